Source: an optimization exercise on an open RTL-to-GDS flow (aim: small area and few clock cycles). Production flows keep margins and buffers that such runs may drop.
At most, simulation tests tie the RTL to the original design; equivalence was not proved.
Runs are listed by start time; runs that overlapped did not see each other's results, and the first one shown may already differ from the original design.
Some runs may be left out. An edit can pass the tests and still lose a function that they never use.
No functional check of the RTL was part of run 5.

<file path="config.mk">
export PLATFORM = sky130hd
export DESIGN_NAME = galvo_shape_point_generator
export DESIGN_NICKNAME = galvo_shape_point_generator
export VERILOG_FILES = /design/flow/design.v
export SDC_FILE = /design/flow/constraint.sdc
export NUM_CORES = 4
export LEC_CHECK = 0
export CAP_MARGIN = 20
export CORE_MARGIN = 2
export CORE_UTILIZATION = 40
export SLEW_MARGIN = 20
</file>
<file path="constraint.sdc">
create_clock -name core_clock -period 11.5 [get_ports {i_clk}]
set_input_delay 2.3000 -clock core_clock [delete_from_list [all_inputs] [get_ports {i_clk}]]
set_output_delay 2.3000 -clock core_clock [all_outputs]
set_load 0.01 [all_outputs]
</file>
<file path="design.v">
package gspg_pkg;
    localparam int GSPG_POINTS_DEFAULT = 256;
    localparam int SINE_ROM_SIZE       = 255;
    localparam int QUEUE_DEPTH         = 4;
    localparam logic [1:0] SHP_SQUARE = 2'd0;
    localparam logic [1:0] SHP_RECT   = 2'd1;
    localparam logic [1:0] SHP_CIRCLE = 2'd2;
    localparam logic [0:0] REG_AMP_PCT   = 1'b0;
    localparam logic [6:0] AMP_PCT_RESET = 7'd100;
    localparam logic [15:0] DAC_CENTER   = 16'h8000;
endpackage
import gspg_pkg::*;
module gspg_front #(
    parameter int POINTS = gspg_pkg::GSPG_POINTS_DEFAULT
) (
    input  logic              i_clk,
    input  logic              i_rst_n,
    input  logic              i_valid,
    output logic              o_ready,
    input  logic [2:0]        i_keys,
    input  logic              i_full,
    output logic              o_push,
    output logic [(2 + 8 + 8 + ((POINTS / 4 > 1) ? $clog2(POINTS / 4) : 1) + 2)-1:0] o_item
);
    localparam int ITEM_W = (2 + 8 + 8 + ((POINTS / 4 > 1) ? $clog2(POINTS / 4) : 1) + 2);
    localparam int IDX_W  = $clog2(POINTS);
    localparam int SEG    = ((POINTS / 4 < 1) ? 1 : POINTS / 4);
    localparam int T_W    = ((POINTS / 4 > 1) ? $clog2(POINTS / 4) : 1);
    localparam int K_STEP = SINE_ROM_SIZE / POINTS;
    localparam int K_REM  = SINE_ROM_SIZE % POINTS;
    logic [2:0]       r_keys, n_keys;
    logic [1:0]       r_shape, n_shape;
    logic [IDX_W-1:0] r_idx, n_idx;
    logic [IDX_W-1:0] r_rem, n_rem;
    logic [7:0]       r_k, n_k;
    logic [T_W-1:0]   r_t, n_t;
    logic [1:0]       r_side, n_side;
    logic             accept;
    logic             restart;
    logic [2:0]       fell;
    logic [1:0]       pick;
    logic [IDX_W-1:0] c_idx, c_rem;
    logic [7:0]       c_k;
    logic [T_W-1:0]   c_t;
    logic [1:0]       c_side;
    logic [IDX_W:0]   rem_sum;
    assign o_ready = !i_full;
    assign accept  = i_valid && !i_full;
    assign o_push  = accept;
    always_comb begin
        fell = r_keys & ~i_keys;
        pick = r_shape;
        if (fell[0]) begin
            pick = SHP_SQUARE;
        end
        if (fell[1]) begin
            pick = SHP_RECT;
        end
        if (fell[2]) begin
            pick = SHP_CIRCLE;
        end
        restart = (pick != r_shape);
        c_idx   = restart ? '0 : r_idx;
        c_rem   = restart ? '0 : r_rem;
        c_k     = restart ? '0 : r_k;
        c_t     = restart ? '0 : r_t;
        c_side  = restart ? '0 : r_side;
        rem_sum = {1'b0, c_rem} + (IDX_W+1)'(K_REM);
    end
    assign o_item = {pick, 8'(c_idx), c_k, c_t, c_side};
    always_comb begin
        n_keys  = r_keys;
        n_shape = r_shape;
        n_idx   = r_idx;
        n_rem   = r_rem;
        n_k     = r_k;
        n_t     = r_t;
        n_side  = r_side;
        if (accept) begin
            n_keys  = i_keys;
            n_shape = pick;
            if (c_idx == IDX_W'(POINTS - 1)) begin
                n_idx  = '0;
                n_rem  = '0;
                n_k    = '0;
                n_t    = '0;
                n_side = '0;
            end else begin
                n_idx = c_idx + 1'b1;
                if (rem_sum >= (IDX_W+1)'(POINTS)) begin
                    n_rem = IDX_W'(rem_sum - (IDX_W+1)'(POINTS));
                    n_k   = c_k + 8'(K_STEP + 1);
                end else begin
                    n_rem = IDX_W'(rem_sum);
                    n_k   = c_k + 8'(K_STEP);
                end
                if (c_t == T_W'(SEG - 1)) begin
                    n_t    = '0;
                    n_side = (c_side == 2'd3) ? 2'd3 : c_side + 2'd1;
                end else begin
                    n_t    = c_t + 1'b1;
                    n_side = c_side;
                end
            end
        end
    end
    always_ff @(posedge i_clk) begin
        if (!i_rst_n) begin
            r_keys  <= 3'b111;
            r_shape <= SHP_CIRCLE;
            r_idx   <= '0;
            r_rem   <= '0;
            r_k     <= '0;
            r_t     <= '0;
            r_side  <= '0;
        end else begin
            r_keys  <= n_keys;
            r_shape <= n_shape;
            r_idx   <= n_idx;
            r_rem   <= n_rem;
            r_k     <= n_k;
            r_t     <= n_t;
            r_side  <= n_side;
        end
    end
endmodule
import gspg_pkg::*;
module gspg_queue #(
    parameter int WIDTH = 8,
    parameter int DEPTH = gspg_pkg::QUEUE_DEPTH
) (
    input  logic             i_clk,
    input  logic             i_rst_n,
    input  logic             i_push,
    input  logic [WIDTH-1:0] i_data,
    input  logic             i_pop,
    output logic [WIDTH-1:0] o_data,
    output logic             o_full,
    output logic             o_empty
);
    localparam int PTR_W = (DEPTH > 1) ? $clog2(DEPTH) : 1;
    logic [WIDTH-1:0] r_mem [DEPTH];
    logic [PTR_W:0]   r_wr, n_wr;
    logic [PTR_W:0]   r_rd, n_rd;
    logic [PTR_W:0]   count;
    assign count   = r_wr - r_rd;
    assign o_full  = (count == (PTR_W+1)'(DEPTH));
    assign o_empty = (count == '0);
    assign o_data  = r_mem[r_rd[PTR_W-1:0]];
    always_comb begin
        n_wr = r_wr;
        n_rd = r_rd;
        if (i_push) begin
            n_wr = (r_wr[PTR_W-1:0] == PTR_W'(DEPTH - 1)) ?
                   {~r_wr[PTR_W], {PTR_W{1'b0}}} : r_wr + 1'b1;
        end
        if (i_pop) begin
            n_rd = (r_rd[PTR_W-1:0] == PTR_W'(DEPTH - 1)) ?
                   {~r_rd[PTR_W], {PTR_W{1'b0}}} : r_rd + 1'b1;
        end
    end
    always_ff @(posedge i_clk) begin
        if (i_push) begin
            r_mem[r_wr[PTR_W-1:0]] <= i_data;
        end
    end
    always_ff @(posedge i_clk) begin
        if (!i_rst_n) begin
            r_wr <= '0;
            r_rd <= '0;
        end else begin
            r_wr <= n_wr;
            r_rd <= n_rd;
        end
    end
endmodule
import gspg_pkg::*;
module gspg_back #(
    parameter int POINTS = gspg_pkg::GSPG_POINTS_DEFAULT
) (
    input  logic              i_clk,
    input  logic              i_rst_n,
    input  logic [6:0]        i_amp_pct,
    input  logic              i_empty,
    input  logic [(2 + 8 + 8 + ((POINTS / 4 > 1) ? $clog2(POINTS / 4) : 1) + 2)-1:0] i_item,
    output logic              o_pop,
    output logic              o_valid,
    input  logic              i_ready,
    output logic [15:0]       o_x,
    output logic [15:0]       o_y,
    output logic [1:0]        o_shape,
    output logic [7:0]        o_pnum
);
    localparam int ITEM_W = (2 + 8 + 8 + ((POINTS / 4 > 1) ? $clog2(POINTS / 4) : 1) + 2);
    function automatic logic [15:0] sine_rom(input logic [7:0] idx);
        case (idx)
            8'd0: sine_rom = 16'd32967;
            8'd1: sine_rom = 16'd33775;
            8'd2: sine_rom = 16'd34581;
            8'd3: sine_rom = 16'd35387;
            8'd4: sine_rom = 16'd36190;
            8'd5: sine_rom = 16'd36992;
            8'd6: sine_rom = 16'd37791;
            8'd7: sine_rom = 16'd38588;
            8'd8: sine_rom = 16'd39380;
            8'd9: sine_rom = 16'd40169;
            8'd10: sine_rom = 16'd40953;
            8'd11: sine_rom = 16'd41732;
            8'd12: sine_rom = 16'd42506;
            8'd13: sine_rom = 16'd43274;
            8'd14: sine_rom = 16'd44035;
            8'd15: sine_rom = 16'd44790;
            8'd16: sine_rom = 16'd45537;
            8'd17: sine_rom = 16'd46277;
            8'd18: sine_rom = 16'd47008;
            8'd19: sine_rom = 16'd47731;
            8'd20: sine_rom = 16'd48444;
            8'd21: sine_rom = 16'd49148;
            8'd22: sine_rom = 16'd49842;
            8'd23: sine_rom = 16'd50526;
            8'd24: sine_rom = 16'd51199;
            8'd25: sine_rom = 16'd51861;
            8'd26: sine_rom = 16'd52511;
            8'd27: sine_rom = 16'd53149;
            8'd28: sine_rom = 16'd53775;
            8'd29: sine_rom = 16'd54388;
            8'd30: sine_rom = 16'd54988;
            8'd31: sine_rom = 16'd55575;
            8'd32: sine_rom = 16'd56147;
            8'd33: sine_rom = 16'd56706;
            8'd34: sine_rom = 16'd57250;
            8'd35: sine_rom = 16'd57779;
            8'd36: sine_rom = 16'd58292;
            8'd37: sine_rom = 16'd58791;
            8'd38: sine_rom = 16'd59273;
            8'd39: sine_rom = 16'd59740;
            8'd40: sine_rom = 16'd60190;
            8'd41: sine_rom = 16'd60623;
            8'd42: sine_rom = 16'd61040;
            8'd43: sine_rom = 16'd61439;
            8'd44: sine_rom = 16'd61821;
            8'd45: sine_rom = 16'd62185;
            8'd46: sine_rom = 16'd62532;
            8'd47: sine_rom = 16'd62860;
            8'd48: sine_rom = 16'd63170;
            8'd49: sine_rom = 16'd63462;
            8'd50: sine_rom = 16'd63735;
            8'd51: sine_rom = 16'd63989;
            8'd52: sine_rom = 16'd64224;
            8'd53: sine_rom = 16'd64440;
            8'd54: sine_rom = 16'd64637;
            8'd55: sine_rom = 16'd64815;
            8'd56: sine_rom = 16'd64973;
            8'd57: sine_rom = 16'd65112;
            8'd58: sine_rom = 16'd65230;
            8'd59: sine_rom = 16'd65330;
            8'd60: sine_rom = 16'd65409;
            8'd61: sine_rom = 16'd65469;
            8'd62: sine_rom = 16'd65509;
            8'd63: sine_rom = 16'd65528;
            8'd64: sine_rom = 16'd65528;
            8'd65: sine_rom = 16'd65509;
            8'd66: sine_rom = 16'd65469;
            8'd67: sine_rom = 16'd65409;
            8'd68: sine_rom = 16'd65330;
            8'd69: sine_rom = 16'd65230;
            8'd70: sine_rom = 16'd65112;
            8'd71: sine_rom = 16'd64973;
            8'd72: sine_rom = 16'd64815;
            8'd73: sine_rom = 16'd64637;
            8'd74: sine_rom = 16'd64440;
            8'd75: sine_rom = 16'd64224;
            8'd76: sine_rom = 16'd63989;
            8'd77: sine_rom = 16'd63735;
            8'd78: sine_rom = 16'd63462;
            8'd79: sine_rom = 16'd63170;
            8'd80: sine_rom = 16'd62860;
            8'd81: sine_rom = 16'd62532;
            8'd82: sine_rom = 16'd62185;
            8'd83: sine_rom = 16'd61821;
            8'd84: sine_rom = 16'd61439;
            8'd85: sine_rom = 16'd61040;
            8'd86: sine_rom = 16'd60623;
            8'd87: sine_rom = 16'd60190;
            8'd88: sine_rom = 16'd59740;
            8'd89: sine_rom = 16'd59273;
            8'd90: sine_rom = 16'd58791;
            8'd91: sine_rom = 16'd58292;
            8'd92: sine_rom = 16'd57779;
            8'd93: sine_rom = 16'd57250;
            8'd94: sine_rom = 16'd56706;
            8'd95: sine_rom = 16'd56147;
            8'd96: sine_rom = 16'd55575;
            8'd97: sine_rom = 16'd54988;
            8'd98: sine_rom = 16'd54388;
            8'd99: sine_rom = 16'd53775;
            8'd100: sine_rom = 16'd53149;
            8'd101: sine_rom = 16'd52511;
            8'd102: sine_rom = 16'd51861;
            8'd103: sine_rom = 16'd51199;
            8'd104: sine_rom = 16'd50526;
            8'd105: sine_rom = 16'd49842;
            8'd106: sine_rom = 16'd49148;
            8'd107: sine_rom = 16'd48444;
            8'd108: sine_rom = 16'd47731;
            8'd109: sine_rom = 16'd47008;
            8'd110: sine_rom = 16'd46277;
            8'd111: sine_rom = 16'd45537;
            8'd112: sine_rom = 16'd44790;
            8'd113: sine_rom = 16'd44035;
            8'd114: sine_rom = 16'd43274;
            8'd115: sine_rom = 16'd42506;
            8'd116: sine_rom = 16'd41732;
            8'd117: sine_rom = 16'd40953;
            8'd118: sine_rom = 16'd40169;
            8'd119: sine_rom = 16'd39380;
            8'd120: sine_rom = 16'd38588;
            8'd121: sine_rom = 16'd37791;
            8'd122: sine_rom = 16'd36992;
            8'd123: sine_rom = 16'd36190;
            8'd124: sine_rom = 16'd35387;
            8'd125: sine_rom = 16'd34581;
            8'd126: sine_rom = 16'd33775;
            8'd127: sine_rom = 16'd32967;
            8'd128: sine_rom = 16'd32160;
            8'd129: sine_rom = 16'd31353;
            8'd130: sine_rom = 16'd30547;
            8'd131: sine_rom = 16'd29742;
            8'd132: sine_rom = 16'd28939;
            8'd133: sine_rom = 16'd28139;
            8'd134: sine_rom = 16'd27341;
            8'd135: sine_rom = 16'd26547;
            8'd136: sine_rom = 16'd25756;
            8'd137: sine_rom = 16'd24969;
            8'd138: sine_rom = 16'd24188;
            8'd139: sine_rom = 16'd23411;
            8'd140: sine_rom = 16'd22640;
            8'd141: sine_rom = 16'd21876;
            8'd142: sine_rom = 16'd21118;
            8'd143: sine_rom = 16'd20367;
            8'd144: sine_rom = 16'd19623;
            8'd145: sine_rom = 16'd18888;
            8'd146: sine_rom = 16'd18161;
            8'd147: sine_rom = 16'd17443;
            8'd148: sine_rom = 16'd16734;
            8'd149: sine_rom = 16'd16034;
            8'd150: sine_rom = 16'd15345;
            8'd151: sine_rom = 16'd14667;
            8'd152: sine_rom = 16'd14000;
            8'd153: sine_rom = 16'd13344;
            8'd154: sine_rom = 16'd12699;
            8'd155: sine_rom = 16'd12067;
            8'd156: sine_rom = 16'd11448;
            8'd157: sine_rom = 16'd10841;
            8'd158: sine_rom = 16'd10248;
            8'd159: sine_rom = 16'd9668;
            8'd160: sine_rom = 16'd9103;
            8'd161: sine_rom = 16'd8552;
            8'd162: sine_rom = 16'd8015;
            8'd163: sine_rom = 16'd7494;
            8'd164: sine_rom = 16'd6988;
            8'd165: sine_rom = 16'd6497;
            8'd166: sine_rom = 16'd6022;
            8'd167: sine_rom = 16'd5564;
            8'd168: sine_rom = 16'd5122;
            8'd169: sine_rom = 16'd4697;
            8'd170: sine_rom = 16'd4289;
            8'd171: sine_rom = 16'd3899;
            8'd172: sine_rom = 16'd3526;
            8'd173: sine_rom = 16'd3170;
            8'd174: sine_rom = 16'd2833;
            8'd175: sine_rom = 16'd2514;
            8'd176: sine_rom = 16'd2213;
            8'd177: sine_rom = 16'd1930;
            8'd178: sine_rom = 16'd1667;
            8'd179: sine_rom = 16'd1422;
            8'd180: sine_rom = 16'd1196;
            8'd181: sine_rom = 16'd990;
            8'd182: sine_rom = 16'd802;
            8'd183: sine_rom = 16'd635;
            8'd184: sine_rom = 16'd486;
            8'd185: sine_rom = 16'd358;
            8'd186: sine_rom = 16'd248;
            8'd187: sine_rom = 16'd159;
            8'd188: sine_rom = 16'd90;
            8'd189: sine_rom = 16'd40;
            8'd190: sine_rom = 16'd10;
            8'd191: sine_rom = 16'd0;
            8'd192: sine_rom = 16'd10;
            8'd193: sine_rom = 16'd40;
            8'd194: sine_rom = 16'd90;
            8'd195: sine_rom = 16'd159;
            8'd196: sine_rom = 16'd248;
            8'd197: sine_rom = 16'd358;
            8'd198: sine_rom = 16'd486;
            8'd199: sine_rom = 16'd635;
            8'd200: sine_rom = 16'd802;
            8'd201: sine_rom = 16'd990;
            8'd202: sine_rom = 16'd1196;
            8'd203: sine_rom = 16'd1422;
            8'd204: sine_rom = 16'd1667;
            8'd205: sine_rom = 16'd1930;
            8'd206: sine_rom = 16'd2213;
            8'd207: sine_rom = 16'd2514;
            8'd208: sine_rom = 16'd2833;
            8'd209: sine_rom = 16'd3170;
            8'd210: sine_rom = 16'd3526;
            8'd211: sine_rom = 16'd3899;
            8'd212: sine_rom = 16'd4289;
            8'd213: sine_rom = 16'd4697;
            8'd214: sine_rom = 16'd5122;
            8'd215: sine_rom = 16'd5564;
            8'd216: sine_rom = 16'd6022;
            8'd217: sine_rom = 16'd6497;
            8'd218: sine_rom = 16'd6988;
            8'd219: sine_rom = 16'd7494;
            8'd220: sine_rom = 16'd8015;
            8'd221: sine_rom = 16'd8552;
            8'd222: sine_rom = 16'd9103;
            8'd223: sine_rom = 16'd9668;
            8'd224: sine_rom = 16'd10248;
            8'd225: sine_rom = 16'd10841;
            8'd226: sine_rom = 16'd11448;
            8'd227: sine_rom = 16'd12067;
            8'd228: sine_rom = 16'd12699;
            8'd229: sine_rom = 16'd13344;
            8'd230: sine_rom = 16'd14000;
            8'd231: sine_rom = 16'd14667;
            8'd232: sine_rom = 16'd15345;
            8'd233: sine_rom = 16'd16034;
            8'd234: sine_rom = 16'd16734;
            8'd235: sine_rom = 16'd17443;
            8'd236: sine_rom = 16'd18161;
            8'd237: sine_rom = 16'd18888;
            8'd238: sine_rom = 16'd19623;
            8'd239: sine_rom = 16'd20367;
            8'd240: sine_rom = 16'd21118;
            8'd241: sine_rom = 16'd21876;
            8'd242: sine_rom = 16'd22640;
            8'd243: sine_rom = 16'd23411;
            8'd244: sine_rom = 16'd24188;
            8'd245: sine_rom = 16'd24969;
            8'd246: sine_rom = 16'd25756;
            8'd247: sine_rom = 16'd26547;
            8'd248: sine_rom = 16'd27341;
            8'd249: sine_rom = 16'd28139;
            8'd250: sine_rom = 16'd28939;
            8'd251: sine_rom = 16'd29742;
            8'd252: sine_rom = 16'd30547;
            8'd253: sine_rom = 16'd31353;
            8'd254: sine_rom = 16'd32160;
            default: sine_rom = 16'd0;
        endcase
    endfunction
    function automatic logic [14:0] amp_of_pct(input logic [6:0] pct);
        logic [6:0]  p;
        logic [14:0] base;
        logic [12:0] y;
        logic [26:0] yq;
        p    = (pct > 7'd100) ? 7'd100 : pct;
        base = 15'(p) * 15'd327;
        y    = 13'(p) * 13'd67;
        yq   = 27'(y) * 27'd10486;
        amp_of_pct = base + 15'(yq[26:20]);
    endfunction
    localparam int SEG   = ((POINTS / 4 < 1) ? 1 : POINTS / 4);
    localparam int T_W   = ((POINTS / 4 > 1) ? $clog2(POINTS / 4) : 1);
    localparam int ST_W  = 16 + T_W;
    localparam int DIV_S = 16 + $clog2(SEG);
    localparam logic [17:0] DIV_M =
        18'(((longint'(1) << DIV_S) + longint'(SEG) - 1) / longint'(SEG));
    logic [14:0] r_amp;
    logic [15:0] r_step_full, r_step_half;
    logic [33:0] step_full_p, step_half_p;
    logic        en;
    logic [1:0]  i_shape, i_side;
    logic [7:0]  i_pnum, i_k, kx;
    logic [8:0]  kx9;
    logic [T_W-1:0] i_t;
    logic [15:0] step_sel;
    logic             r1_v;
    logic [1:0]       r1_shape, r1_side;
    logic [7:0]       r1_pnum;
    logic [15:0]      r1_rom_x, r1_rom_y;
    logic [ST_W-1:0]  r1_st;
    logic signed [17:0] hw, hh, st, dx, dy;
    logic [15:0] mag_x, mag_y;
    logic        r2_v;
    logic [1:0]  r2_shape;
    logic [7:0]  r2_pnum;
    logic [15:0] r2_sq_x, r2_sq_y;
    logic [30:0] r2_prod_x, r2_prod_y;
    logic        r2_neg_x, r2_neg_y;
    logic [15:0] q_x, q_y;
    logic [15:0] circ_x, circ_y;
    logic        r3_v;
    logic [1:0]  r3_shape;
    logic [7:0]  r3_pnum;
    logic [15:0] r3_x, r3_y;
    assign step_full_p = 34'({r_amp, 1'b0}) * 34'(DIV_M);
    assign step_half_p = 34'({1'b0, r_amp[14:1], 1'b0}) * 34'(DIV_M);
    always_ff @(posedge i_clk) begin
        r_amp       <= amp_of_pct(i_amp_pct);
        r_step_full <= 16'(step_full_p >> DIV_S);
        r_step_half <= 16'(step_half_p >> DIV_S);
    end
    assign en    = !r3_v || i_ready;
    assign o_pop = en && !i_empty;
    assign i_shape = i_item[ITEM_W-1 -: 2];
    assign i_pnum  = i_item[ITEM_W-3 -: 8];
    assign i_k     = i_item[ITEM_W-11 -: 8];
    assign i_t     = i_item[T_W+1:2];
    assign i_side  = i_item[1:0];
    always_comb begin
        kx9      = {1'b0, i_k} + 9'd64;
        kx       = (kx9 >= 9'(SINE_ROM_SIZE)) ? 8'(kx9 - 9'(SINE_ROM_SIZE)) : kx9[7:0];
        step_sel = (i_shape == SHP_RECT && !i_side[0]) ? r_step_half : r_step_full;
    end
    always_ff @(posedge i_clk) begin
        if (en) begin
            r1_shape <= i_shape;
            r1_side  <= i_side;
            r1_pnum  <= i_pnum;
            r1_rom_x <= sine_rom(kx);
            r1_rom_y <= sine_rom(i_k);
            r1_st    <= ST_W'(step_sel) * ST_W'(i_t);
        end
    end
    always_comb begin
        hw = 18'(r_amp);
        hh = (r1_shape == SHP_RECT) ? 18'(r_amp[14:1]) : 18'(r_amp);
        st = 18'(r1_st);
        case (r1_side)
            2'd0: begin
                dx = hw;
                dy = hh - st;
            end
            2'd1: begin
                dx = hw - st;
                dy = -hh;
            end
            2'd2: begin
                dx = -hw;
                dy = -hh + st;
            end
            default: begin
                dx = -hw + st;
                dy = hh;
            end
        endcase
        mag_x = r1_rom_x[15] ? {1'b0, r1_rom_x[14:0]} : DAC_CENTER - r1_rom_x;
        mag_y = r1_rom_y[15] ? {1'b0, r1_rom_y[14:0]} : DAC_CENTER - r1_rom_y;
    end
    always_ff @(posedge i_clk) begin
        if (en) begin
            r2_shape  <= r1_shape;
            r2_pnum   <= r1_pnum;
            r2_sq_x   <= DAC_CENTER + dx[15:0];
            r2_sq_y   <= DAC_CENTER + dy[15:0];
            r2_prod_x <= 31'(r_amp) * 31'(mag_x);
            r2_prod_y <= 31'(r_amp) * 31'(mag_y);
            r2_neg_x  <= !r1_rom_x[15];
            r2_neg_y  <= !r1_rom_y[15];
        end
    end
    always_comb begin
        q_x    = 16'((r2_prod_x + (r2_prod_x >> 15) + 31'd1) >> 15);
        q_y    = 16'((r2_prod_y + (r2_prod_y >> 15) + 31'd1) >> 15);
        circ_x = DAC_CENTER + (r2_neg_x ? -q_x : q_x);
        circ_y = DAC_CENTER + (r2_neg_y ? -q_y : q_y);
    end
    always_ff @(posedge i_clk) begin
        if (en) begin
            r3_shape <= r2_shape;
            r3_pnum  <= r2_pnum;
            if (r2_shape == SHP_SQUARE || r2_shape == SHP_RECT) begin
                r3_x <= r2_sq_x;
                r3_y <= r2_sq_y;
            end else begin
                r3_x <= circ_x;
                r3_y <= circ_y;
            end
        end
    end
    always_ff @(posedge i_clk) begin
        if (!i_rst_n) begin
            r1_v <= 1'b0;
            r2_v <= 1'b0;
            r3_v <= 1'b0;
        end else if (en) begin
            r1_v <= o_pop;
            r2_v <= r1_v;
            r3_v <= r2_v;
        end
    end
    assign o_valid = r3_v;
    assign o_x     = r3_x;
    assign o_y     = r3_y;
    assign o_shape = r3_shape;
    assign o_pnum  = r3_pnum;
endmodule
import gspg_pkg::*;
module galvo_shape_point_generator #(
    parameter int POINTS_PER_SHAPE = gspg_pkg::GSPG_POINTS_DEFAULT
) (
    input  logic        i_clk,
    input  logic        i_rst_n,
    input  logic        s_axis_tvalid,
    output logic        s_axis_tready,
    input  logic [7:0]  s_axis_tdata,   
    output logic        m_axis_tvalid,
    input  logic        m_axis_tready,
    output logic [47:0] m_axis_tdata,   
    input  logic        psel,
    input  logic        penable,
    input  logic        pwrite,
    input  logic [2:0]  paddr,
    input  logic [31:0] pwdata,
    output logic [31:0] prdata,
    output logic        pready
);
    localparam int ITEM_W = (2 + 8 + 8 + ((POINTS_PER_SHAPE / 4 > 1) ? $clog2(POINTS_PER_SHAPE / 4) : 1) + 2);
    logic [6:0]        r_amp_pct;
    logic              cfg_wr;
    logic              q_push, q_pop, q_full, q_empty;
    logic [ITEM_W-1:0] q_in, q_out;
    logic [15:0]       x_code, y_code;
    logic [1:0]        shape_code;
    logic [7:0]        point_number;
    assign pready = 1'b1;
    assign cfg_wr = psel && penable && pwrite && pready && (paddr[2] == REG_AMP_PCT);
    assign prdata = (paddr[2] == REG_AMP_PCT) ? {25'd0, r_amp_pct} : 32'd0;
    always_ff @(posedge i_clk) begin
        if (!i_rst_n) begin
            r_amp_pct <= AMP_PCT_RESET;
        end else if (cfg_wr) begin
            r_amp_pct <= pwdata[6:0];
        end
    end
    gspg_front #(.POINTS(POINTS_PER_SHAPE)) u_front (
        .i_clk   (i_clk),
        .i_rst_n (i_rst_n),
        .i_valid (s_axis_tvalid),
        .o_ready (s_axis_tready),
        .i_keys  (s_axis_tdata[2:0]),
        .i_full  (q_full),
        .o_push  (q_push),
        .o_item  (q_in)
    );
    gspg_queue #(.WIDTH(ITEM_W), .DEPTH(QUEUE_DEPTH)) u_queue (
        .i_clk   (i_clk),
        .i_rst_n (i_rst_n),
        .i_push  (q_push),
        .i_data  (q_in),
        .i_pop   (q_pop),
        .o_data  (q_out),
        .o_full  (q_full),
        .o_empty (q_empty)
    );
    gspg_back #(.POINTS(POINTS_PER_SHAPE)) u_back (
        .i_clk     (i_clk),
        .i_rst_n   (i_rst_n),
        .i_amp_pct (r_amp_pct),
        .i_empty   (q_empty),
        .i_item    (q_out),
        .o_pop     (q_pop),
        .o_valid   (m_axis_tvalid),
        .i_ready   (m_axis_tready),
        .o_x       (x_code),
        .o_y       (y_code),
        .o_shape   (shape_code),
        .o_pnum    (point_number)
    );
    assign m_axis_tdata = {6'd0, point_number, shape_code, y_code, x_code};
endmodule
</file>
<file path="run.sh">
#!/bin/bash
# synth_recipe.tcl (not shown) runs the flow's synth.tcl, then flattens the netlist and writes it again
# the make line also repeats each setting of config.mk as NAME=value (left out here)
make -C /OpenROAD-flow-scripts/flow DESIGN_CONFIG=/design/flow/config.mk WORK_HOME=/design/flow/orfs CLKGATE_MAP_FILE= SYNTH_SCRIPT=/design/flow/synth_recipe.tcl finish
</file>
==> results.ini, run 1 <==
[status]
outcome = no timing/DRC/antenna violations

[finish]
layout_commonest_cell = nand2_1
regArea_um2 = 10980
multiInputGateArea_um2 = 37160
n_fill_cell = 12830
final_cell_mix = nand2_1 (641), inv_1 (631), ha_1 (530)
layout.nets = 6825
syn2layout_area_growth_pct = 7.824
drive_gt1_share_pct = 6.218

[timing]
min_period_ps = 10670
timing.final.crit_share_pct = 92.76
max_freq_mhz = 93.74
grt_setup_unrepaired = no
skew_ps = 45.54
tightest_slew_ps = 1145
drv_slew = 0
finalSetupViolations = 0
tns_ps = 0
maxSlewHeadroom_pct = 22.67
hold_viol = 0

[route]
drt_iter0_drc = 4646
ant_nets = 0
dr.pass1.iters = 8
drc = 0
via_per_inst = 5.851
num_vias = 44260
wire_per_inst_um = 22.64
routed_wl_mm = 171.3

[yosys]
ys.flop_type = edfxtp_1
synth.avg_cell_area_um2 = 8.821
async_flop_share_pct = 0
synth-edff-count = 312
syn_inst = 5892
synth_cell_types = 103
yosysWarnings = 4
synth_seq_cells = 392
seq_area_frac_synth_pct = 21.11
syn_area_um2 = 51970

[placed_design]
io_buffer_count = 68
place.gp.congestion = 1.007
hpwl_mm = 122.8

[flow_run]
maxCapViolCount = 0

[grt]
grt_max_degree = 75
grt_pass1_vias = 44140
grt_pass1_wl_mm = 264.9
antenna_found_initial = 4
grt_remaining_overflow = 0
track_usage_pct = 25.67

[cts]
root_buffer = clkbuf_16
clock_latency_ps = 660
numCtsBuffers = 50
clk_path_buf_depth = 3
clk_pin_slew_ps = 60
cts.sinks = 392
cts_setup_buffers = 0
tritoncts = built
htreeDepth = 2
cts_resized = 0
ctsHoldBuffers = 0

[worst_setup_path]
worstPathArrival_ps = 11210
cp_common_cell = ha_1
critPathKind = reg -> reg
startpoint_type = flip-flop
cp_slowest_cell = fa_1
crit_required_ps = 12040
critPathCaptureType = flip-flop
crit_fanout = 7
slowest_delay_ps = 520

[floorplan]
ioPinCount = 133
die_x_um = 364.5
rows = 132
core-area_um2 = 129200
die_y_um = 364.5
initial_utilization_pct = 40.24
dieArea_um2 = 132800

[hold_path]
min_path_type = reg -> reg

[cells in the mapped netlist (69+ instances only)]
library cell,number,area [um2]
xnor2_1,171,1498
dfxtp_1,80,1602
nand3_1,96,480.5
a31oi_1,72,450.4
nor2_1,385,1445
inv_1,633,2376
edfxtp_1,312,9369
and2_1,259,1620
o21ai_0,282,1411
a21oi_1,331,1657
xor2_1,96,840.8
a21o_1,69,518.0
nor3_1,134,670.6
clkbuf_1,263,987.2
fa_1,462,9249
ha_1,530,6631
nor2b_1,75,469.2
nand2_1,641,2406
[area by class of cell]
type	instances	area share [%]
Clock buffer	60	2.353
Multi-Input combinational cell	4506	66.31
Sequential cell	392	19.59
Inverter	643	4.320
Timing Repair Buffer	190	2.862
Clock inverter	31	0.6698
Tap cell	1742	3.889
Antenna cell	1	0.004465
[metrics by stage]
stage          std cells  hold slack, ps  worst slack (ps)  area (um2)  utilization [%]
2_1_floorplan       5922           354.0              1012       52090                -
3_3_place_gp        7473           402.9             383.7       54290            42.04
3_5_place_dp        7473           406.5             216.4       54290            42.04
4_1_cts             7564           430.0             146.2       55990            43.35
5_1_grt             7564           437.9             28.54       56040            43.39
6_report            7565           424.4             832.1       56040            43.39
[cell families (layout without fill, tap and decap cells)]
| logic type | count (synthesis) | in the layout | share of synthesized area, % |
|---|---|---|---|
| other | 2 | 33 | 0.01445 |
| xor gates and xnor gates | 267 | 267 | 4.499 |
| muxes | 100 | 100 | 2.795 |
| AOI/OAI and AO/OA | 1332 | 1332 | 16.92 |
| DFF | 392 | 392 | 21.11 |
| and+or+nand+nor | 1783 | 1783 | 16.19 |
| buffers and inverters | 1024 | 924 | 7.925 |
| adders and majority gates | 992 | 992 | 30.55 |
[worst paths after layout]
kind	startpoint	to	slack, ps	depth (start not counted)
setup reg to reg	r_amp_pct[0]	u_back.r_amp[13]	830	51
hold reg to reg	u_back.r2_pnum[5]	u_back.r3_pnum[5]	420	0
hold / removal	u_back.r2_pnum[5]	u_back.r3_pnum[5]	420	0
setup / recovery	r_amp_pct[0]	u_back.r_amp[13]	830	51
[critical path: cells and delay by family, from the launching register on]
family / cells / cell delay [ps]
adders and majority gates: 13 / 4620
AOI/OAI and AO/OA: 20 / 3510
and+or+nand+nor: 8 / 1100
xor gates and xnor gates: 3 / 540
buffers and inverters: 7 / 420
DFF: 1 / 330
[registers in the layout, indices dropped and copies added, names as in the netlist, 10 cells and up, named ones only]
name and flops:
u_back.r1_rom_y 16, u_back.r_step_full 10, u_back.r1_st 16, u_back.r3_x 16, u_back.r2_sq_x 16, u_back.r3_y 16
u_back.r2_sq_y 16, u_back.r_amp 15, u_queue.r_mem 104, u_back.r2_prod_y 31, u_back.r1_rom_x 16, u_back.r2_prod_x 31
[routing by layer]
metal  share of wire (%)  vias to the layer above  track usage (%)  wire length [um]
li1                    -                    20130                -                 -
met1                  43                    21840            34.41             72950
met2                  45                     1867            40.66             77060
met3                 8.4                      418            5.282             14350
met4                 4.0                        6            9.901              6915
met5               0.020                        -                0                34
Testbench counts, summed over its fixed seeds: cycles 24,032.
Power of run 1 is left out: the tool's default activity adds up to more than one toggle a clock period on the data nets, which glitch-free logic cannot reach.
==> run 2: too many edits to list; what changed since run 1 <==
design.v: 675 -> 1063 lines; modules unchanged: 0
  gspg_front: edited, 114 -> 65 lines
  gspg_amp: new, 83 lines
  gspg_back: edited, 424 -> 789 lines, shown in part
  gspg_fa: new, 10 lines
  gspg_ha: new, 9 lines
  gspg_pp3: new, 11 lines
  gspg_pp2: new, 9 lines
  galvo_shape_point_generator: edited, 73 -> 76 lines
  removed: gspg_queue
  code outside the modules changed too, not shown
==> module gspg_front as of run 2 <==
module gspg_front (
    input  logic       i_clk,
    input  logic       i_rst_n,
    input  logic       i_busy,
    input  logic       i_valid,
    output logic       o_ready,
    input  logic [2:0] i_keys,
    input  logic       i_ready,
    output logic       o_valid,
    output logic       o_accept,
    output logic [1:0] o_shape,
    output logic [7:0] o_idx,
    output logic [1:0] o_n_shape,
    output logic [7:0] o_n_idx
);
    logic       r_valid;
    logic [2:0] r_keys;
    logic [1:0] r_shape;
    logic [7:0] r_idx;
    logic [2:0] fell;
    logic [1:0] pick;
    logic       accept;
    assign o_ready = !i_busy && (!r_valid || i_ready);
    assign accept  = i_valid && o_ready;
    always_comb begin
        fell = r_keys & ~i_keys;
        pick = r_shape;
        if (fell[0]) begin
            pick = SHP_SQUARE;
        end
        if (fell[1]) begin
            pick = SHP_RECT;
        end
        if (fell[2]) begin
            pick = SHP_CIRCLE;
        end
        o_n_shape = r_shape;
        o_n_idx   = r_idx;
        if (accept) begin
            o_n_shape = pick;
            o_n_idx   = (pick != r_shape) ? 8'd0 : r_idx + 8'd1;
        end
    end
    always_ff @(posedge i_clk) begin
        if (!i_rst_n) begin
            r_valid <= 1'b0;
            r_keys  <= 3'b111;
            r_shape <= SHP_CIRCLE;
            r_idx   <= 8'd255;
        end else begin
            if (o_ready) begin
                r_valid <= i_valid;
            end
            if (accept) begin
                r_keys <= i_keys;
            end
            r_shape <= o_n_shape;
            r_idx   <= o_n_idx;
        end
    end
    assign o_valid  = r_valid;
    assign o_accept = accept;
    assign o_shape  = r_shape;
    assign o_idx    = r_idx;
endmodule
==> module gspg_amp as of run 2 <==
module gspg_amp (
    input  logic        i_clk,
    input  logic        i_rst_n,
    input  logic        i_wr,
    input  logic [6:0]  i_wdata,
    output logic [6:0]  o_pct,
    output logic [14:0] o_amp,
    output logic [16:0] o_amp3,
    output logic        o_full,
    output logic        o_busy,
    input  logic        i_accept,
    input  logic [1:0]  i_n_shape,
    input  logic [7:0]  i_n_idx,
    output logic [15:0] o_v
);
    logic [6:0]  r_pct;
    logic [14:0] r_amp;
    logic [16:0] r_amp3;
    logic [6:0]  r_rem;
    logic        r_busy, r_phase;
    logic [5:0]  r_cnt;
    logic [15:0] r_v;
    logic [6:0]  p, q0;
    logic [7:0]  rem2;
    logic        ge;
    logic        sq, half;
    logic [14:0] ampp;
    logic [9:0]  step;
    logic [15:0] v_load, v_step;
    always_comb begin
        p    = (i_wdata > 7'd100) ? 7'd100 : i_wdata;
        q0   = p - 7'd1;
        rem2 = {r_rem, r_amp[14]};
        ge   = (rem2 >= 8'd100);
        sq   = !i_n_shape[1];
        half = i_n_shape[0] && !i_n_idx[6];
        ampp = half ? {1'b0, r_amp[14:1]} : r_amp;
        step = ampp[14:5];
        v_load = {1'b0, ampp};
        v_step = r_v - {6'd0, step};
    end
    always_ff @(posedge i_clk) begin
        if (!i_rst_n) begin
            r_pct  <= AMP_PCT_RESET;
            r_amp  <= 15'd32767;
            r_busy <= 1'b0;
        end else if (i_wr) begin
            r_pct   <= i_wdata;
            r_rem   <= (p == 7'd0) ? 7'd0 : q0;
            r_amp   <= (p == 7'd0) ? 15'd0 : {8'hff, ~q0};
            r_busy  <= 1'b1;
            r_phase <= 1'b0;
            r_cnt   <= 6'd0;
        end else if (r_busy && !r_phase) begin
            r_rem <= ge ? 7'(rem2 - 8'd100) : rem2[6:0];
            r_amp <= {r_amp[13:0], ge};
            r_cnt <= r_cnt + 6'd1;
            if (r_cnt == 6'd14) begin
                r_phase <= 1'b1;
                r_cnt   <= 6'd0;
            end
        end else if (r_busy) begin
            r_cnt <= r_cnt + 6'd1;
            if (!sq || r_cnt == i_n_idx[5:0]) begin
                r_busy <= 1'b0;
            end
        end
    end
    always_ff @(posedge i_clk) begin
        r_amp3 <= 17'(r_amp) + {1'b0, r_amp, 1'b0};
        if (r_busy && r_phase) begin
            r_v <= (r_cnt == 6'd0) ? v_load : v_step;
        end else if (i_accept) begin
            r_v <= (i_n_idx[5:0] == 6'd0) ? v_load : v_step;
        end
    end
    assign o_pct  = r_pct;
    assign o_amp  = r_amp;
    assign o_amp3 = r_amp3;
    assign o_full = (r_pct >= 7'd100);
    assign o_busy = r_busy;
    assign o_v    = r_v;
endmodule
==> module gspg_back, changes in run 2, first 46 of 1202 lines <==
@@ -1,424 +1,789 @@
-module gspg_back #(
-    parameter int POINTS = gspg_pkg::GSPG_POINTS_DEFAULT
-) (
-    input  logic              i_clk,
-    input  logic              i_rst_n,
-    input  logic [6:0]        i_amp_pct,
-    input  logic              i_empty,
-    input  logic [(2 + 8 + 8 + ((POINTS / 4 > 1) ? $clog2(POINTS / 4) : 1) + 2)-1:0] i_item,
-    output logic              o_pop,
-    output logic              o_valid,
-    input  logic              i_ready,
-    output logic [15:0]       o_x,
-    output logic [15:0]       o_y,
-    output logic [1:0]        o_shape,
-    output logic [7:0]        o_pnum
+module gspg_back (
+    input  logic        i_clk,
+    input  logic [14:0] i_amp,
+    input  logic [16:0] i_amp3,
+    input  logic        i_full,
+    input  logic [1:0]  i_shape,
+    input  logic [7:0]  i_idx,
+    input  logic [7:0]  i_n_idx,
+    input  logic [15:0] i_v,
+    output logic [15:0] o_x,
+    output logic [15:0] o_y
 );
-    localparam int ITEM_W = (2 + 8 + 8 + ((POINTS / 4 > 1) ? $clog2(POINTS / 4) : 1) + 2);
-    function automatic logic [15:0] sine_rom(input logic [7:0] idx);
-        case (idx)
-            8'd0: sine_rom = 16'd32967;
-            8'd1: sine_rom = 16'd33775;
-            8'd2: sine_rom = 16'd34581;
-            8'd3: sine_rom = 16'd35387;
-            8'd4: sine_rom = 16'd36190;
-            8'd5: sine_rom = 16'd36992;
-            8'd6: sine_rom = 16'd37791;
-            8'd7: sine_rom = 16'd38588;
-            8'd8: sine_rom = 16'd39380;
-            8'd9: sine_rom = 16'd40169;
-            8'd10: sine_rom = 16'd40953;
-            8'd11: sine_rom = 16'd41732;
-            8'd12: sine_rom = 16'd42506;
-            8'd13: sine_rom = 16'd43274;
-            8'd14: sine_rom = 16'd44035;
==> module gspg_fa as of run 2 <==
module gspg_fa (
    input  logic i_a,
    input  logic i_b,
    input  logic i_c,
    output logic o_s,
    output logic o_c
);
    assign o_s = i_a ^ i_b ^ i_c;
    assign o_c = (i_a & i_b) | (i_a & i_c) | (i_b & i_c);
endmodule
==> module gspg_ha as of run 2 <==
module gspg_ha (
    input  logic i_a,
    input  logic i_b,
    output logic o_s,
    output logic o_c
);
    assign o_s = i_a ^ i_b;
    assign o_c = i_a & i_b;
endmodule
==> module gspg_pp3 as of run 2 <==
module gspg_pp3 (
    input  logic i_s1,
    input  logic i_a,
    input  logic i_s2,
    input  logic i_b,
    input  logic i_s3,
    input  logic i_c,
    output logic o_p
);
    assign o_p = (i_s1 & i_a) | (i_s2 & i_b) | (i_s3 & i_c);
endmodule
==> module gspg_pp2 as of run 2 <==
module gspg_pp2 (
    input  logic i_s1,
    input  logic i_a,
    input  logic i_s2,
    input  logic i_b,
    output logic o_p
);
    assign o_p = (i_s1 & i_a) | (i_s2 & i_b);
endmodule
==> module galvo_shape_point_generator as of run 2 <==
module galvo_shape_point_generator #(
    parameter int POINTS_PER_SHAPE = gspg_pkg::GSPG_POINTS_DEFAULT
) (
    input  logic        i_clk,
    input  logic        i_rst_n,
    input  logic        s_axis_tvalid,
    output logic        s_axis_tready,
    input  logic [7:0]  s_axis_tdata,   
    output logic        m_axis_tvalid,
    input  logic        m_axis_tready,
    output logic [47:0] m_axis_tdata,   
    input  logic        psel,
    input  logic        penable,
    input  logic        pwrite,
    input  logic [2:0]  paddr,
    input  logic [31:0] pwdata,
    output logic [31:0] prdata,
    output logic        pready
);
    logic        cfg_wr;
    logic [6:0]  amp_pct;
    logic [14:0] amp;
    logic [16:0] amp3;
    logic        amp_full, busy;
    logic        accept;
    logic [1:0]  shape_code, n_shape;
    logic [7:0]  point_number, n_idx;
    logic [15:0] side_v;
    logic [15:0] x_code, y_code;
    assign pready = 1'b1;
    assign cfg_wr = psel && penable && pwrite && !paddr[2];
    assign prdata = paddr[2] ? 32'd0 : {25'd0, amp_pct};
    gspg_amp u_amp (
        .i_clk     (i_clk),
        .i_rst_n   (i_rst_n),
        .i_wr      (cfg_wr),
        .i_wdata   (pwdata[6:0]),
        .o_pct     (amp_pct),
        .o_amp     (amp),
        .o_amp3    (amp3),
        .o_full    (amp_full),
        .o_busy    (busy),
        .i_accept  (accept),
        .i_n_shape (n_shape),
        .i_n_idx   (n_idx),
        .o_v       (side_v)
    );
    gspg_front u_front (
        .i_clk     (i_clk),
        .i_rst_n   (i_rst_n),
        .i_busy    (busy),
        .i_valid   (s_axis_tvalid),
        .o_ready   (s_axis_tready),
        .i_keys    (s_axis_tdata[2:0]),
        .i_ready   (m_axis_tready),
        .o_valid   (m_axis_tvalid),
        .o_accept  (accept),
        .o_shape   (shape_code),
        .o_idx     (point_number),
        .o_n_shape (n_shape),
        .o_n_idx   (n_idx)
    );
    gspg_back u_back (
        .i_clk   (i_clk),
        .i_amp   (amp),
        .i_amp3  (amp3),
        .i_full  (amp_full),
        .i_shape (shape_code),
        .i_idx   (point_number),
        .i_n_idx (n_idx),
        .i_v     (side_v),
        .o_x     (x_code),
        .o_y     (y_code)
    );
    assign m_axis_tdata = {6'd0, point_number, shape_code, y_code, x_code};
endmodule
--- a/config.mk
+++ b/config.mk
@@ -11 +11,2 @@
 export SLEW_MARGIN = 20
+export SYNTH_HIERARCHICAL = 1
==> results.ini, run 2 <==
[placed_design]
place.gp.congestion = 0.9377
hpwl_mm = 65.17
io_buffer_count = 68

[yosys]
synth.avg_cell_area_um2 = 7.785
yosysWarnings = 9
syn_area_um2 = 25010
synth_seq_cells = 116
synth_top_area_share_pct = 12.65
synthTopCellsByArea = fa_1 (13%), ha_1 (8.4%), a222oi_1 (7.9%)
seq_area_frac_synth_pct = 10.48
synth_cell_types = 110
synthMostInstantiatedCell = inv_1
syn_inst = 3213
ys.flop_type = dfxtp_1
synth_top_area_cell = fa_1
async_flop_share_pct = 0
synth-edff-count = 30
synthTopCellsByCount = inv_1 (259), nand2_1 (252), nor2_1 (233)

[worst_setup_path]
startpoint_type = flip-flop
crit_required_ps = 9200
worstPathArrival_ps = 8810
cp_slowest_cell = clkdlybuf4s50_1
slowest_delay_ps = 580
crit_fanout = 17
critPathKind = reg -> out
critPathCaptureType = output pin

[timing]
timing.final.crit_share_pct = 96.61
grt_setup_unrepaired = no
tightest_slew_ps = 1176
drv_slew = 0
finalSetupViolations = 0
max_freq_mhz = 90.01
tns_ps = 0
maxSlewHeadroom_pct = 21.53
hold_viol = 0
min_period_ps = 11110
skew_ps = 18.72

[cts]
clk_pin_slew_ps = 60
tritoncts = built
cts.sinks = 116
clock_latency_ps = 440
numCtsBuffers = 17
htreeDepth = 4
ctsHoldBuffers = 0
clk_path_buf_depth = 2
root_buffer = clkbuf_16

[route]
via_per_inst = 6.460
wire_per_inst_um = 21.88
num_vias = 26360
ant_nets = 0
routed_wl_mm = 89.30
dr.pass1.iters = 12
drc = 0
drt_iter0_drc = 4659

[grt]
grt_pass1_wl_mm = 138.9
track_usage_pct = 26.82
grt_max_degree = 64
grt_remaining_overflow = 0
grt_pass1_vias = 23970
antenna_found_initial = 1

[finish]
layout_commonest_cell = inv_1
layout.nets = 3606
drive_gt1_share_pct = 8.295
final_cell_mix = inv_1 (258), nand2_1 (252), nor2_1 (232)
largest_register_ff_count = 17
syn2layout_area_growth_pct = 9.675

[flow_run]
maxCapViolCount = 0

[floorplan]
rows = 91
dieArea_um2 = 64550
initial_utilization_pct = 40.53
die_x_um = 254.1
die_y_um = 254.1
core-area_um2 = 61710
ioPinCount = 133

[hold_path]
min_path_type = reg -> reg

[status]
outcome = no timing/DRC/antenna violations

## run 2: changes by cell type after synthesis, moves of 152 or more
cell / change
nand2_1: -389
inv_1: -374
ha_1: -362
fa_1: -304
edfxtp_1: -282
a222oi_1: +197
and2_1: -187
nor2_1: -152
## run 2: per-layer routing
metal / track usage [%] / share of wire [%] / wire, um
met4: 7.966 / 2.6 / 2347
met5: 0 / 0 / 0
met2: 42.03 / 44 / 39540
met3: 4.220 / 9.6 / 8564
met1: 37.79 / 44 / 38850
## run 2: repair_timing
item | CTS | global route
pin swaps | 0 | 1
resized for setup | 8 | 43
hold endpoints to repair | 0 | 0
setup endpoints to repair | 9 | 16
setup buffers | 0 | 1
## run 2: worst max-delay path, delay by kind of cell (launching register included)
family	cells	cell delay, ps
adder cells (fa/ha/maj)	8	3150
AO/OA/AOI/OAI	13	2540
AND/OR/NAND/NOR	5	1060
buffers and inverters	2	690
XOR/XNOR	3	620
flip-flops	1	350
## run 2: final cells by class
class | instances | area (um2)
flip-flops and latches | 116 | 2630
multi-input cells | 2651 | 20650
inverters | 266 | 1011
fillers | 6313 | 34280
well taps | 837 | 1047
clock inverters | 13 | 118.9
repair buffers | 178 | 1509
diodes | 1 | 2.502
clock buffers | 19 | 464.2
## run 2: Yosys stat by module, one instance, submodules excluded
module                       area (um2)  cells inside
gspg_back                         13080          1995
gspg_amp                           4509           487
gspg_front                        750.7            89
galvo_shape_point_generator       319.1            42
gspg_fa                           20.02             1
gspg_pp3                          13.76             2
gspg_ha                           12.51             1
gspg_pp2                          8.758             1
## run 2: logic make-up after synthesis
logic type | share of synthesized area, %
AOI/OAI and AO/OA | 32.03
xor gates and xnor gates | 6.033
adders and majority gates | 21.18
buffers and inverters | 8.129
DFF | 10.48
muxes | 3.166
other | 0.03002
and+or+nand+nor | 18.94
## run 2: through the flow
stage               hold WS [ps]  instance area, um2  util, %  setup WS (ps)  std cells
floorplan                  433.9               25130        -           1772       3243
global placement           446.0               26690    43.24          271.3       4047
detailed placement         454.7               26690    43.24          227.0       4047
CTS                        471.1               27290    44.22          24.97       4079
global route               500.1               27430    44.45          15.54       4080
finish                     461.8               27430    44.45          390.1       4081
## run 2: path summary, 6_finish.rpt
path	start	endpoint	slack, ps	cells after the start
setup reg to reg	u_amp.r_busy	u_back.r_m_x[2]	4060	23
setup / recovery	u_back.r_m_y[0]	m_axis_tdata[28]	390	31
hold reg to reg	u_front.r_keys[0]	u_front.r_keys[0]	460	2
hold / removal	u_front.r_keys[0]	u_front.r_keys[0]	460	2
Testbench counts for the RTL of run 2, summed over its fixed seeds: cycles 24,085.
Power of run 2 is left out for the same reason.
==> run 3, diff against run 2 <==
==> design.v (replaced) <==
package gspg_pkg;
    localparam int GSPG_POINTS_DEFAULT = 256;
    localparam logic [1:0] SHP_SQUARE = 2'd0;
    localparam logic [1:0] SHP_RECT   = 2'd1;
    localparam logic [1:0] SHP_CIRCLE = 2'd2;
    localparam logic [6:0] AMP_PCT_RESET = 7'd100;
endpackage
import gspg_pkg::*;
module gspg_front (
    input  logic       i_clk,
    input  logic       i_rst_n,
    input  logic       i_busy,
    input  logic       i_valid,
    output logic       o_ready,
    input  logic [2:0] i_keys,
    input  logic       i_ready,
    output logic       o_valid,
    output logic       o_accept,
    output logic [1:0] o_shape,
    output logic [7:0] o_idx,
    output logic [1:0] o_n_shape,
    output logic [7:0] o_n_idx
);
    logic       r_valid;
    logic [2:0] r_keys;
    logic [1:0] r_shape;
    logic [7:0] r_idx;
    logic [2:0] fell;
    logic [1:0] pick;
    logic       accept;
    assign o_ready = !i_busy && (!r_valid || i_ready);
    assign accept  = i_valid && o_ready;
    always_comb begin
        fell = r_keys & ~i_keys;
        pick = r_shape;
        if (fell[0]) begin
            pick = SHP_SQUARE;
        end
        if (fell[1]) begin
            pick = SHP_RECT;
        end
        if (fell[2]) begin
            pick = SHP_CIRCLE;
        end
        o_n_shape = r_shape;
        o_n_idx   = r_idx;
        if (accept) begin
            o_n_shape = pick;
            o_n_idx   = (pick != r_shape) ? 8'd0 : r_idx + 8'd1;
        end
    end
    always_ff @(posedge i_clk) begin
        if (!i_rst_n) begin
            r_valid <= 1'b0;
            r_keys  <= 3'b111;
            r_shape <= SHP_CIRCLE;
            r_idx   <= 8'd255;
        end else begin
            if (o_ready) begin
                r_valid <= i_valid;
            end
            if (accept) begin
                r_keys <= i_keys;
            end
            r_shape <= o_n_shape;
            r_idx   <= o_n_idx;
        end
    end
    assign o_valid  = r_valid;
    assign o_accept = accept;
    assign o_shape  = r_shape;
    assign o_idx    = r_idx;
endmodule
import gspg_pkg::*;
module gspg_amp (
    input  logic        i_clk,
    input  logic        i_rst_n,
    input  logic        i_wr,
    input  logic [6:0]  i_wdata,
    output logic [6:0]  o_pct,
    output logic [14:0] o_amp,
    output logic [16:0] o_amp3,
    output logic        o_full,
    output logic        o_busy,
    input  logic        i_accept,
    input  logic [1:0]  i_n_shape,
    input  logic [7:0]  i_n_idx,
    output logic [15:0] o_v
);
    logic [6:0]  r_pct;
    logic [14:0] r_amp;
    logic [16:0] r_amp3;
    logic [6:0]  r_rem;
    logic        r_busy, r_phase;
    logic [5:0]  r_cnt;
    logic [15:0] r_v;
    logic [6:0]  p, q0;
    logic [7:0]  rem2;
    logic        ge;
    logic        sq, half;
    logic [14:0] ampp;
    logic [9:0]  step;
    logic [15:0] v_load, v_step;
    logic [16:0] amp3;
    logic [15:0] c3;
    logic [16:0] cv;
    always_comb begin
        p    = (i_wdata > 7'd100) ? 7'd100 : i_wdata;
        q0   = p - 7'd1;
        rem2 = {r_rem, r_amp[14]};
        ge   = (rem2 >= 8'd100);
        sq   = !i_n_shape[1];
        half = i_n_shape[0] && !i_n_idx[6];
        ampp = half ? {1'b0, r_amp[14:1]} : r_amp;
        step = ampp[14:5];
        v_load = {1'b0, ampp};
    end
    always_ff @(posedge i_clk) begin
        if (!i_rst_n) begin
            r_pct  <= AMP_PCT_RESET;
            r_amp  <= 15'd32767;
            r_busy <= 1'b0;
        end else if (i_wr) begin
            r_pct   <= i_wdata;
            r_rem   <= (p == 7'd0) ? 7'd0 : q0;
            r_amp   <= (p == 7'd0) ? 15'd0 : {8'hff, ~q0};
            r_busy  <= 1'b1;
            r_phase <= 1'b0;
            r_cnt   <= 6'd0;
        end else if (r_busy && !r_phase) begin
            r_rem <= ge ? 7'(rem2 - 8'd100) : rem2[6:0];
            r_amp <= {r_amp[13:0], ge};
            r_cnt <= r_cnt + 6'd1;
            if (r_cnt == 6'd14) begin
                r_phase <= 1'b1;
                r_cnt   <= 6'd0;
            end
        end else if (r_busy) begin
            r_cnt <= r_cnt + 6'd1;
            if (!sq || r_cnt == i_n_idx[5:0]) begin
                r_busy <= 1'b0;
            end
        end
    end
    always_ff @(posedge i_clk) begin
        r_amp3 <= amp3;
        if (r_busy && r_phase) begin
            r_v <= (r_cnt == 6'd0) ? v_load : v_step;
        end else if (i_accept) begin
            r_v <= (i_n_idx[5:0] == 6'd0) ? v_load : v_step;
        end
    end
    assign amp3[0] = r_amp[0];
    assign c3[1]   = 1'b0;
    for (genvar i = 1; i < 15; i++) begin : g_amp3
        gspg_fa u_fa (.i_a(r_amp[i]), .i_b(r_amp[i-1]), .i_c(c3[i]), .o_s(amp3[i]), .o_c(c3[i+1]));
    end
    assign amp3[15] = r_amp[14] ^ c3[15];
    assign amp3[16] = r_amp[14] & c3[15];
    assign cv[0] = 1'b1;
    for (genvar i = 0; i < 16; i++) begin : g_vstep
        if (i < 10) begin : g_full
            gspg_fa u_fa (.i_a(r_v[i]), .i_b(~step[i]), .i_c(cv[i]), .o_s(v_step[i]), .o_c(cv[i+1]));
        end else begin : g_borrow
            assign v_step[i] = ~(r_v[i] ^ cv[i]);
            assign cv[i+1]   = r_v[i] | cv[i];
        end
    end
    assign o_pct  = r_pct;
    assign o_amp  = r_amp;
    assign o_amp3 = r_amp3;
    assign o_full = (r_pct >= 7'd100);
    assign o_busy = r_busy;
    assign o_v    = r_v;
endmodule
import gspg_pkg::*;
module gspg_back (
    input  logic        i_clk,
    input  logic [14:0] i_amp,
    input  logic [16:0] i_amp3,
    input  logic        i_full,
    input  logic [1:0]  i_shape,
    input  logic [7:0]  i_idx,
    input  logic [7:0]  i_n_idx,
    input  logic [15:0] i_v,
    output logic [15:0] o_x,
    output logic [15:0] o_y
);
    logic [7:0]  k;
    logic        lobe_x, lobe_y;
    logic [5:0]  g_x, g_y;
    logic [14:0] m_x, m_y;
    logic [14:0] r_m_x, r_m_y;
    logic        r_lobe_x, r_lobe_y;
    always_comb begin
        k      = (i_n_idx == 8'd0) ? 8'd0 : i_n_idx - 8'd1;
        lobe_y = k[7];
        if (lobe_y) begin
            g_y = i_n_idx[6] ? ~k[5:0] : i_n_idx[5:0];
        end else begin
            g_y = k[6] ? ~k[5:0] : k[5:0];
        end
        lobe_x = (k >= 8'd64) && (k <= 8'd190);
        if (lobe_x) begin
            g_x = i_n_idx[6] ? i_n_idx[5:0] : ~k[5:0];
        end else begin
            g_x = i_n_idx[7] ? i_n_idx[5:0] : ~k[5:0];
        end
    end
    gspg_rom u_rom_x (.i_a({g_x, lobe_x}), .o_m(m_x));
    gspg_rom u_rom_y (.i_a({g_y, lobe_y}), .o_m(m_y));
    always_ff @(posedge i_clk) begin
        r_m_x    <= m_x;
        r_m_y    <= m_y;
        r_lobe_x <= lobe_x;
        r_lobe_y <= lobe_y;
    end
    logic        c_x, c_y;
    logic [15:0] u_x, u_y;
    logic        n_x, n_y, ci_x, ci_y;
    logic [15:0] r_x, r_y;
    logic [14:0] h_x, h_y;
    gspg_mul u_mul_x (.i_amp(i_amp), .i_amp3(i_amp3), .i_m(r_m_x), .o_h(h_x), .o_c(c_x));
    gspg_mul u_mul_y (.i_amp(i_amp), .i_amp3(i_amp3), .i_m(r_m_y), .o_h(h_y), .o_c(c_y));
    gspg_inc u_inc_x (.i_u(u_x), .i_n(n_x), .i_ci(ci_x), .o_r(r_x));
    gspg_inc u_inc_y (.i_u(u_y), .i_n(n_y), .i_ci(ci_y), .o_r(r_y));
    logic        circle, rect;
    logic [1:0]  side;
    logic [14:0] hh;
    logic        trough_x, trough_y;
    always_comb begin
        circle = i_shape[1];
        rect   = i_shape[0];
        side   = i_idx[7:6];
        hh     = rect ? {1'b0, i_amp[14:1]} : i_amp;
        if (circle) begin
            u_x  = {1'b0, h_x};
            n_x  = r_lobe_x;
            ci_x = c_x ^ r_lobe_x;
            u_y  = {1'b0, h_y};
            n_y  = r_lobe_y;
            ci_y = c_y ^ r_lobe_y;
        end else begin
            u_x  = side[0] ? i_v : {1'b0, i_amp};
            n_x  = side[1];
            ci_x = side[1];
            u_y  = side[0] ? {1'b0, hh} : i_v;
            n_y  = side[0] ^ side[1];
            ci_y = n_y;
        end
        trough_x = circle && i_full && r_lobe_x && (&r_m_x);
        trough_y = circle && i_full && r_lobe_y && (&r_m_y);
        o_x = {~r_x[15], r_x[14:1], r_x[0] & ~trough_x};
        o_y = {~r_y[15], r_y[14:1], r_y[0] & ~trough_y};
    end
endmodule
module gspg_mul (
    input  logic [14:0] i_amp,
    input  logic [16:0] i_amp3,
    input  logic [14:0] i_m,
    output logic [14:0] o_h,
    output logic        o_c
);
    logic [29:0] p;
    logic n1, n2, n3, n4, n5, n6, n7, n8, n9;
    logic n10, n11, n12, n13, n14, n15, n16, n17, n18, n19;
    logic n20, n21, n22, n23, n24, n25, n26, n27, n28, n29;
    logic n30, n31, n32, n33, n34, n35, n36, n37, n38, n39;
    logic n40, n41, n42, n43, n44, n45, n46, n47, n48, n49;
    logic n50, n51, n52, n53, n54, n55, n56, n57, n58, n59;
    logic n60, n61, n62, n63, n64, n65, n66, n67, n68, n69;
    logic n70, n71, n72, n73, n74, n75, n76, n77, n78, n79;
    logic n80, n81, n82, n83, n84, n85, n86, n87, n88, n89;
    logic n90, n91, n92, n93, n94, n95, n96, n97, n98, n99;
    logic n100, n101, n102, n103, n104, n105, n106, n107, n108, n109;
    logic n110, n111, n112, n113, n114, n115, n116, n117, n118, n119;
    logic n120, n121, n122, n123, n124, n125, n126, n127, n128, n129;
    logic n130, n131, n132, n133, n134, n135, n136, n137, n138, n139;
    logic n140, n141, n142, n143, n144, n145, n146, n147, n148, n149;
    logic n150, n151, n152, n153, n154, n155, n156, n157, n158, n159;
    logic n160, n161, n162, n163, n164, n165, n166, n167, n168, n169;
    logic n170, n171, n172, n173, n174, n175, n176, n177, n178, n179;
    logic n180, n181, n182, n183, n184, n185, n186, n187, n188, n189;
    logic n190, n191, n192, n193, n194, n195, n196, n197, n198, n199;
    logic n200, n201, n202, n203, n204, n205, n206, n207, n208, n209;
    logic n210, n211, n212, n213, n214, n215, n216, n217, n218, n219;
    logic n220, n221, n222, n223, n224, n225, n226, n227, n228, n229;
    logic n230, n231, n232, n233, n234, n235, n236, n237, n238, n239;
    logic n240, n241, n242, n243, n244, n245, n246, n247, n248, n249;
    logic n250, n251, n252, n253, n254, n255, n256, n257, n258, n259;
    logic n260, n261, n262, n263, n264, n265, n266, n267, n268, n269;
    logic n270, n271, n272, n273, n274, n275, n276, n277, n278, n279;
    logic n280, n281, n282, n283, n284, n285, n286, n287, n288, n289;
    logic n290, n291, n292, n293, n294, n295, n296, n297, n298, n299;
    logic n300, n301, n302, n303, n304, n305, n306, n307, n308, n309;
    logic n310, n311, n312, n313, n314, n315, n316, n317, n318, n319;
    logic n320, n321, n322, n323, n324, n325, n326, n327, n328, n329;
    logic n330, n331, n332, n333, n334, n335, n336, n337, n338, n339;
    logic n340, n341, n342, n343, n344, n345, n346, n347, n348, n349;
    logic n350, n351, n352, n353, n354, n355, n356, n357, n358, n359;
    logic n360, n361, n362, n363, n364, n365, n366, n367, n368, n369;
    logic n370, n371, n372, n373, n374, n375, n376, n377, n378, n379;
    logic n380, n381, n382, n383, n384, n385, n386, n387, n388, n389;
    logic n390, n391, n392, n393, n394, n395, n396, n397, n398, n399;
    logic n400, n401, n402, n403, n404, n405, n406, n407, n408, n409;
    logic n410, n411, n412, n413, n414, n415, n416, n417, n418, n419;
    logic n420, n421, n422, n423, n424, n425, n426, n427, n428, n429;
    logic n430, n431, n432, n433, n434, n435, n436, n437, n438, n439;
    logic n440, n441, n442, n443, n444, n445, n446, n447, n448, n449;
    logic n450, n451, n452, n453, n454, n455, n456, n457, n458, n459;
    logic n460, n461, n462, n463, n464, n465, n466, n467, n468, n469;
    logic n470, n471, n472, n473, n474, n475, n476, n477, n478, n479;
    logic n480, n481, n482, n483, n484, n485, n486, n487, n488, n489;
    logic n490, n491, n492, n493, n494, n495, n496, n497, n498, n499;
    logic n500, n501, n502, n503, n504, n505, n506, n507, n508, n509;
    logic n510, n511, n512, n513, n514, n515, n516, n517, n518, n519;
    logic n520, n521, n522, n523, n524, n525, n526, n527, n528, n529;
    logic n530, n531, n532, n533, n534, n535, n536, n537, n538, n539;
    logic n540, n541, n542, n543, n544;
    assign n1 = i_m[0] & ~i_m[1];
    assign n2 = ~i_m[0] & i_m[1];
    assign n3 = i_m[0] & i_m[1];
    gspg_pp3n u_n4 (.i_s1(n1), .i_a(i_amp[0]), .i_s2(n3), .i_b(i_amp3[0]), .i_s3(1'b0), .i_c(1'b0), .o_p_n(n4));
    gspg_pp3n u_n5 (.i_s1(n1), .i_a(i_amp[1]), .i_s2(n2), .i_b(i_amp[0]), .i_s3(n3), .i_c(i_amp3[1]), .o_p_n(n5));
    gspg_pp3n u_n6 (.i_s1(n1), .i_a(i_amp[2]), .i_s2(n2), .i_b(i_amp[1]), .i_s3(n3), .i_c(i_amp3[2]), .o_p_n(n6));
    gspg_pp3n u_n7 (.i_s1(n1), .i_a(i_amp[3]), .i_s2(n2), .i_b(i_amp[2]), .i_s3(n3), .i_c(i_amp3[3]), .o_p_n(n7));
    gspg_pp3n u_n8 (.i_s1(n1), .i_a(i_amp[4]), .i_s2(n2), .i_b(i_amp[3]), .i_s3(n3), .i_c(i_amp3[4]), .o_p_n(n8));
    gspg_pp3n u_n9 (.i_s1(n1), .i_a(i_amp[5]), .i_s2(n2), .i_b(i_amp[4]), .i_s3(n3), .i_c(i_amp3[5]), .o_p_n(n9));
    gspg_pp3n u_n10 (.i_s1(n1), .i_a(i_amp[6]), .i_s2(n2), .i_b(i_amp[5]), .i_s3(n3), .i_c(i_amp3[6]), .o_p_n(n10));
    gspg_pp3n u_n11 (.i_s1(n1), .i_a(i_amp[7]), .i_s2(n2), .i_b(i_amp[6]), .i_s3(n3), .i_c(i_amp3[7]), .o_p_n(n11));
    gspg_pp3n u_n12 (.i_s1(n1), .i_a(i_amp[8]), .i_s2(n2), .i_b(i_amp[7]), .i_s3(n3), .i_c(i_amp3[8]), .o_p_n(n12));
    gspg_pp3n u_n13 (.i_s1(n1), .i_a(i_amp[9]), .i_s2(n2), .i_b(i_amp[8]), .i_s3(n3), .i_c(i_amp3[9]), .o_p_n(n13));
    gspg_pp3n u_n14 (.i_s1(n1), .i_a(i_amp[10]), .i_s2(n2), .i_b(i_amp[9]), .i_s3(n3), .i_c(i_amp3[10]), .o_p_n(n14));
    gspg_pp3n u_n15 (.i_s1(n1), .i_a(i_amp[11]), .i_s2(n2), .i_b(i_amp[10]), .i_s3(n3), .i_c(i_amp3[11]), .o_p_n(n15));
    gspg_pp3n u_n16 (.i_s1(n1), .i_a(i_amp[12]), .i_s2(n2), .i_b(i_amp[11]), .i_s3(n3), .i_c(i_amp3[12]), .o_p_n(n16));
    gspg_pp3n u_n17 (.i_s1(n1), .i_a(i_amp[13]), .i_s2(n2), .i_b(i_amp[12]), .i_s3(n3), .i_c(i_amp3[13]), .o_p_n(n17));
    gspg_pp3n u_n18 (.i_s1(n1), .i_a(i_amp[14]), .i_s2(n2), .i_b(i_amp[13]), .i_s3(n3), .i_c(i_amp3[14]), .o_p_n(n18));
    gspg_pp3n u_n19 (.i_s1(n2), .i_a(i_amp[14]), .i_s2(n3), .i_b(i_amp3[15]), .i_s3(1'b0), .i_c(1'b0), .o_p_n(n19));
    assign n20 = ~(n3 & i_amp3[16]);
    assign n21 = i_m[2] & ~i_m[3];
    assign n22 = ~i_m[2] & i_m[3];
    assign n23 = i_m[2] & i_m[3];
    gspg_pp3n u_n24 (.i_s1(n21), .i_a(i_amp[0]), .i_s2(n23), .i_b(i_amp3[0]), .i_s3(1'b0), .i_c(1'b0), .o_p_n(n24));
    gspg_pp3n u_n25 (.i_s1(n21), .i_a(i_amp[1]), .i_s2(n22), .i_b(i_amp[0]), .i_s3(n23), .i_c(i_amp3[1]), .o_p_n(n25));
    gspg_pp3n u_n26 (.i_s1(n21), .i_a(i_amp[2]), .i_s2(n22), .i_b(i_amp[1]), .i_s3(n23), .i_c(i_amp3[2]), .o_p_n(n26));
    gspg_pp3n u_n27 (.i_s1(n21), .i_a(i_amp[3]), .i_s2(n22), .i_b(i_amp[2]), .i_s3(n23), .i_c(i_amp3[3]), .o_p_n(n27));
    gspg_pp3n u_n28 (.i_s1(n21), .i_a(i_amp[4]), .i_s2(n22), .i_b(i_amp[3]), .i_s3(n23), .i_c(i_amp3[4]), .o_p_n(n28));
    gspg_pp3n u_n29 (.i_s1(n21), .i_a(i_amp[5]), .i_s2(n22), .i_b(i_amp[4]), .i_s3(n23), .i_c(i_amp3[5]), .o_p_n(n29));
    gspg_pp3n u_n30 (.i_s1(n21), .i_a(i_amp[6]), .i_s2(n22), .i_b(i_amp[5]), .i_s3(n23), .i_c(i_amp3[6]), .o_p_n(n30));
    gspg_pp3n u_n31 (.i_s1(n21), .i_a(i_amp[7]), .i_s2(n22), .i_b(i_amp[6]), .i_s3(n23), .i_c(i_amp3[7]), .o_p_n(n31));
    gspg_pp3n u_n32 (.i_s1(n21), .i_a(i_amp[8]), .i_s2(n22), .i_b(i_amp[7]), .i_s3(n23), .i_c(i_amp3[8]), .o_p_n(n32));
    gspg_pp3n u_n33 (.i_s1(n21), .i_a(i_amp[9]), .i_s2(n22), .i_b(i_amp[8]), .i_s3(n23), .i_c(i_amp3[9]), .o_p_n(n33));
    gspg_pp3n u_n34 (.i_s1(n21), .i_a(i_amp[10]), .i_s2(n22), .i_b(i_amp[9]), .i_s3(n23), .i_c(i_amp3[10]), .o_p_n(n34));
    gspg_pp3n u_n35 (.i_s1(n21), .i_a(i_amp[11]), .i_s2(n22), .i_b(i_amp[10]), .i_s3(n23), .i_c(i_amp3[11]), .o_p_n(n35));
    gspg_pp3n u_n36 (.i_s1(n21), .i_a(i_amp[12]), .i_s2(n22), .i_b(i_amp[11]), .i_s3(n23), .i_c(i_amp3[12]), .o_p_n(n36));
    gspg_pp3n u_n37 (.i_s1(n21), .i_a(i_amp[13]), .i_s2(n22), .i_b(i_amp[12]), .i_s3(n23), .i_c(i_amp3[13]), .o_p_n(n37));
    gspg_pp3n u_n38 (.i_s1(n21), .i_a(i_amp[14]), .i_s2(n22), .i_b(i_amp[13]), .i_s3(n23), .i_c(i_amp3[14]), .o_p_n(n38));
    gspg_pp3n u_n39 (.i_s1(n22), .i_a(i_amp[14]), .i_s2(n23), .i_b(i_amp3[15]), .i_s3(1'b0), .i_c(1'b0), .o_p_n(n39));
    assign n40 = ~(n23 & i_amp3[16]);
    assign n41 = i_m[4] & ~i_m[5];
    assign n42 = ~i_m[4] & i_m[5];
    assign n43 = i_m[4] & i_m[5];
    gspg_pp3n u_n44 (.i_s1(n41), .i_a(i_amp[0]), .i_s2(n43), .i_b(i_amp3[0]), .i_s3(1'b0), .i_c(1'b0), .o_p_n(n44));
    gspg_pp3n u_n45 (.i_s1(n41), .i_a(i_amp[1]), .i_s2(n42), .i_b(i_amp[0]), .i_s3(n43), .i_c(i_amp3[1]), .o_p_n(n45));
    gspg_pp3n u_n46 (.i_s1(n41), .i_a(i_amp[2]), .i_s2(n42), .i_b(i_amp[1]), .i_s3(n43), .i_c(i_amp3[2]), .o_p_n(n46));
    gspg_pp3n u_n47 (.i_s1(n41), .i_a(i_amp[3]), .i_s2(n42), .i_b(i_amp[2]), .i_s3(n43), .i_c(i_amp3[3]), .o_p_n(n47));
    gspg_pp3n u_n48 (.i_s1(n41), .i_a(i_amp[4]), .i_s2(n42), .i_b(i_amp[3]), .i_s3(n43), .i_c(i_amp3[4]), .o_p_n(n48));
    gspg_pp3n u_n49 (.i_s1(n41), .i_a(i_amp[5]), .i_s2(n42), .i_b(i_amp[4]), .i_s3(n43), .i_c(i_amp3[5]), .o_p_n(n49));
    gspg_pp3n u_n50 (.i_s1(n41), .i_a(i_amp[6]), .i_s2(n42), .i_b(i_amp[5]), .i_s3(n43), .i_c(i_amp3[6]), .o_p_n(n50));
    gspg_pp3n u_n51 (.i_s1(n41), .i_a(i_amp[7]), .i_s2(n42), .i_b(i_amp[6]), .i_s3(n43), .i_c(i_amp3[7]), .o_p_n(n51));
    gspg_pp3n u_n52 (.i_s1(n41), .i_a(i_amp[8]), .i_s2(n42), .i_b(i_amp[7]), .i_s3(n43), .i_c(i_amp3[8]), .o_p_n(n52));
    gspg_pp3n u_n53 (.i_s1(n41), .i_a(i_amp[9]), .i_s2(n42), .i_b(i_amp[8]), .i_s3(n43), .i_c(i_amp3[9]), .o_p_n(n53));
    gspg_pp3n u_n54 (.i_s1(n41), .i_a(i_amp[10]), .i_s2(n42), .i_b(i_amp[9]), .i_s3(n43), .i_c(i_amp3[10]), .o_p_n(n54));
    gspg_pp3n u_n55 (.i_s1(n41), .i_a(i_amp[11]), .i_s2(n42), .i_b(i_amp[10]), .i_s3(n43), .i_c(i_amp3[11]), .o_p_n(n55));
    gspg_pp3n u_n56 (.i_s1(n41), .i_a(i_amp[12]), .i_s2(n42), .i_b(i_amp[11]), .i_s3(n43), .i_c(i_amp3[12]), .o_p_n(n56));
    gspg_pp3n u_n57 (.i_s1(n41), .i_a(i_amp[13]), .i_s2(n42), .i_b(i_amp[12]), .i_s3(n43), .i_c(i_amp3[13]), .o_p_n(n57));
    gspg_pp3n u_n58 (.i_s1(n41), .i_a(i_amp[14]), .i_s2(n42), .i_b(i_amp[13]), .i_s3(n43), .i_c(i_amp3[14]), .o_p_n(n58));
    gspg_pp3n u_n59 (.i_s1(n42), .i_a(i_amp[14]), .i_s2(n43), .i_b(i_amp3[15]), .i_s3(1'b0), .i_c(1'b0), .o_p_n(n59));
    assign n60 = ~(n43 & i_amp3[16]);
    assign n61 = i_m[6] & ~i_m[7];
    assign n62 = ~i_m[6] & i_m[7];
    assign n63 = i_m[6] & i_m[7];
    gspg_pp3n u_n64 (.i_s1(n61), .i_a(i_amp[0]), .i_s2(n63), .i_b(i_amp3[0]), .i_s3(1'b0), .i_c(1'b0), .o_p_n(n64));
    gspg_pp3n u_n65 (.i_s1(n61), .i_a(i_amp[1]), .i_s2(n62), .i_b(i_amp[0]), .i_s3(n63), .i_c(i_amp3[1]), .o_p_n(n65));
    gspg_pp3n u_n66 (.i_s1(n61), .i_a(i_amp[2]), .i_s2(n62), .i_b(i_amp[1]), .i_s3(n63), .i_c(i_amp3[2]), .o_p_n(n66));
    gspg_pp3n u_n67 (.i_s1(n61), .i_a(i_amp[3]), .i_s2(n62), .i_b(i_amp[2]), .i_s3(n63), .i_c(i_amp3[3]), .o_p_n(n67));
    gspg_pp3n u_n68 (.i_s1(n61), .i_a(i_amp[4]), .i_s2(n62), .i_b(i_amp[3]), .i_s3(n63), .i_c(i_amp3[4]), .o_p_n(n68));
    gspg_pp3n u_n69 (.i_s1(n61), .i_a(i_amp[5]), .i_s2(n62), .i_b(i_amp[4]), .i_s3(n63), .i_c(i_amp3[5]), .o_p_n(n69));
    gspg_pp3n u_n70 (.i_s1(n61), .i_a(i_amp[6]), .i_s2(n62), .i_b(i_amp[5]), .i_s3(n63), .i_c(i_amp3[6]), .o_p_n(n70));
    gspg_pp3n u_n71 (.i_s1(n61), .i_a(i_amp[7]), .i_s2(n62), .i_b(i_amp[6]), .i_s3(n63), .i_c(i_amp3[7]), .o_p_n(n71));
    gspg_pp3n u_n72 (.i_s1(n61), .i_a(i_amp[8]), .i_s2(n62), .i_b(i_amp[7]), .i_s3(n63), .i_c(i_amp3[8]), .o_p_n(n72));
    gspg_pp3n u_n73 (.i_s1(n61), .i_a(i_amp[9]), .i_s2(n62), .i_b(i_amp[8]), .i_s3(n63), .i_c(i_amp3[9]), .o_p_n(n73));
    gspg_pp3n u_n74 (.i_s1(n61), .i_a(i_amp[10]), .i_s2(n62), .i_b(i_amp[9]), .i_s3(n63), .i_c(i_amp3[10]), .o_p_n(n74));
    gspg_pp3n u_n75 (.i_s1(n61), .i_a(i_amp[11]), .i_s2(n62), .i_b(i_amp[10]), .i_s3(n63), .i_c(i_amp3[11]), .o_p_n(n75));
    gspg_pp3n u_n76 (.i_s1(n61), .i_a(i_amp[12]), .i_s2(n62), .i_b(i_amp[11]), .i_s3(n63), .i_c(i_amp3[12]), .o_p_n(n76));
    gspg_pp3n u_n77 (.i_s1(n61), .i_a(i_amp[13]), .i_s2(n62), .i_b(i_amp[12]), .i_s3(n63), .i_c(i_amp3[13]), .o_p_n(n77));
    gspg_pp3n u_n78 (.i_s1(n61), .i_a(i_amp[14]), .i_s2(n62), .i_b(i_amp[13]), .i_s3(n63), .i_c(i_amp3[14]), .o_p_n(n78));
    gspg_pp3n u_n79 (.i_s1(n62), .i_a(i_amp[14]), .i_s2(n63), .i_b(i_amp3[15]), .i_s3(1'b0), .i_c(1'b0), .o_p_n(n79));
    assign n80 = ~(n63 & i_amp3[16]);
    assign n81 = i_m[8] & ~i_m[9];
    assign n82 = ~i_m[8] & i_m[9];
    assign n83 = i_m[8] & i_m[9];
    gspg_pp3n u_n84 (.i_s1(n81), .i_a(i_amp[0]), .i_s2(n83), .i_b(i_amp3[0]), .i_s3(1'b0), .i_c(1'b0), .o_p_n(n84));
    gspg_pp3n u_n85 (.i_s1(n81), .i_a(i_amp[1]), .i_s2(n82), .i_b(i_amp[0]), .i_s3(n83), .i_c(i_amp3[1]), .o_p_n(n85));
    gspg_pp3n u_n86 (.i_s1(n81), .i_a(i_amp[2]), .i_s2(n82), .i_b(i_amp[1]), .i_s3(n83), .i_c(i_amp3[2]), .o_p_n(n86));
    gspg_pp3n u_n87 (.i_s1(n81), .i_a(i_amp[3]), .i_s2(n82), .i_b(i_amp[2]), .i_s3(n83), .i_c(i_amp3[3]), .o_p_n(n87));
    gspg_pp3n u_n88 (.i_s1(n81), .i_a(i_amp[4]), .i_s2(n82), .i_b(i_amp[3]), .i_s3(n83), .i_c(i_amp3[4]), .o_p_n(n88));
    gspg_pp3n u_n89 (.i_s1(n81), .i_a(i_amp[5]), .i_s2(n82), .i_b(i_amp[4]), .i_s3(n83), .i_c(i_amp3[5]), .o_p_n(n89));
    gspg_pp3n u_n90 (.i_s1(n81), .i_a(i_amp[6]), .i_s2(n82), .i_b(i_amp[5]), .i_s3(n83), .i_c(i_amp3[6]), .o_p_n(n90));
    gspg_pp3n u_n91 (.i_s1(n81), .i_a(i_amp[7]), .i_s2(n82), .i_b(i_amp[6]), .i_s3(n83), .i_c(i_amp3[7]), .o_p_n(n91));
    gspg_pp3n u_n92 (.i_s1(n81), .i_a(i_amp[8]), .i_s2(n82), .i_b(i_amp[7]), .i_s3(n83), .i_c(i_amp3[8]), .o_p_n(n92));
    gspg_pp3n u_n93 (.i_s1(n81), .i_a(i_amp[9]), .i_s2(n82), .i_b(i_amp[8]), .i_s3(n83), .i_c(i_amp3[9]), .o_p_n(n93));
    gspg_pp3n u_n94 (.i_s1(n81), .i_a(i_amp[10]), .i_s2(n82), .i_b(i_amp[9]), .i_s3(n83), .i_c(i_amp3[10]), .o_p_n(n94));
    gspg_pp3n u_n95 (.i_s1(n81), .i_a(i_amp[11]), .i_s2(n82), .i_b(i_amp[10]), .i_s3(n83), .i_c(i_amp3[11]), .o_p_n(n95));
    gspg_pp3n u_n96 (.i_s1(n81), .i_a(i_amp[12]), .i_s2(n82), .i_b(i_amp[11]), .i_s3(n83), .i_c(i_amp3[12]), .o_p_n(n96));
    gspg_pp3n u_n97 (.i_s1(n81), .i_a(i_amp[13]), .i_s2(n82), .i_b(i_amp[12]), .i_s3(n83), .i_c(i_amp3[13]), .o_p_n(n97));
    gspg_pp3n u_n98 (.i_s1(n81), .i_a(i_amp[14]), .i_s2(n82), .i_b(i_amp[13]), .i_s3(n83), .i_c(i_amp3[14]), .o_p_n(n98));
    gspg_pp3n u_n99 (.i_s1(n82), .i_a(i_amp[14]), .i_s2(n83), .i_b(i_amp3[15]), .i_s3(1'b0), .i_c(1'b0), .o_p_n(n99));
    assign n100 = ~(n83 & i_amp3[16]);
    assign n101 = i_m[10] & ~i_m[11];
    assign n102 = ~i_m[10] & i_m[11];
    assign n103 = i_m[10] & i_m[11];
    gspg_pp3n u_n104 (.i_s1(n101), .i_a(i_amp[0]), .i_s2(n103), .i_b(i_amp3[0]), .i_s3(1'b0), .i_c(1'b0), .o_p_n(n104));
    gspg_pp3n u_n105 (.i_s1(n101), .i_a(i_amp[1]), .i_s2(n102), .i_b(i_amp[0]), .i_s3(n103), .i_c(i_amp3[1]), .o_p_n(n105));
    gspg_pp3n u_n106 (.i_s1(n101), .i_a(i_amp[2]), .i_s2(n102), .i_b(i_amp[1]), .i_s3(n103), .i_c(i_amp3[2]), .o_p_n(n106));
    gspg_pp3n u_n107 (.i_s1(n101), .i_a(i_amp[3]), .i_s2(n102), .i_b(i_amp[2]), .i_s3(n103), .i_c(i_amp3[3]), .o_p_n(n107));
    gspg_pp3n u_n108 (.i_s1(n101), .i_a(i_amp[4]), .i_s2(n102), .i_b(i_amp[3]), .i_s3(n103), .i_c(i_amp3[4]), .o_p_n(n108));
    gspg_pp3n u_n109 (.i_s1(n101), .i_a(i_amp[5]), .i_s2(n102), .i_b(i_amp[4]), .i_s3(n103), .i_c(i_amp3[5]), .o_p_n(n109));
    gspg_pp3n u_n110 (.i_s1(n101), .i_a(i_amp[6]), .i_s2(n102), .i_b(i_amp[5]), .i_s3(n103), .i_c(i_amp3[6]), .o_p_n(n110));
    gspg_pp3n u_n111 (.i_s1(n101), .i_a(i_amp[7]), .i_s2(n102), .i_b(i_amp[6]), .i_s3(n103), .i_c(i_amp3[7]), .o_p_n(n111));
    gspg_pp3n u_n112 (.i_s1(n101), .i_a(i_amp[8]), .i_s2(n102), .i_b(i_amp[7]), .i_s3(n103), .i_c(i_amp3[8]), .o_p_n(n112));
    gspg_pp3n u_n113 (.i_s1(n101), .i_a(i_amp[9]), .i_s2(n102), .i_b(i_amp[8]), .i_s3(n103), .i_c(i_amp3[9]), .o_p_n(n113));
    gspg_pp3n u_n114 (.i_s1(n101), .i_a(i_amp[10]), .i_s2(n102), .i_b(i_amp[9]), .i_s3(n103), .i_c(i_amp3[10]), .o_p_n(n114));
    gspg_pp3n u_n115 (.i_s1(n101), .i_a(i_amp[11]), .i_s2(n102), .i_b(i_amp[10]), .i_s3(n103), .i_c(i_amp3[11]), .o_p_n(n115));
    gspg_pp3n u_n116 (.i_s1(n101), .i_a(i_amp[12]), .i_s2(n102), .i_b(i_amp[11]), .i_s3(n103), .i_c(i_amp3[12]), .o_p_n(n116));
    gspg_pp3n u_n117 (.i_s1(n101), .i_a(i_amp[13]), .i_s2(n102), .i_b(i_amp[12]), .i_s3(n103), .i_c(i_amp3[13]), .o_p_n(n117));
    gspg_pp3n u_n118 (.i_s1(n101), .i_a(i_amp[14]), .i_s2(n102), .i_b(i_amp[13]), .i_s3(n103), .i_c(i_amp3[14]), .o_p_n(n118));
    gspg_pp3n u_n119 (.i_s1(n102), .i_a(i_amp[14]), .i_s2(n103), .i_b(i_amp3[15]), .i_s3(1'b0), .i_c(1'b0), .o_p_n(n119));
    assign n120 = ~(n103 & i_amp3[16]);
    assign n121 = i_m[12] & ~i_m[13];
    assign n122 = ~i_m[12] & i_m[13];
    assign n123 = i_m[12] & i_m[13];
    gspg_pp3n u_n124 (.i_s1(n121), .i_a(i_amp[0]), .i_s2(n123), .i_b(i_amp3[0]), .i_s3(1'b0), .i_c(1'b0), .o_p_n(n124));
    gspg_pp3n u_n125 (.i_s1(n121), .i_a(i_amp[1]), .i_s2(n122), .i_b(i_amp[0]), .i_s3(n123), .i_c(i_amp3[1]), .o_p_n(n125));
    gspg_pp3n u_n126 (.i_s1(n121), .i_a(i_amp[2]), .i_s2(n122), .i_b(i_amp[1]), .i_s3(n123), .i_c(i_amp3[2]), .o_p_n(n126));
    gspg_pp3n u_n127 (.i_s1(n121), .i_a(i_amp[3]), .i_s2(n122), .i_b(i_amp[2]), .i_s3(n123), .i_c(i_amp3[3]), .o_p_n(n127));
    gspg_pp3n u_n128 (.i_s1(n121), .i_a(i_amp[4]), .i_s2(n122), .i_b(i_amp[3]), .i_s3(n123), .i_c(i_amp3[4]), .o_p_n(n128));
    gspg_pp3n u_n129 (.i_s1(n121), .i_a(i_amp[5]), .i_s2(n122), .i_b(i_amp[4]), .i_s3(n123), .i_c(i_amp3[5]), .o_p_n(n129));
    gspg_pp3n u_n130 (.i_s1(n121), .i_a(i_amp[6]), .i_s2(n122), .i_b(i_amp[5]), .i_s3(n123), .i_c(i_amp3[6]), .o_p_n(n130));
    gspg_pp3n u_n131 (.i_s1(n121), .i_a(i_amp[7]), .i_s2(n122), .i_b(i_amp[6]), .i_s3(n123), .i_c(i_amp3[7]), .o_p_n(n131));
    gspg_pp3n u_n132 (.i_s1(n121), .i_a(i_amp[8]), .i_s2(n122), .i_b(i_amp[7]), .i_s3(n123), .i_c(i_amp3[8]), .o_p_n(n132));
    gspg_pp3n u_n133 (.i_s1(n121), .i_a(i_amp[9]), .i_s2(n122), .i_b(i_amp[8]), .i_s3(n123), .i_c(i_amp3[9]), .o_p_n(n133));
    gspg_pp3n u_n134 (.i_s1(n121), .i_a(i_amp[10]), .i_s2(n122), .i_b(i_amp[9]), .i_s3(n123), .i_c(i_amp3[10]), .o_p_n(n134));
    gspg_pp3n u_n135 (.i_s1(n121), .i_a(i_amp[11]), .i_s2(n122), .i_b(i_amp[10]), .i_s3(n123), .i_c(i_amp3[11]), .o_p_n(n135));
    gspg_pp3n u_n136 (.i_s1(n121), .i_a(i_amp[12]), .i_s2(n122), .i_b(i_amp[11]), .i_s3(n123), .i_c(i_amp3[12]), .o_p_n(n136));
    gspg_pp3n u_n137 (.i_s1(n121), .i_a(i_amp[13]), .i_s2(n122), .i_b(i_amp[12]), .i_s3(n123), .i_c(i_amp3[13]), .o_p_n(n137));
    gspg_pp3n u_n138 (.i_s1(n121), .i_a(i_amp[14]), .i_s2(n122), .i_b(i_amp[13]), .i_s3(n123), .i_c(i_amp3[14]), .o_p_n(n138));
    gspg_pp3n u_n139 (.i_s1(n122), .i_a(i_amp[14]), .i_s2(n123), .i_b(i_amp3[15]), .i_s3(1'b0), .i_c(1'b0), .o_p_n(n139));
    assign n140 = ~(n123 & i_amp3[16]);
    assign n141 = ~(i_m[14] & i_amp[0]);
    assign n142 = ~(i_m[14] & i_amp[1]);
    assign n143 = ~(i_m[14] & i_amp[2]);
    assign n144 = ~(i_m[14] & i_amp[3]);
    assign n145 = ~(i_m[14] & i_amp[4]);
    assign n146 = ~(i_m[14] & i_amp[5]);
    assign n147 = ~(i_m[14] & i_amp[6]);
    assign n148 = ~(i_m[14] & i_amp[7]);
    assign n149 = ~(i_m[14] & i_amp[8]);
    assign n150 = ~(i_m[14] & i_amp[9]);
    assign n151 = ~(i_m[14] & i_amp[10]);
    assign n152 = ~(i_m[14] & i_amp[11]);
    assign n153 = ~(i_m[14] & i_amp[12]);
    assign n154 = ~(i_m[14] & i_amp[13]);
    assign n155 = ~(i_m[14] & i_amp[14]);
    gspg_fa u_n156 (.i_a(n16), .i_b(n34), .i_c(1'b1), .o_s(n156), .o_c(n157));
    gspg_fa u_n158 (.i_a(n17), .i_b(n35), .i_c(n53), .o_s(n158), .o_c(n159));
    gspg_fa u_n160 (.i_a(n18), .i_b(n36), .i_c(n54), .o_s(n160), .o_c(n161));
    gspg_fa u_n162 (.i_a(n72), .i_b(n90), .i_c(1'b1), .o_s(n162), .o_c(n163));
    gspg_fa u_n164 (.i_a(n19), .i_b(n37), .i_c(n55), .o_s(n164), .o_c(n165));
    gspg_fa u_n166 (.i_a(n73), .i_b(n91), .i_c(n109), .o_s(n166), .o_c(n167));
    gspg_fa u_n168 (.i_a(n20), .i_b(n38), .i_c(n56), .o_s(n168), .o_c(n169));
    gspg_fa u_n170 (.i_a(n74), .i_b(n92), .i_c(n110), .o_s(n170), .o_c(n171));
    gspg_fa u_n172 (.i_a(n39), .i_b(n57), .i_c(n75), .o_s(n172), .o_c(n173));
    gspg_fa u_n174 (.i_a(n93), .i_b(n111), .i_c(1'b1), .o_s(n174), .o_c(n175));
    gspg_fa u_n176 (.i_a(n40), .i_b(n58), .i_c(n76), .o_s(n176), .o_c(n177));
    gspg_fa u_n178 (.i_a(n94), .i_b(n112), .i_c(1'b1), .o_s(n178), .o_c(n179));
    gspg_fa u_n180 (.i_a(n59), .i_b(n77), .i_c(n95), .o_s(n180), .o_c(n181));
    gspg_fa u_n182 (.i_a(n60), .i_b(n78), .i_c(1'b1), .o_s(n182), .o_c(n183));
    gspg_fa u_n184 (.i_a(n12), .i_b(n30), .i_c(1'b1), .o_s(n184), .o_c(n185));
    gspg_fa u_n186 (.i_a(n13), .i_b(n31), .i_c(n49), .o_s(n186), .o_c(n187));
    gspg_fa u_n188 (.i_a(n14), .i_b(n32), .i_c(n50), .o_s(n188), .o_c(n189));
    gspg_fa u_n190 (.i_a(n68), .i_b(n86), .i_c(1'b1), .o_s(n190), .o_c(n191));
    gspg_fa u_n192 (.i_a(n15), .i_b(n33), .i_c(n51), .o_s(n192), .o_c(n193));
    gspg_fa u_n194 (.i_a(n69), .i_b(n87), .i_c(n105), .o_s(n194), .o_c(n195));
    gspg_fa u_n196 (.i_a(n156), .i_b(n52), .i_c(n70), .o_s(n196), .o_c(n197));
    gspg_fa u_n198 (.i_a(n88), .i_b(n106), .i_c(n124), .o_s(n198), .o_c(n199));
    gspg_fa u_n200 (.i_a(n157), .i_b(n158), .i_c(n71), .o_s(n200), .o_c(n201));
    gspg_fa u_n202 (.i_a(n89), .i_b(n107), .i_c(n125), .o_s(n202), .o_c(n203));
    gspg_fa u_n204 (.i_a(n159), .i_b(n160), .i_c(n162), .o_s(n204), .o_c(n205));
    gspg_fa u_n206 (.i_a(n108), .i_b(n126), .i_c(n141), .o_s(n206), .o_c(n207));
    gspg_fa u_n208 (.i_a(n161), .i_b(n163), .i_c(n164), .o_s(n208), .o_c(n209));
    gspg_fa u_n210 (.i_a(n166), .i_b(n127), .i_c(n142), .o_s(n210), .o_c(n211));
    gspg_fa u_n212 (.i_a(n165), .i_b(n167), .i_c(n168), .o_s(n212), .o_c(n213));
    gspg_fa u_n214 (.i_a(n170), .i_b(n128), .i_c(n143), .o_s(n214), .o_c(n215));
    gspg_fa u_n216 (.i_a(n169), .i_b(n171), .i_c(n172), .o_s(n216), .o_c(n217));
    gspg_fa u_n218 (.i_a(n174), .i_b(n129), .i_c(n144), .o_s(n218), .o_c(n219));
    gspg_fa u_n220 (.i_a(n173), .i_b(n175), .i_c(n176), .o_s(n220), .o_c(n221));
    gspg_fa u_n222 (.i_a(n178), .i_b(n130), .i_c(n145), .o_s(n222), .o_c(n223));
    gspg_fa u_n224 (.i_a(n177), .i_b(n179), .i_c(n180), .o_s(n224), .o_c(n225));
    gspg_fa u_n226 (.i_a(n113), .i_b(n131), .i_c(n146), .o_s(n226), .o_c(n227));
    gspg_fa u_n228 (.i_a(n181), .i_b(n182), .i_c(n96), .o_s(n228), .o_c(n229));
    gspg_fa u_n230 (.i_a(n114), .i_b(n132), .i_c(n147), .o_s(n230), .o_c(n231));
    gspg_fa u_n232 (.i_a(n183), .i_b(n79), .i_c(n97), .o_s(n232), .o_c(n233));
    gspg_fa u_n234 (.i_a(n115), .i_b(n133), .i_c(n148), .o_s(n234), .o_c(n235));
    gspg_fa u_n236 (.i_a(n80), .i_b(n98), .i_c(n116), .o_s(n236), .o_c(n237));
    gspg_fa u_n238 (.i_a(n134), .i_b(n149), .i_c(1'b1), .o_s(n238), .o_c(n239));
    gspg_fa u_n240 (.i_a(n99), .i_b(n117), .i_c(n135), .o_s(n240), .o_c(n241));
    gspg_fa u_n242 (.i_a(n100), .i_b(n118), .i_c(1'b1), .o_s(n242), .o_c(n243));
    gspg_fa u_n244 (.i_a(n10), .i_b(n28), .i_c(1'b1), .o_s(n244), .o_c(n245));
    gspg_fa u_n246 (.i_a(n11), .i_b(n29), .i_c(n47), .o_s(n246), .o_c(n247));
    gspg_fa u_n248 (.i_a(n184), .i_b(n48), .i_c(n66), .o_s(n248), .o_c(n249));
    gspg_fa u_n250 (.i_a(n185), .i_b(n186), .i_c(n67), .o_s(n250), .o_c(n251));
    gspg_fa u_n252 (.i_a(n187), .i_b(n188), .i_c(n190), .o_s(n252), .o_c(n253));
    gspg_fa u_n254 (.i_a(n189), .i_b(n191), .i_c(n192), .o_s(n254), .o_c(n255));
    gspg_fa u_n256 (.i_a(n193), .i_b(n195), .i_c(n196), .o_s(n256), .o_c(n257));
    gspg_fa u_n258 (.i_a(n197), .i_b(n199), .i_c(n200), .o_s(n258), .o_c(n259));
    gspg_fa u_n260 (.i_a(n201), .i_b(n203), .i_c(n204), .o_s(n260), .o_c(n261));
    gspg_fa u_n262 (.i_a(n205), .i_b(n207), .i_c(n208), .o_s(n262), .o_c(n263));
    gspg_fa u_n264 (.i_a(n209), .i_b(n211), .i_c(n212), .o_s(n264), .o_c(n265));
    gspg_fa u_n266 (.i_a(n213), .i_b(n215), .i_c(n216), .o_s(n266), .o_c(n267));
    gspg_fa u_n268 (.i_a(n217), .i_b(n219), .i_c(n220), .o_s(n268), .o_c(n269));
    gspg_fa u_n270 (.i_a(n221), .i_b(n223), .i_c(n224), .o_s(n270), .o_c(n271));
    gspg_fa u_n272 (.i_a(n225), .i_b(n227), .i_c(n228), .o_s(n272), .o_c(n273));
    gspg_fa u_n274 (.i_a(n229), .i_b(n231), .i_c(n232), .o_s(n274), .o_c(n275));
    gspg_fa u_n276 (.i_a(n233), .i_b(n235), .i_c(n236), .o_s(n276), .o_c(n277));
    gspg_fa u_n278 (.i_a(n237), .i_b(n239), .i_c(n240), .o_s(n278), .o_c(n279));
    gspg_fa u_n280 (.i_a(n241), .i_b(n242), .i_c(n136), .o_s(n280), .o_c(n281));
    gspg_fa u_n282 (.i_a(n243), .i_b(n119), .i_c(n137), .o_s(n282), .o_c(n283));
    gspg_fa u_n284 (.i_a(n120), .i_b(n138), .i_c(1'b1), .o_s(n284), .o_c(n285));
    gspg_fa u_n286 (.i_a(n8), .i_b(n26), .i_c(1'b1), .o_s(n286), .o_c(n287));
    gspg_fa u_n288 (.i_a(n9), .i_b(n27), .i_c(n45), .o_s(n288), .o_c(n289));
    gspg_fa u_n290 (.i_a(n244), .i_b(n46), .i_c(n64), .o_s(n290), .o_c(n291));
    gspg_fa u_n292 (.i_a(n245), .i_b(n246), .i_c(n65), .o_s(n292), .o_c(n293));
    gspg_fa u_n294 (.i_a(n247), .i_b(n248), .i_c(n84), .o_s(n294), .o_c(n295));
    gspg_fa u_n296 (.i_a(n249), .i_b(n250), .i_c(n85), .o_s(n296), .o_c(n297));
    gspg_fa u_n298 (.i_a(n251), .i_b(n252), .i_c(n104), .o_s(n298), .o_c(n299));
    gspg_fa u_n300 (.i_a(n253), .i_b(n254), .i_c(n194), .o_s(n300), .o_c(n301));
    gspg_fa u_n302 (.i_a(n255), .i_b(n256), .i_c(n198), .o_s(n302), .o_c(n303));
    gspg_fa u_n304 (.i_a(n257), .i_b(n258), .i_c(n202), .o_s(n304), .o_c(n305));
    gspg_fa u_n306 (.i_a(n259), .i_b(n260), .i_c(n206), .o_s(n306), .o_c(n307));
    gspg_fa u_n308 (.i_a(n261), .i_b(n262), .i_c(n210), .o_s(n308), .o_c(n309));
    gspg_fa u_n310 (.i_a(n263), .i_b(n264), .i_c(n214), .o_s(n310), .o_c(n311));
    gspg_fa u_n312 (.i_a(n265), .i_b(n266), .i_c(n218), .o_s(n312), .o_c(n313));
    gspg_fa u_n314 (.i_a(n267), .i_b(n268), .i_c(n222), .o_s(n314), .o_c(n315));
    gspg_fa u_n316 (.i_a(n269), .i_b(n270), .i_c(n226), .o_s(n316), .o_c(n317));
    gspg_fa u_n318 (.i_a(n271), .i_b(n272), .i_c(n230), .o_s(n318), .o_c(n319));
    gspg_fa u_n320 (.i_a(n273), .i_b(n274), .i_c(n234), .o_s(n320), .o_c(n321));
    gspg_fa u_n322 (.i_a(n275), .i_b(n276), .i_c(n238), .o_s(n322), .o_c(n323));
    gspg_fa u_n324 (.i_a(n277), .i_b(n278), .i_c(n150), .o_s(n324), .o_c(n325));
    gspg_fa u_n326 (.i_a(n279), .i_b(n280), .i_c(n151), .o_s(n326), .o_c(n327));
    gspg_fa u_n328 (.i_a(n281), .i_b(n282), .i_c(n152), .o_s(n328), .o_c(n329));
    gspg_fa u_n330 (.i_a(n283), .i_b(n284), .i_c(n153), .o_s(n330), .o_c(n331));
    gspg_fa u_n332 (.i_a(n285), .i_b(n139), .i_c(n154), .o_s(n332), .o_c(n333));
    gspg_fa u_n334 (.i_a(n140), .i_b(n155), .i_c(1'b1), .o_s(n334), .o_c(n335));
    assign n336 = ~n4;
    assign n337 = ~n5;
    assign n338 = ~(n6 | n24);
    assign n339 = n6 ^ n24;
    assign n340 = ~(n7 | n25);
    assign n341 = n7 ^ n25;
    assign n342 = ~(n286 | n44);
    assign n343 = n286 ^ n44;
    assign n344 = ~(n287 | n288);
    assign n345 = n287 ^ n288;
    assign n346 = ~(n289 | n290);
    assign n347 = n289 ^ n290;
    assign n348 = ~(n291 | n292);
    assign n349 = n291 ^ n292;
    assign n350 = ~(n293 | n294);
    assign n351 = n293 ^ n294;
    assign n352 = ~(n295 | n296);
    assign n353 = n295 ^ n296;
    assign n354 = ~(n297 | n298);
    assign n355 = n297 ^ n298;
    assign n356 = ~(n299 | n300);
    assign n357 = n299 ^ n300;
    assign n358 = ~(n301 | n302);
    assign n359 = n301 ^ n302;
    assign n360 = ~(n303 | n304);
    assign n361 = n303 ^ n304;
    assign n362 = ~(n305 | n306);
    assign n363 = n305 ^ n306;
    assign n364 = ~(n307 | n308);
    assign n365 = n307 ^ n308;
    assign n366 = ~(n309 | n310);
    assign n367 = n309 ^ n310;
    assign n368 = ~(n311 | n312);
    assign n369 = n311 ^ n312;
    assign n370 = ~(n313 | n314);
    assign n371 = n313 ^ n314;
    assign n372 = ~(n315 | n316);
    assign n373 = n315 ^ n316;
    assign n374 = ~(n317 | n318);
    assign n375 = n317 ^ n318;
    assign n376 = ~(n319 | n320);
    assign n377 = n319 ^ n320;
    assign n378 = ~(n321 | n322);
    assign n379 = n321 ^ n322;
    assign n380 = ~(n323 | n324);
    assign n381 = n323 ^ n324;
    assign n382 = ~(n325 | n326);
    assign n383 = n325 ^ n326;
    assign n384 = ~(n327 | n328);
    assign n385 = n327 ^ n328;
    assign n386 = ~(n329 | n330);
    assign n387 = n329 ^ n330;
    assign n388 = ~(n331 | n332);
    assign n389 = n331 ^ n332;
    assign n390 = ~(n333 | n334);
    assign n391 = n333 ^ n334;
    assign n392 = ~n335;
    assign n393 = n337 & n336;
    assign n394 = n340 | (n341 & n338);
    assign n395 = n341 & n339;
    assign n396 = n344 | (n345 & n342);
    assign n397 = n345 & n343;
    assign n398 = n348 | (n349 & n346);
    assign n399 = n349 & n347;
    assign n400 = n352 | (n353 & n350);
    assign n401 = n353 & n351;
    assign n402 = n356 | (n357 & n354);
    assign n403 = n357 & n355;
    assign n404 = n360 | (n361 & n358);
    assign n405 = n361 & n359;
    assign n406 = n364 | (n365 & n362);
    assign n407 = n365 & n363;
    assign n408 = n368 | (n369 & n366);
    assign n409 = n369 & n367;
    assign n410 = n372 | (n373 & n370);
    assign n411 = n373 & n371;
    assign n412 = n376 | (n377 & n374);
    assign n413 = n377 & n375;
    assign n414 = n380 | (n381 & n378);
    assign n415 = n381 & n379;
    assign n416 = n384 | (n385 & n382);
    assign n417 = n385 & n383;
    assign n418 = n388 | (n389 & n386);
    assign n419 = n389 & n387;
    assign n420 = n392 & n390;
    assign n421 = n392 & n391;
    assign n422 = n395 & n393;
    assign n423 = n398 | (n399 & n396);
    assign n424 = n399 & n397;
    assign n425 = n402 | (n403 & n400);
    assign n426 = n403 & n401;
    assign n427 = n406 | (n407 & n404);
    assign n428 = n407 & n405;
    assign n429 = n410 | (n411 & n408);
    assign n430 = n411 & n409;
    assign n431 = n414 | (n415 & n412);
    assign n432 = n415 & n413;
    assign n433 = n418 | (n419 & n416);
    assign n434 = n419 & n417;
    assign n435 = n423 | (n424 & n394);
    assign n436 = n424 & n422;
    assign n437 = n427 | (n428 & n425);
    assign n438 = n428 & n426;
    assign n439 = n431 | (n432 & n429);
    assign n440 = n432 & n430;
    assign n441 = n437 | (n438 & n435);
    assign n442 = n438 & n436;
    assign n443 = n439 | (n440 & n441);
    assign n444 = n440 & n442;
    assign n445 = n425 | (n426 & n435);
    assign n446 = n426 & n436;
    assign n447 = n429 | (n430 & n441);
    assign n448 = n430 & n442;
    assign n449 = n433 | (n434 & n443);
    assign n450 = n434 & n444;
    assign n451 = n396 | (n397 & n394);
    assign n452 = n397 & n422;
    assign n453 = n400 | (n401 & n435);
    assign n454 = n401 & n436;
    assign n455 = n404 | (n405 & n445);
    assign n456 = n405 & n446;
    assign n457 = n408 | (n409 & n441);
    assign n458 = n409 & n442;
    assign n459 = n412 | (n413 & n447);
    assign n460 = n413 & n448;
    assign n461 = n416 | (n417 & n443);
    assign n462 = n417 & n444;
    assign n463 = n420 | (n421 & n449);
    assign n464 = n421 & n450;
    assign n465 = n339 & n393;
    assign n466 = n342 | (n343 & n394);
    assign n467 = n343 & n422;
    assign n468 = n346 | (n347 & n451);
    assign n469 = n347 & n452;
    assign n470 = n350 | (n351 & n435);
    assign n471 = n351 & n436;
    assign n472 = n354 | (n355 & n453);
    assign n473 = n355 & n454;
    assign n474 = n358 | (n359 & n445);
    assign n475 = n359 & n446;
    assign n476 = n362 | (n363 & n455);
    assign n477 = n363 & n456;
    assign n478 = n366 | (n367 & n441);
    assign n479 = n367 & n442;
    assign n480 = n370 | (n371 & n457);
    assign n481 = n371 & n458;
    assign n482 = n374 | (n375 & n447);
    assign n483 = n375 & n448;
    assign n484 = n378 | (n379 & n459);
    assign n485 = n379 & n460;
    assign n486 = n382 | (n383 & n443);
    assign n487 = n383 & n444;
    assign n488 = n386 | (n387 & n461);
    assign n489 = n387 & n462;
    assign n490 = n390 | (n391 & n449);
    assign n491 = n391 & n450;
    assign p[0] = n336;
    assign p[1] = n337;
    assign p[2] = n339;
    assign p[3] = n341 ^ n338;
    assign p[4] = n343 ^ n394;
    assign p[5] = n345 ^ n466;
    assign p[6] = n347 ^ n451;
    assign p[7] = n349 ^ n468;
    assign p[8] = n351 ^ n435;
    assign p[9] = n353 ^ n470;
    assign p[10] = n355 ^ n453;
    assign p[11] = n357 ^ n472;
    assign p[12] = n359 ^ n445;
    assign p[13] = n361 ^ n474;
    assign p[14] = n363 ^ n455;
    assign p[15] = n365 ^ n476;
    assign p[16] = n367 ^ n441;
    assign p[17] = n369 ^ n478;
    assign p[18] = n371 ^ n457;
    assign p[19] = n373 ^ n480;
    assign p[20] = n375 ^ n447;
    assign p[21] = n377 ^ n482;
    assign p[22] = n379 ^ n459;
    assign p[23] = n381 ^ n484;
    assign p[24] = n383 ^ n443;
    assign p[25] = n385 ^ n486;
    assign p[26] = n387 ^ n461;
    assign p[27] = n389 ^ n488;
    assign p[28] = n391 ^ n449;
    assign p[29] = n392 ^ n490;
    assign n492 = p[0] | p[15];
    assign n493 = p[1] & p[16];
    assign n494 = p[1] | p[16];
    assign n495 = p[2] & p[17];
    assign n496 = p[2] | p[17];
    assign n497 = p[3] & p[18];
    assign n498 = p[3] | p[18];
    assign n499 = p[4] & p[19];
    assign n500 = p[4] | p[19];
    assign n501 = p[5] & p[20];
    assign n502 = p[5] | p[20];
    assign n503 = p[6] & p[21];
    assign n504 = p[6] | p[21];
    assign n505 = p[7] & p[22];
    assign n506 = p[7] | p[22];
    assign n507 = p[8] & p[23];
    assign n508 = p[8] | p[23];
    assign n509 = p[9] & p[24];
    assign n510 = p[9] | p[24];
    assign n511 = p[10] & p[25];
    assign n512 = p[10] | p[25];
    assign n513 = p[11] & p[26];
    assign n514 = p[11] | p[26];
    assign n515 = p[12] & p[27];
    assign n516 = p[12] | p[27];
    assign n517 = p[13] & p[28];
    assign n518 = p[13] | p[28];
    assign n519 = p[14] & p[29];
    assign n520 = p[14] | p[29];
    assign n521 = n493 | (n494 & n492);
    assign n522 = n497 | (n498 & n495);
    assign n523 = n498 & n496;
    assign n524 = n501 | (n502 & n499);
    assign n525 = n502 & n500;
    assign n526 = n505 | (n506 & n503);
    assign n527 = n506 & n504;
    assign n528 = n509 | (n510 & n507);
    assign n529 = n510 & n508;
    assign n530 = n513 | (n514 & n511);
    assign n531 = n514 & n512;
    assign n532 = n517 | (n518 & n515);
    assign n533 = n518 & n516;
    assign n534 = n522 | (n523 & n521);
    assign n535 = n526 | (n527 & n524);
    assign n536 = n527 & n525;
    assign n537 = n530 | (n531 & n528);
    assign n538 = n531 & n529;
    assign n539 = n519 | (n520 & n532);
    assign n540 = n520 & n533;
    assign n541 = n535 | (n536 & n534);
    assign n542 = n539 | (n540 & n537);
    assign n543 = n540 & n538;
    assign n544 = n542 | (n543 & n541);
    assign o_c = n544;
    assign o_h = p[29:15];
endmodule
module gspg_inc (
    input  logic [15:0] i_u,
    input  logic        i_n,
    input  logic        i_ci,
    output logic [15:0] o_r
);
    logic n1, n2, n3, n4, n5, n6, n7, n8, n9, n10;
    logic n11, n12, n13, n14, n15, n16, n17, n18, n19, n20;
    logic n21, n22, n23, n24, n25, n26, n27, n28, n29, n30;
    logic n31, n32, n33, n34, n35, n36, n37, n38;
    assign n1 = i_u[0] ^ i_n;
    assign n2 = i_u[1] ^ i_n;
    assign n3 = i_u[2] ^ i_n;
    assign n4 = i_u[3] ^ i_n;
    assign n5 = i_u[4] ^ i_n;
    assign n6 = i_u[5] ^ i_n;
    assign n7 = i_u[6] ^ i_n;
    assign n8 = i_u[7] ^ i_n;
    assign n9 = i_u[8] ^ i_n;
    assign n10 = i_u[9] ^ i_n;
    assign n11 = i_u[10] ^ i_n;
    assign n12 = i_u[11] ^ i_n;
    assign n13 = i_u[12] ^ i_n;
    assign n14 = i_u[13] ^ i_n;
    assign n15 = i_u[14] ^ i_n;
    assign n16 = i_u[15] ^ i_n;
    assign n17 = n2 & n1;
    assign n18 = n4 & n3;
    assign n19 = n6 & n5;
    assign n20 = n8 & n7;
    assign n21 = n10 & n9;
    assign n22 = n12 & n11;
    assign n23 = n14 & n13;
    assign n24 = n18 & n17;
    assign n25 = n20 & n19;
    assign n26 = n22 & n21;
    assign n27 = n25 & n24;
    assign n28 = n26 & n27;
    assign n29 = n19 & n24;
    assign n30 = n21 & n27;
    assign n31 = n23 & n28;
    assign n32 = n3 & n17;
    assign n33 = n5 & n24;
    assign n34 = n7 & n29;
    assign n35 = n9 & n27;
    assign n36 = n11 & n30;
    assign n37 = n13 & n28;
    assign n38 = n15 & n31;
    assign o_r[0] = n1 ^ i_ci;
    assign o_r[1] = n2 ^ (i_ci & n1);
    assign o_r[2] = n3 ^ (i_ci & n17);
    assign o_r[3] = n4 ^ (i_ci & n32);
    assign o_r[4] = n5 ^ (i_ci & n24);
    assign o_r[5] = n6 ^ (i_ci & n33);
    assign o_r[6] = n7 ^ (i_ci & n29);
    assign o_r[7] = n8 ^ (i_ci & n34);
    assign o_r[8] = n9 ^ (i_ci & n27);
    assign o_r[9] = n10 ^ (i_ci & n35);
    assign o_r[10] = n11 ^ (i_ci & n30);
    assign o_r[11] = n12 ^ (i_ci & n36);
    assign o_r[12] = n13 ^ (i_ci & n28);
    assign o_r[13] = n14 ^ (i_ci & n37);
    assign o_r[14] = n15 ^ (i_ci & n31);
    assign o_r[15] = n16 ^ (i_ci & n38);
endmodule
module gspg_rom (
    input  logic [6:0]  i_a,
    output logic [14:0] o_m
);
    function automatic logic [14:0] mag_rom(input logic [6:0] a);
        case (a)
            7'd0: mag_rom = 15'd199;
            7'd1: mag_rom = 15'd32767;
            7'd2: mag_rom = 15'd1007;
            7'd3: mag_rom = 15'd608;
            7'd4: mag_rom = 15'd1813;
            7'd5: mag_rom = 15'd1415;
            7'd6: mag_rom = 15'd2619;
            7'd7: mag_rom = 15'd2221;
            7'd8: mag_rom = 15'd3422;
            7'd9: mag_rom = 15'd3026;
            7'd10: mag_rom = 15'd4224;
            7'd11: mag_rom = 15'd3829;
            7'd12: mag_rom = 15'd5023;
            7'd13: mag_rom = 15'd4629;
            7'd14: mag_rom = 15'd5820;
            7'd15: mag_rom = 15'd5427;
            7'd16: mag_rom = 15'd6612;
            7'd17: mag_rom = 15'd6221;
            7'd18: mag_rom = 15'd7401;
            7'd19: mag_rom = 15'd7012;
            7'd20: mag_rom = 15'd8185;
            7'd21: mag_rom = 15'd7799;
            7'd22: mag_rom = 15'd8964;
            7'd23: mag_rom = 15'd8580;
            7'd24: mag_rom = 15'd9738;
            7'd25: mag_rom = 15'd9357;
            7'd26: mag_rom = 15'd10506;
            7'd27: mag_rom = 15'd10128;
            7'd28: mag_rom = 15'd11267;
            7'd29: mag_rom = 15'd10892;
            7'd30: mag_rom = 15'd12022;
            7'd31: mag_rom = 15'd11650;
            7'd32: mag_rom = 15'd12769;
            7'd33: mag_rom = 15'd12401;
            7'd34: mag_rom = 15'd13509;
            7'd35: mag_rom = 15'd13145;
            7'd36: mag_rom = 15'd14240;
            7'd37: mag_rom = 15'd13880;
            7'd38: mag_rom = 15'd14963;
            7'd39: mag_rom = 15'd14607;
            7'd40: mag_rom = 15'd15676;
            7'd41: mag_rom = 15'd15325;
            7'd42: mag_rom = 15'd16380;
            7'd43: mag_rom = 15'd16034;
            7'd44: mag_rom = 15'd17074;
            7'd45: mag_rom = 15'd16734;
            7'd46: mag_rom = 15'd17758;
            7'd47: mag_rom = 15'd17423;
            7'd48: mag_rom = 15'd18431;
            7'd49: mag_rom = 15'd18101;
            7'd50: mag_rom = 15'd19093;
            7'd51: mag_rom = 15'd18768;
            7'd52: mag_rom = 15'd19743;
            7'd53: mag_rom = 15'd19424;
            7'd54: mag_rom = 15'd20381;
            7'd55: mag_rom = 15'd20069;
            7'd56: mag_rom = 15'd21007;
            7'd57: mag_rom = 15'd20701;
            7'd58: mag_rom = 15'd21620;
            7'd59: mag_rom = 15'd21320;
            7'd60: mag_rom = 15'd22220;
            7'd61: mag_rom = 15'd21927;
            7'd62: mag_rom = 15'd22807;
            7'd63: mag_rom = 15'd22520;
            7'd64: mag_rom = 15'd23379;
            7'd65: mag_rom = 15'd23100;
            7'd66: mag_rom = 15'd23938;
            7'd67: mag_rom = 15'd23665;
            7'd68: mag_rom = 15'd24482;
            7'd69: mag_rom = 15'd24216;
            7'd70: mag_rom = 15'd25011;
            7'd71: mag_rom = 15'd24753;
            7'd72: mag_rom = 15'd25524;
            7'd73: mag_rom = 15'd25274;
            7'd74: mag_rom = 15'd26023;
            7'd75: mag_rom = 15'd25780;
            7'd76: mag_rom = 15'd26505;
            7'd77: mag_rom = 15'd26271;
            7'd78: mag_rom = 15'd26972;
            7'd79: mag_rom = 15'd26746;
            7'd80: mag_rom = 15'd27422;
            7'd81: mag_rom = 15'd27204;
            7'd82: mag_rom = 15'd27855;
            7'd83: mag_rom = 15'd27646;
            7'd84: mag_rom = 15'd28272;
            7'd85: mag_rom = 15'd28071;
            7'd86: mag_rom = 15'd28671;
            7'd87: mag_rom = 15'd28479;
            7'd88: mag_rom = 15'd29053;
            7'd89: mag_rom = 15'd28869;
            7'd90: mag_rom = 15'd29417;
            7'd91: mag_rom = 15'd29242;
            7'd92: mag_rom = 15'd29764;
            7'd93: mag_rom = 15'd29598;
            7'd94: mag_rom = 15'd30092;
            7'd95: mag_rom = 15'd29935;
            7'd96: mag_rom = 15'd30402;
            7'd97: mag_rom = 15'd30254;
            7'd98: mag_rom = 15'd30694;
            7'd99: mag_rom = 15'd30555;
            7'd100: mag_rom = 15'd30967;
            7'd101: mag_rom = 15'd30838;
            7'd102: mag_rom = 15'd31221;
            7'd103: mag_rom = 15'd31101;
            7'd104: mag_rom = 15'd31456;
            7'd105: mag_rom = 15'd31346;
            7'd106: mag_rom = 15'd31672;
            7'd107: mag_rom = 15'd31572;
            7'd108: mag_rom = 15'd31869;
            7'd109: mag_rom = 15'd31778;
            7'd110: mag_rom = 15'd32047;
            7'd111: mag_rom = 15'd31966;
            7'd112: mag_rom = 15'd32205;
            7'd113: mag_rom = 15'd32133;
            7'd114: mag_rom = 15'd32344;
            7'd115: mag_rom = 15'd32282;
            7'd116: mag_rom = 15'd32462;
            7'd117: mag_rom = 15'd32410;
            7'd118: mag_rom = 15'd32562;
            7'd119: mag_rom = 15'd32520;
            7'd120: mag_rom = 15'd32641;
            7'd121: mag_rom = 15'd32609;
            7'd122: mag_rom = 15'd32701;
            7'd123: mag_rom = 15'd32678;
            7'd124: mag_rom = 15'd32741;
            7'd125: mag_rom = 15'd32728;
            7'd126: mag_rom = 15'd32760;
            7'd127: mag_rom = 15'd32758;
            default: mag_rom = 15'd0;
        endcase
    endfunction
    assign o_m = mag_rom(i_a);
endmodule
module gspg_fa (
    input  logic i_a,
    input  logic i_b,
    input  logic i_c,
    output logic o_s,
    output logic o_c
);
    assign o_s = i_a ^ i_b ^ i_c;
    assign o_c = (i_a & i_b) | (i_a & i_c) | (i_b & i_c);
endmodule
module gspg_pp3n (
    input  logic i_s1,
    input  logic i_a,
    input  logic i_s2,
    input  logic i_b,
    input  logic i_s3,
    input  logic i_c,
    output logic o_p_n
);
    assign o_p_n = ~((i_s1 & i_a) | (i_s2 & i_b) | (i_s3 & i_c));
endmodule
import gspg_pkg::*;
module galvo_shape_point_generator #(
    parameter int POINTS_PER_SHAPE = gspg_pkg::GSPG_POINTS_DEFAULT
) (
    input  logic        i_clk,
    input  logic        i_rst_n,
    input  logic        s_axis_tvalid,
    output logic        s_axis_tready,
    input  logic [7:0]  s_axis_tdata,   
    output logic        m_axis_tvalid,
    input  logic        m_axis_tready,
    output logic [47:0] m_axis_tdata,   
    input  logic        psel,
    input  logic        penable,
    input  logic        pwrite,
    input  logic [2:0]  paddr,
    input  logic [31:0] pwdata,
    output logic [31:0] prdata,
    output logic        pready
);
    logic        cfg_wr;
    logic [6:0]  amp_pct;
    logic [14:0] amp;
    logic [16:0] amp3;
    logic        amp_full, busy;
    logic        accept;
    logic [1:0]  shape_code, n_shape;
    logic [7:0]  point_number, n_idx;
    logic [15:0] side_v;
    logic [15:0] x_code, y_code;
    assign pready = 1'b1;
    assign cfg_wr = psel && penable && pwrite && !paddr[2];
    assign prdata = paddr[2] ? 32'd0 : {25'd0, amp_pct};
    gspg_amp u_amp (
        .i_clk     (i_clk),
        .i_rst_n   (i_rst_n),
        .i_wr      (cfg_wr),
        .i_wdata   (pwdata[6:0]),
        .o_pct     (amp_pct),
        .o_amp     (amp),
        .o_amp3    (amp3),
        .o_full    (amp_full),
        .o_busy    (busy),
        .i_accept  (accept),
        .i_n_shape (n_shape),
        .i_n_idx   (n_idx),
        .o_v       (side_v)
    );
    gspg_front u_front (
        .i_clk     (i_clk),
        .i_rst_n   (i_rst_n),
        .i_busy    (busy),
        .i_valid   (s_axis_tvalid),
        .o_ready   (s_axis_tready),
        .i_keys    (s_axis_tdata[2:0]),
        .i_ready   (m_axis_tready),
        .o_valid   (m_axis_tvalid),
        .o_accept  (accept),
        .o_shape   (shape_code),
        .o_idx     (point_number),
        .o_n_shape (n_shape),
        .o_n_idx   (n_idx)
    );
    gspg_back u_back (
        .i_clk   (i_clk),
        .i_amp   (amp),
        .i_amp3  (amp3),
        .i_full  (amp_full),
        .i_shape (shape_code),
        .i_idx   (point_number),
        .i_n_idx (n_idx),
        .i_v     (side_v),
        .o_x     (x_code),
        .o_y     (y_code)
    );
    assign m_axis_tdata = {6'd0, point_number, shape_code, y_code, x_code};
endmodule
--- a/config.mk
+++ b/config.mk
@@ -8,4 +8,6 @@
 export CAP_MARGIN = 20
+export CELL_PAD_IN_SITES_DETAIL_PLACEMENT = 2
 export CORE_MARGIN = 2
 export CORE_UTILIZATION = 40
+export PLACE_DENSITY = 0.5
 export SLEW_MARGIN = 20
==> results.ini, run 3 <==
[placed_design]
hpwl_mm = 74.37
io_buffer_count = 68
dp_slack_ps = 143.0
place.gp.congestion = 0.9545

[finish]
final_cell_mix = fa_1 (228), a222oi_1 (224), nand2_1 (212)
n_fill_cell = 6088
regArea_um2 = 2634
diodes = 0
layout.nets = 3155
drive_gt1_share_pct = 11.73
syn2layout_area_growth_pct = 13.95
largest_register_ff_count = 17
multiInputGateArea_um2 = 18860
layout_commonest_cell = fa_1

[cts]
root_buffer = clkbuf_16
cts.sinks = 116
clk_path_buf_depth = 2
tritoncts = built
clock_latency_ps = 460
htreeDepth = 4
numCtsBuffers = 17
ctsHoldBuffers = 0
clk_pin_slew_ps = 60

[floorplan]
core-area_um2 = 55200
initial_utilization_pct = 40.49
dieArea_um2 = 57790
die_x_um = 240.4
ioPinCount = 133
rows = 86
die_y_um = 240.4

[worst_setup_path]
crit_cells = 29
worstSetupStartpoint = u_amp.r_amp3[9]
path_delay_family = adder cells
reg2regPathDepth = 26
critPathKind = reg -> out
cp_slowest_cell = fa_1
crit_buf_inv = 3
rr_startpoint = u_front.r_keys[1]
r2r_slack_ps = 3350
endpoint = m_axis_tdata[12]
startpoint_type = flip-flop
crit_required_ps = 9200
worstPathArrival_ps = 8960
critPathCaptureType = output pin
slowest_delay_ps = 600
r2r-end = u_amp.r_v[15]
crit_fanout = 8

[route]
drc = 0
wire_per_inst_um = 28.29
drt_iter0_drc = 3133
ant_nets = 0
dr.pass1.iters = 11
via_per_inst = 6.628
num_vias = 23390
routed_wl_mm = 99.80

[timing]
fin_worst_hold_slack_ps = 473.0
skew_ps = 17.84
grt_setup_unrepaired = yes
min_period_ps = 11260
timing.final.crit_share_pct = 97.92
maxSlewHeadroom_pct = 20.28
tightest_slew_ps = 1183
hold_viol = 0
fin_ws_ps = 239.5
finalSetupViolations = 0
drv_slew = 0
max_freq_mhz = 88.81

[grt]
antenna_found_initial = 1
grt_remaining_overflow = 0
grt_pass1_vias = 25250
grt_pass1_wl_mm = 152.2
track_usage_pct = 33.99
grt_max_degree = 71

[yosys]
synth_seq_cells = 116
syn_inst = 2594
yosysWarnings = 10
synthMostInstantiatedCell = fa_1
synth_cell_types = 105
synth-edff-count = 30
synth.avg_cell_area_um2 = 8.617
async_flop_share_pct = 0
synth_top_area_share_pct = 20.78
syn_area_um2 = 22350
seq_area_frac_synth_pct = 11.73
ys.flop_type = dfxtp_1
synthTopCellsByCount = fa_1 (232), a222oi_1 (224), nand2_1 (213), inv_1 (164), nor2_1 (161)
synth_top_area_cell = fa_1
synthTopCellsByArea = fa_1 (21%), a222oi_1 (10%), dfxtp_1 (7.7%)

[flow_run]
maxCapViolCount = 0

[status]
outcome = no timing/DRC/antenna violations

[hold_path]
min_path_type = reg -> reg

==> run 3: cell count changes after synthesis, moves of 46 or more <==
cell / previous run / this run
ha_1: 168 / 106
inv_1: 259 / 164
a21oi_1: 197 / 122
nor2_1: 233 / 161
clkbuf_1: 117 / 71
o21ai_0: 197 / 129
fa_1: 158 / 232
xnor2_1: 106 / 50
and2_1: 72 / 25
==> run 3: logic make-up after synthesis <==
logic type	count (synthesis)	synth area share (%)
simple gates	765	17.49
other cells	8	0.1343
flops	116	11.73
fa+ha+maj	344	27.00
xor+xnor	95	3.722
mux	97	4.769
compound gates	829	28.34
buf+inv	340	6.807
==> run 3: what timing repair did <==
action                                  CTS  global route
resized for setup                        16            45
endpoints found under the setup margin   20            22
pin swaps                                 8            10
setup buffers                             0             1
==> run 3: how the worst min path moves through the flow <==
stage                                 start           endpoint  cells past startpoint
after floorplan              u_amp.r_amp[0]    u_amp.r_amp3[0]                      0
after global placement    u_front.r_keys[0]  u_front.r_keys[0]                      2
after detailed placement  u_front.r_keys[0]  u_front.r_keys[0]                      2
after CTS                 u_front.r_keys[0]  u_front.r_keys[0]                      2
after global routing      u_front.r_keys[1]  u_front.r_keys[1]                      2
final                     u_front.r_keys[0]  u_front.r_keys[0]                      2
==> run 3: per-module statistics from Yosys (local to each module, per instance) <==
module	flops+latches	cells inside	copies in the design	cell area, um2
gspg_inc	0	74	2	559.3
gspg_pp3n	0	1	224	10.01
gspg_mul	0	247	2	1692
gspg_back	32	299	1	2276
gspg_fa	0	1	204	20.02
gspg_rom	0	400	2	2474
gspg_amp	70	295	1	3251
galvo_shape_point_generator	0	42	1	319.1
gspg_front	14	88	1	732.0
==> run 3: area by class of cell <==
type	instances	share of cell area, %
multi-input cells	2246	74.04
flip-flops and latches	116	10.34
repair buffers	215	7.182
well taps	748	3.674
inverters	171	2.525
clock buffers	21	1.852
clock inverters	11	0.3832
==> run 3: worst reg2reg max path, delay by kind of cell, from the launching register on <==
| kind | cells | cell delay (ps) |
|---|---|---|
| buf+inv | 2 | 330 |
| flops | 1 | 340 |
| fa+ha+maj | 15 | 5000 |
| compound gates | 2 | 520 |
| xor+xnor | 1 | 120 |
| simple gates | 5 | 1340 |
| mux | 1 | 250 |
==> run 3: through the flow <==
stage	std cells	instance area, um2	setup TNS [ps]	util, %
after global routing	3528	25470	-90.34	46.14
after global placement	3495	24680	0	44.72
after CTS	3527	25290	0	45.82
after detailed placement	3495	24680	0	44.72
final	3528	25470	0	46.14
after floorplan	2702	22760	0	-
==> run 3: layer usage <==
metal	global-route usage, %	part of all wire [%]	up-vias
li1	-	-	10080
met1	42.31	40	12070
met2	59.28	50	1001
met3	3.628	5.7	231
met4	15.08	4.4	2
met5	0	0.013	-
Testbench counts for the RTL of run 3, summed over its fixed seeds: cycles 24,085.
Power of run 3 is left out for the same reason.
==> run 4, diff against run 3 <==
--- a/config.mk
+++ b/config.mk
@@ -8,6 +8,5 @@
 export CAP_MARGIN = 20
-export CELL_PAD_IN_SITES_DETAIL_PLACEMENT = 2
 export CORE_MARGIN = 2
 export CORE_UTILIZATION = 40
-export PLACE_DENSITY = 0.5
+export PLACE_DENSITY = 0.45
 export SLEW_MARGIN = 20
==> results.ini, run 4 <==
[worst_setup_path]
path_delay_family = adder cells
r2r-end = u_amp.r_v[15]
r2r_slack_ps = 3780
startpoint_type = flip-flop
rr_startpoint = u_front.r_keys[1]
slowest_delay_ps = 640
worstPathArrival_ps = 8810
crit_buf_inv = 4
critPathCaptureType = output pin
crit_required_ps = 9200
critPathKind = reg -> out
crit_fanout = 10
cp_slowest_cell = a222oi_1
reg2regPathDepth = 25

[yosys]
seq_area_frac_synth_pct = 11.73
synthMostInstantiatedCell = fa_1
synthTopCellsByArea = fa_1 (21%), a222oi_1 (10%), dfxtp_1 (7.7%)
async_flop_share_pct = 0
synth_cell_types = 105
syn_inst = 2594
synth.avg_cell_area_um2 = 8.617
synthTopCellsByCount = fa_1 (232), a222oi_1 (224), nand2_1 (213), inv_1 (164), nor2_1 (161)
synth_top_area_share_pct = 20.78
synth_seq_cells = 116
synth_top_area_cell = fa_1
syn_area_um2 = 22350
ys.flop_type = dfxtp_1
yosysWarnings = 10
synth-edff-count = 30

[grt]
antenna_found_initial = 1
grt_pass1_wl_mm = 130.7
grt_remaining_overflow = 0
track_usage_pct = 29.36
grt_pass1_vias = 21600
grt_max_degree = 71

[placed_design]
hpwl_mm = 64.88
place.gp.congestion = 0.9116
io_buffer_count = 68

[route]
num_vias = 22380
wire_per_inst_um = 24.39
drc = 0
via_per_inst = 6.352
dr.pass1.iters = 11
drt_iter0_drc = 3508
ant_nets = 0
routed_wl_mm = 85.92

[finish]
regArea_um2 = 2634
multiInputGateArea_um2 = 18800
fin_util_pct = 46.11
diodes = 0
syn2layout_area_growth_pct = 13.88
layout.nets = 3151
drive_gt1_share_pct = 11.28
n_fill_cell = 5506
final_cell_mix = fa_1 (230), a222oi_1 (224), nand2_1 (213)
layout_commonest_cell = fa_1
largest_register_ff_count = 17

[timing]
timing.final.crit_share_pct = 96.63
drv_slew = 0
min_period_ps = 11110
tightest_slew_ps = 1139
skew_ps = 13.68
tns_ps = 0
max_freq_mhz = 89.99
maxSlewHeadroom_pct = 23.81
hold_viol = 0
finalSetupViolations = 0
grt_setup_unrepaired = no

[hold_path]
holdCritStartpoint = u_front.r_keys[0]
hold_depth = 2
min_path_type = reg -> reg
hold_path_end = u_front.r_keys[0]

[cts]
root_buffer = clkbuf_16
clock_latency_ps = 450
htreeDepth = 4
clk_path_buf_depth = 2
tritoncts = built
ctsHoldBuffers = 0
cts.sinks = 116
numCtsBuffers = 17
clk_pin_slew_ps = 60

[floorplan]
die_x_um = 240.4
ioPinCount = 133
core-area_um2 = 55200
rows = 86
dieArea_um2 = 57790
initial_utilization_pct = 40.49
die_y_um = 240.4

[flow_run]
maxCapViolCount = 0

[status]
outcome = no timing/DRC/antenna violations

run 4: layer usage:
layer	GRT usage [%]	share of wire, %	vias to the layer above
li1	-	-	10080
met1	39.83	43	10970
met2	47.13	46	1163
met3	4.053	7.3	158
met4	11.67	3.7	0
met5	0	0	-
run 4: logic make-up after synthesis:
| logic type | Yosys count | synth area share (%) |
|---|---|---|
| xor+xnor | 95 | 3.722 |
| other cells | 8 | 0.1343 |
| compound gates | 829 | 28.34 |
| fa+ha+maj | 344 | 27.00 |
| mux | 97 | 4.769 |
| flops | 116 | 11.73 |
| simple gates | 765 | 17.49 |
| buf+inv | 340 | 6.807 |
run 4: what timing repair did:
| item | CTS | global route |
|---|---|---|
| setup buffers | 0 | 2 |
| resized for setup | 2 | 40 |
| pin swaps | 0 | 12 |
| endpoints found under the setup margin | 6 | 26 |
run 4: worst max path at each step:
stage                                   to       startpoint  cells past startpoint  slack (ps)
after floorplan           m_axis_tdata[14]  u_amp.r_amp[12]                     29        1290
after global placement    m_axis_tdata[15]  u_back.r_m_x[3]                     32         520
after detailed placement   m_axis_tdata[9]  u_back.r_m_x[3]                     31         450
after CTS                 m_axis_tdata[29]   u_amp.r_amp[6]                     30          20
after global routing      m_axis_tdata[15]  u_amp.r_amp[13]                     31           3
final                     m_axis_tdata[31]   u_amp.r_amp[9]                     32         390
run 4: layout make-up:
type / instances / area share, %
clock inverter: 5 / 0.2163
timing repair buffer: 211 / 7.118
sequential: 116 / 10.35
inverter: 171 / 2.527
tap: 748 / 3.677
clock buffer: 26 / 2.251
multi-input combinational: 2246 / 73.86
run 4: stage by stage:
stage	hold WS (ps)	setup slack (ps)	cell area, um2	cells
5_1_grt	487.7	3.407	25450	3523
6_report	461.8	387.5	25450	3523
3_3_place_gp	442.0	517.5	24680	3490
3_5_place_dp	448.4	451.4	24680	3490
2_1_floorplan	413.8	1293	22760	2702
4_1_cts	464.5	23.43	25320	3521
run 4: per-module statistics from Yosys, one instance, submodules excluded, a selection:
| module | times used | flip-flops and latches |
|---|---|---|
| gspg_amp | 1 | 70 |
| gspg_back | 1 | 32 |
| gspg_front | 1 | 14 |
| galvo_shape_point_generator | 1 | 0 |
| gspg_rom | 2 | 0 |
| gspg_fa | 204 | 0 |
run 4: worst min-delay path: stages, from the launching register on:
cell     delay (ps)
dfxtp_1         320
nand2_1          50
nand3_1          70
Power of run 4 is left out for the same reason.
==> run 5, diff against run 4 <==
--- a/design.v
+++ b/design.v
@@ -136,2 +136,3 @@
                 r_cnt   <= 6'd0;
+                r_busy  <= sq;
             end
--- a/config.mk
+++ b/config.mk
@@ -10,2 +10,5 @@
 export CORE_UTILIZATION = 40
+export CTS_BUF_LIST = sky130_fd_sc_hd__clkbuf_8
+export CTS_CLUSTER_DIAMETER = 150
+export CTS_CLUSTER_SIZE = 50
 export PLACE_DENSITY = 0.45
==> results.ini, run 5 <==
[grt]
track_usage_pct = 29.35
grt_pass1_vias = 21690
grt_pass1_wl_mm = 130.7
antenna_found_initial = 0
grt_remaining_overflow = 0
grt_max_degree = 96

[timing]
hold_viol = 0
timing.final.crit_share_pct = 96.31
maxSlewHeadroom_pct = 26.35
min_period_ps = 11080
drv_slew = 0
finalSetupViolations = 0
tightest_slew_ps = 1103
tns_ps = 0
skew_ps = 15.34
grt_setup_unrepaired = no
max_freq_mhz = 90.29

[floorplan]
dieArea_um2 = 57540
die_y_um = 239.9
core-area_um2 = 55090
ioPinCount = 133
initial_utilization_pct = 40.39
rows = 86
die_x_um = 239.9

[worst_setup_path]
reg2regPathDepth = 24
r2r_slack_ps = 3840
r2r-end = u_amp.r_v[15]
slowest_delay_ps = 610
path_delay_family = adder cells
crit_fanout = 13
cp_common_cell = fa_1
worstSetupStartpoint = u_back.r_m_y[1]
crit_buf_inv = 7
endpoint = m_axis_tdata[22]
critPathCaptureType = output pin
worstPathArrival_ps = 8780
critPathKind = reg -> out
startpoint_type = flip-flop
crit_cells = 33
crit_required_ps = 9200
rr_startpoint = u_amp.r_busy
cp_slowest_cell = fa_2

[cts]
cts_setup_buffers = 0
root_buffer = clkbuf_8
htreeDepth = 4
numCtsBuffers = 17
clk_path_buf_depth = 2
cts.sinks = 116
tritoncts = built
clock_latency_ps = 490
ctsHoldBuffers = 0
clk_pin_slew_ps = 70

[yosys]
synth_cell_types = 106
synth_top_area_cell = fa_1
synth-edff-count = 30
synthTopCellsByCount = fa_1 (232), a222oi_1 (224), nand2_1 (211), inv_1 (170), nor2_1 (158)
synthMostInstantiatedCell = fa_1
seq_area_frac_synth_pct = 11.78
synthAdderAreaFrac_pct = 27.12
muxShareOfSynthArea_pct = 4.554
synth-compound-area-share_pct = 28.77
syn_area_um2 = 22250
yosysWarnings = 10
synth_seq_cells = 116
ys.flop_type = dfxtp_1
synthTopCellsByArea = fa_1 (21%), a222oi_1 (10%), dfxtp_1 (7.7%)
synth_comb_area_leader = compound AO/OA/AOI/OAI gates
synthSimpleGateAreaFrac_pct = 17.26
synth_top_area_share_pct = 20.87
synth_xor_area_share_pct = 3.621
async_flop_share_pct = 0
synth.avg_cell_area_um2 = 8.622
syn_inst = 2581

[route]
via_per_inst = 6.373
routed_wl_mm = 85.19
dr.pass1.iters = 17
drc = 0
num_vias = 22360
drt_iter0_drc = 3851
ant_nets = 0
wire_per_inst_um = 24.28

[finish]
layout_commonest_cell = fa_1
fin_area_um2 = 25150
layout.nets = 3135
n_fill_cell = 5608
drive_gt1_share_pct = 10.94
fin_cells = 3508
diodes = 0
largest_register_ff_count = 17
syn2layout_area_growth_pct = 13.02
final_cell_mix = fa_1 (229), a222oi_1 (224), nand2_1 (211)

[placed_design]
io_buffer_count = 68
placed_cells_incl_taps = 3476
dpl_cell_area_um2 = 24540
hpwl_mm = 65.42
place.gp.congestion = 0.9628

[status]
outcome = no timing/DRC/antenna violations

[flow_run]
maxCapViolCount = 0

[hold_path]
min_path_type = reg -> reg

-- run 5: area by class of cell --
class                           instances  area (um2)  share of cell area [%]
Clock buffer                           20       275.3                   1.094
Clock inverter                         12       152.6                  0.6069
Inverter                              175       658.1                   2.617
Multi-Input combinational cell       2234       18740                   74.52
Sequential cell                       116        2638                   10.49
Tap cell                              748       935.9                   3.721
Timing Repair Buffer                  203        1748                   6.950
-- run 5: worst min path at each step --
stage / to / from / cells past startpoint
final: u_front.r_keys[0] / u_front.r_keys[0] / 2
after floorplan: u_amp.r_amp3[0] / u_amp.r_amp[0] / 0
after detailed placement: u_front.r_keys[0] / u_front.r_keys[0] / 2
after CTS: u_front.r_keys[0] / u_front.r_keys[0] / 2
after global routing: u_front.r_keys[2] / u_front.r_keys[2] / 2
after global placement: u_front.r_keys[0] / u_front.r_keys[0] / 2
-- run 5: timing repair --
action | in CTS | in global routing
pin swaps | 2 | 12
resized for setup | 7 | 48
hold endpoints to repair | 0 | 0
cloned | 0 | 0
endpoints found under the setup margin | 15 | 25
-- run 5: metrics by stage --
| step | util (%) | setup slack [ps] | hold WS (ps) |
|---|---|---|---|
| final | 45.65 | 424.5 | 481.9 |
| after global routing | 45.65 | 3.790 | 506.7 |
| after CTS | 45.35 | 9.375 | 488.5 |
| after detailed placement | 44.55 | 464.7 | 471.1 |
| after global placement | 44.55 | 547.2 | 442.3 |
| after floorplan | - | 1293 | 413.8 |
-- run 5: cell families (layout without fill, tap and decap cells) --
| group | count (synthesis) | count (layout) |
|---|---|---|
| AO/OA/AOI/OAI | 843 | 843 |
| XOR/XNOR | 92 | 92 |
| adder cells (fa/ha/maj) | 344 | 344 |
| buffers and inverters | 339 | 410 |
| flip-flops | 116 | 116 |
| multiplexers | 92 | 92 |
| other | 8 | 116 |
| AND/OR/NAND/NOR | 747 | 747 |
-- run 5: metal layers --
layer,part of all wire [%],vias up,track usage [%]
li1,-,10050,-
met1,41,10990,39.45
met5,0,-,0
met2,47,1129,47.71
met4,4.4,0,12.46
met3,7.4,183,3.456
-- run 5: worst register-to-register path, delay by kind of cell, from the launching register on --
kind          cells  cell delay (ps)
xor+xnor          2              310
flops             1              400
simple gates      5             1590
buf+inv           1               80
fa+ha+maj        15             4860
mux               1              190
-- run 5: per-module statistics from Yosys (local to each module, per instance), excerpt --
module	cell area [um2]	cells	times used
gspg_inc	559.3	74	2
gspg_mul	1692	247	2
gspg_front	732.0	88	1
gspg_amp	3284	298	1
gspg_pp3n	10.01	1	224
gspg_back	2276	299	1
Power of run 5 is left out for the same reason.
==> run 6, diff against run 5 <==
--- a/design.v
+++ b/design.v
@@ -323,3 +323,3 @@
     assign n3 = i_m[0] & i_m[1];
-    gspg_pp3n u_n4 (.i_s1(n1), .i_a(i_amp[0]), .i_s2(n3), .i_b(i_amp3[0]), .i_s3(1'b0), .i_c(1'b0), .o_p_n(n4));
+    gspg_pp2n u_n4 (.i_s1(n1), .i_a(i_amp[0]), .i_s2(n3), .i_b(i_amp3[0]), .o_p_n(n4));
     gspg_pp3n u_n5 (.i_s1(n1), .i_a(i_amp[1]), .i_s2(n2), .i_b(i_amp[0]), .i_s3(n3), .i_c(i_amp3[1]), .o_p_n(n5));
@@ -338,3 +338,3 @@
     gspg_pp3n u_n18 (.i_s1(n1), .i_a(i_amp[14]), .i_s2(n2), .i_b(i_amp[13]), .i_s3(n3), .i_c(i_amp3[14]), .o_p_n(n18));
-    gspg_pp3n u_n19 (.i_s1(n2), .i_a(i_amp[14]), .i_s2(n3), .i_b(i_amp3[15]), .i_s3(1'b0), .i_c(1'b0), .o_p_n(n19));
+    gspg_pp2n u_n19 (.i_s1(n2), .i_a(i_amp[14]), .i_s2(n3), .i_b(i_amp3[15]), .o_p_n(n19));
     assign n20 = ~(n3 & i_amp3[16]);
@@ -343,3 +343,3 @@
     assign n23 = i_m[2] & i_m[3];
-    gspg_pp3n u_n24 (.i_s1(n21), .i_a(i_amp[0]), .i_s2(n23), .i_b(i_amp3[0]), .i_s3(1'b0), .i_c(1'b0), .o_p_n(n24));
+    gspg_pp2n u_n24 (.i_s1(n21), .i_a(i_amp[0]), .i_s2(n23), .i_b(i_amp3[0]), .o_p_n(n24));
     gspg_pp3n u_n25 (.i_s1(n21), .i_a(i_amp[1]), .i_s2(n22), .i_b(i_amp[0]), .i_s3(n23), .i_c(i_amp3[1]), .o_p_n(n25));
@@ -358,3 +358,3 @@
     gspg_pp3n u_n38 (.i_s1(n21), .i_a(i_amp[14]), .i_s2(n22), .i_b(i_amp[13]), .i_s3(n23), .i_c(i_amp3[14]), .o_p_n(n38));
-    gspg_pp3n u_n39 (.i_s1(n22), .i_a(i_amp[14]), .i_s2(n23), .i_b(i_amp3[15]), .i_s3(1'b0), .i_c(1'b0), .o_p_n(n39));
+    gspg_pp2n u_n39 (.i_s1(n22), .i_a(i_amp[14]), .i_s2(n23), .i_b(i_amp3[15]), .o_p_n(n39));
     assign n40 = ~(n23 & i_amp3[16]);
@@ -363,3 +363,3 @@
     assign n43 = i_m[4] & i_m[5];
-    gspg_pp3n u_n44 (.i_s1(n41), .i_a(i_amp[0]), .i_s2(n43), .i_b(i_amp3[0]), .i_s3(1'b0), .i_c(1'b0), .o_p_n(n44));
+    gspg_pp2n u_n44 (.i_s1(n41), .i_a(i_amp[0]), .i_s2(n43), .i_b(i_amp3[0]), .o_p_n(n44));
     gspg_pp3n u_n45 (.i_s1(n41), .i_a(i_amp[1]), .i_s2(n42), .i_b(i_amp[0]), .i_s3(n43), .i_c(i_amp3[1]), .o_p_n(n45));
@@ -378,3 +378,3 @@
     gspg_pp3n u_n58 (.i_s1(n41), .i_a(i_amp[14]), .i_s2(n42), .i_b(i_amp[13]), .i_s3(n43), .i_c(i_amp3[14]), .o_p_n(n58));
-    gspg_pp3n u_n59 (.i_s1(n42), .i_a(i_amp[14]), .i_s2(n43), .i_b(i_amp3[15]), .i_s3(1'b0), .i_c(1'b0), .o_p_n(n59));
+    gspg_pp2n u_n59 (.i_s1(n42), .i_a(i_amp[14]), .i_s2(n43), .i_b(i_amp3[15]), .o_p_n(n59));
     assign n60 = ~(n43 & i_amp3[16]);
@@ -383,3 +383,3 @@
     assign n63 = i_m[6] & i_m[7];
-    gspg_pp3n u_n64 (.i_s1(n61), .i_a(i_amp[0]), .i_s2(n63), .i_b(i_amp3[0]), .i_s3(1'b0), .i_c(1'b0), .o_p_n(n64));
+    gspg_pp2n u_n64 (.i_s1(n61), .i_a(i_amp[0]), .i_s2(n63), .i_b(i_amp3[0]), .o_p_n(n64));
     gspg_pp3n u_n65 (.i_s1(n61), .i_a(i_amp[1]), .i_s2(n62), .i_b(i_amp[0]), .i_s3(n63), .i_c(i_amp3[1]), .o_p_n(n65));
@@ -398,3 +398,3 @@
     gspg_pp3n u_n78 (.i_s1(n61), .i_a(i_amp[14]), .i_s2(n62), .i_b(i_amp[13]), .i_s3(n63), .i_c(i_amp3[14]), .o_p_n(n78));
-    gspg_pp3n u_n79 (.i_s1(n62), .i_a(i_amp[14]), .i_s2(n63), .i_b(i_amp3[15]), .i_s3(1'b0), .i_c(1'b0), .o_p_n(n79));
+    gspg_pp2n u_n79 (.i_s1(n62), .i_a(i_amp[14]), .i_s2(n63), .i_b(i_amp3[15]), .o_p_n(n79));
     assign n80 = ~(n63 & i_amp3[16]);
@@ -403,3 +403,3 @@
     assign n83 = i_m[8] & i_m[9];
-    gspg_pp3n u_n84 (.i_s1(n81), .i_a(i_amp[0]), .i_s2(n83), .i_b(i_amp3[0]), .i_s3(1'b0), .i_c(1'b0), .o_p_n(n84));
+    gspg_pp2n u_n84 (.i_s1(n81), .i_a(i_amp[0]), .i_s2(n83), .i_b(i_amp3[0]), .o_p_n(n84));
     gspg_pp3n u_n85 (.i_s1(n81), .i_a(i_amp[1]), .i_s2(n82), .i_b(i_amp[0]), .i_s3(n83), .i_c(i_amp3[1]), .o_p_n(n85));
@@ -418,3 +418,3 @@
     gspg_pp3n u_n98 (.i_s1(n81), .i_a(i_amp[14]), .i_s2(n82), .i_b(i_amp[13]), .i_s3(n83), .i_c(i_amp3[14]), .o_p_n(n98));
-    gspg_pp3n u_n99 (.i_s1(n82), .i_a(i_amp[14]), .i_s2(n83), .i_b(i_amp3[15]), .i_s3(1'b0), .i_c(1'b0), .o_p_n(n99));
+    gspg_pp2n u_n99 (.i_s1(n82), .i_a(i_amp[14]), .i_s2(n83), .i_b(i_amp3[15]), .o_p_n(n99));
     assign n100 = ~(n83 & i_amp3[16]);
@@ -423,3 +423,3 @@
     assign n103 = i_m[10] & i_m[11];
-    gspg_pp3n u_n104 (.i_s1(n101), .i_a(i_amp[0]), .i_s2(n103), .i_b(i_amp3[0]), .i_s3(1'b0), .i_c(1'b0), .o_p_n(n104));
+    gspg_pp2n u_n104 (.i_s1(n101), .i_a(i_amp[0]), .i_s2(n103), .i_b(i_amp3[0]), .o_p_n(n104));
     gspg_pp3n u_n105 (.i_s1(n101), .i_a(i_amp[1]), .i_s2(n102), .i_b(i_amp[0]), .i_s3(n103), .i_c(i_amp3[1]), .o_p_n(n105));
@@ -438,3 +438,3 @@
     gspg_pp3n u_n118 (.i_s1(n101), .i_a(i_amp[14]), .i_s2(n102), .i_b(i_amp[13]), .i_s3(n103), .i_c(i_amp3[14]), .o_p_n(n118));
-    gspg_pp3n u_n119 (.i_s1(n102), .i_a(i_amp[14]), .i_s2(n103), .i_b(i_amp3[15]), .i_s3(1'b0), .i_c(1'b0), .o_p_n(n119));
+    gspg_pp2n u_n119 (.i_s1(n102), .i_a(i_amp[14]), .i_s2(n103), .i_b(i_amp3[15]), .o_p_n(n119));
     assign n120 = ~(n103 & i_amp3[16]);
@@ -443,3 +443,3 @@
     assign n123 = i_m[12] & i_m[13];
-    gspg_pp3n u_n124 (.i_s1(n121), .i_a(i_amp[0]), .i_s2(n123), .i_b(i_amp3[0]), .i_s3(1'b0), .i_c(1'b0), .o_p_n(n124));
+    gspg_pp2n u_n124 (.i_s1(n121), .i_a(i_amp[0]), .i_s2(n123), .i_b(i_amp3[0]), .o_p_n(n124));
     gspg_pp3n u_n125 (.i_s1(n121), .i_a(i_amp[1]), .i_s2(n122), .i_b(i_amp[0]), .i_s3(n123), .i_c(i_amp3[1]), .o_p_n(n125));
@@ -458,3 +458,3 @@
     gspg_pp3n u_n138 (.i_s1(n121), .i_a(i_amp[14]), .i_s2(n122), .i_b(i_amp[13]), .i_s3(n123), .i_c(i_amp3[14]), .o_p_n(n138));
-    gspg_pp3n u_n139 (.i_s1(n122), .i_a(i_amp[14]), .i_s2(n123), .i_b(i_amp3[15]), .i_s3(1'b0), .i_c(1'b0), .o_p_n(n139));
+    gspg_pp2n u_n139 (.i_s1(n122), .i_a(i_amp[14]), .i_s2(n123), .i_b(i_amp3[15]), .o_p_n(n139));
     assign n140 = ~(n123 & i_amp3[16]);
@@ -475,6 +475,8 @@
     assign n155 = ~(i_m[14] & i_amp[14]);
-    gspg_fa u_n156 (.i_a(n16), .i_b(n34), .i_c(1'b1), .o_s(n156), .o_c(n157));
+    gspg_xnor2 u_n156 (.i_a(n16), .i_b(n34), .o_y(n156));
+    gspg_or2 u_n157 (.i_a(n16), .i_b(n34), .o_y(n157));
     gspg_fa u_n158 (.i_a(n17), .i_b(n35), .i_c(n53), .o_s(n158), .o_c(n159));
     gspg_fa u_n160 (.i_a(n18), .i_b(n36), .i_c(n54), .o_s(n160), .o_c(n161));
-    gspg_fa u_n162 (.i_a(n72), .i_b(n90), .i_c(1'b1), .o_s(n162), .o_c(n163));
+    gspg_xnor2 u_n162 (.i_a(n72), .i_b(n90), .o_y(n162));
+    gspg_or2 u_n163 (.i_a(n72), .i_b(n90), .o_y(n163));
     gspg_fa u_n164 (.i_a(n19), .i_b(n37), .i_c(n55), .o_s(n164), .o_c(n165));
@@ -484,11 +486,16 @@
     gspg_fa u_n172 (.i_a(n39), .i_b(n57), .i_c(n75), .o_s(n172), .o_c(n173));
-    gspg_fa u_n174 (.i_a(n93), .i_b(n111), .i_c(1'b1), .o_s(n174), .o_c(n175));
+    gspg_xnor2 u_n174 (.i_a(n93), .i_b(n111), .o_y(n174));
+    gspg_or2 u_n175 (.i_a(n93), .i_b(n111), .o_y(n175));
     gspg_fa u_n176 (.i_a(n40), .i_b(n58), .i_c(n76), .o_s(n176), .o_c(n177));
-    gspg_fa u_n178 (.i_a(n94), .i_b(n112), .i_c(1'b1), .o_s(n178), .o_c(n179));
+    gspg_xnor2 u_n178 (.i_a(n94), .i_b(n112), .o_y(n178));
+    gspg_or2 u_n179 (.i_a(n94), .i_b(n112), .o_y(n179));
     gspg_fa u_n180 (.i_a(n59), .i_b(n77), .i_c(n95), .o_s(n180), .o_c(n181));
-    gspg_fa u_n182 (.i_a(n60), .i_b(n78), .i_c(1'b1), .o_s(n182), .o_c(n183));
-    gspg_fa u_n184 (.i_a(n12), .i_b(n30), .i_c(1'b1), .o_s(n184), .o_c(n185));
+    gspg_xnor2 u_n182 (.i_a(n60), .i_b(n78), .o_y(n182));
+    gspg_or2 u_n183 (.i_a(n60), .i_b(n78), .o_y(n183));
+    gspg_xnor2 u_n184 (.i_a(n12), .i_b(n30), .o_y(n184));
+    gspg_or2 u_n185 (.i_a(n12), .i_b(n30), .o_y(n185));
     gspg_fa u_n186 (.i_a(n13), .i_b(n31), .i_c(n49), .o_s(n186), .o_c(n187));
     gspg_fa u_n188 (.i_a(n14), .i_b(n32), .i_c(n50), .o_s(n188), .o_c(n189));
-    gspg_fa u_n190 (.i_a(n68), .i_b(n86), .i_c(1'b1), .o_s(n190), .o_c(n191));
+    gspg_xnor2 u_n190 (.i_a(n68), .i_b(n86), .o_y(n190));
+    gspg_or2 u_n191 (.i_a(n68), .i_b(n86), .o_y(n191));
     gspg_fa u_n192 (.i_a(n15), .i_b(n33), .i_c(n51), .o_s(n192), .o_c(n193));
@@ -516,6 +523,9 @@
     gspg_fa u_n236 (.i_a(n80), .i_b(n98), .i_c(n116), .o_s(n236), .o_c(n237));
-    gspg_fa u_n238 (.i_a(n134), .i_b(n149), .i_c(1'b1), .o_s(n238), .o_c(n239));
+    gspg_xnor2 u_n238 (.i_a(n134), .i_b(n149), .o_y(n238));
+    gspg_or2 u_n239 (.i_a(n134), .i_b(n149), .o_y(n239));
     gspg_fa u_n240 (.i_a(n99), .i_b(n117), .i_c(n135), .o_s(n240), .o_c(n241));
-    gspg_fa u_n242 (.i_a(n100), .i_b(n118), .i_c(1'b1), .o_s(n242), .o_c(n243));
-    gspg_fa u_n244 (.i_a(n10), .i_b(n28), .i_c(1'b1), .o_s(n244), .o_c(n245));
+    gspg_xnor2 u_n242 (.i_a(n100), .i_b(n118), .o_y(n242));
+    gspg_or2 u_n243 (.i_a(n100), .i_b(n118), .o_y(n243));
+    gspg_xnor2 u_n244 (.i_a(n10), .i_b(n28), .o_y(n244));
+    gspg_or2 u_n245 (.i_a(n10), .i_b(n28), .o_y(n245));
     gspg_fa u_n246 (.i_a(n11), .i_b(n29), .i_c(n47), .o_s(n246), .o_c(n247));
@@ -539,4 +549,6 @@
     gspg_fa u_n282 (.i_a(n243), .i_b(n119), .i_c(n137), .o_s(n282), .o_c(n283));
-    gspg_fa u_n284 (.i_a(n120), .i_b(n138), .i_c(1'b1), .o_s(n284), .o_c(n285));
-    gspg_fa u_n286 (.i_a(n8), .i_b(n26), .i_c(1'b1), .o_s(n286), .o_c(n287));
+    gspg_xnor2 u_n284 (.i_a(n120), .i_b(n138), .o_y(n284));
+    gspg_or2 u_n285 (.i_a(n120), .i_b(n138), .o_y(n285));
+    gspg_xnor2 u_n286 (.i_a(n8), .i_b(n26), .o_y(n286));
+    gspg_or2 u_n287 (.i_a(n8), .i_b(n26), .o_y(n287));
     gspg_fa u_n288 (.i_a(n9), .i_b(n27), .i_c(n45), .o_s(n288), .o_c(n289));
@@ -564,3 +576,4 @@
     gspg_fa u_n332 (.i_a(n285), .i_b(n139), .i_c(n154), .o_s(n332), .o_c(n333));
-    gspg_fa u_n334 (.i_a(n140), .i_b(n155), .i_c(1'b1), .o_s(n334), .o_c(n335));
+    gspg_xnor2 u_n334 (.i_a(n140), .i_b(n155), .o_y(n334));
+    gspg_or2 u_n335 (.i_a(n140), .i_b(n155), .o_y(n335));
     assign n336 = ~n4;
@@ -1021,2 +1034,16 @@
 endmodule
+module gspg_xnor2 (
+    input  logic i_a,
+    input  logic i_b,
+    output logic o_y
+);
+    assign o_y = ~(i_a ^ i_b);
+endmodule
+module gspg_or2 (
+    input  logic i_a,
+    input  logic i_b,
+    output logic o_y
+);
+    assign o_y = i_a | i_b;
+endmodule
 module gspg_pp3n (
@@ -1032,2 +1059,11 @@
 endmodule
+module gspg_pp2n (
+    input  logic i_s1,
+    input  logic i_a,
+    input  logic i_s2,
+    input  logic i_b,
+    output logic o_p_n
+);
+    assign o_p_n = ~((i_s1 & i_a) | (i_s2 & i_b));
+endmodule
 import gspg_pkg::*;
--- a/config.mk
+++ b/config.mk
@@ -10,5 +10,2 @@
 export CORE_UTILIZATION = 40
-export CTS_BUF_LIST = sky130_fd_sc_hd__clkbuf_8
-export CTS_CLUSTER_DIAMETER = 150
-export CTS_CLUSTER_SIZE = 50
 export PLACE_DENSITY = 0.45
==> results.ini, run 6 <==
[status]
outcome = no timing/DRC/antenna violations

[hold_path]
min_path_type = reg -> reg

[worst_setup_path]
slowest_delay_ps = 580
worstPathArrival_ps = 8810
crit_fanout = 15
startpoint_type = flip-flop
r2r_slack_ps = 3830
critPathKind = reg -> out
cp_slowest_cell = fa_1
crit_required_ps = 9200
critPathCaptureType = output pin

[grt]
grt_max_degree = 82
grt_pass1_wl_mm = 131.7
antenna_found_initial = 0
grt_remaining_overflow = 0
track_usage_pct = 29.75
grt_pass1_vias = 21670

[route]
wire_per_inst_um = 25.11
routed_wl_mm = 86.69
via_per_inst = 6.449
ant_nets = 0
num_vias = 22260
drt_iter0_drc = 3541
dr.pass1.iters = 13
drc = 0

[finish]
largest_register_ff_count = 17
n_fill_cell = 5556
diodes = 0
fin_cells = 3452
fin_util_pct = 45.27
syn2layout_area_growth_pct = 12.24
layout_commonest_cell = nand2_1
drive_gt1_share_pct = 11.91
final_cell_mix = nand2_1 (210), fa_1 (204), a222oi_1 (196)
layout.nets = 3053

[yosys]
async_flop_share_pct = 0
synth_cell_types = 107
synthTopCellsByArea = fa_1 (19%), a222oi_1 (8.8%), dfxtp_1 (7.8%)
syn_inst = 2603
synth.avg_cell_area_um2 = 8.520
synth_seq_cells = 116
synthMostInstantiatedCell = nand2_1
syn_area_um2 = 22180
synthTopCellsByCount = nand2_1 (211), fa_1 (206), a222oi_1 (196), inv_1 (170), nor2_1 (158)
ys.flop_type = dfxtp_1
synth_top_area_cell = fa_1
yosysWarnings = 10
synth_top_area_share_pct = 18.59
seq_area_frac_synth_pct = 11.82
synth-edff-count = 30

[timing]
maxSlewHeadroom_pct = 25.57
hold_viol = 0
skew_ps = 11.30
timing.final.crit_share_pct = 96.62
drv_slew = 0
tightest_slew_ps = 1115
max_freq_mhz = 90.00
finalSetupViolations = 0
fin_ws_ps = 388.6
min_period_ps = 11110
grt_setup_unrepaired = yes

[placed_design]
hpwl_mm = 64.58
place.gp.congestion = 0.9447
dp_slack_ps = 357.2
io_buffer_count = 68
placed_cells_incl_taps = 3416

[floorplan]
dieArea_um2 = 57350
die_x_um = 239.5
ioPinCount = 133
core-area_um2 = 54990
die_y_um = 239.5
initial_utilization_pct = 40.34
rows = 86

[cts]
clock_latency_ps = 460
cts.sinks = 116
tritoncts = built
clk_path_buf_depth = 2
htreeDepth = 4
root_buffer = clkbuf_16
numCtsBuffers = 17
clk_pin_slew_ps = 50

[flow_run]
maxCapViolCount = 0

## run 6: logic make-up after synthesis
family / synth area share, %
AO/OA/AOI/OAI: 29.18
AND/OR/NAND/NOR: 18.05
buffers and inverters: 6.775
adder cells (fa/ha/maj): 24.87
XOR/XNOR: 4.660
flip-flops: 11.82
multiplexers: 4.570
other: 0.06768
## run 6: through the flow
step / instance area, um2 / hold WS, ps / TNS (ps)
global route: 24890 / 493.0 / -32.30
detailed placement: 24120 / 446.4 / 0
finish: 24890 / 457.8 / 0
global placement: 24120 / 445.4 / 0
CTS: 24710 / 461.7 / 0
floorplan: 22290 / 413.8 / 0
## run 6: path summary, 6_finish.rpt
path                          start                 to  cells past startpoint
hold / removal    u_front.r_keys[0]  u_front.r_keys[0]                      2
hold reg to reg   u_front.r_keys[0]  u_front.r_keys[0]                      2
setup / recovery    u_back.r_m_x[4]   m_axis_tdata[13]                     31
setup reg to reg    u_front.r_valid      u_amp.r_v[15]                     25
## run 6: cell type report
cell class	instances	area [um2]	share of cell area (%)
repair buffers	203	1727	6.936
clock inverters	12	101.3	0.4071
inverters	175	658.1	2.644
clock buffers	20	479.2	1.925
well taps	748	935.9	3.760
multi-input cells	2178	18360	73.76
flip-flops and latches	116	2631	10.57
## run 6: worst max-delay path: cells and delay by family (launching register included)
kind / cells / cell delay, ps
AOI/OAI and AO/OA: 13 / 2170
xor gates and xnor gates: 2 / 380
adders and majority gates: 8 / 3520
buffers and inverters: 3 / 810
DFF: 1 / 330
muxes: 1 / 140
and+or+nand+nor: 4 / 990
## run 6: layer usage
| layer | track usage [%] | part of all wire, % | vias up |
|---|---|---|---|
| li1 | - | - | 10010 |
| met1 | 40.93 | 44 | 11060 |
| met2 | 47.89 | 46 | 1054 |
| met3 | 3.584 | 6.9 | 140 |
| met4 | 10.91 | 2.9 | 0 |
| met5 | 0 | 0 | - |
## run 6: what timing repair did
action,4_1_cts,5_1_grt
pin swaps,1,8
setup endpoints to repair,7,22
setup buffers,0,2
hold buffers,0,0
resized for setup,3,31
## run 6: modules after synthesis, one instance, submodules excluded
module / times used / flip-flops and latches
gspg_pp3n: 196 / 0
gspg_amp: 1 / 70
gspg_inc: 2 / 0
gspg_mul: 2 / 0
gspg_xnor2: 26 / 0
gspg_back: 1 / 32
gspg_rom: 2 / 0
gspg_or2: 26 / 0
gspg_pp2n: 28 / 0
galvo_shape_point_generator: 1 / 0
gspg_fa: 178 / 0
gspg_front: 1 / 14
Testbench counts for the RTL of run 6, summed over its fixed seeds: cycles 24,078.
Power of run 6 is left out for the same reason.
==> run 7, diff against run 6 <==
==> flow/run.sh (new file) <==
#!/bin/bash
# Layout: the standard flow (standard.sh), with the port buffers that global placement
# inserts made of the smallest buffer cell instead of the default choice.
set -o pipefail
cp standard.sh standard_sh_copy.log
export BUFFER_PORTS_ARGS="-buffer_cell sky130_fd_sc_hd__buf_1"
bash standard.sh > standard.log 2>&1
==> standard.sh (new file) <==
#!/bin/bash
# synth_recipe.tcl (not shown) runs the flow's synth.tcl, then flattens the netlist and writes it again
# the make line also repeats each setting of config.mk as NAME=value (left out here)
make -C /OpenROAD-flow-scripts/flow DESIGN_CONFIG=/design/flow/config.mk WORK_HOME=/design/flow/orfs CLKGATE_MAP_FILE= SYNTH_SCRIPT=/design/flow/synth_recipe.tcl "${@:-finish}"
removed: run.sh
==> results.ini, run 7 <==
[timing]
skew_ps = 16.45
finalSetupViolations = 0
min_period_ps = 11060
hold_viol = 0
tightest_slew_ps = 1145
max_freq_mhz = 90.41
drv_slew = 0
grt_setup_unrepaired = no
timing.final.crit_share_pct = 96.18
maxSlewHeadroom_pct = 23.39
fin_worst_hold_slack_ps = 468.8
tns_ps = 0

[finish]
largest_register_ff_count = 17
diodes = 0
drive_gt1_share_pct = 10.78
final_cell_mix = nand2_1 (211), fa_1 (206), a222oi_1 (196)
fin_util_pct = 44.11
fin_cells = 3438
syn2layout_area_growth_pct = 9.365
layout_commonest_cell = nand2_1
layout.nets = 3039

[floorplan]
initial_utilization_pct = 40.34
die_x_um = 239.5
ioPinCount = 133
dieArea_um2 = 57350
die_y_um = 239.5
core-area_um2 = 54990
rows = 86

[yosys]
synth-edff-count = 30
synth.avg_cell_area_um2 = 8.520
synth_seq_cells = 116
synthMostInstantiatedCell = nand2_1
yosysWarnings = 10
synth_top_area_share_pct = 18.59
synthTopCellsByCount = nand2_1 (211), fa_1 (206), a222oi_1 (196), inv_1 (170), nor2_1 (158)
seq_area_frac_synth_pct = 11.82
synthTopCellsByArea = fa_1 (19%), a222oi_1 (8.8%), dfxtp_1 (7.8%)
synth_cell_types = 107
syn_area_um2 = 22180
ys.flop_type = dfxtp_1
synth_top_area_cell = fa_1
syn_inst = 2603
async_flop_share_pct = 0

[cts]
cts_resized = 0
clock_latency_ps = 460
clk_pin_slew_ps = 60
tritoncts = built
htreeDepth = 4
ctsHoldBuffers = 0
root_buffer = clkbuf_16
cts.sinks = 116
numCtsBuffers = 17
clk_path_buf_depth = 2
cts_setup_buffers = 0

[route]
drt_iter0_drc = 3532
wire_per_inst_um = 25.07
ant_nets = 0
drc = 0
dr.pass1.iters = 14
num_vias = 22310
routed_wl_mm = 86.19
via_per_inst = 6.490

[worst_setup_path]
rr_startpoint = u_front.r_shape[1]
slowest_delay_ps = 600
crit_buf_inv = 3
crit_fanout = 15
worstPathArrival_ps = 8760
critPathKind = reg -> out
critPathCaptureType = output pin
startpoint_type = flip-flop
cp_slowest_cell = fa_1
crit_required_ps = 9200
reg2regPathDepth = 27
path_delay_family = adder cells
r2r_slack_ps = 3200
r2r-end = u_amp.r_v[15]
cp_common_cell = fa_1

[hold_path]
min_path_type = reg -> reg
hold_path_end = u_front.r_keys[0]
hold_depth = 2
holdCritStartpoint = u_front.r_keys[0]

[grt]
grt_max_degree = 82
grt_pass1_wl_mm = 131.7
grt_remaining_overflow = 0
track_usage_pct = 29.57
grt_pass1_vias = 21570
antenna_found_initial = 0

[status]
outcome = no timing/DRC/antenna violations

[flow_run]
maxCapViolCount = 0

[placed_design]
hpwl_mm = 64.48
placed_cells_incl_taps = 3406
io_buffer_count = 68
place.gp.congestion = 0.9181

run 7: changes by cell type in the layout (fill, tap and decap cells not counted), sizes merged:
cell	change
clkinvlp	-1
clkbuf	-3
clkinv	+1
buf	+54
bufinv	+3
dlymetal6s2s	-2
clkdlybuf4s50	-66
run 7: cell families after synthesis:
logic type	count (synthesis)	share of synthesized area [%]
AO/OA/AOI/OAI	843	29.18
XOR/XNOR	118	4.660
adder cells (fa/ha/maj)	318	24.87
buffers and inverters	339	6.775
flip-flops	116	11.82
multiplexers	92	4.570
other	4	0.06768
AND/OR/NAND/NOR	773	18.05
run 7: modules after synthesis (local to each module, per instance), a selection:
module	copies in the design	cells inside
gspg_inc	2	74
gspg_mul	2	245
gspg_rom	2	392
galvo_shape_point_generator	1	42
gspg_front	1	88
gspg_pp2n	28	1
gspg_amp	1	298
gspg_back	1	299
gspg_pp3n	196	1
gspg_xnor2	26	1
gspg_fa	178	1
run 7: final cells by class:
| type | count | area, um2 |
|---|---|---|
| clock buffers | 17 | 425.4 |
| clock inverters | 15 | 186.4 |
| fillers | 5550 | 30730 |
| inverters | 175 | 658.1 |
| multi-input cells | 2178 | 18250 |
| flip-flops and latches | 116 | 2633 |
| well taps | 748 | 935.9 |
| repair buffers | 189 | 1164 |
run 7: how the worst max path moves through the flow:
| stage | start | end | slack [ps] | depth (start not counted) |
|---|---|---|---|---|
| 6_report | u_amp.r_amp[9] | m_axis_tdata[29] | 440 | 31 |
| 5_1_grt | u_amp.r_amp[13] | m_axis_tdata[13] | 50 | 29 |
| 4_1_cts | u_amp.r_amp[9] | m_axis_tdata[29] | 20 | 30 |
| 3_3_place_gp | u_amp.r_amp[9] | m_axis_tdata[31] | 630 | 31 |
| 2_1_floorplan | u_amp.r_amp[14] | m_axis_tdata[14] | 1280 | 28 |
| 3_5_place_dp | u_amp.r_amp[9] | m_axis_tdata[29] | 530 | 30 |
run 7: worst reg2reg max path, delay by kind of cell, from the launching register on:
kind | cells | cell delay (ps)
and+or+nand+nor | 5 | 1230
DFF | 1 | 310
muxes | 1 | 270
adders and majority gates | 15 | 4830
buffers and inverters | 3 | 820
xor gates and xnor gates | 1 | 130
AOI/OAI and AO/OA | 2 | 450
run 7: metrics by stage:
stage / setup WS [ps] / area, um2
floorplan: 1278 / 22290
global placement: 633.5 / 23620
detailed placement: 528.6 / 23620
CTS: 15.13 / 24230
global route: 49.07 / 24260
finish: 439.4 / 24260
run 7: metal layers:
metal / GRT usage [%] / wire length [um]
met1: 40.43 / 37170
met2: 47.68 / 39930
met3: 3.757 / 6200
met4: 10.97 / 2894
met5: 0 / 0
Power of run 7 is left out for the same reason.
==> run 8, diff against run 7 <==
--- a/design.v
+++ b/design.v
@@ -580,56 +580,56 @@
     assign n337 = ~n5;
-    assign n338 = ~(n6 | n24);
-    assign n339 = n6 ^ n24;
-    assign n340 = ~(n7 | n25);
-    assign n341 = n7 ^ n25;
-    assign n342 = ~(n286 | n44);
-    assign n343 = n286 ^ n44;
-    assign n344 = ~(n287 | n288);
-    assign n345 = n287 ^ n288;
-    assign n346 = ~(n289 | n290);
-    assign n347 = n289 ^ n290;
-    assign n348 = ~(n291 | n292);
-    assign n349 = n291 ^ n292;
-    assign n350 = ~(n293 | n294);
-    assign n351 = n293 ^ n294;
-    assign n352 = ~(n295 | n296);
-    assign n353 = n295 ^ n296;
-    assign n354 = ~(n297 | n298);
-    assign n355 = n297 ^ n298;
-    assign n356 = ~(n299 | n300);
-    assign n357 = n299 ^ n300;
-    assign n358 = ~(n301 | n302);
-    assign n359 = n301 ^ n302;
-    assign n360 = ~(n303 | n304);
-    assign n361 = n303 ^ n304;
-    assign n362 = ~(n305 | n306);
-    assign n363 = n305 ^ n306;
-    assign n364 = ~(n307 | n308);
-    assign n365 = n307 ^ n308;
-    assign n366 = ~(n309 | n310);
-    assign n367 = n309 ^ n310;
-    assign n368 = ~(n311 | n312);
-    assign n369 = n311 ^ n312;
-    assign n370 = ~(n313 | n314);
-    assign n371 = n313 ^ n314;
-    assign n372 = ~(n315 | n316);
-    assign n373 = n315 ^ n316;
-    assign n374 = ~(n317 | n318);
-    assign n375 = n317 ^ n318;
-    assign n376 = ~(n319 | n320);
-    assign n377 = n319 ^ n320;
-    assign n378 = ~(n321 | n322);
-    assign n379 = n321 ^ n322;
-    assign n380 = ~(n323 | n324);
-    assign n381 = n323 ^ n324;
-    assign n382 = ~(n325 | n326);
-    assign n383 = n325 ^ n326;
-    assign n384 = ~(n327 | n328);
-    assign n385 = n327 ^ n328;
-    assign n386 = ~(n329 | n330);
-    assign n387 = n329 ^ n330;
-    assign n388 = ~(n331 | n332);
-    assign n389 = n331 ^ n332;
-    assign n390 = ~(n333 | n334);
-    assign n391 = n333 ^ n334;
+    gspg_nor2 u_n338 (.i_a(n6), .i_b(n24), .o_y(n338));
+    gspg_xor2 u_n339 (.i_a(n6), .i_b(n24), .o_y(n339));
+    gspg_nor2 u_n340 (.i_a(n7), .i_b(n25), .o_y(n340));
+    gspg_xor2 u_n341 (.i_a(n7), .i_b(n25), .o_y(n341));
+    gspg_nor2 u_n342 (.i_a(n286), .i_b(n44), .o_y(n342));
+    gspg_xor2 u_n343 (.i_a(n286), .i_b(n44), .o_y(n343));
+    gspg_nor2 u_n344 (.i_a(n287), .i_b(n288), .o_y(n344));
+    gspg_xor2 u_n345 (.i_a(n287), .i_b(n288), .o_y(n345));
+    gspg_nor2 u_n346 (.i_a(n289), .i_b(n290), .o_y(n346));
+    gspg_xor2 u_n347 (.i_a(n289), .i_b(n290), .o_y(n347));
+    gspg_nor2 u_n348 (.i_a(n291), .i_b(n292), .o_y(n348));
+    gspg_xor2 u_n349 (.i_a(n291), .i_b(n292), .o_y(n349));
+    gspg_nor2 u_n350 (.i_a(n293), .i_b(n294), .o_y(n350));
+    gspg_xor2 u_n351 (.i_a(n293), .i_b(n294), .o_y(n351));
+    gspg_nor2 u_n352 (.i_a(n295), .i_b(n296), .o_y(n352));
+    gspg_xor2 u_n353 (.i_a(n295), .i_b(n296), .o_y(n353));
+    gspg_nor2 u_n354 (.i_a(n297), .i_b(n298), .o_y(n354));
+    gspg_xor2 u_n355 (.i_a(n297), .i_b(n298), .o_y(n355));
+    gspg_nor2 u_n356 (.i_a(n299), .i_b(n300), .o_y(n356));
+    gspg_xor2 u_n357 (.i_a(n299), .i_b(n300), .o_y(n357));
+    gspg_nor2 u_n358 (.i_a(n301), .i_b(n302), .o_y(n358));
+    gspg_xor2 u_n359 (.i_a(n301), .i_b(n302), .o_y(n359));
+    gspg_nor2 u_n360 (.i_a(n303), .i_b(n304), .o_y(n360));
+    gspg_xor2 u_n361 (.i_a(n303), .i_b(n304), .o_y(n361));
+    gspg_nor2 u_n362 (.i_a(n305), .i_b(n306), .o_y(n362));
+    gspg_xor2 u_n363 (.i_a(n305), .i_b(n306), .o_y(n363));
+    gspg_nor2 u_n364 (.i_a(n307), .i_b(n308), .o_y(n364));
+    gspg_xor2 u_n365 (.i_a(n307), .i_b(n308), .o_y(n365));
+    gspg_nor2 u_n366 (.i_a(n309), .i_b(n310), .o_y(n366));
+    gspg_xor2 u_n367 (.i_a(n309), .i_b(n310), .o_y(n367));
+    gspg_nor2 u_n368 (.i_a(n311), .i_b(n312), .o_y(n368));
+    gspg_xor2 u_n369 (.i_a(n311), .i_b(n312), .o_y(n369));
+    gspg_nor2 u_n370 (.i_a(n313), .i_b(n314), .o_y(n370));
+    gspg_xor2 u_n371 (.i_a(n313), .i_b(n314), .o_y(n371));
+    gspg_nor2 u_n372 (.i_a(n315), .i_b(n316), .o_y(n372));
+    gspg_xor2 u_n373 (.i_a(n315), .i_b(n316), .o_y(n373));
+    gspg_nor2 u_n374 (.i_a(n317), .i_b(n318), .o_y(n374));
+    gspg_xor2 u_n375 (.i_a(n317), .i_b(n318), .o_y(n375));
+    gspg_nor2 u_n376 (.i_a(n319), .i_b(n320), .o_y(n376));
+    gspg_xor2 u_n377 (.i_a(n319), .i_b(n320), .o_y(n377));
+    gspg_nor2 u_n378 (.i_a(n321), .i_b(n322), .o_y(n378));
+    gspg_xor2 u_n379 (.i_a(n321), .i_b(n322), .o_y(n379));
+    gspg_nor2 u_n380 (.i_a(n323), .i_b(n324), .o_y(n380));
+    gspg_xor2 u_n381 (.i_a(n323), .i_b(n324), .o_y(n381));
+    gspg_nor2 u_n382 (.i_a(n325), .i_b(n326), .o_y(n382));
+    gspg_xor2 u_n383 (.i_a(n325), .i_b(n326), .o_y(n383));
+    gspg_nor2 u_n384 (.i_a(n327), .i_b(n328), .o_y(n384));
+    gspg_xor2 u_n385 (.i_a(n327), .i_b(n328), .o_y(n385));
+    gspg_nor2 u_n386 (.i_a(n329), .i_b(n330), .o_y(n386));
+    gspg_xor2 u_n387 (.i_a(n329), .i_b(n330), .o_y(n387));
+    gspg_nor2 u_n388 (.i_a(n331), .i_b(n332), .o_y(n388));
+    gspg_xor2 u_n389 (.i_a(n331), .i_b(n332), .o_y(n389));
+    gspg_nor2 u_n390 (.i_a(n333), .i_b(n334), .o_y(n390));
+    gspg_xor2 u_n391 (.i_a(n333), .i_b(n334), .o_y(n391));
     assign n392 = ~n335;
@@ -1048,2 +1048,16 @@
 endmodule
+module gspg_nor2 (
+    input  logic i_a,
+    input  logic i_b,
+    output logic o_y
+);
+    assign o_y = ~(i_a | i_b);
+endmodule
+module gspg_xor2 (
+    input  logic i_a,
+    input  logic i_b,
+    output logic o_y
+);
+    assign o_y = i_a ^ i_b;
+endmodule
 module gspg_pp3n (
==> run.sh (new file) <==
#!/bin/bash
# synth_recipe.tcl (not shown) runs the flow's synth.tcl, then flattens the netlist and writes it again
# the make line also repeats each setting of config.mk as NAME=value (left out here)
make -C /OpenROAD-flow-scripts/flow DESIGN_CONFIG=/design/flow/config.mk WORK_HOME=/design/flow/orfs CLKGATE_MAP_FILE= SYNTH_SCRIPT=/design/flow/synth_recipe.tcl finish
--- a/config.mk
+++ b/config.mk
@@ -10,2 +10,5 @@
 export CORE_UTILIZATION = 40
+export CTS_BUF_LIST = sky130_fd_sc_hd__clkbuf_8
+export CTS_CLUSTER_DIAMETER = 150
+export CTS_CLUSTER_SIZE = 50
 export PLACE_DENSITY = 0.45
removed: flow/run.sh
removed: standard.sh
==> results.ini, run 8 <==
[placed_design]
place.gp.congestion = 0.9255
placed_cells_incl_taps = 3340
hpwl_mm = 63.62
dpl_cell_area_um2 = 23550
io_buffer_count = 68
dp_slack_ps = 624.6

[timing]
min_period_ps = 11020
tightest_slew_ps = 1045
fin_ws_ps = 481.2
timing.final.crit_share_pct = 95.82
hold_viol = 0
finalSetupViolations = 0
drv_slew = 0
max_freq_mhz = 90.75
maxSlewHeadroom_pct = 30.06
grt_setup_unrepaired = no
skew_ps = 19.83
tns_ps = 0

[yosys]
synth_top_area_cell = fa_1
synthTopCellsByArea = fa_1 (16%), a222oi_1 (9.0%), dfxtp_1 (7.9%)
synth.avg_cell_area_um2 = 8.398
synth-edff-count = 30
seq_area_frac_synth_pct = 12.03
synth_seq_cells = 116
synth_cell_types = 106
yosysWarnings = 10
async_flop_share_pct = 0
synth_top_area_share_pct = 16.35
synthTopCellsByCount = nand2_1 (223), nor2_1 (220), a222oi_1 (196), fa_1 (178), o21ai_0 (174)
synthMostInstantiatedCell = nand2_1
syn_area_um2 = 21790
syn_inst = 2595
ys.flop_type = dfxtp_1

[finish]
drive_gt1_share_pct = 10.90
layout.nets = 2977
fin_area_um2 = 24050
syn2layout_area_growth_pct = 10.37
fin_cells = 3375
final_cell_mix = nand2_1 (223), nor2_1 (220), a222oi_1 (196)
layout_commonest_cell = nand2_1
largest_register_ff_count = 17

[floorplan]
core-area_um2 = 53810
rows = 85
ioPinCount = 133
dieArea_um2 = 56370
die_y_um = 237.4
die_x_um = 237.4
initial_utilization_pct = 40.50

[route]
routed_wl_mm = 86.09
drc = 0
drt_iter0_drc = 3540
wire_per_inst_um = 25.51
dr.pass1.iters = 14
ant_nets = 0
num_vias = 22630
via_per_inst = 6.706

[grt]
top_usage_layer = met2
use_met3_pct = 6.155
grt_pass1_wl_mm = 131.2
met1_usage_pct = 40.49
grt_remaining_overflow = 0
grt_max_degree = 82
grt_pass1_vias = 21770
use_met2_pct = 46.12
track_usage_pct = 29.65
antenna_found_initial = 1

[worst_setup_path]
cp_slowest_cell = fa_1
reg2regPathDepth = 27
startpoint_type = flip-flop
slowest_delay_ps = 600
crit_fanout = 8
crit_required_ps = 9200
cp_common_cell = fa_1
worstPathArrival_ps = 8720
critPathCaptureType = output pin
critPathKind = reg -> out

[cts]
root_buffer = clkbuf_8
clock_latency_ps = 500
tritoncts = built
cts.sinks = 116
numCtsBuffers = 17
clk_path_buf_depth = 2
htreeDepth = 4
clk_pin_slew_ps = 80

[hold_path]
min_path_type = reg -> reg
hold_depth = 2

[flow_run]
maxCapViolCount = 0

[status]
outcome = no timing/DRC/antenna violations

## run 8: changes by cell type after synthesis, moves of 10 or more
cell,change
fa_1,-28
ha_1,-22
a21o_1,-10
nor2_1,+62
inv_1,-104
nand2_1,+12
xor2_1,+46
o21ai_0,+20
## run 8: timing repair
item	CTS	global route
setup buffers	0	2
gates resized for setup	0	13
endpoints found under the setup margin	0	23
hold buffers	0	0
## run 8: logic make-up (layout without fill, tap and decap cells)
kind of cell | after synthesis | after routing | share of synthesized area [%]
XOR/XNOR | 164 | 164 | 6.660
buffers and inverters | 235 | 288 | 5.104
adder cells (fa/ha/maj) | 266 | 266 | 21.36
flip-flops | 116 | 116 | 12.03
AND/OR/NAND/NOR | 859 | 859 | 19.94
multiplexers | 92 | 92 | 4.650
AO/OA/AOI/OAI | 859 | 859 | 30.18
other | 4 | 35 | 0.06887
## run 8: path summary, 6_finish.rpt
kind,from,to,slack [ps]
hold / removal,u_front.r_keys[0],u_front.r_keys[0],490
setup reg to reg,u_front.r_shape[1],u_amp.r_v[15],3270
setup / recovery,u_amp.r_amp[13],m_axis_tdata[13],480
hold reg to reg,u_front.r_keys[0],u_front.r_keys[0],490
## run 8: cell type report
type / instances / area [um2]
Fill cell: 5398 / 29760
Clock buffer: 17 / 234.0
Tap cell: 696 / 870.8
Sequential cell: 116 / 2634
Clock inverter: 15 / 205.2
Timing Repair Buffer: 185 / 1559
Multi-Input combinational cell: 2274 / 18280
Inverter: 71 / 267.8
Antenna cell: 1 / 2.502
## run 8: modules after synthesis, one instance, submodules excluded, excerpt
module / cells inside / copies in the design
gspg_amp: 298 / 1
gspg_rom: 392 / 2
gspg_back: 299 / 1
gspg_mul: 187 / 2
gspg_front: 88 / 1
gspg_inc: 74 / 2
gspg_fa: 1 / 178
gspg_pp2n: 1 / 28
gspg_pp3n: 1 / 196
gspg_xor2: 1 / 54
gspg_xnor2: 1 / 26
gspg_or2: 1 / 26
gspg_nor2: 1 / 54
## run 8: critical path, delay by kind of cell (launching register included)
kind,cells,cell delay (ps)
xor+xnor,4,690
mux,1,210
flops,1,450
compound gates,11,2430
buf+inv,3,950
fa+ha+maj,5,2280
simple gates,5,1200
## run 8: through the flow
step	utilization, %	hold slack [ps]
6_report	44.70	486.6
5_1_grt	44.70	512.6
4_1_cts	44.58	485.1
3_5_place_dp	43.76	460.4
3_3_place_gp	43.76	445.8
2_1_floorplan	-	413.8
## run 8: routing by layer
| metal | up-vias | routed length, um |
|---|---|---|
| li1 | 10060 | - |
| met1 | 11020 | 36630 |
| met2 | 1383 | 38710 |
| met3 | 173 | 8078 |
| met4 | 0 | 2675 |
| met5 | - | 0 |
Testbench counts for the RTL of run 8, summed over its fixed seeds: cycles 24,078.
Power of run 8 is left out for the same reason.
==> run 9, diff against run 8 <==
==> flow/run.sh (new file) <==
#!/bin/bash
# Layout: the standard flow (standard.sh), with two changes made through ORFS settings:
# the port buffers that global placement inserts use the smallest buffer cell, and after
# global routing non-critical gates are downsized (ORFS's power recovery pass, all paths).
set -o pipefail
export BUFFER_PORTS_ARGS="-buffer_cell sky130_fd_sc_hd__buf_1"
export RECOVER_POWER=100
bash standard.sh > standard.log 2>&1
==> standard.sh (new file) <==
#!/bin/bash
# synth_recipe.tcl (not shown) runs the flow's synth.tcl, then flattens the netlist and writes it again
# the make line also repeats each setting of config.mk as NAME=value (left out here)
make -C /OpenROAD-flow-scripts/flow DESIGN_CONFIG=/design/flow/config.mk WORK_HOME=/design/flow/orfs CLKGATE_MAP_FILE= SYNTH_SCRIPT=/design/flow/synth_recipe.tcl "${@:-finish}"
removed: run.sh
==> results.ini, run 9 <==
[status]
outcome = finished with violations
failed_checks = max-capacitance violations, max-slew violations

[timing]
max_freq_mhz = 91.13
timing.final.crit_share_pct = 95.42
tns_ps = 0
skew_ps = 21.44
finalSetupViolations = 0
maxSlewHeadroom_pct = -111.2
hold_viol = 0
tightest_slew_ps = 3134
drv_slew = 122
grt_setup_unrepaired = no
min_period_ps = 10970

[route]
drt_iter0_drc = 3129
wire_per_inst_um = 25.60
ant_nets = 0
drc = 0
via_per_inst = 6.613
routed_wl_mm = 86.01
dr.pass1.iters = 10
num_vias = 22220

[grt]
grt_pass1_wl_mm = 131.4
antenna_found_initial = 2
grt_remaining_overflow = 0
grt_pass1_vias = 21680
track_usage_pct = 29.69
grt_max_degree = 95

[yosys]
ys.flop_type = dfxtp_1
synth_top_area_share_pct = 16.35
synth_top_area_cell = fa_1
yosysWarnings = 10
synth.avg_cell_area_um2 = 8.398
synthMostInstantiatedCell = nand2_1
async_flop_share_pct = 0
synth_seq_cells = 116
synth_cell_types = 106
seq_area_frac_synth_pct = 12.03
synthTopCellsByCount = nand2_1 (223), nor2_1 (220), a222oi_1 (196), fa_1 (178), o21ai_0 (174)
syn_inst = 2595
synthTopCellsByArea = fa_1 (16%), a222oi_1 (9.0%), dfxtp_1 (7.9%)
synth-edff-count = 30
syn_area_um2 = 21790

[worst_setup_path]
cp_common_cell = fa_1
worstPathArrival_ps = 8670
path_delay_family = compound AO/OA/AOI/OAI gates
slowest_delay_ps = 980
worstSetupStartpoint = u_amp.r_amp[12]
crit_required_ps = 9200
cp_slowest_cell = dfxtp_1
startpoint_type = flip-flop
crit_buf_inv = 1
crit_fanout = 20
critPathCaptureType = output pin
critPathKind = reg -> out
rr_startpoint = u_front.r_valid

[flow_run]
maxCapViolCount = 5

[finish]
layout.nets = 2962
drive_gt1_share_pct = 9.275
fin_cells = 3360
largest_register_ff_count = 17
final_cell_mix = nand2_1 (223), nor2_1 (222), a222oi_1 (196)
layout_commonest_cell = nand2_1
n_fill_cell = 5493
fin_util_pct = 43.33
syn2layout_area_growth_pct = 6.987
fin_area_um2 = 23320

[cts]
tritoncts = built
clock_latency_ps = 460
ctsHoldBuffers = 0
cts_resized = 0
root_buffer = clkbuf_8
clk_path_buf_depth = 2
htreeDepth = 4
cts.sinks = 116
cts_setup_buffers = 0
clk_pin_slew_ps = 80
numCtsBuffers = 17

[hold_path]
holdCritStartpoint = u_front.r_keys[0]
min_path_type = reg -> reg

[placed_design]
place.gp.congestion = 0.9613
io_buffer_count = 68
hpwl_mm = 63.27
dpl_cell_area_um2 = 23020
placed_cells_incl_taps = 3326

[floorplan]
dieArea_um2 = 56370
core-area_um2 = 53810
die_y_um = 237.4
die_x_um = 237.4
ioPinCount = 133
rows = 85
initial_utilization_pct = 40.50

==> run 9: path summary, 6_finish.rpt <==
| kind | to | slack (ps) | cells after the start |
|---|---|---|---|
| min reg2reg | u_front.r_keys[0] | 470 | 2 |
| min | u_front.r_keys[0] | 470 | 2 |
| max reg2reg | u_back.r_m_x[6] | 2060 | 21 |
| max | m_axis_tdata[13] | 530 | 27 |
==> run 9: cells by family (layout without fill, tap and decap cells) <==
logic type / count (synthesis) / after routing / share of synthesized area, %
compound gates: 859 / 859 / 30.18
xor+xnor: 164 / 164 / 6.660
fa+ha+maj: 266 / 266 / 21.36
buf+inv: 235 / 273 / 5.104
flops: 116 / 116 / 12.03
mux: 92 / 92 / 4.650
other cells: 4 / 35 / 0.06887
simple gates: 859 / 859 / 19.94
==> run 9: worst register-to-register path, cell delays in order (launching register included) <==
cell and delay (ps):
dfxtp_1 390, nor2b_1 320, or3b_1 580, clkinvlp_2 530
nand2_1 180, o21ai_0 90, clkbuf_1 270, inv_1 180
ha_1 310, or4b_1 550, or3_1 460, o21ai_0 490
inv_1 100, ha_1 220, o2111a_1 180, o31ai_1 960
o21ba_1 1250, clkbuf_1 1080, o21ai_0 500, o31ai_1 220
o22ai_1 130, o32a_1 340
==> run 9: through the flow <==
step,setup slack [ps],hold slack (ps)
after global placement,1081,445.9
after global routing,6.913,487.7
after floorplan,1713,413.8
after detailed placement,958.3,446.1
after CTS,451.8,469.0
final,527.1,467.9
==> run 9: area by class of cell <==
cell class	instances	area, um2	share of cell area (%)
Inverter	71	267.8	1.148
Timing Repair Buffer	170	994.7	4.266
Antenna cell	1	2.502	0.01073
Sequential cell	116	2626	11.26
Clock buffer	19	261.5	1.122
Tap cell	696	870.8	3.735
Clock inverter	13	105.1	0.4508
Multi-Input combinational cell	2274	18190	78.00
==> run 9: per-layer routing <==
layer  vias to the layer above  GRT usage, %  routed length [um]
met1                     10760         41.11               37500
li1                      10040             -                   -
met4                         4         10.56                2750
met3                       176         5.458                7444
met2                      1237         46.26               38290
met5                         -             0                  26
==> run 9: per-module statistics from Yosys, one instance, submodules excluded, a selection <==
module	cells inside	copies in the design	flops+latches	cell area, um2
gspg_amp	298	1	70	3284
gspg_rom	392	2	0	2407
gspg_front	88	1	14	732.0
gspg_inc	74	2	0	559.3
galvo_shape_point_generator	42	1	0	319.1
gspg_fa	1	178	0	20.02
gspg_pp2n	1	28	0	12.51
gspg_pp3n	1	196	0	10.01
gspg_xnor2	1	26	0	8.758
gspg_nor2	1	54	0	3.754
Power of run 9 is left out for the same reason.
==> run 10, diff against run 9 <==
==> flow/run.sh (replaced) <==
#!/bin/bash
# Layout: the standard flow (standard.sh), with the port buffers that global placement
# inserts made of the smallest buffer cell (sky130_fd_sc_hd__buf_1) instead of the default
# choice. The flow's output goes to standard.log; ORFS's own logs are under orfs/logs.
set -o pipefail
export BUFFER_PORTS_ARGS="-buffer_cell sky130_fd_sc_hd__buf_1"
bash standard.sh > standard.log 2>&1
==> results.ini, run 10 <==
[floorplan]
initial_utilization_pct = 40.50
die_y_um = 237.4
rows = 85
ioPinCount = 133
core-area_um2 = 53810
die_x_um = 237.4
dieArea_um2 = 56370

[yosys]
seq_area_frac_synth_pct = 12.03
synth-edff-count = 30
muxShareOfSynthArea_pct = 4.650
syn_inst = 2595
syn_area_um2 = 21790
async_flop_share_pct = 0
synth_seq_cells = 116
synthTopCellsByCount = nand2_1 (223), nor2_1 (220), a222oi_1 (196), fa_1 (178), o21ai_0 (174)
synthSimpleGateAreaFrac_pct = 19.94
ys.flop_type = dfxtp_1
yosysWarnings = 10
synth-compound-area-share_pct = 30.18
synth_top_area_share_pct = 16.35
synthMostInstantiatedCell = nand2_1
synthAdderAreaFrac_pct = 21.36
synth_comb_area_leader = compound AO/OA/AOI/OAI gates
synth.avg_cell_area_um2 = 8.398
synth_cell_types = 106
synth_xor_area_share_pct = 6.660
synth_top_area_cell = fa_1
synthTopCellsByArea = fa_1 (16%), a222oi_1 (9.0%), dfxtp_1 (7.9%)

[route]
via_per_inst = 6.625
ant_nets = 0
drt_iter0_drc = 3380
num_vias = 22260
drc = 0
dr.pass1.iters = 12
wire_per_inst_um = 25.57
routed_wl_mm = 85.92

[placed_design]
io_buffer_count = 68
dp_slack_ps = 958.3
place.gp.congestion = 0.9613
hpwl_mm = 63.27

[status]
outcome = no timing/DRC/antenna violations

[worst_setup_path]
r2r-end = u_amp.r_v[15]
worstPathArrival_ps = 8630
critPathCaptureType = output pin
critPathKind = reg -> out
crit_fanout = 20
crit_required_ps = 9200
r2r_slack_ps = 3490
rr_startpoint = u_front.r_shape[0]
reg2regPathDepth = 25
startpoint_type = flip-flop

[timing]
timing.final.crit_share_pct = 95.07
max_freq_mhz = 91.46
drv_slew = 0
grt_setup_unrepaired = no
tns_ps = 0
maxSlewHeadroom_pct = 21.43
finalSetupViolations = 0
fin_ws_ps = 566.4
min_period_ps = 10930
hold_viol = 0
skew_ps = 21.17
tightest_slew_ps = 1177

[grt]
grt_max_degree = 95
grt_pass1_wl_mm = 131.4
antenna_found_initial = 2
track_usage_pct = 29.69
grt_remaining_overflow = 0
grt_pass1_vias = 21680

[cts]
cts.sinks = 116
htreeDepth = 4
ctsHoldBuffers = 0
numCtsBuffers = 17
tritoncts = built
clk_path_buf_depth = 2
clk_pin_slew_ps = 90
root_buffer = clkbuf_8
clock_latency_ps = 460

[finish]
layout_commonest_cell = nand2_1
largest_register_ff_count = 17
syn2layout_area_growth_pct = 7.498
final_cell_mix = nand2_1 (223), nor2_1 (220), a222oi_1 (196)
layout.nets = 2962
drive_gt1_share_pct = 10.18

[hold_path]
min_path_type = reg -> reg
hold_path_end = u_front.r_keys[0]
holdCritStartpoint = u_front.r_keys[0]
hold_depth = 2

[flow_run]
maxCapViolCount = 0

-- run 10: cell families after synthesis --
| group | Yosys count |
|---|---|
| AOI/OAI and AO/OA | 859 |
| and+or+nand+nor | 859 |
| adders and majority gates | 266 |
| buffers and inverters | 235 |
| xor gates and xnor gates | 164 |
| DFF | 116 |
| muxes | 92 |
| other | 4 |
-- run 10: worst max-delay path by stage --
stage / from / endpoint
2_1_floorplan: u_amp.r_amp[14] / m_axis_tdata[30]
3_3_place_gp: u_back.r_m_x[4] / m_axis_tdata[15]
3_5_place_dp: u_back.r_m_x[4] / m_axis_tdata[13]
4_1_cts: u_back.r_m_x[4] / m_axis_tdata[13]
5_1_grt: u_amp.r_amp[12] / m_axis_tdata[31]
6_report: u_amp.r_amp[12] / m_axis_tdata[13]
-- run 10: critical path, cell delays in order (launching register included) --
cell and delay [ps]:
dfxtp_1 1000, a222oi_1 220, fa_1 590, fa_1 570, fa_1 440, fa_1 520
xor2_1 260, a21oi_1 230, o21bai_1 80, a221o_1 340, a31o_2 270, a21oi_2 160
o21ai_1 70, ha_1 190, nor2_1 170, xnor2_2 180, o221ai_1 160, nor4_2 260
nor3_1 110, o41ai_2 390, xnor2_1 110, a21oi_1 380, nor2b_1 260, a22oi_2 150
or3_1 490, mux2i_1 240, xnor2_1 150, buf_1 170
-- run 10: metrics by stage --
stage	utilization [%]	hold WS [ps]	cells	area (um2)
finish	43.53	466.4	3360	23430
global route	43.53	487.6	3359	23430
CTS	43.46	469.0	3358	23390
detailed placement	42.78	446.1	3326	23020
global placement	42.78	445.9	3326	23020
floorplan	-	413.8	2625	21910
-- run 10: what timing repair did --
action                     in CTS  in global routing
setup endpoints to repair       0                  5
gates resized for setup         0                  5
setup buffers                   0                  0
-- run 10: Yosys stat by module, one instance, submodules excluded, excerpt --
| module | cells | area (um2) | flops+latches |
|---|---|---|---|
| gspg_front | 88 | 732.0 | 14 |
| gspg_xnor2 | 1 | 8.758 | 0 |
| gspg_rom | 392 | 2407 | 0 |
| gspg_or2 | 1 | 6.256 | 0 |
| galvo_shape_point_generator | 42 | 319.1 | 0 |
| gspg_back | 299 | 2276 | 32 |
| gspg_fa | 1 | 20.02 | 0 |
| gspg_pp2n | 1 | 12.51 | 0 |
-- run 10: routing by layer --
metal  global-route usage (%)  part of all wire [%]  wire [um]
met2                    46.26                    44      38200
met1                    41.11                    44      37500
met5                        0                 0.030         26
met3                    5.458                   8.7       7495
met4                    10.56                   3.1       2702
-- run 10: cell type report --
| type | instances | area [um2] |
|---|---|---|
| Fill cell | 5470 | 30390 |
| Multi-Input combinational cell | 2274 | 18260 |
| Sequential cell | 116 | 2628 |
| Timing Repair Buffer | 170 | 1028 |
| Tap cell | 696 | 870.8 |
| Inverter | 71 | 267.8 |
| Clock buffer | 19 | 261.5 |
| Clock inverter | 13 | 105.1 |
| Antenna cell | 1 | 2.502 |
Power of run 10 is left out for the same reason.
==> run 11, diff against run 10 <==
--- a/config.mk
+++ b/config.mk
@@ -13,2 +13,3 @@
 export CTS_CLUSTER_SIZE = 50
+export GPL_TIMING_DRIVEN = 0
 export PLACE_DENSITY = 0.45
==> results.ini, run 11 <==
[placed_design]
place.gp.congestion = 1.020
hpwl_mm = 69.62
io_buffer_count = 68

[yosys]
synth.avg_cell_area_um2 = 8.398
synth_seq_cells = 116
yosysWarnings = 10
ys.flop_type = dfxtp_1
synthTopCellsByArea = fa_1 (16%), a222oi_1 (9.0%), dfxtp_1 (7.9%)
syn_inst = 2595
syn_area_um2 = 21790
synth_cell_types = 106
synth-edff-count = 30
seq_area_frac_synth_pct = 12.03
synthTopCellsByCount = nand2_1 (223), nor2_1 (220), a222oi_1 (196), fa_1 (178), o21ai_0 (174)
synth_top_area_cell = fa_1
async_flop_share_pct = 0
synth_top_area_share_pct = 16.35
synthMostInstantiatedCell = nand2_1

[grt]
grt_pass1_vias = 23170
grt_pass1_wl_mm = 143.3
antenna_found_initial = 2
grt_max_degree = 33
track_usage_pct = 32.96
grt_remaining_overflow = 0

[hold_path]
hold_path_end = u_front.r_keys[0]
hold_depth = 2
holdCritStartpoint = u_front.r_keys[0]
min_path_type = reg -> reg

[cts]
clock_latency_ps = 470
cts_resized = 0
ctsHoldBuffers = 0
cts_setup_buffers = 0
clk_path_buf_depth = 2
numCtsBuffers = 17
root_buffer = clkbuf_8
htreeDepth = 4
tritoncts = built
clk_pin_slew_ps = 80
cts.sinks = 116

[floorplan]
dieArea_um2 = 56370
rows = 85
die_y_um = 237.4
die_x_um = 237.4
initial_utilization_pct = 40.50
ioPinCount = 133
core-area_um2 = 53810

[worst_setup_path]
crit_required_ps = 9200
worstSetupStartpoint = u_back.r_m_x[1]
r2r-end = u_back.r_m_y[8]
slowest_delay_ps = 720
crit_fanout = 15
r2r_slack_ps = 3050
startpoint_type = flip-flop
rr_startpoint = u_front.r_shape[1]
critPathCaptureType = output pin
critPathKind = reg -> out
cp_slowest_cell = nor2b_2
reg2regPathDepth = 21
cp_common_cell = fa_1
worstPathArrival_ps = 8720

[timing]
tightest_slew_ps = 1100
min_period_ps = 11020
grt_setup_unrepaired = no
finalSetupViolations = 0
skew_ps = 14.34
maxSlewHeadroom_pct = 26.57
hold_viol = 0
max_freq_mhz = 90.77
timing.final.crit_share_pct = 95.79
tns_ps = 0
drv_slew = 0

[route]
num_vias = 23510
dr.pass1.iters = 12
drc = 0
routed_wl_mm = 95.02
wire_per_inst_um = 27.64
via_per_inst = 6.838
ant_nets = 0
drt_iter0_drc = 3701

[finish]
n_fill_cell = 5413
syn2layout_area_growth_pct = 9.754
layout.nets = 3040
drive_gt1_share_pct = 11.16
largest_register_ff_count = 17
layout_commonest_cell = nand2_1
final_cell_mix = nand2_1 (223), nor2_1 (220), a222oi_1 (196)

[status]
outcome = no timing/DRC/antenna violations

[flow_run]
maxCapViolCount = 0

-- run 11: cell counts after synthesis --
No cell type changed its count.
-- run 11: cells by family after synthesis --
kind of cell | Yosys count | synth area share, %
XOR/XNOR | 164 | 6.660
adder cells (fa/ha/maj) | 266 | 21.36
AND/OR/NAND/NOR | 859 | 19.94
flip-flops | 116 | 12.03
AO/OA/AOI/OAI | 859 | 30.18
other | 4 | 0.06887
multiplexers | 92 | 4.650
buffers and inverters | 235 | 5.104
-- run 11: per-module statistics from Yosys, one instance, submodules excluded, a selection --
module | copies in the design | flops+latches
gspg_amp | 1 | 70
gspg_fa | 178 | 0
gspg_front | 1 | 14
gspg_inc | 2 | 0
gspg_mul | 2 | 0
gspg_pp3n | 196 | 0
-- run 11: critical path, delay by kind of cell, from the launching register on --
family	cells	cell delay, ps
XOR/XNOR	4	700
flip-flops	1	420
adder cells (fa/ha/maj)	5	2260
AND/OR/NAND/NOR	6	1880
AO/OA/AOI/OAI	11	2470
buffers and inverters	2	330
multiplexers	1	200
-- run 11: layout make-up --
type,instances,area [um2],area share (%)
multi-input cells,2274,18320,76.60
flip-flops and latches,116,2644,11.05
well taps,696,870.8,3.641
plain buffers,164,844.6,3.531
repair buffers,84,576.8,2.411
inverters,71,267.8,1.119
clock buffers,17,234.0,0.9782
clock inverters,15,156.4,0.6539
diodes,1,2.502,0.01046
-- run 11: routing by layer --
| metal | share of wire (%) | GRT usage (%) | wire length [um] |
|---|---|---|---|
| met5 | 0.0084 | 0 | 8 |
| met4 | 4.6 | 14.33 | 4342 |
| met3 | 11 | 7.525 | 10790 |
| met2 | 43 | 50.71 | 41040 |
| met1 | 41 | 44.28 | 38840 |
-- run 11: how the worst max path moves through the flow --
stage / to / slack [ps] / depth (start not counted)
global placement: m_axis_tdata[31] / 90 / 29
CTS: m_axis_tdata[13] / 50 / 29
floorplan: m_axis_tdata[30] / 1710 / 27
finish: m_axis_tdata[13] / 480 / 29
detailed placement: m_axis_tdata[13] / 570 / 29
global route: m_axis_tdata[14] / 10 / 29
-- run 11: per-stage QoR --
step           util (%)  worst slack, ps  std cells  area (um2)  hold WS [ps]
2_1_floorplan         -             1713       2625       21910         413.8
3_3_place_gp      42.80            85.91       3389       23030         443.1
3_5_place_dp      43.54            567.8       3404       23430         448.9
4_1_cts           44.27            54.85       3436       23820         469.8
5_1_grt           44.45            11.26       3438       23920         495.7
6_report          44.45            483.7       3438       23920         468.7
Power of run 11 is left out for the same reason.
==> run 12, diff against run 11 <==
--- a/design.v
+++ b/design.v
@@ -92,3 +92,2 @@
     logic [16:0] r_amp3;
-    logic [6:0]  r_rem;
     logic        r_busy, r_phase;
@@ -109,3 +108,3 @@
         q0   = p - 7'd1;
-        rem2 = {r_rem, r_amp[14]};
+        rem2 = {r_v[6:0], r_amp[14]};
         ge   = (rem2 >= 8'd100);
@@ -124,3 +123,2 @@
             r_pct   <= i_wdata;
-            r_rem   <= (p == 7'd0) ? 7'd0 : q0;
             r_amp   <= (p == 7'd0) ? 15'd0 : {8'hff, ~q0};
@@ -130,3 +128,2 @@
         end else if (r_busy && !r_phase) begin
-            r_rem <= ge ? 7'(rem2 - 8'd100) : rem2[6:0];
             r_amp <= {r_amp[13:0], ge};
@@ -147,3 +144,7 @@
         r_amp3 <= amp3;
-        if (r_busy && r_phase) begin
+        if (i_wr) begin
+            r_v[6:0] <= (p == 7'd0) ? 7'd0 : q0;
+        end else if (r_busy && !r_phase) begin
+            r_v[6:0] <= ge ? 7'(rem2 - 8'd100) : rem2[6:0];
+        end else if (r_busy) begin
             r_v <= (r_cnt == 6'd0) ? v_load : v_step;
--- a/config.mk
+++ b/config.mk
@@ -10,6 +10,2 @@
 export CORE_UTILIZATION = 40
-export CTS_BUF_LIST = sky130_fd_sc_hd__clkbuf_8
-export CTS_CLUSTER_DIAMETER = 150
-export CTS_CLUSTER_SIZE = 50
-export GPL_TIMING_DRIVEN = 0
 export PLACE_DENSITY = 0.45
==> results.ini, run 12 <==
[grt]
grt_remaining_overflow = 0
grt_max_degree = 95
grt_pass1_wl_mm = 131.5
track_usage_pct = 29.91
grt_pass1_vias = 21520
antenna_found_initial = 1

[timing]
drv_slew = 0
hold_viol = 0
skew_ps = 19.47
max_freq_mhz = 90.90
maxSlewHeadroom_pct = 32.84
tightest_slew_ps = 1006
finalSetupViolations = 0
tns_ps = 0
min_period_ps = 11000
timing.final.crit_share_pct = 95.66
grt_setup_unrepaired = no

[cts]
root_buffer = clkbuf_16
htreeDepth = 3
ctsHoldBuffers = 0
numCtsBuffers = 9
clk_path_buf_depth = 2
clk_pin_slew_ps = 80
cts.sinks = 109
tritoncts = built
clock_latency_ps = 400

[hold_path]
min_path_type = reg -> reg

[finish]
fin_area_um2 = 23160
fin_util_pct = 43.12
largest_register_ff_count = 17
n_fill_cell = 5419
drive_gt1_share_pct = 9.273
syn2layout_area_growth_pct = 6.969
final_cell_mix = nand2_1 (249), nor2_1 (216), a222oi_1 (196)
layout.nets = 2960
layout_commonest_cell = nand2_1
diodes = 0
fin_cells = 3349

[placed_design]
dpl_cell_area_um2 = 22830
place.gp.congestion = 0.9567
hpwl_mm = 62.91
io_buffer_count = 68
placed_cells_incl_taps = 3332

[floorplan]
core-area_um2 = 53710
ioPinCount = 133
initial_utilization_pct = 40.31
die_x_um = 236.7
dieArea_um2 = 56000
die_y_um = 236.7
rows = 85

[yosys]
ys.flop_type = dfxtp_1
synth.avg_cell_area_um2 = 8.283
synth-edff-count = 23
async_flop_share_pct = 0
synth_top_area_share_pct = 16.46
seq_area_frac_synth_pct = 11.14
yosysWarnings = 10
synthTopCellsByCount = nand2_1 (249), nor2_1 (216), a222oi_1 (196), o21ai_0 (185), fa_1 (178)
syn_area_um2 = 21650
synth_cell_types = 107
synthTopCellsByArea = fa_1 (16%), a222oi_1 (9.1%), dfxtp_1 (8.0%)
synth_seq_cells = 109
syn_inst = 2614
synth_top_area_cell = fa_1
synthMostInstantiatedCell = nand2_1

[route]
wire_per_inst_um = 25.61
via_per_inst = 6.683
ant_nets = 0
num_vias = 22380
drt_iter0_drc = 3549
drc = 0
dr.pass1.iters = 13
routed_wl_mm = 85.75

[flow_run]
maxCapViolCount = 0

[worst_setup_path]
worstPathArrival_ps = 8700
slowest_delay_ps = 900
startpoint_type = flip-flop
crit_required_ps = 9200
critPathCaptureType = output pin
cp_slowest_cell = dfxtp_1
crit_fanout = 17
path_delay_family = compound AO/OA/AOI/OAI gates
critPathKind = reg -> out
crit_buf_inv = 4

[status]
outcome = no timing/DRC/antenna violations

-- run 12: cell families (layout without fill, tap and decap cells) --
family | Yosys count | count (layout) | share of synthesized area (%)
xor+xnor | 164 | 164 | 6.704
mux | 86 | 86 | 4.375
fa+ha+maj | 266 | 266 | 21.50
simple gates | 886 | 886 | 20.61
buf+inv | 234 | 243 | 5.138
other cells | 4 | 34 | 0.06933
flops | 109 | 109 | 11.14
compound gates | 865 | 865 | 30.46
-- run 12: what timing repair did --
| item | 4_1_cts | 5_1_grt |
|---|---|---|
| endpoints found under the setup margin | 0 | 10 |
| gates resized for setup | 0 | 6 |
| setup buffers | 0 | 0 |
-- run 12: per-layer routing --
metal / global-route usage [%] / vias up / part of all wire (%)
li1: - / 10050 / -
met1: 41.48 / 10900 / 43
met2: 47.33 / 1263 / 45
met3: 5.153 / 169 / 9.0
met4: 9.225 / 4 / 2.8
met5: 0.8658 / - / 0.091
-- run 12: worst paths after layout --
kind                          start                 to  slack (ps)  cells past startpoint
setup / recovery    u_amp.r_amp[13]   m_axis_tdata[31]         500                     27
hold / removal    u_front.r_keys[0]  u_front.r_keys[0]         480                      2
hold reg to reg   u_front.r_keys[0]  u_front.r_keys[0]         480                      2
setup reg to reg       u_amp.r_busy      u_amp.r_v[15]        3630                     25
-- run 12: tightest hold or removal path: stages, from the launching register on --
cell and delay [ps]:
dfxtp_1 330, nand2_1 50, nand3_1 70
-- run 12: cell type report --
type	instances	area (um2)	share of cell area, %
Clock inverter	5	47.55	0.2053
Sequential cell	109	2421	10.45
Multi-Input combinational cell	2301	18330	79.13
Inverter	65	245.2	1.059
Clock buffer	11	254.0	1.097
Tap cell	696	870.8	3.760
Timing Repair Buffer	162	994.7	4.295
-- run 12: per-module statistics from Yosys, one instance, submodules excluded, excerpt --
module	cells inside	flip-flops and latches	cell area [um2]	times used
gspg_amp	317	63	3142	1
gspg_front	88	14	732.0	1
gspg_inc	74	0	559.3	2
gspg_or2	1	0	6.256	26
gspg_pp2n	1	0	12.51	28
gspg_xnor2	1	0	8.758	26
gspg_xor2	1	0	8.758	54
-- run 12: stage by stage --
stage	setup WS [ps]	hold slack, ps
floorplan	1714	404.7
global placement	944.7	447.8
detailed placement	891.1	460.3
CTS	456.2	481.9
global route	18.37	521.7
finish	498.7	477.6
Testbench counts for the RTL of run 12, summed over its fixed seeds: cycles 24,078.
Power of run 12 is left out for the same reason.
==> run 13, diff against run 12 <==
--- a/design.v
+++ b/design.v
@@ -91,3 +91,3 @@
     logic [14:0] r_amp;
-    logic [16:0] r_amp3;
+    logic [16:1] r_amp3;
     logic        r_busy, r_phase;
@@ -143,3 +143,3 @@
     always_ff @(posedge i_clk) begin
-        r_amp3 <= amp3;
+        r_amp3 <= amp3[16:1];
         if (i_wr) begin
@@ -172,3 +172,3 @@
     assign o_amp  = r_amp;
-    assign o_amp3 = r_amp3;
+    assign o_amp3 = {r_amp3, r_amp[0]};   
     assign o_full = (r_pct >= 7'd100);
@@ -324,3 +324,3 @@
     assign n3 = i_m[0] & i_m[1];
-    gspg_pp2n u_n4 (.i_s1(n1), .i_a(i_amp[0]), .i_s2(n3), .i_b(i_amp3[0]), .o_p_n(n4));
+    assign n4 = ~(i_m[0] & i_amp[0]);
     gspg_pp3n u_n5 (.i_s1(n1), .i_a(i_amp[1]), .i_s2(n2), .i_b(i_amp[0]), .i_s3(n3), .i_c(i_amp3[1]), .o_p_n(n5));
@@ -344,3 +344,3 @@
     assign n23 = i_m[2] & i_m[3];
-    gspg_pp2n u_n24 (.i_s1(n21), .i_a(i_amp[0]), .i_s2(n23), .i_b(i_amp3[0]), .o_p_n(n24));
+    assign n24 = ~(i_m[2] & i_amp[0]);
     gspg_pp3n u_n25 (.i_s1(n21), .i_a(i_amp[1]), .i_s2(n22), .i_b(i_amp[0]), .i_s3(n23), .i_c(i_amp3[1]), .o_p_n(n25));
@@ -364,3 +364,3 @@
     assign n43 = i_m[4] & i_m[5];
-    gspg_pp2n u_n44 (.i_s1(n41), .i_a(i_amp[0]), .i_s2(n43), .i_b(i_amp3[0]), .o_p_n(n44));
+    assign n44 = ~(i_m[4] & i_amp[0]);
     gspg_pp3n u_n45 (.i_s1(n41), .i_a(i_amp[1]), .i_s2(n42), .i_b(i_amp[0]), .i_s3(n43), .i_c(i_amp3[1]), .o_p_n(n45));
@@ -384,3 +384,3 @@
     assign n63 = i_m[6] & i_m[7];
-    gspg_pp2n u_n64 (.i_s1(n61), .i_a(i_amp[0]), .i_s2(n63), .i_b(i_amp3[0]), .o_p_n(n64));
+    assign n64 = ~(i_m[6] & i_amp[0]);
     gspg_pp3n u_n65 (.i_s1(n61), .i_a(i_amp[1]), .i_s2(n62), .i_b(i_amp[0]), .i_s3(n63), .i_c(i_amp3[1]), .o_p_n(n65));
@@ -404,3 +404,3 @@
     assign n83 = i_m[8] & i_m[9];
-    gspg_pp2n u_n84 (.i_s1(n81), .i_a(i_amp[0]), .i_s2(n83), .i_b(i_amp3[0]), .o_p_n(n84));
+    assign n84 = ~(i_m[8] & i_amp[0]);
     gspg_pp3n u_n85 (.i_s1(n81), .i_a(i_amp[1]), .i_s2(n82), .i_b(i_amp[0]), .i_s3(n83), .i_c(i_amp3[1]), .o_p_n(n85));
@@ -424,3 +424,3 @@
     assign n103 = i_m[10] & i_m[11];
-    gspg_pp2n u_n104 (.i_s1(n101), .i_a(i_amp[0]), .i_s2(n103), .i_b(i_amp3[0]), .o_p_n(n104));
+    assign n104 = ~(i_m[10] & i_amp[0]);
     gspg_pp3n u_n105 (.i_s1(n101), .i_a(i_amp[1]), .i_s2(n102), .i_b(i_amp[0]), .i_s3(n103), .i_c(i_amp3[1]), .o_p_n(n105));
@@ -444,3 +444,3 @@
     assign n123 = i_m[12] & i_m[13];
-    gspg_pp2n u_n124 (.i_s1(n121), .i_a(i_amp[0]), .i_s2(n123), .i_b(i_amp3[0]), .o_p_n(n124));
+    assign n124 = ~(i_m[12] & i_amp[0]);
     gspg_pp3n u_n125 (.i_s1(n121), .i_a(i_amp[1]), .i_s2(n122), .i_b(i_amp[0]), .i_s3(n123), .i_c(i_amp3[1]), .o_p_n(n125));
==> results.ini, run 13 <==
[route]
num_vias = 22240
wire_per_inst_um = 25.39
drc = 0
ant_nets = 0
via_per_inst = 6.647
routed_wl_mm = 84.94
drt_iter0_drc = 3555
dr.pass1.iters = 15

[cts]
cts.sinks = 108
numCtsBuffers = 9
root_buffer = clkbuf_16
htreeDepth = 3
tritoncts = built
clock_latency_ps = 410
clk_pin_slew_ps = 100
ctsHoldBuffers = 0
clk_path_buf_depth = 2
cts_resized = 0
cts_setup_buffers = 0

[flow_run]
maxCapViolCount = 0

[timing]
max_freq_mhz = 91.08
fin_worst_hold_slack_ps = 475.4
tns_ps = 0
maxSlewHeadroom_pct = 21.94
drv_slew = 0
finalSetupViolations = 0
hold_viol = 0
fin_ws_ps = 520.5
timing.final.crit_share_pct = 95.47
tightest_slew_ps = 1159
min_period_ps = 10980
skew_ps = 24.88

[worst_setup_path]
worstSetupStartpoint = u_back.r_m_x[2]
critPathKind = reg -> out
endpoint = m_axis_tdata[15]
crit_required_ps = 9200
critPathCaptureType = output pin
cp_slowest_cell = fa_1
startpoint_type = flip-flop
cp_common_cell = a21o_1
reg2regPathDepth = 26
slowest_delay_ps = 600
rr_startpoint = u_amp.r_busy
crit_fanout = 10
r2r-end = u_amp.r_v[15]
worstPathArrival_ps = 8680
r2r_slack_ps = 3660

[floorplan]
core-area_um2 = 52760
rows = 84
dieArea_um2 = 55500
ioPinCount = 133
die_x_um = 235.6
die_y_um = 235.6
initial_utilization_pct = 40.66

[finish]
syn2layout_area_growth_pct = 8.580
layout_commonest_cell = nand2_1
drive_gt1_share_pct = 10.65
diodes = 0
n_fill_cell = 5429
final_cell_mix = nand2_1 (240), nor2_1 (215), a222oi_1 (196)
layout.nets = 2965

[placed_design]
hpwl_mm = 62.87
io_buffer_count = 68
dp_slack_ps = 691.8
place.gp.congestion = 0.9688

[grt]
antenna_found_initial = 0
track_usage_pct = 29.64
grt_pass1_wl_mm = 129.3
grt_remaining_overflow = 0
grt_max_degree = 95
grt_pass1_vias = 21000

[hold_path]
min_path_type = reg -> reg
hold_depth = 2
holdCritStartpoint = u_front.r_keys[0]

[yosys]
syn_inst = 2574
syn_area_um2 = 21450
synth.avg_cell_area_um2 = 8.334
yosysWarnings = 10

[status]
outcome = no timing/DRC/antenna violations

==> run 13: cell type report <==
class	instances	area, um2	area share (%)
multi-input cells	2271	18200	78.16
flip-flops and latches	108	2397	10.29
repair buffers	207	1311	5.630
well taps	688	860.8	3.696
clock buffers	9	225.2	0.9670
inverters	56	211.5	0.9079
clock inverters	7	81.33	0.3492
==> run 13: how the worst min path moves through the flow <==
stage / end
finish: u_front.r_keys[0]
global route: u_front.r_keys[0]
CTS: u_front.r_keys[0]
detailed placement: u_front.r_keys[0]
global placement: u_front.r_keys[0]
floorplan: u_front.r_keys[0]
==> run 13: critical path: cells and delay by family, from the launching register on <==
kind,cells,cell delay (ps)
adders and majority gates,7,2740
and+or+nand+nor,5,1500
DFF,1,390
buffers and inverters,3,400
xor gates and xnor gates,3,560
AOI/OAI and AO/OA,12,2710
==> run 13: metrics by stage <==
stage                     instances  cell area (um2)  util, %
after floorplan                2604            21560        -
after global placement         3330            22920    43.45
after detailed placement       3330            22920    43.45
after CTS                      3346            23230    44.03
after global routing           3346            23290    44.14
final                          3346            23290    44.14
==> run 13: per-layer routing <==
| layer | wire (um) | vias to the layer above | global-route usage (%) |
|---|---|---|---|
| met5 | 0 | - | 0 |
| met4 | 2988 | 0 | 11.29 |
| met3 | 6773 | 148 | 3.823 |
| met2 | 38150 | 1244 | 46.35 |
| met1 | 37030 | 10870 | 41.55 |
| li1 | - | 9976 | - |
Testbench counts for the RTL of run 13, summed over its fixed seeds: cycles 24,078.
Power of run 13 is left out for the same reason.
==> run 14, diff against run 13 <==
==> flow/run.sh (replaced) <==
#!/bin/bash
set -o pipefail
export BUFFER_PORTS_ARGS="-buffer_cell sky130_fd_sc_hd__buf_1"
export PRE_GLOBAL_PLACE_TCL="$PWD/flow/pre_gpl.tcl"
bash standard.sh > standard.log 2>&1
==> flow/pre_gpl.tcl (new file) <==
# Buffers that timing-driven global placement inserts: the smaller sizes only.
set_dont_use [get_lib_cells {sky130_fd_sc_hd__buf_4 sky130_fd_sc_hd__buf_6 sky130_fd_sc_hd__buf_8 sky130_fd_sc_hd__buf_12 sky130_fd_sc_hd__buf_16}]
==> results.ini, run 14 <==
[timing]
max_freq_mhz = 90.38
finalSetupViolations = 0
tightest_slew_ps = 1146
fin_ws_ps = 435.2
maxSlewHeadroom_pct = 23.52
skew_ps = 24.83
timing.final.crit_share_pct = 96.22
min_period_ps = 11060
grt_setup_unrepaired = no
tns_ps = 0
drv_slew = 0
hold_viol = 0

[finish]
syn2layout_area_growth_pct = 9.549
drive_gt1_share_pct = 7.451
final_cell_mix = nand2_1 (240), nor2_1 (215), a222oi_1 (196)
layout.nets = 2951
multiInputGateArea_um2 = 18240
layout_commonest_cell = nand2_1
n_fill_cell = 5315
regArea_um2 = 2402
diodes = 0

[worst_setup_path]
critPathCaptureType = output pin
critPathKind = reg -> out
slowest_delay_ps = 620
worstPathArrival_ps = 8760
path_delay_family = adder cells
startpoint_type = flip-flop
cp_common_cell = a21o_1
cp_slowest_cell = fa_1
crit_required_ps = 9200
crit_buf_inv = 3
crit_fanout = 10

[route]
via_per_inst = 6.670
drc = 0
dr.pass1.iters = 12
wire_per_inst_um = 25.48
drt_iter0_drc = 3490
routed_wl_mm = 84.89
num_vias = 22220
ant_nets = 0

[flow_run]
maxCapViolCount = 0

[floorplan]
initial_utilization_pct = 40.66
die_y_um = 235.6
dieArea_um2 = 55500
die_x_um = 235.6
ioPinCount = 133
core-area_um2 = 52760
rows = 84

[yosys]
syn_inst = 2574
yosysWarnings = 10
synth.avg_cell_area_um2 = 8.334
syn_area_um2 = 21450

[grt]
grt_remaining_overflow = 0
grt_pass1_wl_mm = 129.2
track_usage_pct = 29.55
antenna_found_initial = 0
grt_max_degree = 96
grt_pass1_vias = 20880

[placed_design]
io_buffer_count = 68
dp_slack_ps = 563.8
place.gp.congestion = 0.9525
hpwl_mm = 63.48

[cts]
htreeDepth = 3
clk_path_buf_depth = 2
cts.sinks = 108
clock_latency_ps = 400
clk_pin_slew_ps = 90
tritoncts = built
numCtsBuffers = 9
root_buffer = clkbuf_16

[hold_path]
min_path_type = reg -> reg

[status]
outcome = no timing/DRC/antenna violations

run 14: worst register-to-register path, delay by kind of cell (launching register included):
family	cells	cell delay [ps]
adders and majority gates	15	4810
xor gates and xnor gates	1	120
DFF	1	690
muxes	1	200
buffers and inverters	1	60
and+or+nand+nor	5	1170
AOI/OAI and AO/OA	2	460
run 14: metal layers:
| metal | track usage, % | vias to the layer above | share of wire [%] |
|---|---|---|---|
| li1 | - | 9979 | - |
| met1 | 41.32 | 10890 | 44 |
| met4 | 10.27 | 0 | 3.2 |
| met3 | 4.174 | 154 | 8.3 |
| met2 | 46.53 | 1200 | 45 |
| met5 | 0 | - | 0 |
run 14: path summary, 6_finish.rpt:
check / end / depth (start not counted) / startpoint / slack (ps)
min: u_front.r_keys[0] / 2 / u_front.r_keys[0] / 470
max reg2reg: u_amp.r_v[15] / 25 / u_front.r_shape[1] / 3720
min reg2reg: u_front.r_keys[0] / 2 / u_front.r_keys[0] / 470
max: m_axis_tdata[15] / 30 / u_back.r_m_x[2] / 440
run 14: what timing repair did:
action                     4_1_cts  5_1_grt
hold endpoints to repair         0        0
setup buffers                    0        0
resized for setup                0       34
setup endpoints to repair        0       31
hold buffers                     0        0
run 14: cell type report:
cell class                 instances  area share (%)
inverter                          56          0.8998
tap                              688           3.663
sequential                       108           10.22
clock buffer                       9          0.9584
multi-input combinational       2271           77.62
timing repair buffer             193           6.304
clock inverter                     7          0.3354
run 14: metrics by stage:
stage,hold WS (ps),util [%],instance area [um2],std cells
after floorplan,432.8,-,21560,2604
after global placement,445.7,43.81,23120,3316
after detailed placement,446.5,43.82,23120,3316
after CTS,471.5,44.39,23420,3332
after global routing,488.5,44.54,23500,3332
final,471.1,44.54,23500,3332
Power of run 14 is left out for the same reason.
==> run 15, diff against run 14 <==
==> flow/run.sh (replaced) <==
#!/bin/bash
# Layout: the standard flow (standard.sh), with the port buffers that global placement
# inserts made of the smallest buffer cell (sky130_fd_sc_hd__buf_1) instead of the default
# choice. The flow's output goes to standard.log; ORFS's own logs are under orfs/logs.
set -o pipefail
export BUFFER_PORTS_ARGS="-buffer_cell sky130_fd_sc_hd__buf_1"
bash standard.sh > standard.log 2>&1
--- a/config.mk
+++ b/config.mk
@@ -7,3 +7,3 @@
 export LEC_CHECK = 0
-export CAP_MARGIN = 20
+export CAP_MARGIN = 5
 export CORE_MARGIN = 2
@@ -11,3 +11,3 @@
 export PLACE_DENSITY = 0.45
-export SLEW_MARGIN = 20
+export SLEW_MARGIN = 5
 export SYNTH_HIERARCHICAL = 1
removed: flow/pre_gpl.tcl
==> results.ini, run 15 <==
[grt]
track_usage_pct = 29.64
grt_pass1_wl_mm = 129.3
grt_max_degree = 95
grt_remaining_overflow = 0
antenna_found_initial = 0
grt_pass1_vias = 21000

[finish]
layout_commonest_cell = nand2_1
fin_cells = 3346
drive_gt1_share_pct = 10.57
final_cell_mix = nand2_1 (240), nor2_1 (215), a222oi_1 (196)
layout.nets = 2965
diodes = 0
syn2layout_area_growth_pct = 8.563

[timing]
timing.final.crit_share_pct = 96.26
maxSlewHeadroom_pct = 16.77
fin_worst_hold_slack_ps = 475.5
tns_ps = 0
fin_ws_ps = 430.0
max_freq_mhz = 90.33
min_period_ps = 11070
skew_ps = 25.39
finalSetupViolations = 0
drv_slew = 0
hold_viol = 0
tightest_slew_ps = 1235

[route]
routed_wl_mm = 84.89
drt_iter0_drc = 3565
num_vias = 22220
via_per_inst = 6.641
ant_nets = 0
wire_per_inst_um = 25.37
drc = 0
dr.pass1.iters = 15

[worst_setup_path]
reg2regPathDepth = 26
worstPathArrival_ps = 8770
slowest_delay_ps = 1110
critPathKind = reg -> out
worstSetupStartpoint = u_amp.r_amp[4]
cp_slowest_cell = dfxtp_1
crit_required_ps = 9200
startpoint_type = flip-flop
path_delay_family = adder cells
crit_buf_inv = 2
crit_cells = 28
crit_fanout = 24
cp_common_cell = a21o_1
critPathCaptureType = output pin
rr_startpoint = u_amp.r_busy

[yosys]
yosysWarnings = 10
syn_inst = 2574
synth.avg_cell_area_um2 = 8.334
syn_area_um2 = 21450

[hold_path]
holdCritStartpoint = u_front.r_keys[0]
min_path_type = reg -> reg
hold_depth = 2

[floorplan]
core-area_um2 = 52760
ioPinCount = 133
die_x_um = 235.6
initial_utilization_pct = 40.66
die_y_um = 235.6
rows = 84
dieArea_um2 = 55500

[placed_design]
placed_cells_incl_taps = 3330
place.gp.congestion = 0.9688
dp_slack_ps = 691.8
io_buffer_count = 68
hpwl_mm = 62.87

[cts]
numCtsBuffers = 9
clock_latency_ps = 410
cts.sinks = 108
clk_path_buf_depth = 2
root_buffer = clkbuf_16
tritoncts = built
htreeDepth = 3
clk_pin_slew_ps = 100

[status]
outcome = no timing/DRC/antenna violations

[flow_run]
maxCapViolCount = 0

run 15: cell types whose count changed in the layout (fill, tap and decap cells not counted), moves of 9 or more:
| cell | before | now |
|---|---|---|
| buf_4 | 0 | 138 |
| nor2b_1 | 70 | 81 |
| clkdlybuf4s18_2 | 21 | 0 |
| bufbuf_8 | 12 | 0 |
| nor2b_2 | 9 | 0 |
| dlygate4sd1_1 | 88 | 0 |
run 15: routing by layer:
layer | GRT usage, % | vias up | share of wire [%]
li1 | - | 9980 | -
met1 | 41.55 | 10890 | 44
met2 | 46.35 | 1195 | 45
met3 | 3.823 | 160 | 7.8
met4 | 11.29 | 0 | 3.6
met5 | 0 | - | 0
run 15: through the flow:
| step | area, um2 | util (%) |
|---|---|---|
| after floorplan | 21560 | - |
| after global placement | 22920 | 43.45 |
| final | 23290 | 44.14 |
| after global routing | 23290 | 44.14 |
| after detailed placement | 22920 | 43.45 |
| after CTS | 23230 | 44.03 |
run 15: what timing repair did:
action                     in CTS  in global routing
setup endpoints to repair       0                 22
gates resized for setup         0                 13
setup buffers                   0                  0
hold buffers                    0                  0
run 15: cell type report:
type                       instances  area [um2]
fill                            5429       29470
multi-input combinational       2271       18200
sequential                       108        2396
timing repair buffer             207        1311
tap                              688       860.8
clock buffer                       9       225.2
inverter                          56       211.5
clock inverter                     7       81.33
run 15: worst min-delay path, delay by kind of cell, from the launching register on:
kind | cells | cell delay (ps)
DFF | 1 | 330
and+or+nand+nor | 2 | 120
run 15: final timing paths:
| kind | to | slack (ps) |
|---|---|---|
| hold reg to reg | u_front.r_keys[0] | 480 |
| hold / removal | u_front.r_keys[0] | 480 |
| setup reg to reg | u_amp.r_v[15] | 3650 |
| setup / recovery | m_axis_tdata[15] | 430 |
Power of run 15 is left out for the same reason.
==> run 16, diff against run 15 <==
--- a/config.mk
+++ b/config.mk
@@ -7,7 +7,7 @@
 export LEC_CHECK = 0
-export CAP_MARGIN = 5
+export CAP_MARGIN = 20
 export CORE_MARGIN = 2
 export CORE_UTILIZATION = 40
-export PLACE_DENSITY = 0.45
-export SLEW_MARGIN = 5
+export PLACE_DENSITY = 0.65
+export SLEW_MARGIN = 20
 export SYNTH_HIERARCHICAL = 1
==> results.ini, run 16 <==
[status]
outcome = no timing/DRC/antenna violations

[grt]
antenna_found_initial = 0
grt_pass1_vias = 21480
grt_pass1_wl_mm = 124.7
grt_max_degree = 82
track_usage_pct = 27.88
grt_remaining_overflow = 0

[floorplan]
die_y_um = 235.6
dieArea_um2 = 55500
rows = 84
initial_utilization_pct = 40.66
die_x_um = 235.6
core-area_um2 = 52760
ioPinCount = 133

[worst_setup_path]
crit_fanout = 10
startpoint_type = flip-flop
slowest_delay_ps = 630
critPathCaptureType = output pin
worstPathArrival_ps = 8710
cp_common_cell = a21o_1
critPathKind = reg -> out
cp_slowest_cell = fa_1
crit_required_ps = 9200

[route]
via_per_inst = 6.841
drt_iter0_drc = 4262
num_vias = 22730
wire_per_inst_um = 24.14
drc = 0
routed_wl_mm = 80.20
dr.pass1.iters = 17
ant_nets = 0

[cts]
tritoncts = built
htreeDepth = 3
clk_pin_slew_ps = 90
numCtsBuffers = 9
root_buffer = clkbuf_16
clk_path_buf_depth = 2
cts.sinks = 108
clock_latency_ps = 390

[placed_design]
placed_cells_incl_taps = 3306
io_buffer_count = 68
place.gp.congestion = 0.9973
hpwl_mm = 58.59

[finish]
drive_gt1_share_pct = 9.871
layout_commonest_cell = nand2_1
diodes = 0
final_cell_mix = nand2_1 (240), nor2_1 (215), a222oi_1 (196)
syn2layout_area_growth_pct = 7.688
fin_cells = 3322
layout.nets = 2941

[timing]
skew_ps = 23.54
grt_setup_unrepaired = no
min_period_ps = 11010
finalSetupViolations = 0
tightest_slew_ps = 1119
drv_slew = 0
maxSlewHeadroom_pct = 25.34
hold_viol = 0
tns_ps = 0
timing.final.crit_share_pct = 95.76
max_freq_mhz = 90.80

[flow_run]
maxCapViolCount = 0

[hold_path]
min_path_type = reg -> reg

[yosys]
yosysWarnings = 10
syn_inst = 2574
syn_area_um2 = 21450
synth.avg_cell_area_um2 = 8.334

==> run 16: cell type report <==
| type | count | area (um2) |
|---|---|---|
| Clock buffer | 9 | 225.2 |
| Inverter | 56 | 211.5 |
| Fill cell | 5243 | 29660 |
| Timing Repair Buffer | 183 | 1144 |
| Sequential cell | 108 | 2400 |
| Clock inverter | 7 | 68.82 |
| Tap cell | 688 | 860.8 |
| Multi-Input combinational cell | 2271 | 18190 |
==> run 16: worst paths after layout <==
path | startpoint | end | slack, ps | cells after the start
max | u_back.r_m_y[2] | m_axis_tdata[29] | 490 | 30
min reg2reg | u_front.r_keys[1] | u_front.r_keys[1] | 500 | 2
max reg2reg | u_front.r_shape[1] | u_amp.r_v[15] | 3500 | 28
min | u_front.r_keys[1] | u_front.r_keys[1] | 500 | 2
==> run 16: worst max-delay path, delay by kind of cell (launching register included) <==
family / cells / cell delay (ps)
fa+ha+maj: 7 / 2730
compound gates: 11 / 2130
simple gates: 7 / 1900
flops: 1 / 500
buf+inv: 2 / 430
xor+xnor: 2 / 380
mux: 1 / 280
==> run 16: repair_timing <==
| action | CTS | global route |
|---|---|---|
| resized for setup | 0 | 13 |
| setup buffers | 0 | 0 |
| hold buffers | 0 | 0 |
| endpoints found under the setup margin | 0 | 23 |
==> run 16: through the flow <==
step	instance area (um2)	hold WS (ps)	utilization, %	setup slack (ps)
2_1_floorplan	21560	432.8	-	1301
3_3_place_gp	22750	446.0	43.13	719.6
3_5_place_dp	22750	467.4	43.13	596.7
4_1_cts	23050	492.2	43.68	138.3
5_1_grt	23100	517.9	43.78	30.22
6_report	23100	495.5	43.78	487.2
==> run 16: layer usage <==
layer  share of wire (%)  vias to the layer above  track usage [%]
met3                  11                      226            5.910
li1                    -                     9932                -
met1                  40                    10960            37.59
met5                   0                        -                0
met2                  45                     1604            43.70
met4                 3.7                        0            10.58
Power of run 16 is left out for the same reason.
==> run 17, diff against run 16 <==
--- a/config.mk
+++ b/config.mk
@@ -10,3 +10,3 @@
 export CORE_UTILIZATION = 40
-export PLACE_DENSITY = 0.65
+export PLACE_DENSITY = 0.8
 export SLEW_MARGIN = 20
==> results.ini, run 17 <==
[route]
via_per_inst = 6.846
wire_per_inst_um = 22.33
dr.pass1.iters = 15
ant_nets = 0
drt_iter0_drc = 5123
drc = 0
num_vias = 22650
routed_wl_mm = 73.88

[timing]
hold_viol = 0
min_period_ps = 10880
skew_ps = 7.689
drv_slew = 0
tightest_slew_ps = 1062
finalSetupViolations = 0
max_freq_mhz = 91.89
maxSlewHeadroom_pct = 29.20
fin_worst_hold_slack_ps = 470.6
timing.final.crit_share_pct = 94.63

[placed_design]
io_buffer_count = 68
hpwl_mm = 53.05
place.gp.congestion = 1.058
placed_cells_incl_taps = 3289

[floorplan]
core-area_um2 = 52760
ioPinCount = 133
die_x_um = 235.6
rows = 84
dieArea_um2 = 55500
initial_utilization_pct = 40.66
die_y_um = 235.6

[worst_setup_path]
startpoint_type = flip-flop
crit_fanout = 8
slowest_delay_ps = 700
cp_slowest_cell = nor2b_1
rr_startpoint = u_amp.r_busy
worstSetupStartpoint = u_back.r_m_y[6]
crit_required_ps = 9200
worstPathArrival_ps = 8580
critPathCaptureType = output pin
critPathKind = reg -> out

[cts]
htreeDepth = 3
numCtsBuffers = 9
cts.sinks = 108
root_buffer = clkbuf_16
clock_latency_ps = 380
tritoncts = built
clk_path_buf_depth = 2
clk_pin_slew_ps = 80

[flow_run]
maxCapViolCount = 0

[finish]
final_cell_mix = nand2_1 (240), nor2_1 (215), a222oi_1 (196)
fin_cells = 3309
layout.nets = 2924
syn2layout_area_growth_pct = 7.029
drive_gt1_share_pct = 9.362
layout_commonest_cell = nand2_1

[hold_path]
min_path_type = reg -> reg
holdCritStartpoint = u_front.r_keys[0]

[yosys]
synth.avg_cell_area_um2 = 8.334
yosysWarnings = 10
syn_area_um2 = 21450
syn_inst = 2574

[grt]
track_usage_pct = 25.45
antenna_found_initial = 4
grt_max_degree = 82
grt_pass1_vias = 21020
grt_pass1_wl_mm = 116.1
grt_remaining_overflow = 0

[status]
outcome = no timing/DRC/antenna violations

## run 17: cell count changes in the layout (fill, tap and decap cells not counted), moves of 3 or more
cell and change:
buf_4 -15, clkinv_4 -3, nor2b_1 -4, diode_2 +4, nor2b_2 +3
## run 17: metal layers
metal  GRT usage [%]  wire [um]  vias to the layer above  share of wire [%]
li1                -          -                     9911                  -
met1           34.61      28630                    10460                 39
met2           37.56      30640                     1942                 41
met3           7.516      11050                      342                 15
met4           10.40       3561                        0                4.8
met5               0          0                        -                  0
## run 17: timing repair
item                       in CTS  in global routing
setup endpoints to repair       0                 27
gates resized for setup         0                 18
hold buffers                    0                  0
setup buffers                   0                  0
## run 17: final cells by class
class	instances	area (um2)
Clock inverter	7	77.57
Inverter	56	211.5
Fill cell	5212	29800
Tap cell	688	860.8
Clock buffer	9	225.2
Multi-Input combinational cell	2271	18180
Antenna cell	4	10.01
Timing Repair Buffer	166	991.0
Sequential cell	108	2405
## run 17: per-stage QoR
stage	setup TNS (ps)	area, um2	util, %	setup slack (ps)
floorplan	0	21560	-	1301
global placement	0	22600	42.84	726.1
detailed placement	0	22600	42.84	448.1
CTS	0	22900	43.41	4.897
global route	-0.2771	22950	43.50	-0.2771
finish	0	22960	43.51	617.8
## run 17: path summary, 6_finish.rpt
kind / depth (start not counted) / slack [ps] / endpoint
worst max-delay path: 31 / 620 / m_axis_tdata[31]
worst min-delay path: 2 / 470 / u_front.r_keys[0]
worst max register to register: 26 / 3560 / u_amp.r_v[15]
worst min register to register: 2 / 470 / u_front.r_keys[0]
## run 17: critical path, delay by kind of cell (launching register included)
kind                     cells  cell delay, ps
buffers and inverters        2             170
AND/OR/NAND/NOR              9            2460
AO/OA/AOI/OAI               13            2670
adder cells (fa/ha/maj)      4            1760
XOR/XNOR                     3             700
flip-flops                   1             420
Power of run 17 is left out for the same reason.
==> run 18, diff against run 17 <==
--- a/config.mk
+++ b/config.mk
@@ -9,4 +9,4 @@
 export CORE_MARGIN = 2
-export CORE_UTILIZATION = 40
-export PLACE_DENSITY = 0.8
+export CORE_UTILIZATION = 55
+export PLACE_DENSITY = 0.65
 export SLEW_MARGIN = 20
==> results.ini, run 18 <==
[timing]
timing.final.crit_share_pct = 96.50
tightest_slew_ps = 1046
skew_ps = 10.89
max_freq_mhz = 90.11
min_period_ps = 11100
hold_viol = 0
finalSetupViolations = 0
fin_ws_ps = 402.3
maxSlewHeadroom_pct = 30.17
drv_slew = 0

[yosys]
yosysWarnings = 10
syn_inst = 2574
synth.avg_cell_area_um2 = 8.334
syn_area_um2 = 21450

[cts]
clk_path_buf_depth = 2
cts_setup_buffers = 0
ctsHoldBuffers = 0
clk_pin_slew_ps = 80
cts_resized = 0
root_buffer = clkbuf_16
clock_latency_ps = 370
cts.sinks = 108
tritoncts = built
numCtsBuffers = 9
htreeDepth = 3

[finish]
layout.nets = 2931
layout_commonest_cell = nand2_1
syn2layout_area_growth_pct = 6.300
n_fill_cell = 3597
fin_cells = 3143
fin_util_pct = 59.14
final_cell_mix = nand2_1 (240), nor2_1 (215), a222oi_1 (196)
drive_gt1_share_pct = 9.489

[flow_run]
maxCapViolCount = 0

[grt]
grt_pass1_vias = 21630
track_usage_pct = 37.12
grt_remaining_overflow = 0
antenna_found_initial = 2
grt_max_degree = 95
grt_pass1_wl_mm = 121.2

[worst_setup_path]
critPathCaptureType = output pin
rr_startpoint = u_front.r_keys[1]
cp_slowest_cell = fa_1
slowest_delay_ps = 540
worstSetupStartpoint = u_back.r_m_x[5]
critPathKind = reg -> out
crit_required_ps = 9200
worstPathArrival_ps = 8800
crit_fanout = 10
startpoint_type = flip-flop
cp_common_cell = fa_1

[floorplan]
initial_utilization_pct = 55.63
dieArea_um2 = 40600
die_x_um = 201.5
core-area_um2 = 38560
ioPinCount = 133
rows = 72
die_y_um = 201.5

[route]
wire_per_inst_um = 24.87
drc = 0
dr.pass1.iters = 22
ant_nets = 0
num_vias = 22690
routed_wl_mm = 78.18
drt_iter0_drc = 4354
via_per_inst = 7.218

[placed_design]
io_buffer_count = 68
dp_slack_ps = 446.2
hpwl_mm = 56.55
placed_cells_incl_taps = 3126
place.gp.congestion = 0.9823

[status]
outcome = no timing/DRC/antenna violations

[hold_path]
min_path_type = reg -> reg
holdCritStartpoint = u_front.r_keys[0]

## run 18: cell count changes in the layout (fill, tap and decap cells not counted), moves of 2 or more
cell,previous run,this run
buf_4,98,104
xor2_1,87,83
nor2b_2,6,1
clkinv_8,2,0
xor2_2,0,4
diode_2,4,1
nor2b_1,74,80
## run 18: through the flow
step | TNS, ps | hold slack (ps) | area [um2]
final | 0 | 479.7 | 22800
after global routing | -18.21 | 515.6 | 22800
after CTS | 0 | 483.2 | 22740
after detailed placement | 0 | 460.8 | 22450
after global placement | 0 | 448.1 | 22450
after floorplan | 0 | 432.8 | 21560
## run 18: final cells by class
| class | count | area, um2 | share of cell area (%) |
|---|---|---|---|
| multi-input cells | 2271 | 18200 | 79.80 |
| flip-flops and latches | 108 | 2401 | 10.53 |
| repair buffers | 173 | 1056 | 4.631 |
| well taps | 518 | 648.1 | 2.842 |
| clock buffers | 11 | 242.7 | 1.065 |
| inverters | 56 | 211.5 | 0.9273 |
| clock inverters | 5 | 43.79 | 0.1921 |
| diodes | 1 | 2.502 | 0.01097 |
## run 18: final timing paths
kind / slack (ps) / cells past startpoint / to
hold / removal: 480 / 2 / u_front.r_keys[0]
setup reg to reg: 3610 / 26 / u_amp.r_v[15]
hold reg to reg: 480 / 2 / u_front.r_keys[0]
setup / recovery: 400 / 30 / m_axis_tdata[13]
## run 18: layer usage
metal	GRT usage [%]	routed length, um	up-vias
met2	57.60	34890	1632
met4	17.65	3572	2
met1	49.14	30890	10880
met3	8.260	8807	259
met5	0	13	-
li1	-	-	9913
## run 18: critical path, delay by kind of cell (launching register included)
kind,cells,cell delay [ps]
AOI/OAI and AO/OA,13,2950
xor gates and xnor gates,4,790
adders and majority gates,5,2240
buffers and inverters,1,170
DFF,1,350
muxes,1,210
and+or+nand+nor,6,1680
Power of run 18 is left out for the same reason.
==> run 19, diff against run 18 <==
--- a/config.mk
+++ b/config.mk
@@ -10,3 +10,3 @@
 export CORE_UTILIZATION = 55
-export PLACE_DENSITY = 0.65
+export PLACE_DENSITY = 0.8
 export SLEW_MARGIN = 20
==> results.ini, run 19 <==
[status]
outcome = no timing/DRC/antenna violations

[placed_design]
place.gp.congestion = 1.032
dp_slack_ps = 290.5
hpwl_mm = 56.41
io_buffer_count = 68

[grt]
track_usage_pct = 37.23
grt_remaining_overflow = 0
grt_max_degree = 83
grt_pass1_vias = 22210
grt_pass1_wl_mm = 121.8
antenna_found_initial = 0

[timing]
maxSlewHeadroom_pct = 22.56
tightest_slew_ps = 1160
min_period_ps = 11040
max_freq_mhz = 90.57
fin_ws_ps = 459.0
skew_ps = 25.18
finalSetupViolations = 0
timing.final.crit_share_pct = 96.01
drv_slew = 0
grt_setup_unrepaired = no
hold_viol = 0
tns_ps = 0

[cts]
clk_pin_slew_ps = 100
clk_path_buf_depth = 2
clock_latency_ps = 400
root_buffer = clkbuf_16
tritoncts = built
numCtsBuffers = 9
htreeDepth = 3
cts.sinks = 108
ctsHoldBuffers = 0

[finish]
drive_gt1_share_pct = 9.790
syn2layout_area_growth_pct = 6.609
layout_commonest_cell = nand2_1
n_fill_cell = 3489
final_cell_mix = nand2_1 (240), nor2_1 (215), a222oi_1 (196)
diodes = 0
layout.nets = 2932

[worst_setup_path]
critPathCaptureType = output pin
worstPathArrival_ps = 8740
startpoint_type = flip-flop
critPathKind = reg -> out
cp_slowest_cell = dfxtp_1
crit_required_ps = 9200
path_delay_family = compound AO/OA/AOI/OAI gates
crit_fanout = 14
cp_common_cell = fa_1
crit_buf_inv = 2
slowest_delay_ps = 770

[floorplan]
die_y_um = 201.5
core-area_um2 = 38560
die_x_um = 201.5
dieArea_um2 = 40600
rows = 72
initial_utilization_pct = 55.63
ioPinCount = 133

[route]
drt_iter0_drc = 4737
dr.pass1.iters = 23
wire_per_inst_um = 24.89
routed_wl_mm = 78.22
num_vias = 23200
drc = 0
via_per_inst = 7.381
ant_nets = 0

[yosys]
synth.avg_cell_area_um2 = 8.334
syn_inst = 2574
yosysWarnings = 10
syn_area_um2 = 21450

[flow_run]
maxCapViolCount = 0

[hold_path]
min_path_type = reg -> reg

## run 19: per-stage QoR
step | hold WS, ps | util (%) | area (um2) | std cells
2_1_floorplan | 432.8 | - | 21560 | 2604
3_3_place_gp | 444.2 | 58.26 | 22460 | 3127
3_5_place_dp | 448.2 | 58.26 | 22460 | 3127
4_1_cts | 472.9 | 59.12 | 22790 | 3143
5_1_grt | 503.4 | 59.31 | 22870 | 3143
6_report | 470.7 | 59.31 | 22870 | 3143
## run 19: metal layers
metal | global-route usage, % | vias up | wire (um)
li1 | - | 9933 | -
met1 | 47.60 | 10930 | 28910
met2 | 57.57 | 1873 | 33900
met3 | 8.730 | 464 | 9986
met4 | 21.77 | 2 | 5405
met5 | 0 | - | 10
## run 19: cell type report
| cell class | count | area, um2 | share of cell area (%) |
|---|---|---|---|
| Multi-Input combinational cell | 2271 | 18220 | 79.65 |
| Sequential cell | 108 | 2401 | 10.50 |
| Timing Repair Buffer | 174 | 1064 | 4.651 |
| Tap cell | 518 | 648.1 | 2.834 |
| Clock buffer | 11 | 275.3 | 1.204 |
| Inverter | 56 | 211.5 | 0.9247 |
| Clock inverter | 5 | 53.80 | 0.2353 |
## run 19: worst register-to-register path, cell delays in order (launching register included)
cell	delay, ps
dfxtp_1	1090
nor4_1	160
a211o_1	400
nor2_2	340
nor2_1	90
buf_4	220
nor2b_1	200
buf_4	310
mux2i_1	190
fa_1	450
fa_1	390
fa_1	390
fa_1	420
fa_1	400
fa_1	380
fa_1	460
fa_1	430
fa_1	430
fa_1	370
inv_1	60
ha_1	140
ha_1	140
ha_1	140
ha_1	140
ha_1	150
xnor2_1	130
nor2_1	50
## run 19: timing repair
| action | 4_1_cts | 5_1_grt |
|---|---|---|
| pin swaps | 0 | 1 |
| endpoints found under the setup margin | 3 | 24 |
| gates resized for setup | 1 | 20 |
| setup buffers | 0 | 0 |
## run 19: final timing paths
| kind | endpoint | slack [ps] | start | cells after the start |
|---|---|---|---|---|
| max reg2reg | u_amp.r_v[15] | 3180 | u_front.r_shape[0] | 26 |
| max | m_axis_tdata[13] | 460 | u_amp.r_amp[9] | 30 |
| min reg2reg | u_front.r_keys[0] | 470 | u_front.r_keys[0] | 2 |
| min | u_front.r_keys[0] | 470 | u_front.r_keys[0] | 2 |
Power of run 19 is left out for the same reason.

port drivers added, routing unchanged:
The results above use ideal ports. As a check the final layouts listed here were re-extracted and re-timed, cells and wires unchanged. Step 1 (the two cells are an assumption about what drives the block):
set clk [get_ports {i_clk}]
set_driving_cell -lib_cell sky130_fd_sc_hd__clkbuf_16 $clk
set_driving_cell -lib_cell sky130_fd_sc_hd__buf_2 [delete_from_list [all_inputs] $clk]
Step 2 times the ports against the registers' clock, not the clock port: input delays grow and output delays shrink by t, the midpoint of the rising clock arrivals with the driver on. Slacks: ideal / step 1 / step 2; pairs: ideal / step 1.
run	t (ns)	setup WS [ns]	latest minus earliest clock arrival (ns)
run 1	0.714	0.832 / 0.832 / 0.832	0.047 / 0.047
run 2	0.487	0.390 / 0.338 / 0.825	0.019 / 0.020
run 3	0.508	0.240 / 0.180 / 0.688	0.018 / 0.018
run 4	0.498	0.388 / 0.334 / 0.832	0.014 / 0.014
run 5	0.537	0.425 / 0.375 / 0.912	0.017 / 0.018
run 6	0.504	0.389 / 0.334 / 0.838	0.013 / 0.012
run 7	0.496	0.439 / 0.390 / 0.886	0.018 / 0.018
run 8	0.544	0.481 / 0.432 / 0.977	0.026 / 0.025
run 9	0.502	0.527 / 0.473 / 0.121	0.021 / 0.021
run 10	0.499	0.566 / 0.513 / 1.012	0.022 / 0.022
run 11	0.514	0.484 / 0.429 / 0.943	0.018 / 0.018
run 12	0.449	0.499 / 0.436 / 0.884	0.020 / 0.019
run 13	0.454	0.520 / 0.463 / 0.916	0.025 / 0.025
run 14	0.448	0.435 / 0.380 / 0.828	0.025 / 0.026
run 15	0.455	0.430 / 0.372 / 0.826	0.026 / 0.027
run 16	0.426	0.487 / 0.438 / 0.864	0.024 / 0.023
run 17	0.438	0.618 / 0.559 / 0.996	0.011 / 0.011
run 18	0.418	0.402 / 0.353 / 0.771	0.012 / 0.011
run 19	0.435	0.459 / 0.406 / 0.842	0.025 / 0.025
The setup slack of run 9, which loses most, moves by -0.054 ns with the drivers and by -0.406 ns with both steps.
